Context: an optimization exercise on an open-source flow, tuned for small area and a short achievable clock period. The choices shown serve that exercise and are no tape-out recipe.
In this exercise RTL edits were held to simulation tests only and were not proved equivalent to the original.
Runs are listed by start time; runs that overlapped did not see each other's results, and the first one shown may already differ from the original design.
Not every run is shown, and edits may drop behaviour that the tests do not exercise.
Power is estimated from default activity; no workload was simulated.

==> design/flow/design.v <==
package jt1942_obj_pkg;
    localparam int         OBJ_AW     = 8;
    localparam int         OBJ_DW     = 4;
    localparam logic [3:0] OBJ_TRANSP = 4'hf;
    typedef enum logic {
        CLR = 1'b0,
        RUN = 1'b1
    } obj_state_t;
endpackage
module jt1942_objpxl_ram
#(
    parameter int AW = jt1942_obj_pkg::OBJ_AW,
    parameter int DW = jt1942_obj_pkg::OBJ_DW
) (
    input  logic          clk,
    input  logic          a_en,
    input  logic          a_we,
    input  logic [AW-1:0] a_addr,
    input  logic [DW-1:0] a_din,
    output logic [DW-1:0] a_dout,
    input  logic          b_we,
    input  logic [AW-1:0] b_addr,
    input  logic [DW-1:0] b_din
);
    logic [DW-1:0] mem [0:(2**AW)-1];
    always_ff @(posedge clk) begin
        if (a_en) begin
            a_dout <= mem[a_addr];
            if (a_we) mem[a_addr] <= a_din;
        end
        if (b_we) mem[b_addr] <= b_din;
    end
endmodule
module jt1942_objpxl_buf
#(
    parameter int            AW     = jt1942_obj_pkg::OBJ_AW,
    parameter int            DW     = jt1942_obj_pkg::OBJ_DW,
    parameter logic [DW-1:0] TRANSP = jt1942_obj_pkg::OBJ_TRANSP
) (
    input  logic          clk,
    input  logic          rst,
    input  logic          cen6,
    input  logic          flip,
    input  logic [8:0]    H,
    input  logic          HINIT,
    input  logic          LHBL,
    input  logic [8:0]    posx,
    input  logic [DW-1:0] new_pxl,
    output logic          busy,
    output logic [DW-1:0] obj_pxl
);
    jt1942_obj_pkg::obj_state_t    state, state_nxt;
    logic [AW-1:0] clr_a;
    logic          wsel;
    logic          rbank;
    logic          rd_ok;
    logic [AW-1:0] rd_a;
    logic [AW-1:0] wr_a;
    logic          wr_ok;
    logic          run_cen;
    logic          unused_h8;
    logic          a_en   [2];
    logic          a_we   [2];
    logic [AW-1:0] a_addr [2];
    logic [DW-1:0] a_din  [2];
    logic [DW-1:0] a_dout [2];
    logic          b_we   [2];
    logic [AW-1:0] b_addr [2];
    logic [DW-1:0] b_din  [2];
    assign rd_a      = H[AW-1:0] ^ {AW{flip}};
    assign wr_a      = posx[AW-1:0];
    assign wr_ok     = !posx[8] && (new_pxl != TRANSP);
    assign run_cen   = (state == jt1942_obj_pkg::RUN) && cen6;
    assign unused_h8 = H[8];
    always_ff @(posedge clk or negedge rst) begin
        if (!rst) state <= jt1942_obj_pkg::CLR;
        else      state <= state_nxt;
    end
    always_comb begin
        state_nxt = state;
        if (state == jt1942_obj_pkg::CLR && clr_a == '1) state_nxt = jt1942_obj_pkg::RUN;
    end
    always_comb begin
        busy = (state == jt1942_obj_pkg::CLR);
    end
    always_ff @(posedge clk or negedge rst) begin
        if (!rst)              clr_a <= '0;
        else if (state == jt1942_obj_pkg::CLR) clr_a <= clr_a + 1'b1;
    end
    always_ff @(posedge clk or negedge rst) begin
        if (!rst) begin
            wsel  <= 1'b0;
            rbank <= 1'b0;
            rd_ok <= 1'b0;
        end else if (run_cen) begin
            rbank <= ~wsel;
            rd_ok <= LHBL;
            if (HINIT) wsel <= ~wsel;
        end
    end
    logic          pend_req;
    logic          pend_bank;
    logic [AW-1:0] pend_a;
    logic [DW-1:0] pend_d;
    logic          fwd;
    logic          commit;
    assign commit = pend_req && cen6 && !(fwd || a_dout[pend_bank] != TRANSP);
    always_ff @(posedge clk or negedge rst) begin
        if (!rst) begin
            pend_req  <= 1'b0;
            pend_bank <= 1'b0;
            pend_a    <= '0;
            pend_d    <= TRANSP;
            fwd       <= 1'b0;
        end else if (run_cen) begin
            pend_req  <= wr_ok;
            pend_bank <= wsel;
            pend_a    <= wr_a;
            pend_d    <= new_pxl;
            fwd       <= commit && pend_a == wr_a && pend_bank == wsel;
        end
    end
    always_comb begin
        for (int k = 0; k < 2; k++) begin
            a_en[k]   = 1'b0;
            a_we[k]   = 1'b0;
            a_addr[k] = rd_a;
            a_din[k]  = TRANSP;
            b_we[k]   = 1'b0;
            b_addr[k] = wr_a;
            b_din[k]  = new_pxl;
            if (state == jt1942_obj_pkg::CLR) begin
                a_en[k]   = 1'b1;
                a_we[k]   = 1'b1;
                a_addr[k] = clr_a;
            end else if (wsel != 1'(k)) begin
                a_en[k] = cen6;
                a_we[k] = cen6;
            end else begin
                a_en[k]   = cen6;
                a_addr[k] = wr_a;
            end
            b_we[k]   = commit && (pend_bank == 1'(k));
            b_addr[k] = pend_a;
            b_din[k]  = pend_d;
        end
    end
    assign obj_pxl = rd_ok ? a_dout[rbank] : TRANSP;
    for (genvar g = 0; g < 2; g++) begin : g_bank
        jt1942_objpxl_ram #(.AW(AW), .DW(DW)) u_ram (
            .clk    (clk),
            .a_en   (a_en[g]),
            .a_we   (a_we[g]),
            .a_addr (a_addr[g]),
            .a_din  (a_din[g]),
            .a_dout (a_dout[g]),
            .b_we   (b_we[g]),
            .b_addr (b_addr[g]),
            .b_din  (b_din[g])
        );
    end
endmodule
==> design/flow/run.sh <==
#!/bin/bash
# synth_recipe.tcl (not shown) runs the flow's synth.tcl, then flattens the netlist and writes it again
# the make line also repeats each setting of config.mk as NAME=value (left out here)
make -C /OpenROAD-flow-scripts/flow DESIGN_CONFIG=/design/flow/config.mk WORK_HOME=/design/flow/orfs CLKGATE_MAP_FILE= SYNTH_SCRIPT=/design/flow/synth_recipe.tcl finish
==> design/flow/config.mk <==
export PLATFORM = sky130hd
export DESIGN_NAME = jt1942_objpxl_buf
export DESIGN_NICKNAME = jt1942_objpxl_buf
export VERILOG_FILES = /design/flow/design.v
export SDC_FILE = /design/flow/constraint.sdc
export NUM_CORES = 4
export LEC_CHECK = 0
export CAP_MARGIN = 20
export CELL_PAD_IN_SITES_DETAIL_PLACEMENT = 1
export CELL_PAD_IN_SITES_GLOBAL_PLACEMENT = 2
export CORE_MARGIN = 2
export CORE_UTILIZATION = 35
export PLACE_DENSITY = 0.45
export SLEW_MARGIN = 20
==> design/flow/constraint.sdc <==
create_clock -name core_clock -period 5.5 [get_ports {clk}]
set_input_delay 1.1000 -clock core_clock [delete_from_list [all_inputs] [get_ports {clk}]]
set_output_delay 1.1000 -clock core_clock [all_outputs]
set_load 0.01 [all_outputs]
==> impl_results.md, run 1 <==
* Die H at 535.2 um
* Main synth FF type: edfxtp_1
* DR vias/cell at 6.473
* Top Ports at 33
* Setup violators final at 0
* Clock tree buffer depth at 4
* Library cells used by synthesis at between 70 and 80
* H-tree Lvls at 5
* Post-CTS Setup Inserts at 0
* Syn avg cell area at between 10 and 15 um^2
* GR Util All Layers at approximately two fifths
* Hold_buf cts at 0
* Worst Tran Pin Value at 1.308 ns
* Min Tclk post-route at about 5.3 ns
* Setup crit end kind: flop
* Antenna Nets Post-Route at 0
* Slew Limit Fails at 0
* Floorplan row count at ~200
* Syn Inst Count at roughly 9500
* Area grow syn2layout at 20.21%
* CTS tree: done
* Num Clock Sinks at ~2100
* Avg WL per Cell at 43.46 um
* CP Data Arrival Time at between 5 and 6 ns
* First-pass GRT wire length at 788100 um
* Gp weighted congestion at approximately 0.99
* Min-Delay Path Class: in -> async
* Initial DRC count at 14883
* EDFF count, synth at approximately 2100
* Clock latency on the worst-skew pair at 0.92 ns
* Total wire length at 600400 um
* Yosys synthesis warning count at 17
* Max-cap violation count at 0
* Initial core utilization at a little over a third
* Final net count at between 9000 and 10000
* Total grt overflow at 0
* Total CTS buffers at 262
* Commonest non-fill, non-tap cells in the layout: 3569 x nand2_1, 2056 x edfxtp_1, 877 x buf_4, 613 x o22ai_1, 425 x nand3_1
* Clock Skew at 0.03415 ns
* Period Utilization, post-route at 95.93%
* Clk slew on worst S/H paths at 0.06 ns
* Status: finished clean
* Die Wd at 535.2 um
* Fill cell count at between 30000 and 40000
* Unrepaired setup endpoints after global routing: false
* Most common cell after layout, fill and taps aside: nand2_1
* Drt pass-1 iters at 6
* Post-cts resize count at 0
* DP HPWL at 388600 um
* Via count at 89435
* Root buf cell: clkbuf_16
* Antenna violations before repair at 74
* Post-Syn Area at between 90000 and 100000 um^2
* Post-Syn Nets at about 9500
* Die Area at 286400 um^2
* Ys async rst share at under 10%
* Setup crit start kind: flop
* Crit path max fanout at a little over 60
* CP Data Required Time at 6.09 ns
* CORE AREA at between 200000 and 300000 um^2
* Post-synthesis register bit count at ~2100
* Hold Vio Cnt, Final at 0
* Share of layout cells above drive strength 1 at between 10% and 20%
* IO buf count at 31
* Sequential fraction of the synthesis area at a little over three fifths
* Util after Layout at 42.16%
* Max Clk Rate at around 190 MHz
* Vias in the first global route at between 80000 and 90000
* Pin count of the biggest net entering global routing at between 60 and 70
* DRC violation count after routing at 0
* Rel. slew slack at about a tenth
* CP Class: reg -> reg
area by class of cell:
cell class                 instances  area, um^2  area share [%]
inverter                           4       15.01         0.01265
antenna                           30       75.07         0.06325
tap                             3743        4683           3.945
clock buffer                     350        7203           6.068
sequential                      2083       62420           52.59
timing repair buffer            1066       10060           8.478
clock inverter                   107       862.1          0.7263
multi-input combinational       6434       33370           28.11
stage by stage:
stage	setup TNS, ns	cell area, um^2	hold WS [ns]	cells	setup slack [ns]
after floorplan	0	98740	0.4343	9480	1.608
after global placement	-0.9159	110500	0.4886	13326	-0.3322
after detailed placement	-0.7161	110600	0.4858	13330	-0.2914
after CTS	0	118600	0.2865	13787	0.5083
after global routing	0	118600	0.3476	13791	0.3291
final	0	118700	0.3207	13817	0.2239
Yosys cell counts (all sizes together), types with 34 or more instances:
cell       n  area share [%]
nand3    431             2.2
a21oi    391             2.0
a221oi    37            0.42
nand2   3579              14
o22ai    613             3.9
nor3      55            0.28
nor4      34            0.22
edfxtp  2056              63
buf      340             1.8
mux2      42            0.48
a31oi     95            0.60
o21ai     46            0.23
a211oi    63            0.51
and3      73            0.46
mux2i    332             3.4
a22oi    112            0.85
a32oi     50            0.44
clkbuf   619             2.4
nor2     197            0.75
nand4     53            0.34
critical path: stages (launching register included):
cell and delay [ns]:
dfrtp_2 0.39, buf_12 0.38, and2_2 0.61, buf_4 0.32
a221o_2 0.21, buf_12 0.22, nor2_4 0.10, a22oi_1 0.21
a21oi_1 0.34, buf_4 0.26, or4_1 0.52, nor4_1 1.02
o311ai_1 0.29
routing by layer:
layer / up-vias / wire (um) / global-route usage [%]
li1: 34791 / - / -
met5: - / 89 / 0
met4: 14 / 33020 / 19.53
met2: 6335 / 253500 / 59.51
met3: 1309 / 70260 / 9.642
met1: 46986 / 243600 / 57.56
path summary, 6_finish.rpt:
path                            cells after the start                   endpoint     start  slack [ns]
worst max register to register                     12  g_bank[1].u_ram.a_dout[0]     state        0.22
max in group asynchronous                           1                   clr_a[0]       rst        4.44
worst min register to register                      1                   clr_a[7]  clr_a[7]        0.50
worst min-delay path                                1                      rd_ok       rst        0.32
min in group core_clock                             1                   clr_a[7]  clr_a[7]        0.50
worst max-delay path                               12  g_bank[1].u_ram.a_dout[0]     state        0.22
sequential cells by signal, summed over array words and instances (netlist names):
signal	count
clr_a	8
fwd	1
g_bank.u_ram.a_dout	8
g_bank.u_ram.mem	2048
pend_a	8
pend_bank	1
pend_d	4
pend_req	1
rbank	1
rd_ok	1
state	1
wsel	1
cell families (layout without fill, tap and decap cells):
group                      count (synthesis)  after routing  synth area share (%)
DFF                                     2083           2083                 63.21
other                                      0             30                     0
xor gates and xnor gates                  27             27                0.2813
buffers and inverters                    963           1527                 4.132
adders and majority gates                  1              1               0.01267
AOI/OAI and AO/OA                       1551           1551                 10.20
and+or+nand+nor                         4476           4476                 18.20
muxes                                    379            379                 3.958
Power of run 1 is not shown: the default activity estimate is doubtful for this run.
==> inputs of run 2 (changes only) <==
==> design/flow/design.v (replaced) <==
package jt1942_obj_pkg;
    localparam int         OBJ_AW     = 8;
    localparam int         OBJ_DW     = 4;
    localparam logic [3:0] OBJ_TRANSP = 4'hf;
    typedef enum logic {
        CLR = 1'b0,
        RUN = 1'b1
    } obj_state_t;
endpackage
module jt1942_objpxl_ram
#(
    parameter int AW = jt1942_obj_pkg::OBJ_AW,
    parameter int DW = jt1942_obj_pkg::OBJ_DW
) (
    input  logic          clk,
    input  logic [AW-1:0] ra,
    output logic [DW-1:0] rd,
    input  logic          we,
    input  logic [AW-1:0] wa,
    input  logic [DW-1:0] wd
);
    localparam int N  = 2**AW;
    localparam int LW = AW / 2;
    localparam int HW = AW - LW;
    logic [(2**LW)-1:0] r_lo, w_lo;
    logic [(2**HW)-1:0] r_hi, w_hi;
    logic [N-1:0]       rsel, wsel;
    logic [DW-1:0]      mem [N];
    always_comb begin
        for (int j = 0; j < 2**LW; j++) begin
            r_lo[j] = (ra[LW-1:0] == LW'(j));
            w_lo[j] = (wa[LW-1:0] == LW'(j));
        end
        for (int g = 0; g < 2**HW; g++) begin
            r_hi[g] = (ra[AW-1:LW] == HW'(g));
            w_hi[g] = we && (wa[AW-1:LW] == HW'(g));
        end
    end
    for (genvar i = 0; i < N; i++) begin : g_word
        assign rsel[i] = r_hi[i >> LW] & r_lo[i % (2**LW)];
        assign wsel[i] = w_hi[i >> LW] & w_lo[i % (2**LW)];
        always_ff @(posedge clk) begin
            if (wsel[i]) mem[i] <= wd;
        end
    end
    always_comb begin
        rd = '0;
        for (int i = 0; i < N; i++) rd = rd | (mem[i] & {DW{rsel[i]}});
    end
endmodule
module jt1942_objpxl_buf
#(
    parameter int            AW     = jt1942_obj_pkg::OBJ_AW,
    parameter int            DW     = jt1942_obj_pkg::OBJ_DW,
    parameter logic [DW-1:0] TRANSP = jt1942_obj_pkg::OBJ_TRANSP
) (
    input  logic          clk,
    input  logic          rst,
    input  logic          cen6,
    input  logic          flip,
    input  logic [8:0]    H,
    input  logic          HINIT,
    input  logic          LHBL,
    input  logic [8:0]    posx,
    input  logic [DW-1:0] new_pxl,
    output logic          busy,
    output logic [DW-1:0] obj_pxl
);
    jt1942_obj_pkg::obj_state_t state;
    logic [AW-1:0] clr_a;
    logic          wsel;        
    logic          run_cen;
    logic [AW-1:0] rd_a;
    logic [AW-1:0] wr_a;
    logic          wr_ok;
    logic          unused_h8;
    logic          pend_req;
    logic          pend_bank;
    logic          pend_ok;
    logic [AW-1:0] pend_a;
    logic [DW-1:0] pend_d;
    logic          q_valid;
    logic          q_bank;
    logic [AW-1:0] q_a;
    logic [DW-1:0] q_d;
    logic          quirk;
    logic          commit;
    logic          flush;
    logic          q_hit;
    logic [AW-1:0] d_a;         
    logic [DW-1:0] d_d;         
    logic          d_fwd;
    logic          lk_empty;
    logic [AW-1:0] b_ra   [2];
    logic [DW-1:0] b_rd   [2];
    logic          b_clr  [2];
    logic          b_we   [2];
    logic [AW-1:0] b_wa   [2];
    logic [DW-1:0] b_wd   [2];
    logic [DW-1:0] r_val;
    logic [DW-1:0] l_val;
    assign rd_a      = H[AW-1:0] ^ {AW{flip}};
    assign wr_a      = posx[AW-1:0];
    assign wr_ok     = !posx[8] && (new_pxl != TRANSP);
    assign run_cen   = (state == jt1942_obj_pkg::RUN) && cen6;
    assign unused_h8 = H[8];
    assign busy      = (state == jt1942_obj_pkg::CLR);
    always_ff @(posedge clk or negedge rst) begin
        if (!rst) state <= jt1942_obj_pkg::CLR;
        else if (state == jt1942_obj_pkg::CLR && clr_a == '1) state <= jt1942_obj_pkg::RUN;
    end
    always_ff @(posedge clk or negedge rst) begin
        if (!rst)                              clr_a <= '0;
        else if (state == jt1942_obj_pkg::CLR) clr_a <= clr_a + 1'b1;
    end
    assign quirk  = pend_req && pend_ok && (pend_bank != wsel);
    assign commit = pend_req && pend_ok && (pend_bank == wsel);
    assign flush  = q_valid && (q_bank == wsel);
    assign q_hit  = q_valid && (q_bank != wsel) && (q_a == rd_a);
    assign d_a    = commit ? pend_a : q_a;
    assign d_d    = commit ? pend_d : q_d;
    assign d_fwd  = (commit || flush) && (d_a == wr_a);
    always_comb begin
        for (int k = 0; k < 2; k++) begin
            b_clr[k] = (state == jt1942_obj_pkg::CLR) || (wsel != 1'(k));
            b_ra[k]  = (wsel == 1'(k)) ? wr_a : rd_a;
            if (state == jt1942_obj_pkg::CLR) begin
                b_we[k] = 1'b1;
                b_wa[k] = clr_a;
            end else if (wsel != 1'(k)) begin
                b_we[k] = cen6;
                b_wa[k] = rd_a;
            end else begin
                b_we[k] = cen6 && (commit || flush);
                b_wa[k] = d_a;
            end
            b_wd[k] = d_d | {DW{b_clr[k]}};
        end
    end
    assign r_val    = wsel ? b_rd[0] : b_rd[1];
    assign l_val    = wsel ? b_rd[1] : b_rd[0];
    assign lk_empty = (l_val == TRANSP) && !d_fwd;
    for (genvar g = 0; g < 2; g++) begin : g_bank
        jt1942_objpxl_ram #(.AW(AW), .DW(DW)) u_ram (
            .clk (clk),
            .ra  (b_ra[g]),
            .rd  (b_rd[g]),
            .we  (b_we[g]),
            .wa  (b_wa[g]),
            .wd  (b_wd[g])
        );
    end
    always_ff @(posedge clk or negedge rst) begin
        if (!rst) begin
            wsel     <= 1'b0;
            pend_req <= 1'b0;
            q_valid  <= 1'b0;
            obj_pxl  <= TRANSP;
        end else if (run_cen) begin
            if (HINIT) wsel <= ~wsel;
            pend_req <= wr_ok;
            obj_pxl  <= !LHBL ? TRANSP : q_hit ? q_d : r_val;
            if (quirk)               q_valid <= 1'b1;
            else if (q_hit || flush) q_valid <= 1'b0;
        end
    end
    always_ff @(posedge clk) begin
        if (run_cen) begin
            pend_bank <= wsel;
            pend_ok   <= lk_empty;
            pend_a    <= wr_a;
            pend_d    <= new_pxl;
            if (quirk) begin
                q_bank <= pend_bank;
                q_a    <= pend_a;
                q_d    <= pend_d;
            end
        end
    end
endmodule
==> run 2 against run 1 <==
Now fails the layout checks on setup timing. Maximum frequency fell by 5.5%. Die area fell by 16%. First-iteration DRC count rose by 2.2%. Register-to-register slack got worse by 0.31 ns. Clock skew rose by 0.051 ns. Global-route usage rose by 2.2 points. Cell count fell by 27%. Final area fell by 12%. Clock-buffer cell count fell by 76. Via count fell by 23%. Highest routed layer unchanged.
==> impl_results.md, run 2 <==
* Die H at about 490 um
* Period Utilization, post-route at 101.5%
* Antenna Nets Post-Route at 0
* Initial DRC count at 15212
* Top Ports at 33
* Post-Syn Nets at 5718
* Cell Pwr Density at 336.7 nW/um^2
* Vias in the first global route at 63156
* Clk slew on worst S/H paths at ~0.070 ns
* Worst Tran Pin Value at 1.320 ns
* Sequential fraction of the synthesis area at 75.27%
* Setup violators final at 2
* Ys async rst share at less than 1%
* Post-Syn Area at roughly 83000 um^2
* Syn avg cell area at between 10 and 15 um^2
* Floorplan row count at 179
* Most common cell after layout, fill and taps aside: edfxtp_1
* Avg WL per Cell at about 53 um
* Post-synthesis register bit count at roughly 2100
* Root buf cell: clkbuf_16
* DRC violation count after routing at 0
* CTS tree: done
* Hold_buf cts at 0
* Antenna violations before repair at 55
* CP Class: reg -> reg
* EDFF count, synth at slightly above 2000
* IO buf count at 31
* Area leader, netlist: edfxtp_1
* Rel. slew slack at 11.66%
* CP Data Required Time at 6.14 ns
* Syn Inst Count at about 5700
* Main synth FF type: edfxtp_1
* Total CTS buffers at between 200 and 250
* Max Clk Rate at approximately 180 MHz
* Top cells by instance count after synthesis: 2075 x edfxtp_1, 668 x nand3_1, 621 x nor2_1
* Die Area at ~240000 um^2
* Max FFs per register at between 2000 and 2500
* Num Clock Sinks at roughly 2100
* Util after Layout at between 40% and 50%
* Min Tclk post-route at 5.583 ns
* Commonest non-fill, non-tap cells in the layout: 2075 x edfxtp_1, 940 x buf_4, 662 x nand3_1, 557 x nor2_1, 421 x a22oi_1
* Setup TNS at -0.08692 ns
* Hold Vio Cnt, Final at 0
* Failing Checks: setup timing
* Leakage power at 26.60 nW
* Setup WS post-layout at -0.08341 ns
* Via count at just under 70000
* Yosys synthesis warning count at 14
* Post-CTS Setup Inserts at 0
* Min-Delay Path Class: reg -> reg
* First-pass GRT wire length at about 680000 um
* DR vias/cell at a little under 7
* Area grow syn2layout at 26.03%
* Gp weighted congestion at approximately 1.1
* Top post-synthesis cells by area: edfxtp_1 75%, nand3_1 4.0%, a22oi_1 3.8%, nor2_1 2.8%, clkbuf_1 1.4%
* Slew Limit Fails at 0
* Status: finished with violations
* Pin count of the biggest net entering global routing at 198
* Crit path max fanout at 37
* H-tree Lvls at 4
* Clock tree buffer depth at 3
* Clock latency on the worst-skew pair at roughly 0.95 ns
* Setup crit end kind: flop
* Max-cap violation count at 0
* Worst IR Drop VDD at around 0.31 mV
* Total grt overflow at 0
* Fill cell count at ~24000
* Initial core utilization at about a third
* Library cells used by synthesis at 83
* Total wire length at approximately 540000 um
* DP HPWL at 392300 um
* Area share of the leading cell type in the synthesized netlist at 74.78%
* Die Wd at ~500 um
* Setup crit start kind: flop
* Share of layout cells above drive strength 1 at a little under a quarter
* Final net count at ~6700
* Clock Skew at between 0.08 and 0.09 ns
* CORE AREA at approximately 240000 um^2
* Drt pass-1 iters at 8
* GR Util All Layers at a little over two fifths
* Top-count cell post-synth: edfxtp_1
* Biggest register: g_bank.u_ram.mem
* CP Data Arrival Time at 6.22 ns
==> run 2: layout make-up <==
type | count | area (um^2) | share of cell area, %
sequential | 2091 | 62720 | 59.72
inverter | 6 | 22.52 | 0.02145
clock buffer | 274 | 5899 | 5.618
multi-input combinational | 3172 | 19630 | 18.69
clock inverter | 154 | 1589 | 1.513
tap | 3167 | 3963 | 3.773
antenna | 26 | 65.06 | 0.06196
timing repair buffer | 1159 | 11130 | 10.60
==> run 2: worst paths after layout <==
path,depth (start not counted),start,slack [ns],end
min in group asynchronous,1,rst,0.71,pend_req
setup / recovery,14,wsel,-0.08,pend_ok
hold reg to reg,0,pend_a[3],0.45,q_a[3]
max in group asynchronous,1,rst,4.19,wsel
hold / removal,0,pend_a[3],0.45,q_a[3]
setup reg to reg,14,wsel,-0.08,pend_ok
==> run 2: report_power, final <==
group,leakage (nW),internal [mW],switching [mW]
Sequential,11.8,17.2,0
Clock,3.61,8.71,7.06
Combinational,11.1,0.781,1.57
==> run 2: per-layer routing <==
layer  up-vias  part of all wire [%]  GRT usage [%]
met3       886                    18          23.54
li1      24984                     -              -
met5         -                 0.025              0
met1     36965                    41          62.88
met2      6376                    37          54.43
met4        20                   3.2          11.63
==> run 2: metrics by stage <==
stage / hold WS [ns] / area, um^2 / worst slack [ns] / power (mW) / cells
2_1_floorplan: 0.4261 / 83320 / -1.199 / 18.24 / 5689
3_3_place_gp: 0.4313 / 97280 / -1.348 / 19.78 / 9590
3_5_place_dp: 0.4430 / 97340 / -1.140 / 19.78 / 9592
4_1_cts: 0.4485 / 104800 / 0.04986 / 35.22 / 10020
5_1_grt: 0.4667 / 105000 / -0.01409 / 35.84 / 10024
6_report: 0.4516 / 105000 / -0.08341 / 35.36 / 10049
==> run 2: cells by family (layout without fill, tap and decap cells) <==
group / count (synthesis) / count (layout) / share of synthesized area (%)
other: 0 / 26 / 0
muxes: 19 / 19 / 0.2312
and+or+nand+nor: 1945 / 1945 / 11.52
buffers and inverters: 426 / 1593 / 2.059
AOI/OAI and AO/OA: 1173 / 1173 / 10.55
adders and majority gates: 1 / 1 / 0.01501
DFF: 2091 / 2091 / 75.27
xor gates and xnor gates: 34 / 34 / 0.3574
==> run 2: worst max-delay path, stage by stage, from the launching register on <==
cell     delay (ns)
dfrtp_4        0.63
buf_12         0.24
or3b_2         0.51
and3_1         0.31
buf_4          0.21
nor4_1         0.96
a22oi_1        0.31
nor4b_1        0.25
nand4_1        0.40
buf_4          0.20
and4b_1        0.18
nand4_1        0.29
buf_4          0.19
a41oi_1        0.17
nor3_4         0.42
==> run 2: what timing repair did <==
action	4_1_cts	5_1_grt
gates cloned	0	0
endpoints found under the hold margin	0	0
resized for setup	4	5
endpoints found under the setup margin	3	4
==> inputs of run 3 (changes only) <==
--- a/design/flow/design.v
+++ b/design/flow/design.v
@@ -9,12 +9,16 @@
 endpackage
 module jt1942_objpxl_ram
 #(
-    parameter int AW = jt1942_obj_pkg::OBJ_AW,
-    parameter int DW = jt1942_obj_pkg::OBJ_DW
+    parameter int   AW    = jt1942_obj_pkg::OBJ_AW,
+    parameter int   DW    = jt1942_obj_pkg::OBJ_DW,
+    parameter logic DRAW0 = 1'b0
 ) (
     input  logic          clk,
-    input  logic [AW-1:0] ra,
-    output logic [DW-1:0] rd,
+    input  logic          rst,
+    input  logic          swap,      
+    input  logic [AW-1:0] rd_a,      
+    input  logic [AW-1:0] lk_a,      
+    output logic [DW-1:0] rd_n,
     input  logic          we,
     input  logic [AW-1:0] wa,
     input  logic [DW-1:0] wd
@@ -22,31 +26,88 @@
     localparam int N  = 2**AW;
     localparam int LW = AW / 2;
     localparam int HW = AW - LW;
-    logic [(2**LW)-1:0] r_lo, w_lo;
-    logic [(2**HW)-1:0] r_hi, w_hi;
-    logic [N-1:0]       rsel, wsel;
+    logic [(2**LW)-1:0] r_lo, w_lo_n;
+    logic [(2**HW)-1:0] r_hi, w_hi_n;
     logic [DW-1:0]      mem [N];
+    logic               draw;      
+    logic [AW-1:0]      ra;
+    always_ff @(posedge clk or negedge rst) begin
+        if (!rst)      draw <= DRAW0;
+        else if (swap) draw <= !draw;
+    end
+    assign ra = draw ? lk_a : rd_a;
     always_comb begin
         for (int j = 0; j < 2**LW; j++) begin
-            r_lo[j] = (ra[LW-1:0] == LW'(j));
-            w_lo[j] = (wa[LW-1:0] == LW'(j));
+            r_lo[j]   = (ra[LW-1:0] == LW'(j));
+            w_lo_n[j] = (wa[LW-1:0] != LW'(j));
         end
         for (int g = 0; g < 2**HW; g++) begin
-            r_hi[g] = (ra[AW-1:LW] == HW'(g));
-            w_hi[g] = we && (wa[AW-1:LW] == HW'(g));
+            r_hi[g]   = (ra[AW-1:LW] == HW'(g));
+            w_hi_n[g] = !we || (wa[AW-1:LW] != HW'(g));
         end
     end
     for (genvar i = 0; i < N; i++) begin : g_word
-        assign rsel[i] = r_hi[i >> LW] & r_lo[i % (2**LW)];
-        assign wsel[i] = w_hi[i >> LW] & w_lo[i % (2**LW)];
         always_ff @(posedge clk) begin
-            if (wsel[i]) mem[i] <= wd;
-        end
-    end
-    always_comb begin
-        rd = '0;
-        for (int i = 0; i < N; i++) rd = rd | (mem[i] & {DW{rsel[i]}});
-    end
+            if (!(w_hi_n[i >> LW] || w_lo_n[i % (2**LW)])) mem[i] <= wd;
+        end
+    end
+    for (genvar b = 0; b < DW; b++) begin : g_bit
+        logic [15:0] l3;    
+        for (genvar g = 0; g < 16; g++) begin : g_grp
+            logic [5:0] l1;     
+            logic [1:0] l2;     
+            for (genvar p = 0; p < 5; p++) begin : g_l1
+                jt1942_objpxl_aoi222 u (
+                    .a1 (r_lo[3*p]),   .b1 (mem[16*g+3*p][b]),
+                    .a2 (r_lo[3*p+1]), .b2 (mem[16*g+3*p+1][b]),
+                    .a3 (r_lo[3*p+2]), .b3 (mem[16*g+3*p+2][b]),
+                    .y  (l1[p])
+                );
+            end
+            jt1942_objpxl_nand2 u_l1_5 (.a (r_lo[15]), .b (mem[16*g+15][b]), .y (l1[5]));
+            jt1942_objpxl_nand3 u_l2_0 (.a (l1[0]), .b (l1[1]), .c (l1[2]), .y (l2[0]));
+            jt1942_objpxl_nand3 u_l2_1 (.a (l1[3]), .b (l1[4]), .c (l1[5]), .y (l2[1]));
+            jt1942_objpxl_oai21 u_l3 (.a1 (l2[0]), .a2 (l2[1]), .b1 (r_hi[g]), .y (l3[g]));
+        end
+        logic [3:0] l4;     
+        for (genvar q = 0; q < 4; q++) begin : g_l4
+            jt1942_objpxl_nand4 u (.a (l3[4*q]), .b (l3[4*q+1]), .c (l3[4*q+2]), .d (l3[4*q+3]), .y (l4[q]));
+        end
+        jt1942_objpxl_nor4 u_l5 (.a (l4[0]), .b (l4[1]), .c (l4[2]), .d (l4[3]), .y (rd_n[b]));
+    end
+endmodule
+module jt1942_objpxl_aoi222 (
+    input  logic a1, b1, a2, b2, a3, b3,
+    output logic y
+);
+    assign y = !((a1 && b1) || (a2 && b2) || (a3 && b3));
+endmodule
+module jt1942_objpxl_nand2 (input logic a, b, output logic y);
+    assign y = !(a && b);
+endmodule
+module jt1942_objpxl_nand3 (input logic a, b, c, output logic y);
+    assign y = !(a && b && c);
+endmodule
+module jt1942_objpxl_nand4 (input logic a, b, c, d, output logic y);
+    assign y = !(a && b && c && d);
+endmodule
+module jt1942_objpxl_nor2 (input logic a, b, output logic y);
+    assign y = !(a || b);
+endmodule
+module jt1942_objpxl_nor3 (input logic a, b, c, output logic y);
+    assign y = !(a || b || c);
+endmodule
+module jt1942_objpxl_nor4 (input logic a, b, c, d, output logic y);
+    assign y = !(a || b || c || d);
+endmodule
+module jt1942_objpxl_a22o (input logic a1, a2, b1, b2, output logic x);
+    assign x = (a1 && a2) || (b1 && b2);
+endmodule
+module jt1942_objpxl_o221ai (input logic a1, a2, b1, b2, c1, output logic y);
+    assign y = !((a1 || a2) && (b1 || b2) && c1);
+endmodule
+module jt1942_objpxl_oai21 (input logic a1, a2, b1, output logic y);
+    assign y = !((a1 || a2) && b1);
 endmodule
 module jt1942_objpxl_buf
 #(
@@ -77,6 +138,8 @@
     logic          pend_req;
     logic          pend_bank;
     logic          pend_ok;
+    logic          pend_fwd;
+    logic [DW-1:0] pend_rd_n [2];
     logic [AW-1:0] pend_a;
     logic [DW-1:0] pend_d;
     logic          q_valid;
@@ -90,15 +153,11 @@
     logic [AW-1:0] d_a;         
     logic [DW-1:0] d_d;         
     logic          d_fwd;
-    logic          lk_empty;
-    logic [AW-1:0] b_ra   [2];
-    logic [DW-1:0] b_rd   [2];
+    logic [DW-1:0] b_rd_n [2];
     logic          b_clr  [2];
     logic          b_we   [2];
     logic [AW-1:0] b_wa   [2];
     logic [DW-1:0] b_wd   [2];
-    logic [DW-1:0] r_val;
-    logic [DW-1:0] l_val;
     assign rd_a      = H[AW-1:0] ^ {AW{flip}};
     assign wr_a      = posx[AW-1:0];
     assign wr_ok     = !posx[8] && (new_pxl != TRANSP);
@@ -113,6 +172,7 @@
         if (!rst)                              clr_a <= '0;
         else if (state == jt1942_obj_pkg::CLR) clr_a <= clr_a + 1'b1;
     end
+    assign pend_ok = !pend_fwd && ((pend_bank ? pend_rd_n[1] : pend_rd_n[0]) == '0);
     assign quirk  = pend_req && pend_ok && (pend_bank != wsel);
     assign commit = pend_req && pend_ok && (pend_bank == wsel);
     assign flush  = q_valid && (q_bank == wsel);
@@ -123,7 +183,6 @@
     always_comb begin
         for (int k = 0; k < 2; k++) begin
             b_clr[k] = (state == jt1942_obj_pkg::CLR) || (wsel != 1'(k));
-            b_ra[k]  = (wsel == 1'(k)) ? wr_a : rd_a;
             if (state == jt1942_obj_pkg::CLR) begin
                 b_we[k] = 1'b1;
                 b_wa[k] = clr_a;
@@ -137,29 +196,45 @@
             b_wd[k] = d_d | {DW{b_clr[k]}};
         end
     end
-    assign r_val    = wsel ? b_rd[0] : b_rd[1];
-    assign l_val    = wsel ? b_rd[1] : b_rd[0];
-    assign lk_empty = (l_val == TRANSP) && !d_fwd;
+    logic          rs0_n, rs1_n;    
+    logic [DW-1:0] px_keep;         
+    logic [DW-1:0] obj_pxl_d;
+    assign rs0_n   = !(run_cen && LHBL && !q_hit && wsel);
+    assign rs1_n   = !(run_cen && LHBL && !q_hit && !wsel);
+    assign px_keep = run_cen ? ((!LHBL) ? TRANSP : q_hit ? q_d : '0) : obj_pxl;
+    for (genvar b = 0; b < DW; b++) begin : g_out
+        jt1942_objpxl_o221ai u_px (
+            .a1 (rs0_n), .a2 (b_rd_n[0][b]),
+            .b1 (rs1_n), .b2 (b_rd_n[1][b]),
+            .c1 (!px_keep[b]),
+            .y  (obj_pxl_d[b])
+        );
+    end
     for (genvar g = 0; g < 2; g++) begin : g_bank
-        jt1942_objpxl_ram #(.AW(AW), .DW(DW)) u_ram (
-            .clk (clk),
-            .ra  (b_ra[g]),
-            .rd  (b_rd[g]),
+        jt1942_objpxl_ram #(.AW(AW), .DW(DW), .DRAW0(g == 0)) u_ram (
+            .clk  (clk),
+            .rst  (rst),
+            .swap (run_cen && HINIT),
+            .rd_a (rd_a),
+            .lk_a (wr_a),
+            .rd_n (b_rd_n[g]),
             .we  (b_we[g]),
             .wa  (b_wa[g]),
             .wd  (b_wd[g])
         );
     end
     always_ff @(posedge clk or negedge rst) begin
+        if (!rst) obj_pxl <= TRANSP;
+        else      obj_pxl <= obj_pxl_d;
+    end
+    always_ff @(posedge clk or negedge rst) begin
         if (!rst) begin
             wsel     <= 1'b0;
             pend_req <= 1'b0;
             q_valid  <= 1'b0;
-            obj_pxl  <= TRANSP;
         end else if (run_cen) begin
             if (HINIT) wsel <= ~wsel;
             pend_req <= wr_ok;
-            obj_pxl  <= !LHBL ? TRANSP : q_hit ? q_d : r_val;
             if (quirk)               q_valid <= 1'b1;
             else if (q_hit || flush) q_valid <= 1'b0;
         end
@@ -167,7 +242,9 @@
     always_ff @(posedge clk) begin
         if (run_cen) begin
             pend_bank <= wsel;
-            pend_ok   <= lk_empty;
+            pend_fwd  <= d_fwd;
+            pend_rd_n[0] <= b_rd_n[0];
+            pend_rd_n[1] <= b_rd_n[1];
             pend_a    <= wr_a;
             pend_d    <= new_pxl;
             if (quirk) begin
--- a/design/flow/config.mk
+++ b/design/flow/config.mk
@@ -9,6 +9,10 @@
 export CELL_PAD_IN_SITES_DETAIL_PLACEMENT = 1
 export CELL_PAD_IN_SITES_GLOBAL_PLACEMENT = 2
 export CORE_MARGIN = 2
-export CORE_UTILIZATION = 35
-export PLACE_DENSITY = 0.45
+export CORE_UTILIZATION = 50
+export PLACE_DENSITY = 0.6
+export SETUP_SLACK_MARGIN = 2.0
 export SLEW_MARGIN = 20
+export SYNTH_HIERARCHICAL = 1
+export SYNTH_MINIMUM_KEEP_SIZE = 0
+export TNS_END_PERCENT = 10
==> run 3 against run 2 <==
The run now finishes clean. Final area decreased by 7.6%. Register-to-register slack better by 1.9 ns. Sequential share of layout area is 5.2 points higher. Sequential cell count is 10 higher. Synthesized cell count shrank 24%. Critical path depth is 2 higher. Global-route usage down 13 points. Area after synthesis down 5.9%. Routed wire length fell by 52%. Die area down 34%. Combinational power rose by 12%.
==> impl_results.md, run 3 <==
* Syn avg cell area at approximately 18 um^2
* Setup crit end kind: flop
* Unrepaired setup endpoints after global routing: true
* Rel. slew slack at between 10% and 20%
* Placement Setup Slack at slightly above 0.3 ns
* Total chip power at approximately 34 mW
* CP Data Required Time at between 6 and 7 ns
* Die H at 400.0 um
* Clock Skew at 0.02617 ns
* Total grt overflow at 0
* Crit path max fanout at 17
* Period Utilization, post-route at between 60% and 70%
* Library cells used by synthesis at 52
* Pin count of the biggest net entering global routing at approximately 210
* Commonest non-fill, non-tap cells in the layout: 2083 x edfxtp_1, 640 x a222oi_1, 302 x nor3_4, 232 x clkbuf_16, 222 x nand3_1
* Post-Syn Nets at 4379
* Yosys synthesis warning count at 24
* Worst IR Drop VDD at around 0.32 mV
* CORE AREA at between 150000 and 200000 um^2
* Worst R2R Setup Slack at between 1.5 and 2 ns
* Crit path to: obj_pxl[0]
* Clock share of power at 41.5%
* Drt pass-1 iters at 7
* Clk slew on worst S/H paths at ~0.060 ns
* Max FFs per register at a little over 2000
* DP HPWL at approximately 140000 um
* Syn Inst Count at 4350
* Cell Pwr Density at 351.6 nW/um^2
* R2r worst-path depth at 10
* Top cells by instance count after synthesis: 2083 x edfxtp_1, 640 x a222oi_1, 480 x nor3_1
* Antenna violations before repair at 4
* DRC violation count after routing at 0
* Setup TNS at 0 ns
* H-tree Lvls at 4
* Leakage power at 25.09 nW
* CTS tree: done
* Power Internal at approximately 26 mW
* Total CTS buffers at between 200 and 250
* Initial DRC count at 6614
* Hold_buf cts at 0
* Final net count at roughly 4800
* Top post-synthesis cells by area: edfxtp_1 80%, a222oi_1 8.2%, nor3_1 3.1%, nand3_1 1.8%, o21ai_1 0.82%
* Gate power share at 7.7%
* Post-Syn Area at a little under 80000 um^2
* Die Area at ~160000 um^2
* Area grow syn2layout at 23.76%
* Initial core utilization at 50.26%
* Fill cell count at roughly 13000
* RR Endpoint: g_bank[0].u_ram.mem[226][1]
* Crit. Startpoint: flip
* Min-Delay Path Class: reg -> reg
* Num Clock Sinks at between 2000 and 2500
* Switching Fraction at 23.22%
* Root buf cell: clkbuf_16
* Top Ports at 33
* Share of layout cells above drive strength 1 at between 20% and 30%
* Area leader, netlist: edfxtp_1
* DR vias/cell at slightly below 7
* Most common cell after layout, fill and taps aside: edfxtp_1
* First-pass GRT wire length at approximately 350000 um
* Floorplan row count at around 150
* Area share of the leading cell type in the synthesized netlist at 79.77%
* Hold Vio Cnt, Final at 0
* Die Wd at 400.0 um
* IO buf count at 31
* Sequential fraction of the synthesis area at roughly 80%
* Worst R2R Start: pend_rd_n[1][1]
* Placed Area at just over 80000 um^2
* CP Class: in -> reg
* Main synth FF type: edfxtp_1
* Switching Power at about 8 mW
* Max-cap violation count at 0
* Worst Tran Pin Value at roughly 1.2 ns
* Setup WS post-layout at 1.837 ns
* Clock tree buffer depth at 3
* Avg WL per Cell at 36.84 um
* Post-synthesis register bit count at roughly 2100
* Max Clk Rate at roughly 270 MHz
* Setup crit start kind: primary input
* Gp weighted congestion at just under 0.9
* Slew Limit Fails at 0
* Biggest register: g_bank.u_ram.mem
* GR Util All Layers at roughly 30%
* Post-route cell area at between 90000 and 100000 um^2
* Via count at roughly 48000
* Clock latency on the worst-skew pair at between 0.8 and 0.9 ns
* Ys async rst share at less than 1%
* Flop pwr share at 50.8%
* EDFF count, synth at 2083
* CP Data Arrival Time at ~4.4 ns
* Min Tclk post-route at 3.663 ns
* Antenna Nets Post-Route at 0
* Util after Layout at 62.20%
* Status: finished clean
* Total wire length at approximately 260000 um
* Setup violators final at 0
* Top-count cell post-synth: edfxtp_1
* Vias in the first global route at about 48000
run 3: final cells by class:
type                            count  area [um^2]  share of cell area, %
Sequential cell                  2101        63010                  64.93
Multi-Input combinational cell   2061        20090                  20.70
Tap cell                         2058         2575                  2.653
Inverter                           15        61.31                0.06317
Clock buffer                      262         5620                  5.791
Clock inverter                    133         1182                  1.218
Timing Repair Buffer              367         4494                  4.631
Antenna cell                        4        10.01                0.01031
run 3: power by group through the flow:
stage,Combinational (mW),Clock (mW),Sequential [mW]
after floorplan,1.11,0,17.7
after global placement,2.41,0,17.7
after detailed placement,2.42,0,17.7
after CTS,2.50,14.3,17.3
after global routing,2.68,14.9,17.3
final,2.64,14.2,17.3
run 3: repair_timing:
| item | in CTS | in global routing |
|---|---|---|
| cloned | 13 | 30 |
| endpoints found under the setup margin | 3212 | 3490 |
| resized for setup | 669 | 419 |
| setup buffers | 44 | 63 |
| pin swaps | 81 | 194 |
| endpoints found under the hold margin | 0 | 0 |
run 3: how the worst min path moves through the flow:
| stage | slack (ns) | cells after the start | to | start |
|---|---|---|---|---|
| 4_1_cts | 0.47 | 0 | q_d[2] | pend_d[2] |
| 6_report | 0.50 | 2 | pend_req | pend_req |
| 5_1_grt | 0.50 | 0 | q_d[0] | pend_d[0] |
| 3_5_place_dp | 0.45 | 0 | q_d[1] | pend_d[1] |
| 3_3_place_gp | 0.45 | 0 | q_d[0] | pend_d[0] |
| 2_1_floorplan | 0.42 | 0 | pend_bank | wsel |
run 3: cells by family after synthesis:
kind of cell,synth area share [%]
mux,0.1675
flops,80.35
xor+xnor,0.4356
compound gates,10.09
simple gates,7.799
buf+inv,1.144
fa+ha+maj,0.01595
run 3: critical path: stages:
cell	delay (ns)
buf_6	0.10
buf_12	0.15
buf_12	0.14
xnor2_4	0.20
inv_4	0.10
or3b_4	0.29
a22oi_2	0.14
buf_12	0.19
clkbuf_16	0.19
a222oi_1	0.41
nand3_2	0.29
o21ai_2	0.21
nand4_1	0.30
nor4_4	0.31
buf_6	0.19
o221ai_2	0.09
run 3: layer usage:
layer | part of all wire (%) | global-route usage (%) | vias to the layer above | wire (um)
met5 | 0 | 0 | - | 0
met4 | 5.6 | 15.61 | 0 | 14510
met3 | 6.9 | 3.539 | 443 | 17900
met2 | 51 | 52.21 | 2187 | 130500
met1 | 37 | 38.89 | 25064 | 94990
li1 | - | - | 20286 | -
run 3: through the flow:
| step | instances | hold WS (ns) |
|---|---|---|
| detailed placement | 6451 | 0.4522 |
| floorplan | 4350 | 0.4196 |
| finish | 7001 | 0.4967 |
| global route | 6997 | 0.5050 |
| CTS | 6903 | 0.4691 |
| global placement | 6451 | 0.4467 |
run 3: Yosys stat by module, one instance, submodules excluded, a selection:
module	cells	flip-flops and latches	times used	area, um^2
jt1942_objpxl_nand3	1	0	256	5.005
jt1942_objpxl_o221ai	1	0	4	15.01
jt1942_objpxl_buf	232	51	1	2684
jt1942_objpxl_aoi222	1	0	640	10.01
jt1942_objpxl_nand4	1	0	32	6.256
jt1942_objpxl_nand2	1	0	128	3.754
jt1942_objpxl_oai21	1	0	128	5.005
jt1942_objpxl_nor4	1	0	8	12.51
==> inputs of run 4 (changes only) <==
--- a/design/flow/config.mk
+++ b/design/flow/config.mk
@@ -10,8 +10,10 @@
 export CELL_PAD_IN_SITES_GLOBAL_PLACEMENT = 2
 export CORE_MARGIN = 2
 export CORE_UTILIZATION = 50
+export CTS_BUF_LIST = sky130_fd_sc_hd__clkbuf_4 sky130_fd_sc_hd__clkbuf_8
+export CTS_CLUSTER_SIZE = 16
 export PLACE_DENSITY = 0.6
-export SETUP_SLACK_MARGIN = 2.0
+export SETUP_SLACK_MARGIN = 1.5
 export SLEW_MARGIN = 20
 export SYNTH_HIERARCHICAL = 1
 export SYNTH_MINIMUM_KEEP_SIZE = 0
==> run 4 against run 3 <==
Still clean on timing, DRC and antenna. Routed wire length decreased by 8.1%. Total power decreased by 3.5%. Non-clock buffer count decreased by 117. Setup slack got worse by 0.45 ns. Hold slack got worse by 0.041 ns. Clock skew increased by 0.044 ns. First-iteration DRC count decreased by 3.2%. Sequential share of layout area increased by 5.1 points. Synthesized cell count unchanged. Maximum frequency decreased by 11%. Register-to-register slack got worse by 0.40 ns. Critical path type unchanged. Highest routed layer is now met5.
==> impl_results.md, run 4 <==
* WL met3 at 15870 um
* Total CTS buffers at approximately 360
* Top-count cell post-synth: edfxtp_1
* Floorplan row count at between 100 and 150
* Setup violators final at 0
* Status: finished clean
* Die Area at between 150000 and 200000 um^2
* Clk slew on worst S/H paths at approximately 0.06 ns
* Top cells by instance count after synthesis: 2083 x edfxtp_1, 640 x a222oi_1, 480 x nor3_1
* Library cells used by synthesis at 52
* Avg WL per Cell at 33.50 um
* WL met2 at between 100000 and 150000 um
* CP Class: in -> reg
* Clock latency on the worst-skew pair at approximately 1.0 ns
* Setup crit start kind: primary input
* Crit. Startpoint: posx[2]
* Placement Setup Slack at about 0.045 ns
* Max Clk Rate at about 240 MHz
* CTS tree: done
* Cell count after placement at roughly 6500
* Main synth FF type: edfxtp_1
* Worst R2R Setup Slack at between 1 and 1.5 ns
* IO buf count at 31
* Worst Tran Pin Value at around 1.2 ns
* Final net count at between 4000 and 5000
* H-tree Lvls at 5
* CP Data Required Time at around 6.4 ns
* DR top layer: met5
* Gp weighted congestion at around 0.85
* Post-Syn Nets at ~4400
* Setup TNS at 0 ns
* Die Wd at about 400 um
* Total chip power at between 30 and 40 mW
* Setup crit end kind: flop
* CORE AREA at 156000 um^2
* EDFF count, synth at ~2100
* Num Clock Sinks at around 2100
* Antenna Nets Post-Route at 0
* Util after Layout at between 50 and 60%
* Non-Filler Instances at around 7000
* Share of layout cells above drive strength 1 at 18.75%
* Slew Limit Fails at 0
* DRC violation count after routing at 0
* DP HPWL at 144900 um
* Vias in the first global route at 48535
* Die H at around 400 um
* Top post-synthesis cells by area: edfxtp_1 80%, a222oi_1 8.2%, nor3_1 3.1%, nand3_1 1.8%, o21ai_1 0.82%
* Min Tclk post-route at between 4 and 5 ns
* DRT met1 WL at around 90000 um
* Area share of the leading cell type in the synthesized netlist at about four fifths
* Rel. slew slack at 23.22%
* Antenna violations before repair at 6
* Post-Syn Area at ~78000 um^2
* Period Utilization, post-route at approximately three quarters
* R2r worst-path depth at 8
* Yosys synthesis warning count at 24
* Commonest non-fill, non-tap cells in the layout: 2083 x edfxtp_1, 640 x a222oi_1, 407 x nor3_1, 362 x clkbuf_8, 268 x nand3_1
* DR vias/cell at 6.623
* Total wire length at 237100 um
* Hold_buf cts at 0
* Clock Skew at 0.07064 ns
* Min-Delay Path Class: reg -> reg
* Top Ports at 33
* Syn avg cell area at about 18 um^2
* Worst IR Drop VDD at about 0.23 mV
* Unrepaired setup endpoints after global routing: true
* Setup WS post-layout at 1.387 ns
* Cell Pwr Density at about 370 nW/um^2
* Leakage power at 20.87 nW
* Syn Inst Count at approximately 4400
* Area grow syn2layout at 14.82%
* First-pass GRT wire length at about 340000 um
* Pin count of the biggest net entering global routing at approximately 210
* CP Data Arrival Time at 4.99 ns
* Sequential fraction of the synthesis area at approximately 80%
* Via count at 46878
* Initial DRC count at 6400
* Total grt overflow at 0
* Worst R2R Start: pend_bank
* Root buf cell: clkbuf_8
* Crit path to: obj_pxl[2]
* Biggest register: g_bank.u_ram.mem
* RR Endpoint: g_bank[1].u_ram.mem[14][1]
* Crit path max fanout at 64
* Max-cap violation count at 0
* Drt pass-1 iters at 9
* Clock tree buffer depth at 4
* Initial core utilization at around 50%
* Max FFs per register at 2048
* Post-synthesis register bit count at approximately 2100
* Hold Vio Cnt, Final at 0
* Ys async rst share at less than 1%
* GR Util All Layers at between 20% and 30%
* Most common cell after layout, fill and taps aside: edfxtp_1
* Area leader, netlist: edfxtp_1
run 4: worst max-delay path, stage by stage:
cell,delay (ns)
clkdlybuf4s50_1,0.87
nand3b_1,0.32
a22oi_2,0.11
buf_12,0.20
a222oi_1,0.41
nand3_1,0.24
o21ai_1,0.31
nand4_1,0.46
nor4_4,0.51
buf_4,0.20
o221ai_2,0.10
run 4: area by class of cell:
cell class / count / area, um^2
diodes: 6 / 15.01
clock buffers: 454 / 5673
clock inverters: 144 / 863.3
fillers: 13867 / 65990
inverters: 15 / 56.30
multi-input cells: 2050 / 15300
flip-flops and latches: 2101 / 63010
well taps: 2058 / 2575
repair buffers: 250 / 2544
run 4: how the worst min path moves through the flow:
stage / startpoint / endpoint / slack, ns / cells past startpoint
after global routing: pend_d[3] / q_d[3] / 0.47 / 0
after floorplan: wsel / pend_bank / 0.42 / 0
after CTS: pend_d[2] / q_d[2] / 0.46 / 0
final: pend_d[3] / q_d[3] / 0.46 / 0
after global placement: pend_d[0] / q_d[0] / 0.43 / 0
after detailed placement: pend_d[2] / q_d[2] / 0.45 / 0
run 4: power breakdown:
group	switching (mW)	internal, mW	leakage, nW	total (mW)
Combinational	1.59	0.798	5.44	2.39
Clock	6.04	7.15	3.43	13.2
Sequential	0	17.3	12.0	17.3
run 4: through the flow:
| stage | hold WS [ns] | area [um^2] |
|---|---|---|
| floorplan | 0.4196 | 78600 |
| global placement | 0.4326 | 82900 |
| detailed placement | 0.4511 | 82900 |
| CTS | 0.4556 | 89750 |
| global route | 0.4663 | 90030 |
| finish | 0.4561 | 90040 |
run 4: cells by family (layout without fill, tap and decap cells):
group	count (synthesis)	count (layout)	share of synthesized area, %
XOR/XNOR	39	39	0.4356
AND/OR/NAND/NOR	1119	1119	7.799
buffers and inverters	199	863	1.144
multiplexers	13	13	0.1675
AO/OA/AOI/OAI	878	878	10.09
adder cells (fa/ha/maj)	1	1	0.01595
other	0	6	0
flip-flops	2101	2101	80.35
run 4: repair_timing:
| action | 4_1_cts | 5_1_grt |
|---|---|---|
| setup endpoints to repair | 1212 | 1581 |
| setup buffers | 4 | 0 |
| resized for setup | 57 | 48 |
| pin swaps | 9 | 1 |
| endpoints found under the hold margin | 0 | 0 |
run 4: per-module statistics from Yosys (local to each module, per instance), a selection:
module,flops+latches,area (um^2),copies in the design
jt1942_objpxl_o221ai,0,15.01,4
jt1942_objpxl_nor4,0,12.51,8
jt1942_objpxl_aoi222,0,10.01,640
jt1942_objpxl_nand4,0,6.256,32
jt1942_objpxl_oai21,0,5.005,128
jt1942_objpxl_nand3,0,5.005,256
run 4: per-layer routing:
layer  up-vias  global-route usage [%]
met2      2007                   50.06
met5         -                       0
met1     24336                   38.50
met4         2                   12.51
met3       364                   4.689
li1      20169                       -
==> inputs of run 5 (changes only) <==
--- a/design/flow/design.v
+++ b/design/flow/design.v
@@ -36,19 +36,25 @@
         else if (swap) draw <= !draw;
     end
     assign ra = draw ? lk_a : rd_a;
+    logic [(2**HW)-1:0] w_hi;
+    logic [N-1:0]       wen;
     always_comb begin
         for (int j = 0; j < 2**LW; j++) begin
-            r_lo[j]   = (ra[LW-1:0] == LW'(j));
+            r_lo[j] = (ra[LW-1:0] == LW'(j));
             w_lo_n[j] = (wa[LW-1:0] != LW'(j));
         end
         for (int g = 0; g < 2**HW; g++) begin
-            r_hi[g]   = (ra[AW-1:LW] == HW'(g));
-            w_hi_n[g] = !we || (wa[AW-1:LW] != HW'(g));
-        end
+            r_hi[g] = (ra[AW-1:LW] == HW'(g));
+            w_hi[g] = (wa[AW-1:LW] == HW'(g));
+        end
+    end
+    for (genvar g = 0; g < 2**HW; g++) begin : g_whi
+        jt1942_objpxl_nand2 u (.a (we), .b (w_hi[g]), .y (w_hi_n[g]));
     end
     for (genvar i = 0; i < N; i++) begin : g_word
+        jt1942_objpxl_nor2 u_wen (.a (w_hi_n[i >> LW]), .b (w_lo_n[i % (2**LW)]), .y (wen[i]));
         always_ff @(posedge clk) begin
-            if (!(w_hi_n[i >> LW] || w_lo_n[i % (2**LW)])) mem[i] <= wd;
+            if (wen[i]) mem[i] <= wd;
         end
     end
     for (genvar b = 0; b < DW; b++) begin : g_bit
@@ -139,6 +145,7 @@
     logic          pend_bank;
     logic          pend_ok;
     logic          pend_fwd;
+    logic          cr [2];     
     logic [DW-1:0] pend_rd_n [2];
     logic [AW-1:0] pend_a;
     logic [DW-1:0] pend_d;
@@ -177,8 +184,8 @@
     assign commit = pend_req && pend_ok && (pend_bank == wsel);
     assign flush  = q_valid && (q_bank == wsel);
     assign q_hit  = q_valid && (q_bank != wsel) && (q_a == rd_a);
-    assign d_a    = commit ? pend_a : q_a;
-    assign d_d    = commit ? pend_d : q_d;
+    assign d_a    = (pend_bank == wsel) ? pend_a : q_a;
+    assign d_d    = (pend_bank == wsel) ? pend_d : q_d;
     assign d_fwd  = (commit || flush) && (d_a == wr_a);
     always_comb begin
         for (int k = 0; k < 2; k++) begin
@@ -190,7 +197,8 @@
                 b_we[k] = cen6;
                 b_wa[k] = rd_a;
             end else begin
-                b_we[k] = cen6 && (commit || flush);
+                b_we[k] = cen6 && ((q_valid && q_bank == 1'(k)) ||
+                                   (cr[k] && pend_rd_n[k] == '0));
                 b_wa[k] = d_a;
             end
             b_wd[k] = d_d | {DW{b_clr[k]}};
@@ -232,8 +240,12 @@
             wsel     <= 1'b0;
             pend_req <= 1'b0;
             q_valid  <= 1'b0;
+            cr[0]    <= 1'b0;
+            cr[1]    <= 1'b0;
         end else if (run_cen) begin
             if (HINIT) wsel <= ~wsel;
+            cr[0]    <= wr_ok && !wsel && !HINIT && !d_fwd;
+            cr[1]    <= wr_ok && wsel && !HINIT && !d_fwd;
             pend_req <= wr_ok;
             if (quirk)               q_valid <= 1'b1;
             else if (q_hit || flush) q_valid <= 1'b0;
--- a/design/flow/config.mk
+++ b/design/flow/config.mk
@@ -9,11 +9,11 @@
 export CELL_PAD_IN_SITES_DETAIL_PLACEMENT = 1
 export CELL_PAD_IN_SITES_GLOBAL_PLACEMENT = 2
 export CORE_MARGIN = 2
-export CORE_UTILIZATION = 50
+export CORE_UTILIZATION = 60
 export CTS_BUF_LIST = sky130_fd_sc_hd__clkbuf_4 sky130_fd_sc_hd__clkbuf_8
 export CTS_CLUSTER_SIZE = 16
-export PLACE_DENSITY = 0.6
-export SETUP_SLACK_MARGIN = 1.5
+export PLACE_DENSITY = 0.68
+export SETUP_SLACK_MARGIN = 2.0
 export SLEW_MARGIN = 20
 export SYNTH_HIERARCHICAL = 1
 export SYNTH_MINIMUM_KEEP_SIZE = 0
==> run 5 against run 4 <==
Still clean on timing, DRC and antenna. Maximum frequency increased by 9.9%. Register-to-register slack improved by 0.35 ns. Synthesized cell count decreased by 1.2%. Critical endpoint is now obj_pxl[1].
==> impl_results.md, run 5 <==
* Top post-synthesis cells by area: edfxtp_1 81%, a222oi_1 8.3%, nor2_1 2.7%, nand3_1 1.8%, nand2_1 1.1%
* Top Ports at 33
* DP HPWL at about 140000 um
* GR Util All Layers at 35.37%
* Area leader, netlist: edfxtp_1
* Root buf cell: clkbuf_8
* Gp weighted congestion at just under 0.9
* Min-Delay Path Class: reg -> reg
* Yosys synthesis warning count at 26
* Via count at roughly 48000
* Die Wd at 362.8 um
* Ys async rst share at 0.9510%
* Pin count of the biggest net entering global routing at between 200 and 300
* Post-synthesis register bit count at roughly 2100
* Worst Tran Pin Value at around 1.0 ns
* Critical path, cell by cell: clkdlybuf4s15_2, xor2_1, buf_4, buf_4, or3b_4, a22oi_2, bufbuf_16, a222oi_1, nand3_1, o21ai_1, nand4_1, nor4_2, buf_4, o221ai_2
* Vias in the first global route at 49596
* Clk slew on worst S/H paths at around 0.060 ns
* H-tree Lvls at 5
* Unrepaired setup endpoints after global routing: true
* Clock latency on the worst-skew pair at between 1 and 1.5 ns
* Min Tclk post-route at 3.744 ns
* Most common cell on crit path: buf_4
* Top cells by instance count after synthesis: 2083 x edfxtp_1, 640 x a222oi_1, 554 x nor2_1
* Num Clock Sinks at between 2000 and 2500
* Antenna violations before repair at 11
* Avg WL per Cell at between 30 and 40 um
* Biggest register: g_bank.u_ram.mem
* Most common cell after layout, fill and taps aside: edfxtp_1
* Cell Pwr Density at 364.3 nW/um^2
* CP Class: in -> reg
* Sequential fraction of the synthesis area at a little over 80%
* First-pass GRT wire length at around 340000 um
* Period Utilization, post-route at between 60% and 70%
* DR vias/cell at a little over 7
* Die H at between 300 and 400 um
* Crit path max fanout at 13
* Clock Skew at 0.06073 ns
* Setup violators final at 0
* Rel. slew slack at about a third
* Syn Inst Count at 4297
* Share of layout cells above drive strength 1 at between 15 and 20%
* Setup TNS at 0 ns
* Status: finished clean
* CP delay by family, top: simple AND/OR/NAND/NOR gates
* Post-route cell area at 88720 um^2
* Cell count after placement at 6149
* Initial DRC count at 8702
* Setup crit end kind: flop
* Slew Limit Fails at 0
* Syn avg cell area at roughly 18 um^2
* Total wire length at between 200000 and 250000 um
* CORE AREA at approximately 130000 um^2
* DRC violation count after routing at 0
* Antenna Nets Post-Route at 0
* Clock tree buffer depth at 4
* Util after Layout at between 60% and 70%
* CTS tree: done
* CP Data Arrival Time at between 4 and 5 ns
* Post-Syn Nets at roughly 4300
* Non-Filler Instances at ~6800
* Die Area at ~130000 um^2
* Critical Path Max Stage Delay at between 0.4 and 0.5 ns
* Total grt overflow at 0
* Worst IR Drop VDD at ~0.38 mV
* Commonest non-fill, non-tap cells in the layout: 2083 x edfxtp_1, 640 x a222oi_1, 468 x nor2_1, 349 x clkbuf_8, 279 x nand3_1
* CP Data Required Time at 6.39 ns
* Max-cap violation count at 0
* Area grow syn2layout at 14.89%
* Leakage power at 21.00 nW
* Total chip power at 32.32 mW
* Drt pass-1 iters at 9
* Main synth FF type: edfxtp_1
* Initial core utilization at 60.48%
* Area share of the leading cell type in the synthesized netlist at about 80%
* Placed Area at 81590 um^2
* Floorplan row count at between 100 and 150
* Top-count cell post-synth: edfxtp_1
* Post-Syn Area at ~77000 um^2
* EDFF count, synth at approximately 2100
* Worst path bufs/invs at 5
* Library cells used by synthesis at between 50 and 60
* Total CTS buffers at roughly 340
* Max FFs per register at 2048
* Hold Vio Cnt, Final at 0
* IO buf count at 31
* Setup crit start kind: primary input
* Max Clk Rate at between 200 and 300 MHz
* Worst path slowest cell: a222oi_1
* Final net count at between 4000 and 5000
[run 5: changes by cell type in the layout (fill, tap and decap cells not counted), sizes merged, moves of 10 or more]
cell / delta
buf: -19
clkinv: -33
nand2: +63
nand4bb: -12
nor2: +550
nor2b: +10
nor3: -502
o21ai: +17
o221ai: -14
xnor2: -14
[run 5: logic make-up (layout without fill, tap and decap cells)]
group	Yosys count	count (layout)	share of synthesized area, %
AOI/OAI and AO/OA	905	905	10.41
xor gates and xnor gates	31	32	0.3953
adders and majority gates	1	1	0.01620
buffers and inverters	36	820	0.2414
DFF	2103	2103	81.65
muxes	16	16	0.2155
other	0	11	0
and+or+nand+nor	1205	1205	7.066
[run 5: final cells by class]
class                           instances  area [um^2]
Inverter                               18        67.56
Sequential cell                      2103        63060
Multi-Input combinational cell       2159        14610
Fill cell                           10643        38960
Clock buffer                          463         5659
Antenna cell                           11        27.53
Tap cell                             1662         2079
Timing Repair Buffer                  234         2604
Clock inverter                        105        616.8
[run 5: final timing paths]
kind / from / end / slack, ns / cells past startpoint
setup / recovery: H[1] / obj_pxl[1] / 1.76 / 14
hold / removal: pend_a[3] / q_a[3] / 0.45 / 0
setup reg to reg: g_bank[1].u_ram.draw / obj_pxl[1] / 1.80 / 11
hold reg to reg: pend_a[3] / q_a[3] / 0.45 / 0
max in group asynchronous: rst / obj_pxl[2] / 4.64 / 2
min in group asynchronous: rst / clr_a[1] / 0.51 / 2
[run 5: repair_timing]
item                                    in CTS  in global routing
pin swaps                                   34                  2
setup buffers                               16                  1
hold buffers                                 0                  0
gates resized for setup                     62                 83
gates cloned                                 6                  0
endpoints found under the setup margin    2061               1588
[run 5: power breakdown]
| group | total, mW | internal (mW) | switching (mW) |
|---|---|---|---|
| logic | 2.15 | 0.814 | 1.34 |
| clock network | 12.8 | 6.90 | 5.92 |
| registers | 17.4 | 17.4 | 0.00000000221 |
| total | 32.3 | 25.1 | 7.25 |
[run 5: routing by layer]
layer	vias up	GRT usage [%]	routed length, um
met3	472	8.302	28780
li1	19819	-	-
met4	0	13.46	7738
met2	3286	54.29	109100
met1	24781	49.94	87890
met5	-	0	0
[run 5: through the flow]
step	worst slack, ns	hold WS, ns
floorplan	0.9175	0.4264
global placement	0.3499	0.4333
detailed placement	0.3211	0.4341
CTS	1.924	0.4325
global route	1.700	0.4490
finish	1.756	0.4513
[run 5: modules after synthesis (local to each module, per instance), a selection]
module                cell area, um^2  cells inside  flops+latches
jt1942_objpxl_buf                2935           283             53
jt1942_objpxl_nand2             3.754             1              0
jt1942_objpxl_nand4             6.256             1              0
jt1942_objpxl_o221ai            15.01             1              0
jt1942_objpxl_nor2              3.754             1              0
jt1942_objpxl_oai21             5.005             1              0
jt1942_objpxl_nor4              12.51             1              0
jt1942_objpxl_aoi222            10.01             1              0
jt1942_objpxl_nand3             5.005             1              0
==> inputs of run 6 (changes only) <==
--- a/design/flow/design.v
+++ b/design/flow/design.v
@@ -16,12 +16,14 @@
     input  logic          clk,
     input  logic          rst,
     input  logic          swap,      
+    input  logic          clr,       
     input  logic [AW-1:0] rd_a,      
     input  logic [AW-1:0] lk_a,      
     output logic [DW-1:0] rd_n,
-    input  logic          we,
-    input  logic [AW-1:0] wa,
-    input  logic [DW-1:0] wd
+    input  logic [AW-1:0] rw_a,      
+    input  logic [AW-1:0] da,        
+    input  logic [DW-1:0] dd,        
+    input  logic          we
 );
     localparam int N  = 2**AW;
     localparam int LW = AW / 2;
@@ -35,7 +37,13 @@
         if (!rst)      draw <= DRAW0;
         else if (swap) draw <= !draw;
     end
+    logic               dw;        
+    logic [AW-1:0]      wa;
+    logic [DW-1:0]      wd;
     assign ra = draw ? lk_a : rd_a;
+    assign dw = draw && !clr;
+    assign wa = dw ? da : rw_a;
+    assign wd = dd | {DW{!dw}};
     logic [(2**HW)-1:0] w_hi;
     logic [N-1:0]       wen;
     always_comb begin
@@ -157,14 +165,12 @@
     logic          commit;
     logic          flush;
     logic          q_hit;
-    logic [AW-1:0] d_a;         
-    logic [DW-1:0] d_d;         
+    logic [AW-1:0] da;          
+    logic [DW-1:0] dd;          
+    logic [AW-1:0] rw_a;        
     logic          d_fwd;
     logic [DW-1:0] b_rd_n [2];
-    logic          b_clr  [2];
     logic          b_we   [2];
-    logic [AW-1:0] b_wa   [2];
-    logic [DW-1:0] b_wd   [2];
     assign rd_a      = H[AW-1:0] ^ {AW{flip}};
     assign wr_a      = posx[AW-1:0];
     assign wr_ok     = !posx[8] && (new_pxl != TRANSP);
@@ -184,24 +190,18 @@
     assign commit = pend_req && pend_ok && (pend_bank == wsel);
     assign flush  = q_valid && (q_bank == wsel);
     assign q_hit  = q_valid && (q_bank != wsel) && (q_a == rd_a);
-    assign d_a    = (pend_bank == wsel) ? pend_a : q_a;
-    assign d_d    = (pend_bank == wsel) ? pend_d : q_d;
-    assign d_fwd  = (commit || flush) && (d_a == wr_a);
+    assign d_fwd  = (commit || flush) && (da == wr_a);
+    assign rw_a   = (state == jt1942_obj_pkg::CLR) ? clr_a : rd_a;
     always_comb begin
         for (int k = 0; k < 2; k++) begin
-            b_clr[k] = (state == jt1942_obj_pkg::CLR) || (wsel != 1'(k));
             if (state == jt1942_obj_pkg::CLR) begin
                 b_we[k] = 1'b1;
-                b_wa[k] = clr_a;
             end else if (wsel != 1'(k)) begin
                 b_we[k] = cen6;
-                b_wa[k] = rd_a;
             end else begin
                 b_we[k] = cen6 && ((q_valid && q_bank == 1'(k)) ||
                                    (cr[k] && pend_rd_n[k] == '0));
-                b_wa[k] = d_a;
             end
-            b_wd[k] = d_d | {DW{b_clr[k]}};
         end
     end
     logic          rs0_n, rs1_n;    
@@ -223,12 +223,14 @@
             .clk  (clk),
             .rst  (rst),
             .swap (run_cen && HINIT),
+            .clr  (state == jt1942_obj_pkg::CLR),
             .rd_a (rd_a),
             .lk_a (wr_a),
+            .rw_a (rw_a),
+            .da   (da),
+            .dd   (dd),
             .rd_n (b_rd_n[g]),
-            .we  (b_we[g]),
-            .wa  (b_wa[g]),
-            .wd  (b_wd[g])
+            .we   (b_we[g])
         );
     end
     always_ff @(posedge clk or negedge rst) begin
@@ -259,6 +261,8 @@
             pend_rd_n[1] <= b_rd_n[1];
             pend_a    <= wr_a;
             pend_d    <= new_pxl;
+            da        <= !HINIT ? wr_a    : quirk ? pend_a : q_a;
+            dd        <= !HINIT ? new_pxl : quirk ? pend_d : q_d;
             if (quirk) begin
                 q_bank <= pend_bank;
                 q_a    <= pend_a;
==> run 6 against run 5 <==
Total power grew 3.2%. Critical path depth unchanged. Sequential power is essentially flat. Routed wire length rose by 12%. Die area up 0.47%. First-iteration DRC count up 7.5%. Area after synthesis is 0.47% higher. Critical path type is now reg -> reg. Largest cell class unchanged.
==> impl_results.md, run 6 <==
* Clock Skew at about 0.063 ns
* Status: finished clean
* Worst path bufs/invs at 5
* Clock tree buffer depth at 4
* Floorplan row count at about 130
* CP Data Required Time at roughly 6.4 ns
* Slew Limit Fails at 0
* Worst IR Drop VDD at approximately 0.33 mV
* Crit path max fanout at 16
* Share of layout cells above drive strength 1 at between 20% and 30%
* Worst R2R Start: g_bank[0].u_ram.draw
* Area grow syn2layout at 17.21%
* Max-cap violation count at 0
* Clock latency on the worst-skew pair at ~1.0 ns
* Sequential fraction of the synthesis area at between 80% and 90%
* Unrepaired setup endpoints after global routing: true
* Main synth FF type: edfxtp_1
* CORE AREA at 128000 um^2
* Root buf cell: clkbuf_8
* Register Area at ~63000 um^2
* DRC violation count after routing at 0
* Antenna violations before repair at 7
* Most common cell after layout, fill and taps aside: edfxtp_1
* Hold Crit Start: pend_req
* Total grt overflow at 0
* Die Wd at roughly 360 um
* Pin count of the biggest net entering global routing at 233
* Critical path, cell by cell: buf_4, nor3_2, a21oi_4, buf_12, buf_6, nor2_4, buf_6, a222oi_1, nand3_1, o21ai_2, nand4_1, nor4_2, buf_4, o221ai_2
* Worst path slowest cell: dfstp_4
* DP HPWL at between 100000 and 150000 um
* Library cells used by synthesis at between 50 and 60
* Top cells by instance count after synthesis: 2095 x edfxtp_1, 654 x nor2_1, 640 x a222oi_1
* Total CTS buffers at ~340
* Setup violators final at 0
* Non-Filler Instances at between 7000 and 8000
* Max FFs per register at around 2000
* Num Clock Sinks at ~2100
* Initial DRC count at around 9400
* CP delay by family, top: simple AND/OR/NAND/NOR gates
* Via count at 50575
* Post-Syn Area at a little under 80000 um^2
* IO buf count at 31
* Top post-synthesis cells by area: edfxtp_1 81%, a222oi_1 8.3%, nor2_1 3.2%, nand3_1 1.7%, nand2_1 1.2%
* EDFF count, synth at about 2100
* Area share of the leading cell type in the synthesized netlist at about four fifths
* Gp weighted congestion at 0.8459
* Drt pass-1 iters at 10
* Initial core utilization at approximately 61%
* DR vias/cell at 7.181
* Post-synthesis register bit count at around 2100
* Top-count cell post-synth: edfxtp_1
* Clk slew on worst S/H paths at 0.07 ns
* Vias in the first global route at approximately 52000
* First-pass GRT wire length at roughly 360000 um
* Min-Delay Path Class: reg -> reg
* Yosys synthesis warning count at 20
* Min Tclk post-route at 3.832 ns
* Top Ports at 33
* Setup TNS at 0 ns
* Die H at 363.6 um
* Max Clk Rate at between 200 and 300 MHz
* Period Utilization, post-route at 69.67%
* Setup crit end kind: flop
* CP Data Arrival Time at roughly 4.8 ns
* Area leader, netlist: edfxtp_1
* Biggest register: g_bank.u_ram.mem
* Avg WL per Cell at approximately 37 um
* Cell count after placement at 6277
* CTS tree: done
* Final net count at approximately 5100
* Leakage power at around 22 nW
* Total wire length at about 260000 um
* Antenna Nets Post-Route at 0
* Commonest non-fill, non-tap cells in the layout: 2095 x edfxtp_1, 640 x a222oi_1, 603 x nor2_1, 346 x clkbuf_8, 249 x buf_4
* GR Util All Layers at slightly below 40%
* Multi-input logic area at ~15000 um^2
* Worst Tran Pin Value at 1.319 ns
* Critical Path Max Stage Delay at approximately 0.68 ns
* CP Class: reg -> reg
* Cell Pwr Density at around 370 nW/um^2
* Fill cell count at between 10000 and 15000
* Syn avg cell area at approximately 18 um^2
* H-tree Lvls at 5
* Post-Syn Nets at 4406
* Hold_buf cts at 0
* Setup crit start kind: flop
* Syn Inst Count at 4377
* Crit. Startpoint: g_bank[0].u_ram.draw
* Hold Vio Cnt, Final at 0
* Rel. slew slack at between 10% and 20%
* Die Area at 132200 um^2
* Ys async rst share at less than 1%
==> run 6: changes by cell type in the layout (fill, tap and decap cells not counted), moves of 33 or more <==
cell	before	now
buf_4	143	249
nand2_1	202	235
nand3_1	279	238
nor2_1	468	603
nor2_2	82	35
nor2_4	5	47
==> run 6: metrics by stage <==
| stage | total power [mW] | instance area, um^2 | setup WS (ns) | hold slack, ns | util (%) |
|---|---|---|---|---|---|
| after floorplan | 18.94 | 78150 | 1.975 | 0.4196 | - |
| after global placement | 19.99 | 81980 | 0.2258 | 0.4567 | 64.04 |
| after detailed placement | 20.04 | 81980 | 0.05195 | 0.4659 | 64.04 |
| after CTS | 33.16 | 90070 | 1.829 | 0.4807 | 70.36 |
| after global routing | 34.04 | 90940 | 1.636 | 0.5219 | 71.04 |
| final | 33.35 | 90940 | 1.668 | 0.4747 | 71.04 |
==> run 6: kinds of logic after synthesis <==
logic type	synth area share, %
DFF	81.73
and+or+nand+nor	7.265
AOI/OAI and AO/OA	10.09
buffers and inverters	0.3999
xor gates and xnor gates	0.4290
muxes	0.06612
adders and majority gates	0.01612
==> run 6: where the power goes <==
group          leakage (nW)  switching, mW  internal, mW
combinational          6.82           1.84         0.957
sequential             12.0  0.00000000305          17.5
clock                  3.32           6.07          7.02
==> run 6: final cells by class <==
type | instances | share of cell area (%)
diodes | 4 | 0.01101
well taps | 1729 | 2.379
inverters | 39 | 0.1637
repair buffers | 372 | 4.175
clock buffers | 445 | 6.053
flip-flops and latches | 2115 | 69.74
multi-input cells | 2230 | 16.61
clock inverters | 109 | 0.8695
==> run 6: modules after synthesis (local to each module, per instance), a selection <==
module                flops+latches  area [um^2]  cells inside  copies in the design
jt1942_objpxl_aoi222              0        10.01             1                   640
jt1942_objpxl_buf                65         3009           259                     1
jt1942_objpxl_nand2               0        3.754             1                   160
jt1942_objpxl_nand3               0        5.005             1                   256
jt1942_objpxl_nand4               0        6.256             1                    32
jt1942_objpxl_nor2                0        3.754             1                   512
jt1942_objpxl_nor4                0        12.51             1                     8
jt1942_objpxl_o221ai              0        15.01             1                     4
jt1942_objpxl_oai21               0        5.005             1                   128
==> run 6: routing by layer <==
metal / vias up / GRT usage, % / part of all wire, %
li1: 20318 / - / -
met1: 25564 / 46.81 / 33
met2: 3729 / 62.99 / 48
met3: 958 / 7.436 / 11
met4: 6 / 27.17 / 8.0
met5: - / 0 / 0.017
==> run 6: what timing repair did <==
action,in CTS,in global routing
gates cloned,33,7
resized for setup,129,79
setup endpoints to repair,2765,1307
pin swaps,124,106
setup buffers,108,60
==> run 6: worst min-delay path: stages, from the launching register on <==
cell and delay (ns):
dfrtp_1 0.34, nand2_1 0.04, o21ai_0 0.06
==> run 6: worst paths after layout <==
check                           cells after the start              endpoint  slack, ns
worst max-delay path                               14            obj_pxl[2]       1.67
worst min-delay path                                2              pend_req       0.47
worst max register to register                     14            obj_pxl[2]       1.67
worst min register to register                      2              pend_req       0.47
max in group asynchronous                           1  g_bank[1].u_ram.draw       4.16
min in group asynchronous                           1                 cr[1]       0.61
==> inputs of run 7 (changes only) <==
--- a/design/flow/design.v
+++ b/design/flow/design.v
@@ -17,7 +17,8 @@
     input  logic          rst,
     input  logic          swap,      
     input  logic          clr,       
-    input  logic [AW-1:0] rd_a,      
+    input  logic [AW-1:0] rd_h,      
+    input  logic          flip,      
     input  logic [AW-1:0] lk_a,      
     output logic [DW-1:0] rd_n,
     input  logic [AW-1:0] rw_a,      
@@ -39,11 +40,11 @@
     end
     logic               dw;        
     logic [AW-1:0]      wa;
-    logic [DW-1:0]      wd;
-    assign ra = draw ? lk_a : rd_a;
+    assign ra = draw ? lk_a : (rd_h ^ {AW{flip}});
     assign dw = draw && !clr;
     assign wa = dw ? da : rw_a;
-    assign wd = dd | {DW{!dw}};
+    logic [DW-1:0]      dd_n;
+    assign dd_n = ~dd;
     logic [(2**HW)-1:0] w_hi;
     logic [N-1:0]       wen;
     always_comb begin
@@ -59,10 +60,16 @@
     for (genvar g = 0; g < 2**HW; g++) begin : g_whi
         jt1942_objpxl_nand2 u (.a (we), .b (w_hi[g]), .y (w_hi_n[g]));
     end
+    logic [DW-1:0] wd [2**HW];
+    for (genvar g = 0; g < 2**HW; g++) begin : g_wd
+        for (genvar b = 0; b < DW; b++) begin : g_b
+            jt1942_objpxl_nand2 u (.a (dw), .b (dd_n[b]), .y (wd[g][b]));
+        end
+    end
     for (genvar i = 0; i < N; i++) begin : g_word
         jt1942_objpxl_nor2 u_wen (.a (w_hi_n[i >> LW]), .b (w_lo_n[i % (2**LW)]), .y (wen[i]));
         always_ff @(posedge clk) begin
-            if (wen[i]) mem[i] <= wd;
+            if (wen[i]) mem[i] <= wd[i >> LW];
         end
     end
     for (genvar b = 0; b < DW; b++) begin : g_bit
@@ -224,7 +231,8 @@
             .rst  (rst),
             .swap (run_cen && HINIT),
             .clr  (state == jt1942_obj_pkg::CLR),
-            .rd_a (rd_a),
+            .rd_h (H[AW-1:0]),
+            .flip (flip),
             .lk_a (wr_a),
             .rw_a (rw_a),
             .da   (da),
--- a/design/flow/config.mk
+++ b/design/flow/config.mk
@@ -9,10 +9,10 @@
 export CELL_PAD_IN_SITES_DETAIL_PLACEMENT = 1
 export CELL_PAD_IN_SITES_GLOBAL_PLACEMENT = 2
 export CORE_MARGIN = 2
-export CORE_UTILIZATION = 60
+export CORE_UTILIZATION = 55
 export CTS_BUF_LIST = sky130_fd_sc_hd__clkbuf_4 sky130_fd_sc_hd__clkbuf_8
 export CTS_CLUSTER_SIZE = 16
-export PLACE_DENSITY = 0.68
+export PLACE_DENSITY = 0.64
 export SETUP_SLACK_MARGIN = 2.0
 export SLEW_MARGIN = 20
 export SYNTH_HIERARCHICAL = 1
==> run 7 against run 6 <==
Still clean on timing, DRC and antenna. Sequential cell count unchanged. Cell count up 4.1%. Core utilization shrank 6.7 points. Global-route usage is 3.7 points lower. Setup slack lost 0.030 ns. Largest cell class unchanged.
==> impl_results.md, run 7 <==
* Status: finished clean
* Initial core utilization at 55.19%
* Top post-synthesis cells by area: edfxtp_1 80%, a222oi_1 8.1%, nor2_1 3.0%, nand3_1 1.6%, nand2_1 1.6%
* CP Data Arrival Time at between 4 and 5 ns
* CTS tree: done
* Unrepaired setup endpoints after global routing: true
* Slew Limit Fails at 0
* EDFF count, synth at around 2100
* Floorplan row count at between 100 and 150
* Die Wd at around 380 um
* Area share of the leading cell type in the synthesized netlist at ~80%
* CP Data Required Time at ~6.4 ns
* Root buf cell: clkbuf_8
* IO buf count at 31
* Crit. Startpoint: g_bank[1].u_ram.draw
* Total wire length at approximately 260000 um
* Total grt overflow at 0
* R2r worst-path depth at 13
* Min-Delay Path Class: in -> async
* Cell count after placement at 6617
* Commonest non-fill, non-tap cells in the layout: 2095 x edfxtp_1, 640 x a222oi_1, 562 x nor2_1, 351 x clkbuf_8, 330 x nand2_1
* CORE AREA at around 140000 um^2
* Setup TNS at 0 ns
* Min Tclk post-route at slightly below 4 ns
* Area grow syn2layout at 16.57%
* Worst Tran Pin Value at 1.055 ns
* Crit path max fanout at 12
* Setup crit start kind: flop
* Sequential fraction of the synthesis area at between 80% and 90%
* Max FFs per register at approximately 2000
* Most common cell after layout, fill and taps aside: edfxtp_1
* Syn Inst Count at 4518
* Share of layout cells above drive strength 1 at about a fifth
* Setup violators final at 0
* Rel. slew slack at 28.77%
* Worst IR Drop VDD at roughly 0.25 mV
* Leakage power at around 22 nW
* Yosys synthesis warning count at 22
* Post-synthesis register bit count at around 2100
* Worst R2R Setup Slack at 1.64 ns
* Vias in the first global route at slightly above 50000
* Clock tree buffer depth at 4
* Hold Vio Cnt, Final at 0
* H-tree Lvls at 5
* DRC violation count after routing at 0
* Max-cap violation count at 0
* Post-Syn Nets at roughly 4500
* Fill cell count at 12548
* Clock Skew at approximately 0.076 ns
* RR Endpoint: obj_pxl[2]
* Top cells by instance count after synthesis: 2095 x edfxtp_1, 640 x a222oi_1, 629 x nor2_1
* Total CTS buffers at approximately 350
* First-pass GRT wire length at roughly 360000 um
* Worst R2R Start: g_bank[1].u_ram.draw
* Setup crit end kind: flop
* Cell Pwr Density at between 300 and 400 nW/um^2
* Biggest register: g_bank.u_ram.mem
* Area leader, netlist: edfxtp_1
* Ys async rst share at less than 1%
* Max Clk Rate at 258.9 MHz
* Period Utilization, post-route at 70.21%
* Hold_buf cts at 0
* Top Ports at 33
* Antenna Nets Post-Route at 0
* Initial DRC count at 8521
* Antenna violations before repair at 14
* CP Class: reg -> reg
* Syn avg cell area at 17.49 um^2
* Clk slew on worst S/H paths at around 0.070 ns
* Drt pass-1 iters at 10
* GR Util All Layers at 34.97%
* Crit path to: obj_pxl[2]
* Non-Filler Instances at 7329
* Gp weighted congestion at just over 0.8
* Post-Syn Area at about 80000 um^2
* Top-count cell post-synth: edfxtp_1
* Pin count of the biggest net entering global routing at 65
* Die H at ~380 um
* Total chip power at 31.66 mW
* DP HPWL at 148300 um
* Die Area at roughly 150000 um^2
* Avg WL per Cell at 35.45 um
* Library cells used by synthesis at 60
* Num Clock Sinks at ~2100
* Final net count at approximately 5200
* DR vias/cell at between 6 and 7
* Clock latency on the worst-skew pair at 1.06 ns
* Main synth FF type: edfxtp_1
* Via count at just over 50000
-- run 7: cell families (layout without fill, tap and decap cells) --
kind of cell / after synthesis / count (layout) / synth area share (%)
muxes: 27 / 27 / 0.4672
AOI/OAI and AO/OA: 844 / 844 / 9.723
other: 0 / 7 / 0
buffers and inverters: 62 / 952 / 0.4371
and+or+nand+nor: 1434 / 1445 / 8.694
DFF: 2115 / 2115 / 80.28
xor gates and xnor gates: 35 / 35 / 0.3880
adders and majority gates: 1 / 1 / 0.01584
-- run 7: critical path: stages (launching register included) --
cell	delay, ns
dfrtp_4	0.53
buf_12	0.16
and3b_2	0.22
nor3_4	0.21
buf_12	0.16
buf_12	0.14
nor2_4	0.13
a222oi_1	0.50
nand3_1	0.17
o21ai_2	0.21
nand4_1	0.61
nor4_4	0.41
buf_4	0.20
o221ai_2	0.10
-- run 7: final cells by class --
type                       count  area (um^2)  area share (%)
sequential                  2115        63420           68.87
multi-input combinational   2352        16070           17.45
clock buffer                 458         5634           6.118
timing repair buffer         349         3931           4.269
tap                         1903         2381           2.586
clock inverter               116        519.2          0.5639
inverter                      29        112.6          0.1223
antenna                        7        17.52         0.01902
-- run 7: per-layer routing --
layer,part of all wire (%),up-vias,wire [um],track usage (%)
met3,13,473,34680,9.473
met4,3.1,12,7939,11.25
met5,0.027,-,71,0
met2,45,3169,117500,52.54
met1,38,26283,99630,50.10
li1,-,20822,-,-
-- run 7: report_power, final --
part           total [mW]  leakage (nW)  switching (mW)  internal [mW]
logic                1.60          6.94           0.987          0.612
clock network        12.6          3.26            5.97           6.64
registers            17.5          12.0               0           17.5
total                31.7          22.2            6.96           24.7
-- run 7: worst min-delay path by stage --
stage	end	cells past startpoint
after floorplan	pend_bank	0
after global placement	clr_a[2]	1
after detailed placement	clr_a[2]	1
after CTS	clr_a[2]	1
after global routing	q_valid	1
final	wsel	1
-- run 7: through the flow --
stage | instance area (um^2) | utilization (%) | setup WS, ns | hold WS [ns]
6_report | 92090 | 64.34 | 1.638 | 0.07884
5_1_grt | 92070 | 64.33 | 1.651 | 0.07054
3_3_place_gp | 83610 | 58.41 | 0.2959 | 0.4545
4_1_cts | 91480 | 63.91 | 1.916 | 0.4716
2_1_floorplan | 79340 | - | 2.001 | 0.4196
3_5_place_dp | 83630 | 58.42 | 0.1968 | 0.4597
-- run 7: what timing repair did --
item	in CTS	in global routing
pin swaps	112	85
resized for setup	114	75
gates cloned	24	6
setup endpoints to repair	2408	2448
setup buffers	79	22
-- run 7: per-module statistics from Yosys (local to each module, per instance), a selection --
module | cells | flip-flops and latches | area (um^2) | copies in the design
jt1942_objpxl_oai21 | 1 | 0 | 5.005 | 128
jt1942_objpxl_o221ai | 1 | 0 | 15.01 | 4
jt1942_objpxl_nor2 | 1 | 0 | 3.754 | 512
jt1942_objpxl_nand3 | 1 | 0 | 5.005 | 256
jt1942_objpxl_buf | 226 | 65 | 3123 | 1
jt1942_objpxl_nand2 | 1 | 0 | 3.754 | 288
jt1942_objpxl_aoi222 | 1 | 0 | 10.01 | 640
jt1942_objpxl_nand4 | 1 | 0 | 6.256 | 32
jt1942_objpxl_nor4 | 1 | 0 | 12.51 | 8
==> inputs of run 8 (changes only) <==
==> design/flow/design.v: back to that of run 5 <==
--- a/design/flow/config.mk
+++ b/design/flow/config.mk
@@ -9,10 +9,11 @@
 export CELL_PAD_IN_SITES_DETAIL_PLACEMENT = 1
 export CELL_PAD_IN_SITES_GLOBAL_PLACEMENT = 2
 export CORE_MARGIN = 2
-export CORE_UTILIZATION = 55
+export CORE_UTILIZATION = 60
 export CTS_BUF_LIST = sky130_fd_sc_hd__clkbuf_4 sky130_fd_sc_hd__clkbuf_8
-export CTS_CLUSTER_SIZE = 16
-export PLACE_DENSITY = 0.64
+export CTS_CLUSTER_DIAMETER = 80
+export CTS_CLUSTER_SIZE = 14
+export PLACE_DENSITY = 0.68
 export SETUP_SLACK_MARGIN = 2.0
 export SLEW_MARGIN = 20
 export SYNTH_HIERARCHICAL = 1
==> run 8 against run 7 <==
Still clean. Sequential share of layout area increased by 4.5 points. Hold slack improved by 0.39 ns. Area after synthesis decreased by 2.2%. Non-clock buffer count decreased by 70. Critical path depth decreased by 4. Global-route usage decreased by 1.1 points. Synthesized cell count decreased by 4.9%. Sequential power about the same. Total power decreased by 13%. Via count decreased by 6.4%. Clock-buffer cell count decreased by 252. Setup slack improved by 0.15 ns.
==> impl_results.md, run 8 <==
* Placement Setup Slack at between 0.3 and 0.4 ns
* RR Endpoint: g_bank[1].u_ram.mem[78][2]
* Register Area at around 63000 um^2
* Min-Delay Path Class: reg -> reg
* Most common cell on crit path: o21ai_0
* CP delay by family, top: simple AND/OR/NAND/NOR gates
* Critical Path Max Stage Delay at about 0.6 ns
* Num Clock Sinks at ~2100
* Vias in the first global route at about 48000
* Post-synthesis register bit count at approximately 2100
* Min Tclk post-route at ~3.7 ns
* Setup crit start kind: primary input
* DP HPWL at between 100000 and 150000 um
* Total CTS buffers at between 150 and 200
* Crit path to: g_bank[1].u_ram.mem[78][2]
* Multi-input logic area at roughly 15000 um^2
* CP Data Required Time at between 6 and 7 ns
* Top cells by instance count after synthesis: 2083 x edfxtp_1, 640 x a222oi_1, 554 x nor2_1
* Area share of the leading cell type in the synthesized netlist at between 80% and 90%
* Top-count cell post-synth: edfxtp_1
* Pin count of the biggest net entering global routing at ~260
* Total chip power at approximately 28 mW
* Crit path max fanout at 16
* CORE AREA at ~130000 um^2
* Post-Syn Nets at between 4000 and 5000
* Setup TNS at 0 ns
* Biggest register: g_bank.u_ram.mem
* Yosys synthesis warning count at 26
* Cell Pwr Density at approximately 320 nW/um^2
* Commonest non-fill, non-tap cells in the layout: 2083 x edfxtp_1, 640 x a222oi_1, 402 x nor2_1, 276 x nand3_1, 193 x nand2_1
* Fill cell count at between 10000 and 15000
* Clock tree buffer depth at 3
* Worst path slowest cell: nor2_1
* R2r worst-path depth at 10
* Worst path depth at 9
* Root buf cell: clkbuf_8
* Clock latency on the worst-skew pair at between 0.9 and 1 ns
* Most common cell after layout, fill and taps aside: edfxtp_1
* Area leader, netlist: edfxtp_1
* Library cells used by synthesis at 53
* Max-cap violation count at 0
* Worst path bufs/invs at 2
* DRC violation count after routing at 0
* Initial DRC count at between 9000 and 10000
* Setup WS post-layout at 1.785 ns
* First-pass GRT wire length at 320600 um
* Worst R2R Setup Slack at ~1.9 ns
* Rel. slew slack at 31.80%
* Hold Vio Cnt, Final at 0
* IO buf count at 31
* Worst R2R Start: pend_bank
* Max FFs per register at 2048
* Hold_buf cts at 0
* Syn Inst Count at ~4300
* Post-Syn Area at ~77000 um^2
* Ys async rst share at less than 1%
* Critical path, cell by cell: clkdlybuf4s50_1, xor2_4, o21ai_0, o21ai_0, buf_4, nand2b_1, nor3_1, nand2_1, nor2_1
* Worst IR Drop VDD at approximately 0.27 mV
* Worst Tran Pin Value at a little over 1 ns
* Top post-synthesis cells by area: edfxtp_1 81%, a222oi_1 8.3%, nor2_1 2.7%, nand3_1 1.8%, nand2_1 1.1%
* Main synth FF type: edfxtp_1
* Setup violators final at 0
* Slew Limit Fails at 0
* Via count at about 48000
* DR vias/cell at around 7.4
* Clock Skew at ~0.039 ns
* Gp weighted congestion at about 0.89
* H-tree Lvls at 4
* Antenna violations before repair at 17
* CP Data Arrival Time at approximately 4.3 ns
* Floorplan row count at ~130
* Leakage power at 19.41 nW
* Initial core utilization at about 60%
* Avg WL per Cell at roughly 36 um
* Share of layout cells above drive strength 1 at roughly 16%
* Final net count at 4760
* Antenna Nets Post-Route at 0
* CP Class: in -> reg
* Sequential fraction of the synthesis area at 81.65%
* Area grow syn2layout at 11.36%
* Die Area at around 130000 um^2
* Max Clk Rate at around 270 MHz
* Status: finished clean
* Unrepaired setup endpoints after global routing: true
* Total wire length at roughly 230000 um
* Drt pass-1 iters at 10
* GR Util All Layers at around a third
* Period Utilization, post-route at a little under 70%
* CTS tree: done
* Total grt overflow at 0
* Syn avg cell area at 17.97 um^2
* Setup crit end kind: flop
* Die H at roughly 360 um
* Top Ports at 33
* Crit. Startpoint: H[6]
* Clk slew on worst S/H paths at ~0.1 ns
* Die Wd at 362.8 um
* EDFF count, synth at around 2100
-- run 8: cell families after synthesis --
logic type                 count (synthesis)  synth area share (%)
DFF                                     2103                 81.65
and+or+nand+nor                         1205                 7.066
AOI/OAI and AO/OA                        905                 10.41
buffers and inverters                     36                0.2414
xor gates and xnor gates                  31                0.3953
muxes                                     16                0.2155
adders and majority gates                  1               0.01620
-- run 8: layer usage --
metal	track usage [%]	vias up	wire length, um
met5	0	-	38
met3	7.072	404	29960
met2	52.85	3155	108800
met4	10.63	6	6796
li1	-	19390	-
met1	48.48	24546	88910
-- run 8: cell type report --
| type | instances | area share (%) |
|---|---|---|
| diodes | 10 | 0.02910 |
| clock inverters | 12 | 0.1295 |
| clock buffers | 206 | 3.071 |
| repair buffers | 279 | 3.602 |
| multi-input cells | 2159 | 17.34 |
| well taps | 1662 | 2.418 |
| flip-flops and latches | 2103 | 73.33 |
| inverters | 18 | 0.07857 |
-- run 8: worst min path at each step --
stage / slack, ns / start / cells past startpoint / end
global placement: 0.43 / pend_a[3] / 0 / q_a[3]
finish: 0.47 / pend_a[3] / 0 / q_a[3]
detailed placement: 0.43 / pend_a[3] / 0 / q_a[3]
floorplan: 0.43 / pend_a[1] / 0 / q_a[1]
global route: 0.47 / pend_a[3] / 0 / q_a[3]
CTS: 0.46 / pend_a[3] / 0 / q_a[3]
-- run 8: metrics by stage --
step / cell area [um^2] / utilization, % / std cells / hold WS (ns)
after detailed placement: 81590 / 63.90 / 6149 / 0.4341
final: 86000 / 67.35 / 6449 / 0.4697
after floorplan: 77440 / - / 4297 / 0.4264
after CTS: 84540 / 66.21 / 6374 / 0.4588
after global placement: 81590 / 63.90 / 6149 / 0.4333
after global routing: 85990 / 67.35 / 6446 / 0.4709
-- run 8: per-module statistics from Yosys (local to each module, per instance), a selection --
module                copies in the design  flip-flops and latches
jt1942_objpxl_nand4                     32                       0
jt1942_objpxl_buf                        1                      53
jt1942_objpxl_nand3                    256                       0
jt1942_objpxl_oai21                    128                       0
jt1942_objpxl_aoi222                   640                       0
jt1942_objpxl_nor4                       8                       0
jt1942_objpxl_nand2                    160                       0
jt1942_objpxl_nor2                     512                       0
jt1942_objpxl_o221ai                     4                       0
-- run 8: timing repair --
| action | 4_1_cts | 5_1_grt |
|---|---|---|
| gates cloned | 1 | 14 |
| endpoints found under the hold margin | 0 | 0 |
| pin swaps | 21 | 95 |
| setup buffers | 6 | 47 |
| setup endpoints to repair | 2061 | 1879 |
| resized for setup | 43 | 234 |
-- run 8: where the power goes --
group          switching, mW  total (mW)  leakage (nW)  internal (mW)
sequential     0.00000000238        17.3          12.0           17.3
combinational           1.39        2.24          5.96          0.848
clock                   4.87        7.99          1.44           3.11
total                   6.27        27.5          19.4           21.3
==> inputs of run 9 (changes only) <==
--- a/design/flow/design.v
+++ b/design/flow/design.v
@@ -21,7 +21,8 @@
     output logic [DW-1:0] rd_n,
     input  logic          we,
     input  logic [AW-1:0] wa,
-    input  logic [DW-1:0] wd
+    input  logic          dw,        
+    input  logic [DW-1:0] dd         
 );
     localparam int N  = 2**AW;
     localparam int LW = AW / 2;
@@ -51,10 +52,18 @@
     for (genvar g = 0; g < 2**HW; g++) begin : g_whi
         jt1942_objpxl_nand2 u (.a (we), .b (w_hi[g]), .y (w_hi_n[g]));
     end
+    logic [DW-1:0] dd_n;
+    logic [DW-1:0] wd [2**HW];
+    assign dd_n = ~dd;
+    for (genvar g = 0; g < 2**HW; g++) begin : g_wd
+        for (genvar b = 0; b < DW; b++) begin : g_b
+            jt1942_objpxl_nand2 u (.a (dw), .b (dd_n[b]), .y (wd[g][b]));
+        end
+    end
     for (genvar i = 0; i < N; i++) begin : g_word
         jt1942_objpxl_nor2 u_wen (.a (w_hi_n[i >> LW]), .b (w_lo_n[i % (2**LW)]), .y (wen[i]));
         always_ff @(posedge clk) begin
-            if (wen[i]) mem[i] <= wd;
+            if (wen[i]) mem[i] <= wd[i >> LW];
         end
     end
     for (genvar b = 0; b < DW; b++) begin : g_bit
@@ -164,7 +173,6 @@
     logic          b_clr  [2];
     logic          b_we   [2];
     logic [AW-1:0] b_wa   [2];
-    logic [DW-1:0] b_wd   [2];
     assign rd_a      = H[AW-1:0] ^ {AW{flip}};
     assign wr_a      = posx[AW-1:0];
     assign wr_ok     = !posx[8] && (new_pxl != TRANSP);
@@ -201,7 +209,6 @@
                                    (cr[k] && pend_rd_n[k] == '0));
                 b_wa[k] = d_a;
             end
-            b_wd[k] = d_d | {DW{b_clr[k]}};
         end
     end
     logic          rs0_n, rs1_n;    
@@ -228,7 +235,8 @@
             .rd_n (b_rd_n[g]),
             .we  (b_we[g]),
             .wa  (b_wa[g]),
-            .wd  (b_wd[g])
+            .dw  (!b_clr[g]),
+            .dd  (d_d)
         );
     end
     always_ff @(posedge clk or negedge rst) begin
--- a/design/flow/config.mk
+++ b/design/flow/config.mk
@@ -14,7 +14,7 @@
 export CTS_CLUSTER_DIAMETER = 80
 export CTS_CLUSTER_SIZE = 14
 export PLACE_DENSITY = 0.68
-export SETUP_SLACK_MARGIN = 2.0
+export SETUP_SLACK_MARGIN = 1.8
 export SLEW_MARGIN = 20
 export SYNTH_HIERARCHICAL = 1
 export SYNTH_MINIMUM_KEEP_SIZE = 0
==> run 9 against run 8 <==
Still clean on timing, DRC and antenna. Setup slack worse by 0.17 ns. Synthesized cell count is 2.8% higher. Area after synthesis is 0.61% higher. First-iteration DRC count is 5.7% lower. Via count is 1.2% higher. Die area is 0.60% higher. Non-clock buffer count is 57 lower. Clock skew is 0.0023 ns higher. Sequential power hardly changed. Sequential cell count stayed put. Hold slack worse by 0.0022 ns. Global-route usage is 2.1 points higher. Critical path type unchanged. Largest power group unchanged.
==> impl_results.md, run 9 <==
* Status: finished clean
* Worst IR Drop VDD at about 0.29 mV
* Fill cell count at about 11000
* EDFF count, synth at 2083
* Antenna Nets Post-Route at 0
* CORE AREA at between 100000 and 150000 um^2
* IO buf count at 31
* Area leader, netlist: edfxtp_1
* Period Utilization, post-route at a little over two thirds
* Worst Tran Pin Value at about 1.2 ns
* Unrepaired setup endpoints after global routing: true
* DP HPWL at roughly 150000 um
* Top-count cell post-synth: edfxtp_1
* Multi-input logic area at between 15000 and 20000 um^2
* Avg WL per Cell at approximately 36 um
* Top post-synthesis cells by area: edfxtp_1 81%, a222oi_1 8.2%, nor2_1 2.6%, nand3_1 1.8%, nand2_1 1.7%
* Gp weighted congestion at between 0.8 and 0.9
* Total wire length at ~240000 um
* Syn avg cell area at about 18 um^2
* Total chip power at roughly 27 mW
* Met1 usage at about half
* Cell Pwr Density at about 320 nW/um^2
* Met2 Use GR at between 50% and 60%
* Num Clock Sinks at between 2000 and 2500
* Worst R2R Setup Slack at 1.65 ns
* Via count at a little under 50000
* Final hold slack at 0.4675 ns
* DR vias/cell at between 7 and 8
* First-pass GRT wire length at ~340000 um
* Top cells by instance count after synthesis: 2083 x edfxtp_1, 640 x a222oi_1, 544 x nor2_1
* CP Class: in -> reg
* Max FFs per register at 2048
* Share of layout cells above drive strength 1 at between 10% and 20%
* Total CTS buffers at around 170
* Post-Syn Area at 77700 um^2
* Placed Area at 81980 um^2
* Initial core utilization at 60.24%
* Leakage power at between 15 and 20 nW
* Sequential fraction of the synthesis area at between 80 and 90%
* CP Data Arrival Time at roughly 4.8 ns
* DRC violation count after routing at 0
* Initial DRC count at between 8000 and 9000
* Max-cap violation count at 0
* Area share of the leading cell type in the synthesized netlist at roughly four fifths
* Drt pass-1 iters at 9
* Setup TNS at 0 ns
* Top Ports at 33
* GR Util All Layers at a little over a third
* Die H at roughly 360 um
* Hold_buf cts at 0
* Max Clk Rate at between 200 and 300 MHz
* Library cells used by synthesis at between 50 and 60
* Die Area at about 130000 um^2
* Die Wd at between 300 and 400 um
* Most common cell after layout, fill and taps aside: edfxtp_1
* Yosys synthesis warning count at 26
* Floorplan row count at approximately 130
* Ys async rst share at less than 1%
* Biggest register: g_bank.u_ram.mem
* CP Data Required Time at 6.37 ns
* Post-route cell area at about 86000 um^2
* H-tree Lvls at 4
* Post-synthesis register bit count at between 2000 and 2500
* Post-Syn Nets at between 4000 and 5000
* Final net count at just under 5000
* M3 GR Usage at around 7.8%
* Register Area at between 60000 and 70000 um^2
* Main synth FF type: edfxtp_1
* Syn Inst Count at 4416
* Setup crit end kind: flop
* Vias in the first global route at 48780
* Root buf cell: clkbuf_8
* Min-Delay Path Class: reg -> reg
* Commonest non-fill, non-tap cells in the layout: 2083 x edfxtp_1, 640 x a222oi_1, 356 x nor2_1, 324 x nand2_1, 268 x nand3_1
* Clk slew on worst S/H paths at 0.09 ns
* Slew Limit Fails at 0
* Hold Vio Cnt, Final at 0
* Min Tclk post-route at around 4 ns
* Pin count of the biggest net entering global routing at 65
* Rel. slew slack at a little over a fifth
* Crit path max fanout at 13
* Area grow syn2layout at 10.32%
* Setup crit start kind: primary input
* Total grt overflow at 0
* Clock Skew at ~0.04 ns
* Setup violators final at 0
* CTS tree: done
* GR peak layer: met2
* Antenna violations before repair at 16
* Clock latency on the worst-skew pair at around 0.96 ns
* Clock tree buffer depth at 3
[run 9: critical path: stages]
cell and delay [ns]:
dlygate4sd2_1 0.26, buf_12 0.17, xor2_4 0.20, buf_4 0.21, nand3b_1 0.26, a22oi_2 0.28
buf_6 0.25, a222oi_1 0.44, nand3_1 0.18, o21ai_2 0.34, nand4_1 0.50, nor4_4 0.42
o221ai_2 0.13
[run 9: area by class of cell]
cell class,instances,share of cell area (%)
Sequential cell,2103,73.57
Multi-Input combinational cell,2278,18.08
Clock buffer,189,2.933
Timing Repair Buffer,222,2.664
Tap cell,1742,2.543
Clock inverter,11,0.1036
Inverter,18,0.08028
Antenna cell,11,0.03211
[run 9: per-layer routing]
metal  vias to the layer above  part of all wire [%]
li1                      19631                     -
met1                     24838                    37
met2                      3120                    46
met3                       488                    13
met4                        12                   3.6
met5                         -                 0.033
[run 9: metrics by stage]
stage	std cells	utilization, %	setup slack, ns
after detailed placement	6334	63.55	0.1546
after global placement	6330	63.51	0.04465
final	6574	66.45	1.614
after global routing	6569	66.44	1.581
after floorplan	4416	-	1.334
after CTS	6563	66.11	1.716
[run 9: power by group]
part           total, mW  switching (mW)  internal [mW]
sequential          17.3               0           17.3
clock               7.75            4.78           2.97
combinational       2.11            1.31          0.804
[run 9: Yosys stat by module, one instance, submodules excluded, excerpt]
module | times used | flip-flops and latches | cells
jt1942_objpxl_aoi222 | 640 | 0 | 1
jt1942_objpxl_buf | 1 | 53 | 266
jt1942_objpxl_nand2 | 288 | 0 | 1
jt1942_objpxl_nand3 | 256 | 0 | 1
jt1942_objpxl_nand4 | 32 | 0 | 1
jt1942_objpxl_nor2 | 512 | 0 | 1
jt1942_objpxl_nor4 | 8 | 0 | 1
jt1942_objpxl_o221ai | 4 | 0 | 1
jt1942_objpxl_oai21 | 128 | 0 | 1
[run 9: what timing repair did]
item,in CTS,in global routing
pin swaps,52,2
gates resized for setup,113,157
setup buffers,25,0
endpoints found under the setup margin,2042,1983
cloned,4,0
[run 9: final timing paths]
check	start	endpoint	cells past startpoint
worst min-delay path	pend_d[2]	q_d[2]	0
max in group asynchronous	rst	state	2
worst max-delay path	flip	obj_pxl[1]	13
min in group asynchronous	rst	g_bank[1].u_ram.draw	2
worst max register to register	g_bank[0].u_ram.draw	obj_pxl[1]	9
worst min register to register	pend_d[2]	q_d[2]	0
[run 9: cells by family after synthesis]
group           after synthesis  synth area share (%)
simple gates               1338                 7.728
mux                          12                0.1626
fa+ha+maj                     1               0.01610
buf+inv                      35                0.2351
compound gates              889                 10.23
flops                      2103                 81.16
xor+xnor                     38                0.4718
==> inputs of run 10 (changes only) <==
--- a/design/flow/design.v
+++ b/design/flow/design.v
@@ -21,8 +21,7 @@
     output logic [DW-1:0] rd_n,
     input  logic          we,
     input  logic [AW-1:0] wa,
-    input  logic          dw,        
-    input  logic [DW-1:0] dd         
+    input  logic [DW-1:0] wd
 );
     localparam int N  = 2**AW;
     localparam int LW = AW / 2;
@@ -52,18 +51,10 @@
     for (genvar g = 0; g < 2**HW; g++) begin : g_whi
         jt1942_objpxl_nand2 u (.a (we), .b (w_hi[g]), .y (w_hi_n[g]));
     end
-    logic [DW-1:0] dd_n;
-    logic [DW-1:0] wd [2**HW];
-    assign dd_n = ~dd;
-    for (genvar g = 0; g < 2**HW; g++) begin : g_wd
-        for (genvar b = 0; b < DW; b++) begin : g_b
-            jt1942_objpxl_nand2 u (.a (dw), .b (dd_n[b]), .y (wd[g][b]));
-        end
-    end
     for (genvar i = 0; i < N; i++) begin : g_word
         jt1942_objpxl_nor2 u_wen (.a (w_hi_n[i >> LW]), .b (w_lo_n[i % (2**LW)]), .y (wen[i]));
         always_ff @(posedge clk) begin
-            if (wen[i]) mem[i] <= wd[i >> LW];
+            if (wen[i]) mem[i] <= wd;
         end
     end
     for (genvar b = 0; b < DW; b++) begin : g_bit
@@ -173,6 +164,7 @@
     logic          b_clr  [2];
     logic          b_we   [2];
     logic [AW-1:0] b_wa   [2];
+    logic [DW-1:0] b_wd   [2];
     assign rd_a      = H[AW-1:0] ^ {AW{flip}};
     assign wr_a      = posx[AW-1:0];
     assign wr_ok     = !posx[8] && (new_pxl != TRANSP);
@@ -209,6 +201,7 @@
                                    (cr[k] && pend_rd_n[k] == '0));
                 b_wa[k] = d_a;
             end
+            b_wd[k] = d_d | {DW{b_clr[k]}};
         end
     end
     logic          rs0_n, rs1_n;    
@@ -235,8 +228,7 @@
             .rd_n (b_rd_n[g]),
             .we  (b_we[g]),
             .wa  (b_wa[g]),
-            .dw  (!b_clr[g]),
-            .dd  (d_d)
+            .wd  (b_wd[g])
         );
     end
     always_ff @(posedge clk or negedge rst) begin
--- a/design/flow/config.mk
+++ b/design/flow/config.mk
@@ -7,14 +7,14 @@
 export LEC_CHECK = 0
 export CAP_MARGIN = 20
 export CELL_PAD_IN_SITES_DETAIL_PLACEMENT = 1
-export CELL_PAD_IN_SITES_GLOBAL_PLACEMENT = 2
+export CELL_PAD_IN_SITES_GLOBAL_PLACEMENT = 1
 export CORE_MARGIN = 2
 export CORE_UTILIZATION = 60
 export CTS_BUF_LIST = sky130_fd_sc_hd__clkbuf_4 sky130_fd_sc_hd__clkbuf_8
 export CTS_CLUSTER_DIAMETER = 80
 export CTS_CLUSTER_SIZE = 14
 export PLACE_DENSITY = 0.68
-export SETUP_SLACK_MARGIN = 1.8
+export SETUP_SLACK_MARGIN = 2.0
 export SLEW_MARGIN = 20
 export SYNTH_HIERARCHICAL = 1
 export SYNTH_MINIMUM_KEEP_SIZE = 0
==> run 10 against run 9 <==
Combinational power is 9% higher. Synthesized cell count fell by 2.7%. Sequential cell count did not move. Routed wire length down 6.1%. First-iteration DRC count decreased by 14%. Non-clock buffer count shrank 9. Cell count decreased by 3.1%. Sequential share of layout area is 0.29 points higher. Final area down 0.39%. Total power grew 1.3%. Via count shrank 4.5%. Maximum frequency increased by 5.2%. Critical path type unchanged. Largest power group unchanged. Highest routed layer unchanged.
==> impl_results.md, run 10 <==
* Multi-input logic area at around 15000 um^2
* Clock latency on the worst-skew pair at around 0.94 ns
* Post-Syn Nets at between 4000 and 5000
* Top Ports at 33
* Min-Delay Path Class: reg -> reg
* WL met3 at between 15000 and 20000 um
* CP Data Required Time at between 6 and 7 ns
* Final hold slack at about 0.46 ns
* Biggest register: g_bank.u_ram.mem
* Status: finished clean
* Unrepaired setup endpoints after global routing: true
* Area grow syn2layout at 10.57%
* Worst R2R Start: pend_bank
* CP Class: in -> reg
* Commonest non-fill, non-tap cells in the layout: 2083 x edfxtp_1, 640 x a222oi_1, 351 x nor2_1, 273 x nand3_1, 201 x nor2_2
* Clock Skew at 0.04369 ns
* Placement Setup Slack at 0.1662 ns
* Crit path to: g_bank[1].u_ram.mem[61][0]
* CP Data Arrival Time at between 4 and 5 ns
* Setup TNS at 0 ns
* DR top layer: met5
* Num Clock Sinks at between 2000 and 2500
* Rel. slew slack at around 27%
* Vias in the first global route at roughly 47000
* Max Clk Rate at between 200 and 300 MHz
* Crit. Startpoint: H[4]
* Syn Inst Count at 4297
* Yosys synthesis warning count at 26
* Antenna Nets Post-Route at 0
* Hold Vio Cnt, Final at 0
* Register Area at approximately 63000 um^2
* Syn avg cell area at approximately 18 um^2
* Setup crit end kind: flop
* CTS tree: done
* Sequential fraction of the synthesis area at between 80% and 90%
* Top cells by instance count after synthesis: 2083 x edfxtp_1, 640 x a222oi_1, 554 x nor2_1
* Fill cell count at around 11000
* Die Area at roughly 130000 um^2
* Total wire length at ~220000 um
* Clock tree buffer depth at 3
* Setup WS post-layout at 1.805 ns
* Top-count cell post-synth: edfxtp_1
* R2r worst-path depth at 10
* DRT met1 WL at 79870 um
* Max FFs per register at around 2000
* Top post-synthesis cells by area: edfxtp_1 81%, a222oi_1 8.3%, nor2_1 2.7%, nand3_1 1.8%, nand2_1 1.1%
* Die Wd at between 300 and 400 um
* Final net count at ~4700
* Cell Pwr Density at ~320 nW/um^2
* H-tree Lvls at 4
* Gp weighted congestion at slightly above 0.9
* Antenna violations before repair at 8
* Most common cell after layout, fill and taps aside: edfxtp_1
* Total CTS buffers at approximately 170
* RR Endpoint: g_bank[1].u_ram.mem[9][3]
* Util after Layout at between 60% and 70%
* Crit path max fanout at 16
* DR vias/cell at around 7.2
* Max-cap violation count at 0
* Pin count of the biggest net entering global routing at around 260
* Worst IR Drop VDD at between 0.2 and 0.3 mV
* Initial DRC count at about 7600
* Initial core utilization at between 60% and 70%
* Leakage power at 19.02 nW
* Post-synthesis register bit count at 2103
* Worst R2R Setup Slack at approximately 1.9 ns
* DRC violation count after routing at 0
* Period Utilization, post-route at 67.17%
* Area leader, netlist: edfxtp_1
* Drt pass-1 iters at 10
* GR Util All Layers at between 30% and 40%
* Die H at between 300 and 400 um
* Share of layout cells above drive strength 1 at between 10% and 20%
* CORE AREA at between 100000 and 150000 um^2
* Setup crit start kind: primary input
* First-pass GRT wire length at about 320000 um
* EDFF count, synth at 2083
* Ys async rst share at less than 1%
* Library cells used by synthesis at 53
* Clk slew on worst S/H paths at approximately 0.090 ns
* Total grt overflow at 0
* Min Tclk post-route at approximately 3.7 ns
* DP HPWL at roughly 140000 um
* Slew Limit Fails at 0
* Worst Tran Pin Value at 1.095 ns
* WL met2 at 113100 um
* Post-Syn Area at 77230 um^2
* Area share of the leading cell type in the synthesized netlist at about four fifths
* Floorplan row count at around 130
* Main synth FF type: edfxtp_1
* Root buf cell: clkbuf_8
* Via count at between 40000 and 50000
* Avg WL per Cell at around 35 um
* IO buf count at 31
* Setup violators final at 0
-- run 10: cell families after synthesis --
family / after synthesis / synth area share [%]
AOI/OAI and AO/OA: 905 / 10.41
xor gates and xnor gates: 31 / 0.3953
adders and majority gates: 1 / 0.01620
buffers and inverters: 36 / 0.2414
DFF: 2103 / 81.65
muxes: 16 / 0.2155
and+or+nand+nor: 1205 / 7.066
-- run 10: power by group --
group | switching [mW] | leakage [nW] | internal [mW] | total [mW]
clock network | 4.81 | 1.41 | 3.09 | 7.90
logic | 1.51 | 5.59 | 0.799 | 2.30
registers | 0.00000000233 | 12.0 | 17.3 | 17.3
total | 6.32 | 19.0 | 21.2 | 27.5
-- run 10: stage by stage --
stage / std cells / power, mW / instance area [um^2]
6_report: 6370 / 27.53 / 85380
3_3_place_gp: 6126 / 19.86 / 81440
4_1_cts: 6339 / 27.54 / 84350
3_5_place_dp: 6126 / 19.89 / 81440
5_1_grt: 6366 / 28.14 / 85370
2_1_floorplan: 4297 / 18.81 / 77440
-- run 10: how the worst min path moves through the flow --
| stage | startpoint | endpoint | slack (ns) | depth (start not counted) |
|---|---|---|---|---|
| after floorplan | pend_a[1] | q_a[1] | 0.43 | 0 |
| after global placement | pend_a[6] | q_a[6] | 0.43 | 0 |
| after detailed placement | pend_a[3] | q_a[3] | 0.44 | 0 |
| after CTS | pend_a[3] | q_a[3] | 0.46 | 0 |
| after global routing | pend_a[6] | q_a[6] | 0.47 | 0 |
| final | pend_a[3] | q_a[3] | 0.46 | 0 |
-- run 10: worst max-delay path, stage by stage --
cell and delay [ns]:
clkdlybuf4s50_1 0.78, xor2_1 0.18, buf_4 0.22, nor2_1 0.06, a211oi_1 0.25, a21o_1 0.32, nand2_1 0.21, nor3_1 0.27
nand2_2 0.40, nor2_1 0.47
-- run 10: Yosys stat by module (local to each module, per instance), a selection --
module	cells inside	flip-flops and latches	times used
jt1942_objpxl_nor2	1	0	512
jt1942_objpxl_nand2	1	0	160
jt1942_objpxl_buf	283	53	1
jt1942_objpxl_aoi222	1	0	640
jt1942_objpxl_oai21	1	0	128
jt1942_objpxl_nand4	1	0	32
jt1942_objpxl_o221ai	1	0	4
jt1942_objpxl_nand3	1	0	256
jt1942_objpxl_nor4	1	0	8
-- run 10: cell type report --
class	count	share of cell area, %
sequential	2103	73.86
clock buffer	199	3.025
tap	1662	2.435
timing repair buffer	213	2.853
inverter	18	0.07913
clock inverter	11	0.1451
multi-input combinational	2159	17.59
antenna	5	0.01465
-- run 10: layer usage --
| layer | track usage [%] | vias to the layer above |
|---|---|---|
| li1 | - | 19226 |
| met4 | 16.35 | 6 |
| met2 | 57.26 | 2510 |
| met3 | 4.985 | 435 |
| met1 | 42.07 | 23768 |
| met5 | 0 | - |
-- run 10: what timing repair did --
item | in CTS | in global routing
pin swaps | 2 | 57
setup buffers | 3 | 12
resized for setup | 65 | 243
hold buffers | 0 | 0
cloned | 0 | 11
setup endpoints to repair | 2060 | 1860
==> inputs of run 11 (changes only) <==
--- a/design/flow/design.v
+++ b/design/flow/design.v
@@ -21,7 +21,8 @@
     output logic [DW-1:0] rd_n,
     input  logic          we,
     input  logic [AW-1:0] wa,
-    input  logic [DW-1:0] wd
+    input  logic          dw,        
+    input  logic [DW-1:0] dd         
 );
     localparam int N  = 2**AW;
     localparam int LW = AW / 2;
@@ -51,10 +52,18 @@
     for (genvar g = 0; g < 2**HW; g++) begin : g_whi
         jt1942_objpxl_nand2 u (.a (we), .b (w_hi[g]), .y (w_hi_n[g]));
     end
+    logic [DW-1:0] dd_n;
+    logic [DW-1:0] wd [2**HW];
+    assign dd_n = ~dd;
+    for (genvar g = 0; g < 2**HW; g++) begin : g_wd
+        for (genvar b = 0; b < DW; b++) begin : g_b
+            jt1942_objpxl_nand2 u (.a (dw), .b (dd_n[b]), .y (wd[g][b]));
+        end
+    end
     for (genvar i = 0; i < N; i++) begin : g_word
         jt1942_objpxl_nor2 u_wen (.a (w_hi_n[i >> LW]), .b (w_lo_n[i % (2**LW)]), .y (wen[i]));
         always_ff @(posedge clk) begin
-            if (wen[i]) mem[i] <= wd;
+            if (wen[i]) mem[i] <= wd[i >> LW];
         end
     end
     for (genvar b = 0; b < DW; b++) begin : g_bit
@@ -164,7 +173,6 @@
     logic          b_clr  [2];
     logic          b_we   [2];
     logic [AW-1:0] b_wa   [2];
-    logic [DW-1:0] b_wd   [2];
     assign rd_a      = H[AW-1:0] ^ {AW{flip}};
     assign wr_a      = posx[AW-1:0];
     assign wr_ok     = !posx[8] && (new_pxl != TRANSP);
@@ -201,7 +209,6 @@
                                    (cr[k] && pend_rd_n[k] == '0));
                 b_wa[k] = d_a;
             end
-            b_wd[k] = d_d | {DW{b_clr[k]}};
         end
     end
     logic          rs0_n, rs1_n;    
@@ -228,7 +235,8 @@
             .rd_n (b_rd_n[g]),
             .we  (b_we[g]),
             .wa  (b_wa[g]),
-            .wd  (b_wd[g])
+            .dw  (!b_clr[g]),
+            .dd  (d_d)
         );
     end
     always_ff @(posedge clk or negedge rst) begin
--- a/design/flow/config.mk
+++ b/design/flow/config.mk
@@ -7,13 +7,13 @@
 export LEC_CHECK = 0
 export CAP_MARGIN = 20
 export CELL_PAD_IN_SITES_DETAIL_PLACEMENT = 1
-export CELL_PAD_IN_SITES_GLOBAL_PLACEMENT = 1
+export CELL_PAD_IN_SITES_GLOBAL_PLACEMENT = 2
 export CORE_MARGIN = 2
-export CORE_UTILIZATION = 60
+export CORE_UTILIZATION = 65
 export CTS_BUF_LIST = sky130_fd_sc_hd__clkbuf_4 sky130_fd_sc_hd__clkbuf_8
 export CTS_CLUSTER_DIAMETER = 80
 export CTS_CLUSTER_SIZE = 14
-export PLACE_DENSITY = 0.68
+export PLACE_DENSITY = 0.72
 export SETUP_SLACK_MARGIN = 2.0
 export SLEW_MARGIN = 20
 export SYNTH_HIERARCHICAL = 1
==> run 11 against run 10 <==
Routed wire length increased by 15%. Clock skew is 0.0079 ns lower. Critical path depth rose by 6. Global-route usage increased by 8.8 points. Setup slack got worse by 0.21 ns. Clock-buffer cell count rose by 13. Maximum frequency is 5.5% lower. Cell count increased by 1.1%. Total power is 0.45% higher. Core utilization increased by 6.4 points. Register-to-register slack worse by 0.29 ns. Synthesized cell count grew 2.8%. Critical path type unchanged. Largest power group unchanged.
==> impl_results.md, run 11 <==
* Status: finished clean
* Ys async rst share at less than 1%
* Util after Layout at between 70% and 80%
* Share of layout cells above drive strength 1 at between 10% and 20%
* Clock tree buffer depth at 3
* Area leader, netlist: edfxtp_1
* Rel. slew slack at about 28%
* Via count at 50433
* Library cells used by synthesis at 57
* GR Util All Layers at 42.28%
* Crit path max fanout at 6
* Antenna Nets Post-Route at 0
* Worst path bufs/invs at 7
* Register Area at between 60000 and 70000 um^2
* CP Class: in -> reg
* Total wire length at 256700 um
* Antenna violations before repair at 18
* Worst R2R Setup Slack at between 1.5 and 2 ns
* Avg WL per Cell at 39.86 um
* Most common cell after layout, fill and taps aside: edfxtp_1
* Max-cap violation count at 0
* CP Data Arrival Time at between 4 and 5 ns
* Worst path depth at 16
* Main synth FF type: edfxtp_1
* IO buf count at 31
* Final net count at a little under 5000
* Total CTS buffers at 168
* Syn Inst Count at approximately 4400
* Initial core utilization at approximately 66%
* Multi-input logic area at around 16000 um^2
* Worst Tran Pin Value at approximately 1.1 ns
* Clock Skew at 0.03582 ns
* Min Tclk post-route at ~3.9 ns
* Setup crit start kind: primary input
* Total grt overflow at 0
* CP Data Required Time at about 6.4 ns
* Num Clock Sinks at roughly 2100
* Die Wd at 349.7 um
* Clk slew on worst S/H paths at 0.10 ns
* Top cells by instance count after synthesis: 2083 x edfxtp_1, 640 x a222oi_1, 544 x nor2_1
* Sequential fraction of the synthesis area at roughly four fifths
* Area share of the leading cell type in the synthesized netlist at 80.50%
* Hold Vio Cnt, Final at 0
* Post-synthesis register bit count at between 2000 and 2500
* Max Clk Rate at about 260 MHz
* Yosys synthesis warning count at 26
* Clock latency on the worst-skew pair at about 0.95 ns
* Slew Limit Fails at 0
* Cell Pwr Density at ~320 nW/um^2
* Drt pass-1 iters at 12
* DP HPWL at 154000 um
* Hold_buf cts at 0
* CP delay by family, top: buffers and inverters
* Root buf cell: clkbuf_8
* EDFF count, synth at roughly 2100
* Worst R2R Start: g_bank[1].u_ram.draw
* Post-Syn Nets at between 4000 and 5000
* Biggest register: g_bank.u_ram.mem
* Area grow syn2layout at 11.56%
* Setup crit end kind: flop
* Commonest non-fill, non-tap cells in the layout: 2083 x edfxtp_1, 640 x a222oi_1, 324 x nand2_1, 310 x nor2_1, 271 x nand3_1
* Vias in the first global route at just over 50000
* Die Area at roughly 120000 um^2
* First-pass GRT wire length at ~360000 um
* CORE AREA at around 120000 um^2
* Leakage power at 19.54 nW
* Total chip power at approximately 28 mW
* Gp weighted congestion at just under 0.9
* Die H at between 300 and 400 um
* Final hold slack at roughly 0.15 ns
* Pin count of the biggest net entering global routing at between 60 and 70
* Floorplan row count at ~130
* Worst path slowest cell: a222oi_1
* Min-Delay Path Class: in -> async
* Fill cell count at around 9600
* Initial DRC count at approximately 11000
* Worst IR Drop VDD at 0.3517 mV
* Critical Path Max Stage Delay at a little under 0.6 ns
* Max FFs per register at just over 2000
* Unrepaired setup endpoints after global routing: true
* RR Endpoint: obj_pxl[2]
* R2r worst-path depth at 10
* DR vias/cell at 7.831
* Period Utilization, post-route at between 70% and 80%
* Setup violators final at 0
* Setup TNS at 0 ns
* DRC violation count after routing at 0
* Post-Syn Area at 77700 um^2
* Critical path, cell by cell: buf_8, buf_12, xor2_4, buf_6, or3b_4, buf_4, a22oi_2, bufbuf_16, buf_4, a222oi_1, nand3_1, o21ai_1, nand4_1, nor4_4, buf_4, o221ai_4
* Most common cell on crit path: buf_4
* Syn avg cell area at between 15 and 20 um^2
* Top-count cell post-synth: edfxtp_1
* CTS tree: done
* Top post-synthesis cells by area: edfxtp_1 81%, a222oi_1 8.2%, nor2_1 2.6%, nand3_1 1.8%, nand2_1 1.7%
* H-tree Lvls at 4
* Top Ports at 33
run 11: cell types whose count changed after synthesis, sizes merged, moves of 4 or more:
cell / before / now
nor2: 555 / 544
nand2: 218 / 352
nand3: 285 / 280
o21ai: 152 / 143
xnor2: 9 / 19
nor4b: 0 / 4
mux2i: 11 / 7
a21oi: 11 / 7
a21o: 11 / 6
and2: 0 / 4
run 11: report_power, final:
| group | internal, mW | leakage [nW] | switching, mW |
|---|---|---|---|
| Sequential | 17.3 | 12.0 | 0 |
| Combinational | 0.861 | 6.06 | 1.43 |
| Clock | 3.15 | 1.46 | 4.89 |
| Total | 21.3 | 19.5 | 6.32 |
run 11: layout make-up:
cell class	instances	area share (%)
Antenna cell	9	0.02598
Clock buffer	212	3.106
Clock inverter	7	0.08083
Inverter	18	0.08372
Multi-Input combinational cell	2278	18.18
Sequential cell	2103	72.75
Tap cell	1536	2.217
Timing Repair Buffer	277	3.557
run 11: cell families after synthesis:
group	Yosys count	share of synthesized area [%]
adder cells (fa/ha/maj)	1	0.01610
XOR/XNOR	38	0.4718
AO/OA/AOI/OAI	889	10.23
multiplexers	12	0.1626
flip-flops	2103	81.16
AND/OR/NAND/NOR	1338	7.728
buffers and inverters	35	0.2351
run 11: stage by stage:
step / std cells / instance area [um^2] / worst slack (ns)
after detailed placement: 6127 / 81770 / 0.2176
after global placement: 6125 / 81750 / 0.2527
after CTS: 6426 / 86090 / 1.804
after floorplan: 4416 / 77930 / 1.334
final: 6440 / 86680 / 1.592
after global routing: 6436 / 86670 / 1.654
run 11: worst reg2reg max path, cell delays in order (launching register included):
cell      delay (ns)
dfrtp_4         0.59
or3b_4          0.34
a22oi_2         0.26
buf_6           0.23
a222oi_1        0.46
nand3_1         0.30
o21ai_2         0.26
nand4_1         0.61
nor4_4          0.46
buf_4           0.20
o221ai_4        0.10
run 11: how the worst max path moves through the flow:
stage                     from                          end
6_report                  flip                   obj_pxl[2]
5_1_grt        pend_rd_n[0][0]  g_bank[0].u_ram.mem[169][1]
4_1_cts                   H[5]   g_bank[1].u_ram.mem[32][2]
3_5_place_dp              flip                   obj_pxl[2]
3_3_place_gp              flip              pend_rd_n[1][3]
2_1_floorplan             flip              pend_rd_n[1][0]
run 11: timing repair:
action / in CTS / in global routing
setup buffers: 65 / 5
cloned: 15 / 0
gates resized for setup: 208 / 184
setup endpoints to repair: 2126 / 2013
pin swaps: 80 / 11
run 11: Yosys stat by module (local to each module, per instance), a selection:
module | cells | flops+latches | area [um^2]
jt1942_objpxl_nand3 | 1 | 0 | 5.005
jt1942_objpxl_nand2 | 1 | 0 | 3.754
jt1942_objpxl_buf | 266 | 53 | 2898
jt1942_objpxl_oai21 | 1 | 0 | 5.005
jt1942_objpxl_nand4 | 1 | 0 | 6.256
jt1942_objpxl_nor4 | 1 | 0 | 12.51
jt1942_objpxl_aoi222 | 1 | 0 | 10.01
jt1942_objpxl_nor2 | 1 | 0 | 3.754
jt1942_objpxl_o221ai | 1 | 0 | 15.01
run 11: metal layers:
layer	wire length, um	part of all wire, %	global-route usage [%]	up-vias
li1	-	-	-	19781
met1	83720	33	55.76	25185
met2	118000	46	64.52	4545
met3	40310	16	12.64	908
met4	14450	5.6	22.04	14
met5	178	0.069	0	-
==> inputs of run 12 (changes only) <==
--- a/design/flow/design.v
+++ b/design/flow/design.v
@@ -21,8 +21,7 @@
     output logic [DW-1:0] rd_n,
     input  logic          we,
     input  logic [AW-1:0] wa,
-    input  logic          dw,        
-    input  logic [DW-1:0] dd         
+    input  logic [DW-1:0] wd
 );
     localparam int N  = 2**AW;
     localparam int LW = AW / 2;
@@ -52,18 +51,10 @@
     for (genvar g = 0; g < 2**HW; g++) begin : g_whi
         jt1942_objpxl_nand2 u (.a (we), .b (w_hi[g]), .y (w_hi_n[g]));
     end
-    logic [DW-1:0] dd_n;
-    logic [DW-1:0] wd [2**HW];
-    assign dd_n = ~dd;
-    for (genvar g = 0; g < 2**HW; g++) begin : g_wd
-        for (genvar b = 0; b < DW; b++) begin : g_b
-            jt1942_objpxl_nand2 u (.a (dw), .b (dd_n[b]), .y (wd[g][b]));
-        end
-    end
     for (genvar i = 0; i < N; i++) begin : g_word
         jt1942_objpxl_nor2 u_wen (.a (w_hi_n[i >> LW]), .b (w_lo_n[i % (2**LW)]), .y (wen[i]));
         always_ff @(posedge clk) begin
-            if (wen[i]) mem[i] <= wd[i >> LW];
+            if (wen[i]) mem[i] <= wd;
         end
     end
     for (genvar b = 0; b < DW; b++) begin : g_bit
@@ -173,6 +164,7 @@
     logic          b_clr  [2];
     logic          b_we   [2];
     logic [AW-1:0] b_wa   [2];
+    logic [DW-1:0] b_wd   [2];
     assign rd_a      = H[AW-1:0] ^ {AW{flip}};
     assign wr_a      = posx[AW-1:0];
     assign wr_ok     = !posx[8] && (new_pxl != TRANSP);
@@ -209,6 +201,7 @@
                                    (cr[k] && pend_rd_n[k] == '0));
                 b_wa[k] = d_a;
             end
+            b_wd[k] = d_d | {DW{b_clr[k]}};
         end
     end
     logic          rs0_n, rs1_n;    
@@ -235,8 +228,7 @@
             .rd_n (b_rd_n[g]),
             .we  (b_we[g]),
             .wa  (b_wa[g]),
-            .dw  (!b_clr[g]),
-            .dd  (d_d)
+            .wd  (b_wd[g])
         );
     end
     always_ff @(posedge clk or negedge rst) begin
--- a/design/flow/config.mk
+++ b/design/flow/config.mk
@@ -7,14 +7,14 @@
 export LEC_CHECK = 0
 export CAP_MARGIN = 20
 export CELL_PAD_IN_SITES_DETAIL_PLACEMENT = 1
-export CELL_PAD_IN_SITES_GLOBAL_PLACEMENT = 2
+export CELL_PAD_IN_SITES_GLOBAL_PLACEMENT = 1
 export CORE_MARGIN = 2
-export CORE_UTILIZATION = 65
+export CORE_UTILIZATION = 60
 export CTS_BUF_LIST = sky130_fd_sc_hd__clkbuf_4 sky130_fd_sc_hd__clkbuf_8
 export CTS_CLUSTER_DIAMETER = 80
 export CTS_CLUSTER_SIZE = 14
-export PLACE_DENSITY = 0.72
-export SETUP_SLACK_MARGIN = 2.0
+export PLACE_DENSITY = 0.68
+export SETUP_SLACK_MARGIN = 2.3
 export SLEW_MARGIN = 20
 export SYNTH_HIERARCHICAL = 1
 export SYNTH_MINIMUM_KEEP_SIZE = 0
==> run 12 against run 11 <==
Still clean. Sequential share of layout area decreased by 0.33 points. Non-clock buffer count decreased by 23. Total power decreased by 0.15%. Critical path type unchanged. Critical endpoint is now obj_pxl[0].
==> impl_results.md, run 12 <==
* Antenna Nets Post-Route at 0
* Setup crit start kind: primary input
* Yosys synthesis warning count at 26
* Critical Path Max Stage Delay at roughly 0.78 ns
* Post-Syn Nets at approximately 4300
* Hold_buf cts at 0
* CORE AREA at between 100000 and 150000 um^2
* IO buf count at 31
* Hold Vio Cnt, Final at 0
* Top post-synthesis cells by area: edfxtp_1 81%, a222oi_1 8.3%, nor2_1 2.7%, nand3_1 1.8%, nand2_1 1.1%
* Leakage power at between 15 and 20 nW
* Setup WS post-layout at slightly below 2 ns
* Total CTS buffers at 169
* First-pass GRT wire length at around 330000 um
* Max-cap violation count at 0
* Library cells used by synthesis at 53
* Setup crit end kind: flop
* DP HPWL at approximately 140000 um
* GR Util All Layers at about 35%
* Top cells by instance count after synthesis: 2083 x edfxtp_1, 640 x a222oi_1, 554 x nor2_1
* Clock tree buffer depth at 3
* Area leader, netlist: edfxtp_1
* Syn Inst Count at roughly 4300
* Final net count at approximately 4700
* Gp weighted congestion at approximately 0.91
* Post-Syn Area at roughly 77000 um^2
* Top Ports at 33
* Max FFs per register at between 2000 and 2500
* Num Clock Sinks at between 2000 and 2500
* Via count at roughly 46000
* Cell Pwr Density at roughly 320 nW/um^2
* Multi-input logic area at 16110 um^2
* Die Wd at 362.8 um
* Worst IR Drop VDD at 0.2525 mV
* Area grow syn2layout at 12.76%
* Sequential fraction of the synthesis area at about 82%
* Area share of the leading cell type in the synthesized netlist at 81.00%
* Clock latency on the worst-skew pair at ~0.93 ns
* Vias in the first global route at approximately 48000
* Pin count of the biggest net entering global routing at 257
* Unrepaired setup endpoints after global routing: true
* CP Data Required Time at around 6.3 ns
* CTS tree: done
* Critical path, cell by cell: clkdlybuf4s50_1, xor2_4, nand3b_1, a22oi_1, o21ai_2, nand4_1, nor4_2, buf_4, o221ai_2
* Post-synthesis register bit count at 2103
* Total wire length at roughly 230000 um
* Main synth FF type: edfxtp_1
* DR vias/cell at approximately 7.2
* Slew Limit Fails at 0
* Die Area at between 100000 and 150000 um^2
* Biggest register: g_bank.u_ram.mem
* CP Class: in -> reg
* DRC violation count after routing at 0
* Root buf cell: clkbuf_8
* Fill cell count at around 11000
* Ys async rst share at 0.9510%
* EDFF count, synth at approximately 2100
* Most common cell after layout, fill and taps aside: edfxtp_1
* Avg WL per Cell at about 36 um
* Clock Skew at 0.03749 ns
* Crit path max fanout at 11
* Antenna violations before repair at 7
* Rel. slew slack at between 20% and 30%
* Floorplan row count at 131
* Clk slew on worst S/H paths at ~0.090 ns
* H-tree Lvls at 4
* Register Area at ~63000 um^2
* Min-Delay Path Class: reg -> reg
* Worst path slowest cell: a22oi_1
* CP Data Arrival Time at between 4 and 5 ns
* Initial DRC count at 7495
* Setup TNS at 0 ns
* Min Tclk post-route at approximately 3.5 ns
* Setup violators final at 0
* Max Clk Rate at 282.6 MHz
* Share of layout cells above drive strength 1 at between 20% and 30%
* Commonest non-fill, non-tap cells in the layout: 2083 x edfxtp_1, 640 x a222oi_1, 365 x nor2_2, 265 x nand3_1, 184 x nand2_1
* Total grt overflow at 0
* Status: finished clean
* Util after Layout at 68.20%
* Worst Tran Pin Value at between 1 and 1.5 ns
* Syn avg cell area at 17.97 um^2
* Period Utilization, post-route at between 60% and 70%
* Initial core utilization at just over 60%
* Drt pass-1 iters at 9
* Placement Setup Slack at roughly 0.17 ns
* Die H at around 360 um
* Top-count cell post-synth: edfxtp_1
==> run 12: cell types whose count changed in the layout (fill, tap and decap cells not counted), sizes merged, moves of 5 or more <==
cell,previous run,this run
a21o,6,11
buf,241,220
bufbuf,12,4
clkbuf,212,204
nand2,352,218
nand3,280,285
nor2,544,555
o21ai,143,152
xnor2,19,9
==> run 12: repair_timing <==
item | 4_1_cts | 5_1_grt
gates cloned | 10 | 4
gates resized for setup | 484 | 183
setup endpoints to repair | 2068 | 2064
hold endpoints to repair | 0 | 0
setup buffers | 27 | 26
pin swaps | 58 | 85
==> run 12: logic make-up after synthesis <==
| logic type | Yosys count | share of synthesized area, % |
|---|---|---|
| adders and majority gates | 1 | 0.01620 |
| muxes | 16 | 0.2155 |
| buffers and inverters | 36 | 0.2414 |
| and+or+nand+nor | 1205 | 7.066 |
| DFF | 2103 | 81.65 |
| AOI/OAI and AO/OA | 905 | 10.41 |
| xor gates and xnor gates | 31 | 0.3953 |
==> run 12: where the power goes <==
part           leakage, nW  switching [mW]  internal (mW)  total, mW
clock network         1.41            4.82           3.09       7.91
logic                 5.95            1.54          0.833       2.38
registers             12.0   0.00000000270           17.3       17.3
total                 19.4            6.37           21.2       27.6
==> run 12: critical path: cells and delay by family <==
family	cells	cell delay (ns)
compound gates	3	1.11
simple gates	3	0.85
buf+inv	2	0.72
xor+xnor	1	0.56
==> run 12: path summary, 6_finish.rpt <==
check / startpoint / end / slack (ns) / depth (start not counted)
worst max-delay path: H[6] / obj_pxl[0] / 1.96 / 9
worst min-delay path: pend_a[3] / q_a[3] / 0.46 / 0
worst max register to register: g_bank[0].u_ram.draw / obj_pxl[0] / 2.07 / 12
worst min register to register: pend_a[3] / q_a[3] / 0.46 / 0
max in group asynchronous: rst / obj_pxl[0] / 4.61 / 2
min in group asynchronous: rst / cr[0] / 0.56 / 2
==> run 12: per-stage QoR <==
stage / hold WS [ns] / total power [mW] / instance area (um^2) / instances
after CTS: 0.4600 / 27.62 / 86050 / 6373
final: 0.4618 / 27.61 / 87080 / 6412
after global placement: 0.4307 / 19.86 / 81440 / 6126
after global routing: 0.4723 / 28.23 / 87060 / 6407
after detailed placement: 0.4388 / 19.89 / 81440 / 6126
after floorplan: 0.4264 / 18.81 / 77440 / 4297
==> run 12: area by class of cell <==
type / instances / share of cell area (%)
antenna: 6 / 0.01724
clock buffer: 199 / 2.966
clock inverter: 11 / 0.1423
inverter: 18 / 0.07759
multi-input combinational: 2159 / 18.50
sequential: 2103 / 72.42
tap: 1662 / 2.388
timing repair buffer: 254 / 3.490
==> run 12: modules after synthesis (local to each module, per instance), a selection <==
module	cell area (um^2)	flops+latches	cells inside	copies in the design
jt1942_objpxl_buf	2935	53	283	1
jt1942_objpxl_aoi222	10.01	0	1	640
jt1942_objpxl_nand3	5.005	0	1	256
jt1942_objpxl_nand2	3.754	0	1	160
jt1942_objpxl_o221ai	15.01	0	1	4
jt1942_objpxl_nor4	12.51	0	1	8
==> run 12: routing by layer <==
metal  GRT usage, %  wire [um]  vias to the layer above  part of all wire (%)
met3          6.088      19350                      508                   8.5
li1               -          -                    19358                     -
met2          58.58     115300                     2565                    50
met1          42.76      80630                    24018                    35
met5              0         56                        -                 0.024
met4          18.76      13320                        8                   5.8
==> inputs of run 13 (changes only) <==
--- a/design/flow/config.mk
+++ b/design/flow/config.mk
@@ -14,7 +14,7 @@
 export CTS_CLUSTER_DIAMETER = 80
 export CTS_CLUSTER_SIZE = 14
 export PLACE_DENSITY = 0.68
-export SETUP_SLACK_MARGIN = 2.3
+export SETUP_SLACK_MARGIN = 2.6
 export SLEW_MARGIN = 20
 export SYNTH_HIERARCHICAL = 1
 export SYNTH_MINIMUM_KEEP_SIZE = 0
==> run 13 against run 12 <==
Still clean. First-iteration DRC count rose by 13%. Global-route usage rose by 0.76 points. Critical endpoint unchanged. Register-to-register slack got worse by 0.28 ns. Critical path depth rose by 5. Cell count rose by 1.4%. Largest power group unchanged. Clock-buffer cell count fell by 22. Final area rose by 1.7%. Setup slack got worse by 0.27 ns.
==> impl_results.md, run 13 <==
* Setup TNS at 0 ns
* Clock Skew at just over 0.04 ns
* Most common cell after layout, fill and taps aside: edfxtp_1
* Period Utilization, post-route at between 60% and 70%
* Min-Delay Path Class: reg -> reg
* IO buf count at 31
* Root buf cell: clkbuf_8
* Synthesized-area fraction occupied by ao, oa, aoi and oai cells at 10.41%
* DP HPWL at ~140000 um
* Worst IR Drop VDD at 0.3021 mV
* EDFF count, synth at roughly 2100
* Critical Path Max Stage Delay at 0.57 ns
* CTS tree: done
* Pin count of the biggest net entering global routing at ~230
* Clock latency on the worst-skew pair at around 0.95 ns
* Area leader, netlist: edfxtp_1
* Gp weighted congestion at approximately 0.92
* Setup violators final at 0
* Clk slew on worst S/H paths at about 0.1 ns
* Top post-synthesis cells by area: edfxtp_1 81%, a222oi_1 8.3%, nor2_1 2.7%, nand3_1 1.8%, nand2_1 1.1%
* DRC violation count after routing at 0
* Worst path slowest cell: a222oi_1
* Crit path max fanout at 14
* Final net count at 4843
* Biggest register: g_bank.u_ram.mem
* Commonest non-fill, non-tap cells in the layout: 2083 x edfxtp_1, 640 x a222oi_1, 312 x nor2_1, 259 x nand3_1, 170 x clkbuf_8
* Max-cap violation count at 0
* Setup WS post-layout at between 1.5 and 2 ns
* Total CTS buffers at 168
* Initial DRC count at approximately 8500
* Min Tclk post-route at about 3.8 ns
* Max Clk Rate at about 260 MHz
* Die Area at around 130000 um^2
* DR vias/cell at 7.358
* Die Wd at 362.8 um
* Hold_buf cts at 0
* Xor/xnor share of the synthesized area at less than 1%
* Status: finished clean
* Sequential fraction of the synthesis area at approximately 82%
* Initial core utilization at between 60% and 70%
* CORE AREA at around 130000 um^2
* CP delay by family, top: simple AND/OR/NAND/NOR gates
* Total grt overflow at 0
* Yosys synthesis warning count at 26
* CP Data Arrival Time at around 4.7 ns
* First-pass GRT wire length at ~330000 um
* Placement Setup Slack at 0.1867 ns
* Main combinational cell family by area after synthesis: compound AO/OA/AOI/OAI gates
* Unrepaired setup endpoints after global routing: true
* Area share of the leading cell type in the synthesized netlist at around four fifths
* GR Util All Layers at 35.38%
* Setup crit start kind: primary input
* Via count at about 48000
* Util after Layout at a little over two thirds
* Most common cell on crit path: buf_6
* Main synth FF type: edfxtp_1
* Mux contribution to synthesized area at less than 1%
* Num Clock Sinks at between 2000 and 2500
* Critical path, cell by cell: buf_6, buf_12, xor2_4, buf_6, nand3b_1, a22oi_2, buf_6, a222oi_1, nand3_1, o21ai_1, nand4_1, nor4_2, buf_4, o221ai_2
* H-tree Lvls at 4
* Library cells used by synthesis at between 50 and 60
* Post-synthesis register bit count at ~2100
* Floorplan row count at between 100 and 150
* Syn avg cell area at around 18 um^2
* Adder-Cell Fraction of Synth Area at less than 1%
* Top cells by instance count after synthesis: 2083 x edfxtp_1, 640 x a222oi_1, 554 x nor2_1
* Syn Inst Count at between 4000 and 5000
* Area grow syn2layout at 14.66%
* Setup crit end kind: flop
* Total wire length at roughly 250000 um
* Ys async rst share at 0.9510%
* Top-count cell post-synth: edfxtp_1
* Post-synthesis simple-gate area fraction at 7.066%
* Top Ports at 33
* Worst path bufs/invs at 5
* Rel. slew slack at between 10% and 20%
* Vias in the first global route at ~49000
* Max FFs per register at a little over 2000
* Placed Area at around 81000 um^2
* Post-Syn Nets at 4326
* Share of layout cells above drive strength 1 at around a fifth
* CP Class: in -> reg
* Worst Tran Pin Value at 1.213 ns
* Hold Vio Cnt, Final at 0
* Die H at between 300 and 400 um
* Slew Limit Fails at 0
* Clock tree buffer depth at 3
* Post-Syn Area at roughly 77000 um^2
* Antenna Nets Post-Route at 0
* Leakage power at 20.26 nW
* CP Data Required Time at 6.34 ns
* Total chip power at ~28 mW
* Post-route cell area at 88550 um^2
* Cell Pwr Density at about 310 nW/um^2
* Drt pass-1 iters at 11
* Avg WL per Cell at 37.93 um
* Antenna violations before repair at 8
==> run 13: logic make-up after synthesis <==
logic type                 after synthesis
AOI/OAI and AO/OA                      905
DFF                                   2103
xor gates and xnor gates                31
muxes                                   16
adders and majority gates                1
and+or+nand+nor                       1205
buffers and inverters                   36
==> run 13: report_power, final <==
group | switching, mW | internal [mW]
combinational | 1.59 | 0.880
clock | 4.89 | 2.86
sequential | 0.00000000193 | 17.3
total | 6.48 | 21.1
==> run 13: routing by layer <==
layer	up-vias	global-route usage [%]	part of all wire, %
li1	19581	-	-
met2	3052	58.70	49
met3	691	6.211	9.6
met4	8	20.75	7.5
met1	24514	44.10	34
met5	-	0	0.019
==> run 13: worst reg2reg max path, delay by kind of cell, from the launching register on <==
kind / cells / cell delay, ns
buffers and inverters: 2 / 0.46
AOI/OAI and AO/OA: 4 / 1.09
and+or+nand+nor: 4 / 1.47
DFF: 1 / 0.60
==> run 13: cell type report <==
class / instances / area [um^2]
flip-flops and latches: 2103 / 63070
fillers: 10490 / 39140
multi-input cells: 2167 / 16470
repair buffers: 356 / 4315
clock buffers: 177 / 2392
well taps: 1662 / 2079
clock inverters: 15 / 140.1
inverters: 18 / 67.56
diodes: 5 / 12.51
==> run 13: through the flow <==
step / hold WS (ns) / instances
2_1_floorplan: 0.4264 / 4297
3_3_place_gp: 0.4313 / 6120
3_5_place_dp: 0.4339 / 6122
4_1_cts: 0.4589 / 6397
5_1_grt: 0.4798 / 6499
6_report: 0.4627 / 6503
==> run 13: what timing repair did <==
item                                     CTS  global route
endpoints found under the setup margin  2065          2646
hold endpoints to repair                   0             0
setup buffers                             65            77
cloned                                    18            22
resized for setup                        429           286
pin swaps                                 64           113
==> run 13: per-module statistics from Yosys, one instance, submodules excluded, a selection <==
| module | cell area (um^2) | cells | flip-flops and latches | times used |
|---|---|---|---|---|
| jt1942_objpxl_buf | 2935 | 283 | 53 | 1 |
| jt1942_objpxl_nand4 | 6.256 | 1 | 0 | 32 |
| jt1942_objpxl_nor2 | 3.754 | 1 | 0 | 512 |
| jt1942_objpxl_nor4 | 12.51 | 1 | 0 | 8 |
| jt1942_objpxl_o221ai | 15.01 | 1 | 0 | 4 |
| jt1942_objpxl_oai21 | 5.005 | 1 | 0 | 128 |
==> run 13: final timing paths <==
check                                     startpoint              endpoint  slack (ns)  depth (start not counted)
worst max-delay path                            flip            obj_pxl[0]        1.69                         14
worst min-delay path                       pend_a[2]                q_a[2]        0.46                          0
worst max register to register  g_bank[1].u_ram.draw            obj_pxl[0]        1.79                         10
worst min register to register             pend_a[2]                q_a[2]        0.46                          0
max in group asynchronous                        rst  g_bank[0].u_ram.draw        4.62                          2
min in group asynchronous                        rst              clr_a[1]        0.58                          2

-- re-timing with driven ports --
The flow's constraints put no driver on any port. The routed layouts listed below were extracted and timed again, unchanged, in two steps.
Step 1 sets driving cells, clkbuf_16 on the clock port and buf_2 on the other inputs (assumed; they add their load-dependent delay and slew).
Step 2, shift: input delay + t, output delay - t, t = (earliest + latest rising clock arrival at the registers) / 2. This alone moves slack from input paths to output paths.
Three values: no drivers, after step 1, after step 2; two values: the first two.
run	shift t [ns]	setup slack, ns	clock arrival spread, ns	worst register clock-pin slew, ns	worst slew at a driven data input, ns
run 1	1.010	0.224 / 0.224 / -0.633	0.035 / 0.035	0.07 / 0.07	0.26
run 2	0.998	-0.083 / -0.083 / -0.991	0.089 / 0.089	0.07 / 0.07	0.03
run 3	0.925	1.837 / 1.853 / 0.967	0.039 / 0.039	0.07 / 0.07	0.16
run 4	1.058	1.387 / 1.327 / 0.270	0.076 / 0.077	0.07 / 0.07	0.17
run 5	1.060	1.756 / 1.715 / 0.654	0.061 / 0.061	0.07 / 0.07	0.15
run 6	1.085	1.668 / 1.624 / 0.539	0.064 / 0.064	0.08 / 0.08	0.19
run 7	1.091	1.638 / 1.638 / 0.640	0.086 / 0.085	0.07 / 0.07	0.16
run 8	1.000	1.785 / 1.744 / 0.826	0.039 / 0.039	0.11 / 0.11	0.15
run 9	1.020	1.614 / 1.567 / 0.546	0.042 / 0.041	0.11 / 0.11	0.19
run 10	0.996	1.805 / 1.855 / 0.860	0.044 / 0.045	0.11 / 0.11	0.17
run 11	1.022	1.592 / 1.628 / 0.612	0.047 / 0.047	0.11 / 0.11	0.21
run 12	0.994	1.962 / 1.972 / 0.978	0.042 / 0.042	0.11 / 0.11	0.17
run 13	1.006	1.690 / 1.737 / 0.732	0.047 / 0.047	0.10 / 0.10	0.18
With both steps, setup timing fails in run 1, where it was met with ideal ports. The setup slack of run 6, which loses most, moves by -0.044 ns with the drivers and by -1.129 ns with both steps.
